This is an optimization exercise on Yosys and OpenROAD, whose aim is small area, a short achievable clock period and few clock cycles per item, not a production implementation. Where RTL was checked, it was by simulation tests only, not by an equivalence proof against the original. The runs stand in the order in which they began. Some may have run side by side, so a run need not build on the results above it, and the first need not be the original design. The series may have gaps, and a smaller design here may also do less where the tests do not look. No functional check of the RTL was part of runs 2, 3, 6, 8, 9, 12 to 14, 17 and 22.

`flow/design.v`:
```
package iwo_pkg;
  localparam int TABLE_SEGMENTS = 36;
  localparam int TABLE_DEPTH    = TABLE_SEGMENTS + 1;
  localparam int SAMPLE_BITS    = 14;
  localparam int FRAC_BITS   = 8;
  localparam int FRAC_ONE    = 1 << FRAC_BITS;
  localparam int PHASE_LIMIT = TABLE_SEGMENTS * FRAC_ONE;
  localparam int PHASE_W     = $clog2(PHASE_LIMIT);
  localparam int PINT_W      = PHASE_W - FRAC_BITS;
  localparam int IDX_W       = $clog2(TABLE_DEPTH);
  localparam int OP_W          = 1;
  localparam int ENTRY_IDX_W   = 6;
  localparam int ENTRY_VAL_W   = 14;
  localparam int INC_W         = 8;
  localparam int DAC_W         = 16;
  localparam logic [DAC_W-1:0] DAC_MASK = 16'hFFC0;
  localparam int WGT_W = FRAC_BITS + 1;
  localparam int SUM_W = SAMPLE_BITS + WGT_W;
  localparam int CFG_ADDR_W = 2;
  localparam int CFG_DATA_W = 32;
  localparam logic [CFG_ADDR_W-1:0] REG_PHASE_INC = 2'd0;
  typedef enum logic [OP_W-1:0] {
    OP_LOAD = 1'b0,
    OP_STEP = 1'b1
  } op_t;
endpackage
module interpolating_wavetable_oscillator (
  input  logic                   clk,
  input  logic                   rst_n,
  input  logic                   in_valid,
  output logic                   in_stall,
  input  logic [iwo_pkg::OP_W-1:0]        in_operation,
  input  logic [iwo_pkg::ENTRY_IDX_W-1:0] in_entry_index,
  input  logic [iwo_pkg::ENTRY_VAL_W-1:0] in_entry_value,
  output logic                   out_valid,
  input  logic                   out_stall,
  output logic [iwo_pkg::DAC_W-1:0]       out_dac_word,
  input  logic                   psel,
  input  logic                   penable,
  input  logic                   pwrite,
  input  logic [iwo_pkg::CFG_ADDR_W-1:0]  paddr,
  input  logic [iwo_pkg::CFG_DATA_W-1:0]  pwdata,
  output logic [iwo_pkg::CFG_DATA_W-1:0]  prdata,
  output logic                   pready
);
  localparam int TABLE_SEGMENTS = iwo_pkg::TABLE_SEGMENTS;
  localparam int TABLE_DEPTH = iwo_pkg::TABLE_DEPTH;
  localparam int SAMPLE_BITS = iwo_pkg::SAMPLE_BITS;
  localparam int FRAC_BITS = iwo_pkg::FRAC_BITS;
  localparam int FRAC_ONE = iwo_pkg::FRAC_ONE;
  localparam int PHASE_LIMIT = iwo_pkg::PHASE_LIMIT;
  localparam int PHASE_W = iwo_pkg::PHASE_W;
  localparam int PINT_W = iwo_pkg::PINT_W;
  localparam int IDX_W = iwo_pkg::IDX_W;
  localparam int OP_W = iwo_pkg::OP_W;
  localparam int ENTRY_IDX_W = iwo_pkg::ENTRY_IDX_W;
  localparam int ENTRY_VAL_W = iwo_pkg::ENTRY_VAL_W;
  localparam int INC_W = iwo_pkg::INC_W;
  localparam int DAC_W = iwo_pkg::DAC_W;
  localparam int WGT_W = iwo_pkg::WGT_W;
  localparam int SUM_W = iwo_pkg::SUM_W;
  localparam int CFG_ADDR_W = iwo_pkg::CFG_ADDR_W;
  localparam int CFG_DATA_W = iwo_pkg::CFG_DATA_W;
  localparam logic [DAC_W-1:0] DAC_MASK = iwo_pkg::DAC_MASK;
  localparam logic [CFG_ADDR_W-1:0] REG_PHASE_INC = iwo_pkg::REG_PHASE_INC;
  localparam logic [OP_W-1:0] OP_LOAD = 1'b0;
  localparam logic [OP_W-1:0] OP_STEP = 1'b1;
  logic en0, en1, en2;
  logic                   v0_r;
  logic [OP_W-1:0]        op_r;
  logic [ENTRY_IDX_W-1:0] eidx_r;
  logic [ENTRY_VAL_W-1:0] eval_r;
  logic                   v1_r;
  logic [SAMPLE_BITS-1:0] lo_r;
  logic [SAMPLE_BITS-1:0] hi_r;
  logic [FRAC_BITS-1:0]   frac_r;
  logic                   v2_r;
  logic [DAC_W-1:0]       dac_r;
  logic [PHASE_W-1:0]     phase_r;
  logic [PHASE_W-1:0]     phase_nxt;
  logic [INC_W-1:0]       inc_r;
  logic [SAMPLE_BITS-1:0] table_mem [TABLE_DEPTH];
  logic                   step_go;
  logic                   load_go;
  logic [PHASE_W:0]       phase_sum;
  logic [PINT_W-1:0]      phase_int;
  logic [IDX_W-1:0]       lo_idx;
  logic [IDX_W-1:0]       hi_idx;
  logic [WGT_W-1:0]       wgt_lo;
  logic [SUM_W-1:0]       interp_sum;
  logic [SAMPLE_BITS-1:0] interp_val;
  logic [SAMPLE_BITS+1:0] interp_shl;
  logic [DAC_W-1:0]       dac_nxt;
  logic                   cfg_wr;
  assign en2      = !v2_r || !out_stall;
  assign en1      = !v1_r || en2;
  assign en0      = !v0_r || en1;
  assign in_stall = !en0;
  assign pready = 1'b1;
  assign cfg_wr = psel && penable && pwrite && (paddr == REG_PHASE_INC);
  always_comb begin
    prdata = '0;
    if (paddr == REG_PHASE_INC) begin
      prdata = CFG_DATA_W'(inc_r);
    end
  end
  always_ff @(posedge clk) begin
    if (!rst_n) begin
      inc_r <= '0;
    end else if (cfg_wr) begin
      inc_r <= pwdata[INC_W-1:0];
    end
  end
  always_ff @(posedge clk) begin
    if (!rst_n) begin
      v0_r <= 1'b0;
    end else if (en0) begin
      v0_r <= in_valid;
    end
  end
  always_ff @(posedge clk) begin
    if (en0 && in_valid) begin
      op_r   <= in_operation;
      eidx_r <= in_entry_index;
      eval_r <= in_entry_value;
    end
  end
  assign step_go = v0_r && en1 && (op_r == OP_STEP);
  assign load_go = v0_r && en1 && (op_r == OP_LOAD) && (int'(eidx_r) <= TABLE_SEGMENTS);
  always_comb begin
    phase_sum = {1'b0, phase_r} + (PHASE_W + 1)'(inc_r);
    if (phase_sum >= (PHASE_W + 1)'(PHASE_LIMIT)) begin
      phase_nxt = PHASE_W'(phase_sum - (PHASE_W + 1)'(PHASE_LIMIT));
    end else begin
      phase_nxt = PHASE_W'(phase_sum);
    end
    phase_int = phase_nxt[PHASE_W-1:FRAC_BITS];
    if (int'(phase_int) >= TABLE_SEGMENTS) begin
      lo_idx = IDX_W'(TABLE_SEGMENTS - 1);
    end else begin
      lo_idx = IDX_W'(phase_int);
    end
    hi_idx = lo_idx + IDX_W'(1);
  end
  always_ff @(posedge clk) begin
    if (!rst_n) begin
      phase_r <= '0;
    end else if (step_go) begin
      phase_r <= phase_nxt;
    end
  end
  always_ff @(posedge clk) begin
    if (load_go) begin
      table_mem[IDX_W'(eidx_r)] <= SAMPLE_BITS'(eval_r);
    end
  end
  always_ff @(posedge clk) begin
    if (step_go) begin
      lo_r   <= table_mem[lo_idx];
      hi_r   <= table_mem[hi_idx];
      frac_r <= phase_nxt[FRAC_BITS-1:0];
    end
  end
  always_ff @(posedge clk) begin
    if (!rst_n) begin
      v1_r <= 1'b0;
    end else if (en1) begin
      v1_r <= v0_r && (op_r == OP_STEP);
    end
  end
  always_comb begin
    wgt_lo     = WGT_W'(FRAC_ONE) - WGT_W'(frac_r);
    interp_sum = SUM_W'(lo_r) * SUM_W'(wgt_lo) + SUM_W'(hi_r) * SUM_W'(frac_r);
    interp_val = interp_sum[FRAC_BITS +: SAMPLE_BITS];
    interp_shl = {interp_val, 2'b00};
    dac_nxt    = DAC_W'(interp_shl) & DAC_MASK;
  end
  always_ff @(posedge clk) begin
    if (!rst_n) begin
      v2_r <= 1'b0;
    end else if (en2) begin
      v2_r <= v1_r;
    end
  end
  always_ff @(posedge clk) begin
    if (en2 && v1_r) begin
      dac_r <= dac_nxt;
    end
  end
  assign out_valid    = v2_r;
  assign out_dac_word = dac_r;
endmodule
```
`flow/run.sh`:
```
#!/bin/bash
# synth_recipe.tcl (not shown) runs the flow's synth.tcl, then flattens the netlist and writes it again
# the make line also repeats each setting of config.mk as NAME=value (left out here)
make -C /OpenROAD-flow-scripts/flow DESIGN_CONFIG=/design/flow/config.mk WORK_HOME=/design/flow/orfs CLKGATE_MAP_FILE= SYNTH_SCRIPT=/design/flow/synth_recipe.tcl finish
```
`flow/config.mk`:
```
export PLATFORM = sky130hd
export DESIGN_NAME = interpolating_wavetable_oscillator
export DESIGN_NICKNAME = interpolating_wavetable_oscillator
export VERILOG_FILES = /design/flow/design.v
export SDC_FILE = /design/flow/constraint.sdc
export NUM_CORES = 4
export LEC_CHECK = 0
export CAP_MARGIN = 20
export CORE_MARGIN = 2
export CORE_UTILIZATION = 40
export SLEW_MARGIN = 20
```
`flow/constraint.sdc`:
```
create_clock -name core_clock -period 7.0 [get_ports {clk}]
set_input_delay 1.4000 -clock core_clock [delete_from_list [all_inputs] [get_ports {clk}]]
set_output_delay 1.4000 -clock core_clock [all_outputs]
set_load 0.01 [all_outputs]
```
==> results of run 1 <==
cells in the mapped netlist (all sizes together), types with 31 or more instances:
| cell | instances | area share |
|---|---|---|
| a211oi | 116 | 0.024 |
| a21oi | 50 | 0.0072 |
| a311oi | 57 | 0.013 |
| and2 | 140 | 0.023 |
| and3 | 91 | 0.015 |
| buf | 150 | 0.025 |
| clkbuf | 110 | 0.011 |
| edfxtp | 585 | 0.47 |
| fa | 191 | 0.10 |
| ha | 83 | 0.028 |
| inv | 268 | 0.027 |
| mux2i | 72 | 0.019 |
| mux4 | 37 | 0.022 |
| nand2 | 691 | 0.069 |
| nand3 | 153 | 0.020 |
| nor2 | 100 | 0.010 |
| nor3 | 35 | 0.0054 |
| o21ai | 82 | 0.011 |
| o221ai | 31 | 0.0072 |
| o22ai | 37 | 0.0061 |
metrics by stage:
step | util | setup WS [ns]
2_1_floorplan | - | 0.361
3_3_place_gp | 0.429 | 0.406
3_5_place_dp | 0.429 | 0.324
4_1_cts | 0.453 | 0.309
5_1_grt | 0.454 | 0.00731
6_report | 0.454 | 0.468
path summary, 6_finish.rpt:
path	cells after the start	slack (ns)	to
max reg2reg	25	0.47	dac_r[15]
min	2	0.47	phase_r[6]
max	25	0.47	dac_r[15]
min reg2reg	2	0.47	phase_r[6]
registers in the layout (all words and copies together), names as in the netlist:
name,flops
table_mem,518
eval_r,14
hi_r,14
lo_r,14
phase_r,14
dac_r,10
frac_r,8
inc_r,8
eidx_r,6
op_r,1
v0_r,1
v1_r,1
v2_r,1
final cells by class:
cell class	count	share of cell area
clock buffer	92	0.0438
clock inverter	33	0.00893
inverter	269	0.0240
multi-input combinational	2345	0.414
sequential	610	0.427
tap	1254	0.0371
timing repair buffer	217	0.0459
worst max-delay path, stage by stage, from the launching register on:
cell and delay (ns):
sky130_fd_sc_hd__edfxtp_1 0.45, sky130_fd_sc_hd__nor4_1 0.30, sky130_fd_sc_hd__buf_4 0.18, sky130_fd_sc_hd__nand2_1 0.08
sky130_fd_sc_hd__xor2_1 0.15, sky130_fd_sc_hd__buf_4 0.16, sky130_fd_sc_hd__and2_1 0.17, sky130_fd_sc_hd__fa_1 0.50
sky130_fd_sc_hd__inv_1 0.05, sky130_fd_sc_hd__fa_1 0.46, sky130_fd_sc_hd__fa_1 0.53, sky130_fd_sc_hd__inv_1 0.06
sky130_fd_sc_hd__fa_1 0.45, sky130_fd_sc_hd__fa_1 0.51, sky130_fd_sc_hd__inv_1 0.05, sky130_fd_sc_hd__fa_1 0.47
sky130_fd_sc_hd__inv_1 0.04, sky130_fd_sc_hd__ha_1 0.28, sky130_fd_sc_hd__and2_1 0.14, sky130_fd_sc_hd__o211ai_1 0.18
sky130_fd_sc_hd__o211ai_1 0.20, sky130_fd_sc_hd__a31o_2 0.27, sky130_fd_sc_hd__o211a_1 0.24, sky130_fd_sc_hd__o21a_1 0.18
sky130_fd_sc_hd__nor2_1 0.12, sky130_fd_sc_hd__xnor2_1 0.08
cell families (layout without fill, tap and decap cells):
family / count (synthesis) / count (layout) / synth area share
flip-flops: 610 / 610 / 0.479
XOR/XNOR: 24 / 24 / 0.00558
other: 2 / 31 / 0.000199
AO/OA/AOI/OAI: 616 / 616 / 0.123
AND/OR/NAND/NOR: 1283 / 1283 / 0.157
multiplexers: 117 / 117 / 0.0436
adder cells (fa/ha/maj): 274 / 274 / 0.129
buffers and inverters: 529 / 611 / 0.0623
metal layers:
metal  track usage  vias to the layer above  wire length (um)
met3        0.0525                      258             11500
met4         0.103                        8              5190
met2         0.397                     1448             56600
met5             0                        -                94
met1         0.322                    14200             47900
li1              -                    12500                 -
==> run summary, run 1 <==
The global placement routability congestion is 0.926. Violation count after the first detailed-route iteration: 3,199. For the post-place instance area, the log shows 40,100 sq um. TritonCTS built the clock tree. The run gives 3 as the CTS H-tree depth.

Of all nets on the critical path, the largest fanout is 7. The tools report the maximum clock frequency as 153 MHz. The first TritonRoute pass finished after 6 iterations. The count of flip-flops with a built-in enable after synthesis was 585. For this run, design rule violations remaining after detail routing come to 0. Counting the buffers created by CTS gives 71. The tool flagged a number of max-cap violations equal to 0. In this run the mean area of a mapped cell was 10.9 sq um. Leaving out fill and tap cells, the most frequent cells in the layout are 688 x sky130_fd_sc_hd__nand2_1, 585 x sky130_fd_sc_hd__edfxtp_1, 265 x sky130_fd_sc_hd__inv_1.

The run gives 112 as the row count. CTS placed an instance of sky130_fd_sc_hd__clkbuf_16 at the clock tree root. The die boundary width is 311 um, and the area of all placed cells without fillers is 42,300 sq um. The share of final-layout standard cells stronger than drive strength 1 is 0.101.

Once the clock tree was built, the resizer swapped 0 gates to a different size. Detailed placement finished with a half-perimeter wire length of 80,300 um. The number of buffers added on ports is 57, and the final hold slack is 0.469 ns. Commonest non-fill, non-tap cell in the layout: sky130_fd_sc_hd__nand2_1. The initial antenna violation count came out at 3.

After routing, the total negative slack on setup checks comes to 0 ns. The portion of the clock cycle consumed by the worst path in the final layout is 0.933. Counting along the longest clock path gives a buffer depth of 3.

The vertical die dimension works out to 311 um. The flow ran to the end and the layout has no timing, DRC or antenna violations. STA classifies the critical path startpoint as a register. At the end of the flow, the number of nets in the layout was 3,850.

The clock transition time at the flip-flop clock pins of the worst setup and hold paths works out to 0.06 ns. The clock drives 610 sinks. 113 I/O pins were placed. The max-slew headroom at the worst pin came out at 0.129.

The run gives 178,000 um as the first-pass GRT wire length. The via density per instance works out to 5.90. STA classifies the critical path endpoint as a register.

Summing every instance area after synthesis gives 37,700 sq um. The tools report the sequential cell area as 18,100 sq um. For the sequential-to-total area share from yosys stat, the log shows 0.479. The worst setup path is of the register to register kind. The run gives 27,700 as the number of global-route vias before repair. The pin count of the biggest net entering global routing came out at 156. For this block, the routed nets add up to 121,000 um of wire.

Setup violations remaining at the end of the flow were counted as 0. For the final database, setup skew stands at 0.0319 ns. Dividing the detail-routed wire length by the instance count gives 25.2 um. The routed layout has 28,400 vias. Setup repair after global routing left no endpoint under its margin.

STA puts the critical path data required time at 7.38 ns. For this design, the CTS-stage hold fixing added 0 buffers. The die covers 96,700 sq um. Buffers added to address setup during post-CTS repair amount to 0.

The post-route antenna net violation count came out at 0. The max-slew violation count was 0. The post-synthesis instance total is 3,455, and the hold violation count in the final report is 0. The floorplan core area was 93,300 sq um; the insertion delay to the later sink of the worst-skew pair was 0.65 ns. The yosys synthesis warning count came out at 1. The final cell count without fillers is 4,820.

The combined global-route utilization of all metal layers came out at 0.246. The starting utilization of the core area came out at 0.404. The total congestion overflow was 0; the count of filler cells inserted in the layout was 8,658. In this run the critical register-to-register path is launched from frac_r[2]. The layout overhead on the synthesized area was 12.4%; the count of placed standard cells including taps was 4,694. For the unique cell type count in the Yosys netlist, the log shows 90. In this run the most critical hold path is launched from phase_r[6].

Summing all multi-input logic gate instances after layout gives 17,500 sq um. The clock period could shrink to 6.53 ns. The critical path starts at frac_r[2]. The most used flip-flop cell after synthesis was sky130_fd_sc_hd__edfxtp_1. The run gives 6.91 ns as the data arrival time of the worst path. For the pin with the worst max-slew slack, the measured transition is 1.30 ns. The worst min-delay path class is register to register. The synthesized design contains 610 register bits. The number of antenna diodes in the final layout is 0.

Share of synthesized flip-flops with an asynchronous set or reset: 0.
Testbench counts, summed over its fixed seeds: cycles 4,416, items 4,096.
Power of run 1 is not shown: the default activity estimate is doubtful for this run.
==> run 2, diff against run 1 <==
==> flow/design.v (replaced) <==
package iwo_pkg;
  localparam int TABLE_SEGMENTS = 36;
  localparam int TABLE_DEPTH    = TABLE_SEGMENTS + 1;
  localparam int SAMPLE_BITS    = 14;
  localparam int FRAC_BITS   = 8;
  localparam int FRAC_ONE    = 1 << FRAC_BITS;
  localparam int PHASE_LIMIT = TABLE_SEGMENTS * FRAC_ONE;
  localparam int PHASE_W     = $clog2(PHASE_LIMIT);
  localparam int PINT_W      = PHASE_W - FRAC_BITS;
  localparam int IDX_W       = $clog2(TABLE_DEPTH);
  localparam int OP_W          = 1;
  localparam int ENTRY_IDX_W   = 6;
  localparam int ENTRY_VAL_W   = 14;
  localparam int INC_W         = 8;
  localparam int DAC_W         = 16;
  localparam logic [DAC_W-1:0] DAC_MASK = 16'hFFC0;
  localparam int WGT_W = FRAC_BITS + 1;
  localparam int SUM_W = SAMPLE_BITS + WGT_W;
  localparam int CFG_ADDR_W = 2;
  localparam int CFG_DATA_W = 32;
  localparam logic [CFG_ADDR_W-1:0] REG_PHASE_INC = 2'd0;
  typedef enum logic [OP_W-1:0] {
    OP_LOAD = 1'b0,
    OP_STEP = 1'b1
  } op_t;
endpackage
module interpolating_wavetable_oscillator (
  input  logic                   clk,
  input  logic                   rst_n,
  input  logic                   in_valid,
  output logic                   in_stall,
  input  logic [iwo_pkg::OP_W-1:0]        in_operation,
  input  logic [iwo_pkg::ENTRY_IDX_W-1:0] in_entry_index,
  input  logic [iwo_pkg::ENTRY_VAL_W-1:0] in_entry_value,
  output logic                   out_valid,
  input  logic                   out_stall,
  output logic [iwo_pkg::DAC_W-1:0]       out_dac_word,
  input  logic                   psel,
  input  logic                   penable,
  input  logic                   pwrite,
  input  logic [iwo_pkg::CFG_ADDR_W-1:0]  paddr,
  input  logic [iwo_pkg::CFG_DATA_W-1:0]  pwdata,
  output logic [iwo_pkg::CFG_DATA_W-1:0]  prdata,
  output logic                   pready
);
  localparam int SEGS = iwo_pkg::TABLE_SEGMENTS;    
  localparam int DEPTH = iwo_pkg::TABLE_DEPTH;      
  localparam int SB = iwo_pkg::SAMPLE_BITS;         
  localparam int FB = iwo_pkg::FRAC_BITS;           
  localparam int IW = iwo_pkg::INC_W;               
  localparam int EIW = iwo_pkg::ENTRY_IDX_W;        
  localparam int CDW = iwo_pkg::CFG_DATA_W;         
  localparam int OW = 10;                           
  logic go;
  logic [IW-1:0] inc_r;
  logic          cfg_wr;
  assign cfg_wr = psel && penable && pwrite && paddr == iwo_pkg::REG_PHASE_INC;
  assign pready = 1'b1;
  assign prdata = (paddr == iwo_pkg::REG_PHASE_INC) ? CDW'(inc_r) : '0;
  always_ff @(posedge clk) begin
    if (!rst_n) inc_r <= '0;
    else if (cfg_wr) inc_r <= pwdata[IW-1:0];
  end
  logic           v0_r;
  logic           op0_r;
  logic [EIW-1:0] idx0_r;
  logic [SB-1:0]  val0_r;
  assign in_stall = !go;
  always_ff @(posedge clk) begin
    if (!rst_n) v0_r <= 1'b0;
    else if (go) v0_r <= in_valid;
  end
  always_ff @(posedge clk) begin
    if (go) begin
      op0_r  <= in_operation;
      idx0_r <= in_entry_index;
      val0_r <= in_entry_value;
    end
  end
  logic [SB-1:0] tab [DEPTH];
  logic [5:0]    k_r;         
  logic [FB-1:0] f_r;         
  logic [FB:0]   g_r;         
  logic [SB-1:0] lo_r, hi_r;  
  logic          v2_r;        
  logic          stepx, loadx, adv, wrap;
  logic          recalc_r;
  logic [FB:0]   g_sum;
  logic [SB-1:0] rd;          
  assign stepx = go && v0_r && op0_r;
  assign loadx = go && v0_r && !op0_r;
  assign adv   = stepx && g_r[FB];
  assign wrap  = (k_r == 6'(SEGS - 1));
  always_comb begin
    rd = '0;
    for (int j = 0; j < SEGS; j++) begin
      rd = rd | (tab[(j == SEGS - 1) ? 1 : j + 2] & {SB{k_r == 6'(j)}});
    end
  end
  always_ff @(posedge clk) begin
    if (!rst_n) recalc_r <= 1'b0;
    else recalc_r <= cfg_wr;
  end
  assign g_sum = {1'b0, (recalc_r ? f_r : g_r[FB-1:0])} + (FB + 1)'(inc_r);
  always_ff @(posedge clk) begin
    if (!rst_n) begin
      k_r <= '0;
      f_r <= '0;
      g_r <= '0;
    end else begin
      if (stepx) f_r <= g_r[FB-1:0];
      if (stepx || recalc_r) g_r <= g_sum;
      if (adv) k_r <= wrap ? 6'd0 : k_r + 6'd1;
    end
  end
  always_ff @(posedge clk) begin
    for (int j = 0; j < DEPTH; j++) begin
      if (loadx && idx0_r == EIW'(j)) tab[j] <= val0_r;
    end
  end
  always_ff @(posedge clk) begin
    if (adv) begin
      lo_r <= wrap ? tab[0] : hi_r;
      hi_r <= rd;
    end else if (loadx) begin
      if (idx0_r == k_r) lo_r <= val0_r;
      if (idx0_r == k_r + 6'd1) hi_r <= val0_r;
    end
  end
  always_ff @(posedge clk) begin
    if (!rst_n) v2_r <= 1'b0;
    else if (go) v2_r <= v0_r && op0_r;
  end
  localparam int SW = 22;
  logic [SW-1:0] row [9];
  logic [SW-1:0] l1 [6];
  logic [SW-1:0] l2 [4];
  logic [SW-1:0] l3 [3];
  logic [SW-1:0] l4 [2];
  always_comb begin
    for (int j = 0; j < FB; j++) row[j] = SW'(f_r[j] ? hi_r : lo_r) << j;
    row[8] = SW'(lo_r);
    for (int j = 0; j < 3; j++) begin
      l1[2*j] = row[3*j] ^ row[3*j+1] ^ row[3*j+2];
      l1[2*j+1] = ((row[3*j] & row[3*j+1]) | (row[3*j] & row[3*j+2]) | (row[3*j+1] & row[3*j+2])) << 1;
    end
    for (int j = 0; j < 2; j++) begin
      l2[2*j] = l1[3*j] ^ l1[3*j+1] ^ l1[3*j+2];
      l2[2*j+1] = ((l1[3*j] & l1[3*j+1]) | (l1[3*j] & l1[3*j+2]) | (l1[3*j+1] & l1[3*j+2])) << 1;
    end
    l3[0] = l2[0] ^ l2[1] ^ l2[2];
    l3[1] = ((l2[0] & l2[1]) | (l2[0] & l2[2]) | (l2[1] & l2[2])) << 1;
    l3[2] = l2[3];
    l4[0] = l3[0] ^ l3[1] ^ l3[2];
    l4[1] = ((l3[0] & l3[1]) | (l3[0] & l3[2]) | (l3[1] & l3[2])) << 1;
  end
  logic          v3_r;
  logic [SW-1:0] ps_r, pc_r;
  logic [SW-1:0] s;
  logic [OW-1:0] r;
  always_ff @(posedge clk) begin
    if (!rst_n) v3_r <= 1'b0;
    else if (go) v3_r <= v2_r;
  end
  always_ff @(posedge clk) begin
    if (go && v2_r) begin
      ps_r <= l4[0];
      pc_r <= l4[1];
    end
  end
  assign s = ps_r + pc_r;
  assign r = s[21:12];
  logic          ov_r, kv_r;
  logic [OW-1:0] o_r, k_dat_r;
  logic          take;
  assign go   = !kv_r;
  assign take = ov_r && !out_stall;
  always_ff @(posedge clk) begin
    if (!rst_n) begin
      ov_r <= 1'b0;
      kv_r <= 1'b0;
    end else if (kv_r) begin
      if (take) kv_r <= 1'b0;
    end else if (ov_r && !take) begin
      kv_r <= v3_r;
    end else begin
      ov_r <= v3_r;
    end
  end
  always_ff @(posedge clk) begin
    if (kv_r) begin
      if (take) o_r <= k_dat_r;
    end else if (ov_r && !take) begin
      if (v3_r) k_dat_r <= r;
    end else begin
      if (v3_r) o_r <= r;
    end
  end
  assign out_valid    = ov_r;
  assign out_dac_word = {o_r, 6'd0};
endmodule
--- a/flow/config.mk
+++ b/flow/config.mk
@@ -7,5 +7,7 @@
 export LEC_CHECK = 0
+export ABC_CLOCK_PERIOD_IN_PS = 3000
 export CAP_MARGIN = 20
 export CORE_MARGIN = 2
-export CORE_UTILIZATION = 40
+export CORE_UTILIZATION = 55
+export SETUP_SLACK_MARGIN = 3.8
 export SLEW_MARGIN = 20
==> run 2 against run 1 <==
Flip-flop and latch count grew 54. Global-route usage grew 7.3 points. Cell count shrank 39%. Cell area shrank 19%. Fmax grew 89%. Area after synthesis shrank 22%. Non-clock buffer count grew 28. Critical endpoint is now prdata[0]. Largest cell class unchanged.
==> run summary, run 2 <==
The logs give 2,015 for the post-synthesis instance total and 664 for the number of clock sinks. The run gives 290 MHz as the maximum clock frequency. Portion of the clock cycle consumed by the worst path in the final layout: 0.493. STA puts the critical path data required time at 5.60 ns. The number of flip-flops under the largest register name is 518. The share of the synthesized area in the top cell type was 0.638. The combined global-route utilization of all metal layers came out at 0.319.

The critical path startpoint category is an input pin. More flip-flops sit in one register than any other, and that register is tab. In this run the standard cell core region covers 52,800 sq um.

Global routing finished with a remaining overflow of 0. Relative to the synthesized area, the layout overhead comes to 16.9%. The mapped netlist covers 29,500 sq um.

Most used flip-flop cell after synthesis: sky130_fd_sc_hd__edfxtp_1. TritonCTS built the clock tree. After detailed routing, the average wire length per cell comes to 30.2 um.

In the layout the commonest cells are 627 x sky130_fd_sc_hd__edfxtp_1, 199 x sky130_fd_sc_hd__a22oi_1, 166 x sky130_fd_sc_hd__buf_4. The clock transition time at the flip-flop clock pins of the worst setup and hold paths is 0.05 ns. The worst setup path is captured at a primary output. sky130_fd_sc_hd__edfxtp_1 is the most common cell in the netlist. The number of antenna diodes in the final layout is 0. For the max-slew violation count, the log shows 0. The detailed router placed 18,900 vias in this run. The max-cap check violation count was 0; the starting utilization of the core area was 0.559. sky130_fd_sc_hd__edfxtp_1 takes more of the synthesized area than any other cell.

For this run, the detailed router's first-pass iteration total came to 6. After synthesis, the cell types taking the most area are sky130_fd_sc_hd__edfxtp_1 64%, sky130_fd_sc_hd__fa_1 5.8%, sky130_fd_sc_hd__a22oi_1 5.1%. The largest individual stage delay along the critical path comes from the cell sky130_fd_sc_hd__and2_4.

The insertion delay to the later sink of the worst-skew pair is 0.63 ns. The post-synthesis register bit count was 664; the data arrival time of the worst path was 2.05 ns. The initialized floorplan defines 84 standard-cell rows. The max-slew headroom at the worst pin is 0.167.

For the number of global-route vias before repair, the log shows 18,500. In this run the number of H-tree levels came out at 3. The floorplan step defined a die boundary enclosing 55,500 sq um. Dominant cell type by count on the critical path: sky130_fd_sc_hd__buf_6. Setup violations remaining at the end of the flow were counted as 0. The share of synthesized flip-flops with an asynchronous set or reset is 0, and the sum of buffers and inverters on the critical path is 4.

On the worst path, the slowest cell contributes a delay of 0.13 ns. The longest clock path from root to sink contains 3 buffers. The die boundary width was 236 um; the yosys synthesis warning count was 7. Detailed placement finished with a half-perimeter wire length of 54,600 um.

The logs give 0 for the initial antenna violation count and 42 for the pin count of the biggest net entering global routing. The kind of cell adding the most delay to the critical path was buffers and inverters. The critical path class was input pin to primary output. The net count of the finished layout is 2,422.

The clock root buffer master is sky130_fd_sc_hd__clkbuf_16. For the final database, setup skew stands at 0.0315 ns. The die is 236 um tall.

The min-delay analysis places its worst path in the category register to register. Counting instances in the post-synthesis netlist gives the leading cell types as 627 x sky130_fd_sc_hd__edfxtp_1, 199 x sky130_fd_sc_hd__a22oi_1, 148 x sky130_fd_sc_hd__nand2_1. The wire length reported by the detailed router is 89,600 um, and the mean post-synth cell area is 14.6 sq um.

The post-route antenna net violation count is 0, and the final critical delay including setup and external delays is 3.45 ns. After detailed routing, the number of remaining DRC violations is 0. The detailed router finished its first iteration with 2,488 violations. The number of buffers added on ports works out to 57. Yosys mapped a number of flops with a built-in enable equal to 627. For the pin with the worst max-slew slack, the measured transition is 1.25 ns. After detailed routing, the number of vias per cell comes to 6.37. The netlist uses 68 different library cells. The library cell used most frequently in the layout, excluding fill and tap cells, is sky130_fd_sc_hd__edfxtp_1.

In this run the count of I/O pins placed on the die edge is 113. Hold violation count in the final report: 0. At the end of routability-driven placement, the weighted congestion stood at 0.905.

Setup repair after global routing could not meet its margin everywhere. The largest driver fanout on the critical path is 3. The sequential-to-total area share from yosys stat came out at 0.663. The flow ran to the end and the layout has no timing, DRC or antenna violations. The largest registers in the layout are tab x518, pc_r x20, ps_r x20. The share of final-layout standard cells stronger than drive strength 1 works out to 0.201. The critical path goes through buf_8 -> nor2_4 -> buf_6 -> buf_6 -> and2_4 -> buf_6. TritonCTS created 71 clock buffers. The first global-routing pass estimated 126,000 um of wire.

Adding up every negative setup slack in the final design gives 0 ns.
run 2: cell count changes in the layout (fill, tap and decap cells not counted), sizes merged, moves of 42 or more:
cell	change
a211oi	-108
a22oi	+190
a311oi	-56
and2	-115
and3	-70
edfxtp	+42
fa	-106
inv	-168
mux2	+75
nand2	-543
nand3	-125
o21ai	-67
run 2: logic make-up (layout without fill, tap and decap cells):
logic type,Yosys count,in the layout,synth area share
simple gates,439,439,0.0734
flops,664,664,0.663
xor+xnor,17,17,0.00505
fa+ha+maj,140,140,0.0810
buf+inv,243,474,0.0363
compound gates,375,375,0.0915
other cells,2,31,0.000255
mux,135,135,0.0493
run 2: per-stage QoR:
stage / setup slack [ns] / hold WS, ns / instances / instance area [sq um] / util
CTS: 3.55 / 0.461 / 2914 / 33900 / 0.643
detailed placement: 2.81 / 0.455 / 2742 / 31200 / 0.592
finish: 3.55 / 0.456 / 2963 / 34500 / 0.654
global placement: 2.85 / 0.447 / 2742 / 31200 / 0.592
global route: 3.53 / 0.479 / 2963 / 34500 / 0.654
floorplan: 3.78 / 0.432 / 2044 / 29700 / -
run 2: path summary, 6_finish.rpt:
check | start | end | slack, ns | cells past startpoint
worst max register to register | f_r[2] | ps_r[12] | 3.76 | 8
worst min-delay path | g_r[0] | f_r[0] | 0.46 | 2
worst min register to register | g_r[0] | f_r[0] | 0.46 | 2
worst max-delay path | paddr[1] | prdata[0] | 3.55 | 6
run 2: metal layers:
metal,global-route usage,wire [um],vias to the layer above
met5,0,0,-
met4,0.146,4850,0
met3,0.0654,8390,264
met2,0.521,42400,999
met1,0.415,33900,9552
li1,-,-,8051
run 2: cell type report:
| class | instances | area [sq um] |
|---|---|---|
| Timing Repair Buffer | 245 | 2110 |
| Clock inverter | 35 | 300 |
| Tap cell | 688 | 861 |
| Inverter | 101 | 379 |
| Fill cell | 3848 | 18300 |
| Clock buffer | 93 | 1930 |
| Multi-Input combinational cell | 1137 | 9310 |
| Sequential cell | 664 | 19600 |
run 2: worst register-to-register path, stage by stage, from the launching register on:
cell,delay (ns)
sky130_fd_sc_hd__dfxtp_4,0.46
sky130_fd_sc_hd__buf_4,0.16
sky130_fd_sc_hd__mux2_2,0.34
sky130_fd_sc_hd__fa_1,0.53
sky130_fd_sc_hd__inv_1,0.05
sky130_fd_sc_hd__fa_1,0.46
sky130_fd_sc_hd__fa_1,0.50
sky130_fd_sc_hd__inv_1,0.05
sky130_fd_sc_hd__fa_1,0.43
run 2: repair_timing:
action                     4_1_cts  5_1_grt
setup buffers                   44       47
pin swaps                        6       12
gates resized for setup         88       52
setup endpoints to repair       98       66
hold buffers                     0        0
Power of run 2 is not shown: the default activity estimate is doubtful for this run.
==> run 3, diff against run 2 <==
--- a/flow/config.mk
+++ b/flow/config.mk
@@ -7,3 +7,2 @@
 export LEC_CHECK = 0
-export ABC_CLOCK_PERIOD_IN_PS = 3000
 export CAP_MARGIN = 20
@@ -11,3 +10,2 @@
 export CORE_UTILIZATION = 55
-export SETUP_SLACK_MARGIN = 3.8
 export SLEW_MARGIN = 20
==> run 3 against run 2 <==
Global-route usage fell by 0.40 points. Clock-buffer cell count decreased by 1. Critical endpoint is now prdata[3]. Largest cell class unchanged. Wire length down 2.9%. Worst setup slack got worse by 0.80 ns. Flip-flop and latch count unchanged. Die area unchanged.
==> run summary, run 3 <==
TritonCTS built the clock tree. After synthesis the cells add up to 29,500 sq um. The vertical die dimension is 236 um. At the placement stage, the worst setup path has a slack of 2.72 ns. In this run the tool buffered the top-level ports with 57 buffer cells. The kind of cell adding the most delay to the critical path is buffers and inverters. The logs give 0 for the max-slew violation count and 2.75 ns for the least setup slack across all paths after layout. Walking the worst path, the cells encountered are clkdlybuf4s50_1 -> nor2_1 -> and2_1 -> clkdlybuf4s50_1. Across the run, the number of max-cap violations was 0. The post-synthesis register bit count was 664; the setup total negative slack was 0 ns.

The layout overhead on the synthesized area is 13.5%. The final critical delay including setup and external delays was 4.25 ns. The most common cell in the synthesized netlist is sky130_fd_sc_hd__edfxtp_1.

The placed instances occupy a cell area of 31,200 sq um. The DRC violation count after routing is 0. The dominant cell type by count on the critical path was sky130_fd_sc_hd__clkdlybuf4s50_1. The path with the worst hold slack has its endpoint at v2_r.

The clock tree synthesis step divided the H-tree into 3 levels. The setup check on the worst reg-to-reg path leaves a slack of 3.03 ns. The total congestion overflow came out at 0. The first global-routing pass estimated 124,000 um of wire. Most used flip-flop cell after synthesis: sky130_fd_sc_hd__edfxtp_1. The critical path class is input pin to primary output. The logs give 0 for the buffers inserted during post-CTS setup optimization and 33,500 sq um for the area of all placed cells without fillers.

The run gives 0.0291 ns as the worst clock skew on the final layout. The die covers 55,500 sq um. The tools report the beginning of the worst hold path as v2_r. The half-perimeter wire length after detailed placement is 52,800 um, and the sequential-to-total area share from yosys stat is 0.663. The die is 236 um wide.

After technology mapping, the gate count stands at 2,015. 113 I/O pins were placed. The kind of end point of the critical path was a primary output. Entering global routing, the biggest net connects 42 pins.

Routed length per placed instance: 30.3 um. In the layout the commonest cells are 627 x sky130_fd_sc_hd__edfxtp_1, 199 x sky130_fd_sc_hd__a22oi_1, 148 x sky130_fd_sc_hd__nand2_1. The number of clock sinks was 664; the post-CTS resize count was 0. In this run the remaining antenna-violating nets after routing total 0. The run gives 71 as the number of CTS-inserted buffers. The startpoint identified for the worst register-to-register timing path is kv_r. The run gives 18,400 as the total number of vias. For the combined global-route utilization of all metal layers, the log shows 0.315.

Clock root buffer master: sky130_fd_sc_hd__clkbuf_16. The largest driver fanout on the critical path is 8, and the hold violation count in the final report is 0. Startpoint of the worst setup timing path: paddr[1]. Yosys mapped a number of flops with a built-in enable equal to 627.

The clock reaches the later pin of the worst-skew pair after 0.62 ns. The path class of the tightest hold or removal check is register to register. The hold buffer count at CTS was 0; the initial antenna violation count was 1. After synthesis, the netlist uses 68 different library cells.

Clock transition time at the flip-flop clock pins of the worst setup and hold paths: 0.06 ns. The run gives 52,800 sq um as the floorplan core area. Share of the synthesized area in the top cell type: 0.638. For this run, the slowest stage of the critical path takes 0.54 ns. The number of global-route vias before repair is 17,800. The cell with the largest stage delay on the worst path is sky130_fd_sc_hd__clkdlybuf4s50_1.

Leaving out fill and tap cells, the most frequent cell in the layout is sky130_fd_sc_hd__edfxtp_1. The number of antenna diodes in the final layout is 0. The portion of the clock cycle consumed by the worst path in the final layout was 0.608; the data arrival time of the worst path was 2.85 ns. The worst-margin pin slew came out at 1.18 ns.

Final core utilization: 0.635. The synthesized design spends more area on one cell type than any other, namely sky130_fd_sc_hd__edfxtp_1. The starting utilization of the core area was 0.559. The largest registers in the layout are tab x518, pc_r x20, ps_r x20.

The maximum clock frequency was 235 MHz. The number of flip-flops under the largest register name was 518. Counting cells, the worst reg-to-reg path comes to 7.

Ranked by flip-flop count, first place goes to tab. The share of final-layout standard cells stronger than drive strength 1 is 0.141, and the max-slew headroom at the worst pin is 0.212. The yosys synthesis warning count came out at 7.

The run finished with no timing, DRC or antenna violations. Setup repair after global routing left no endpoint under its margin. Required time at the worst-slack endpoint: 5.60 ns. The tools report the post-layout net count as 2,324.

The commonest cells after synthesis are 627 x sky130_fd_sc_hd__edfxtp_1, 199 x sky130_fd_sc_hd__a22oi_1, 148 x sky130_fd_sc_hd__nand2_1. The global placement routability congestion came out at 0.871. The share of synthesized flip-flops with an asynchronous set or reset is 0.

Setup violations remaining at the end of the flow were counted as 0. The sum of buffers and inverters on the critical path was 2; the number of cells traversed by the worst hold path was 2. Summed over all layers, the routed wires come to 86,900 um.

By area the synthesized netlist is led by sky130_fd_sc_hd__edfxtp_1 64%, sky130_fd_sc_hd__fa_1 5.8%, sky130_fd_sc_hd__a22oi_1 5.1%. The first routing iteration left 2,217 violations. The longest clock path from root to sink contains 3 buffers. In this run the critical register-to-register path is captured at tab[10][3].

The mean post-synth cell area is 14.6 sq um. The tools report the critical path startpoint category as an input pin. The first-pass iteration count of the detailed router is 5.

The floorplan has 84 rows. The via density per instance was 6.41.
run 3: cell counts after synthesis:
No cell type changed its count.
run 3: tightest hold or removal path, delay by kind of cell, from the launching register on:
kind,cells,cell delay (ns)
DFF,1,0.31
AOI/OAI and AO/OA,1,0.05
and+or+nand+nor,1,0.05
run 3: kinds of logic after synthesis:
| logic type | count (synthesis) | synth area share |
|---|---|---|
| DFF | 664 | 0.663 |
| and+or+nand+nor | 439 | 0.0734 |
| AOI/OAI and AO/OA | 375 | 0.0915 |
| buffers and inverters | 243 | 0.0363 |
| adders and majority gates | 140 | 0.0810 |
| muxes | 135 | 0.0493 |
| xor gates and xnor gates | 17 | 0.00505 |
| other | 2 | 0.000255 |
run 3: metrics by stage:
stage          std cells  hold slack [ns]
2_1_floorplan       2044            0.432
3_3_place_gp        2734            0.445
3_5_place_dp        2734            0.457
4_1_cts             2862            0.465
5_1_grt             2865            0.480
6_report            2865            0.458
run 3: how the worst max path moves through the flow:
stage / to / cells past startpoint
after detailed placement: prdata[3] / 4
after global placement: tab[10][4] / 7
after global routing: prdata[3] / 4
final: prdata[3] / 4
after floorplan: ps_r[12] / 9
after CTS: prdata[3] / 4
run 3: final cells by class:
type / instances / area, sq um
sequential: 664 / 19600
fill: 3877 / 19300
multi-input combinational: 1137 / 9140
clock buffer: 92 / 1910
timing repair buffer: 147 / 1270
tap: 688 / 861
inverter: 101 / 379
clock inverter: 36 / 359
run 3: layer usage:
metal	routed length, um	vias up	track usage
met5	13	-	0
met4	4170	2	0.137
met3	8210	235	0.0636
met2	41300	915	0.512
met1	33300	9365	0.416
li1	-	7853	-
Power of run 3 is not shown: the default activity estimate is doubtful for this run.
==> run 4, diff against run 3 <==
--- a/flow/design.v
+++ b/flow/design.v
@@ -63,18 +63,2 @@
   end
-  logic           v0_r;
-  logic           op0_r;
-  logic [EIW-1:0] idx0_r;
-  logic [SB-1:0]  val0_r;
-  assign in_stall = !go;
-  always_ff @(posedge clk) begin
-    if (!rst_n) v0_r <= 1'b0;
-    else if (go) v0_r <= in_valid;
-  end
-  always_ff @(posedge clk) begin
-    if (go) begin
-      op0_r  <= in_operation;
-      idx0_r <= in_entry_index;
-      val0_r <= in_entry_value;
-    end
-  end
   logic [SB-1:0] tab [DEPTH];
@@ -82,12 +66,13 @@
   logic [FB-1:0] f_r;         
-  logic [FB:0]   g_r;         
   logic [SB-1:0] lo_r, hi_r;  
   logic          v2_r;        
-  logic          stepx, loadx, adv, wrap;
-  logic          recalc_r;
-  logic [FB:0]   g_sum;
+  logic          acc, stepx, loadx, adv, wrap;
+  logic [FB:0]   f_sum;
   logic [SB-1:0] rd;          
-  assign stepx = go && v0_r && op0_r;
-  assign loadx = go && v0_r && !op0_r;
-  assign adv   = stepx && g_r[FB];
+  assign in_stall = !go;
+  assign acc   = go && in_valid && rst_n;
+  assign stepx = acc && in_operation[0];
+  assign loadx = acc && !in_operation[0];
+  assign f_sum = {1'b0, f_r} + (FB + 1)'(inc_r);
+  assign adv   = stepx && f_sum[FB];
   assign wrap  = (k_r == 6'(SEGS - 1));
@@ -100,7 +85,2 @@
   always_ff @(posedge clk) begin
-    if (!rst_n) recalc_r <= 1'b0;
-    else recalc_r <= cfg_wr;
-  end
-  assign g_sum = {1'b0, (recalc_r ? f_r : g_r[FB-1:0])} + (FB + 1)'(inc_r);
-  always_ff @(posedge clk) begin
     if (!rst_n) begin
@@ -108,6 +88,4 @@
       f_r <= '0;
-      g_r <= '0;
     end else begin
-      if (stepx) f_r <= g_r[FB-1:0];
-      if (stepx || recalc_r) g_r <= g_sum;
+      if (stepx) f_r <= f_sum[FB-1:0];
       if (adv) k_r <= wrap ? 6'd0 : k_r + 6'd1;
@@ -117,3 +95,3 @@
     for (int j = 0; j < DEPTH; j++) begin
-      if (loadx && idx0_r == EIW'(j)) tab[j] <= val0_r;
+      if (loadx && in_entry_index == EIW'(j)) tab[j] <= in_entry_value;
     end
@@ -125,4 +103,4 @@
     end else if (loadx) begin
-      if (idx0_r == k_r) lo_r <= val0_r;
-      if (idx0_r == k_r + 6'd1) hi_r <= val0_r;
+      if (in_entry_index == k_r) lo_r <= in_entry_value;
+      if (in_entry_index == k_r + 6'd1) hi_r <= in_entry_value;
     end
@@ -131,3 +109,3 @@
     if (!rst_n) v2_r <= 1'b0;
-    else if (go) v2_r <= v0_r && op0_r;
+    else if (go) v2_r <= in_valid && in_operation[0];
   end
--- a/flow/config.mk
+++ b/flow/config.mk
@@ -7,2 +7,3 @@
 export LEC_CHECK = 0
+export ABC_CLOCK_PERIOD_IN_PS = 3000
 export CAP_MARGIN = 20
@@ -10,2 +11,4 @@
 export CORE_UTILIZATION = 55
+export CTS_BUF_LIST = sky130_fd_sc_hd__clkbuf_4
+export SETUP_SLACK_MARGIN = 3.8
 export SLEW_MARGIN = 20
==> run 4 against run 3 <==
Still clean. Area after synthesis fell by 4.3%. Worst hold slack got worse by 0.0033 ns. Critical path depth grew 2. Fmax grew 23%. Non-clock buffer count is 83 higher. Clock skew rose by 0.030 ns. Largest cell class unchanged. Highest routed layer is now met4.
==> run summary, run 4 <==
Portion of the clock cycle consumed by the worst path in the final layout: 0.496. The most used flip-flop cell after synthesis was sky130_fd_sc_hd__edfxtp_1. The synthesized design contains 606 enable-type register cells.

Summing every instance area after synthesis gives 28,300 sq um. After detailed routing, the average wire length per cell comes to 28.7 um. The CTS H-tree depth is 4, and the insertion delay to the later sink of the worst-skew pair is 1.00 ns. The share of synthesized flip-flops with an asynchronous set or reset is 0.

STA classifies the critical path endpoint as a primary output. The area occupied by multi-input gates was 9000 sq um. In the final timing run, aggregate negative setup slack is 0 ns. The flow ran to the end and the layout has no timing, DRC or antenna violations. Clock-pin slew was measured on the worst setup and hold paths at 0.06 ns.

The yosys synthesis warning count was 7. The share of the synthesized area in the top cell type was 0.644; the routed wire length on met3 was 8360 um. The sequential cell area is 18,800 sq um, and the largest driver fanout on the critical path is 4.

The data arrival time of the worst path came out at 2.07 ns. For the combined global-route utilization of all metal layers, the log shows 0.321. The die is 231 um tall.

Dividing the synthesized area by the synthesized cell count gives 15.1 sq um. The tools report the required time at the worst-slack endpoint as 5.60 ns. For the wire length reported by the detailed router, the log shows 84,600 um. Commonest non-fill, non-tap cell in the layout: sky130_fd_sc_hd__edfxtp_1. The register with the most flip-flops in the layout has 518 of them. The layout has 3,827 filler cells.

The commonest cells after synthesis are 606 x sky130_fd_sc_hd__edfxtp_1, 201 x sky130_fd_sc_hd__a22oi_1, 101 x sky130_fd_sc_hd__nand2_1. The sequential-to-total area share from yosys stat was 0.663; the floorplan core area was 51,100 sq um. The tree is rooted in a sky130_fd_sc_hd__clkbuf_4. The tools report the violation count after the first detailed-route iteration as 2,261. Uppermost layer routed: met4. The worst min-delay path class is register to register. The share of final-layout standard cells stronger than drive strength 1 is 0.264, and the worst-margin pin slew is 1.14 ns. The final critical delay including setup and external delays was 3.47 ns; the total congestion overflow was 0.

The worst setup path is launched from an input pin. The floorplan step defined a die boundary enclosing 53,200 sq um. The most common cell in the netlist is sky130_fd_sc_hd__edfxtp_1.

The tools report the initial antenna violation count as 2. The hold violation count in the final report came out at 0. For this design, the CTS-stage hold fixing added 0 buffers. For the maximum clock frequency, the log shows 288 MHz. Yosys attributes the largest share of cell area to sky130_fd_sc_hd__edfxtp_1 64%, sky130_fd_sc_hd__fa_1 6.0%, sky130_fd_sc_hd__a22oi_1 5.3%.

In the final layout, the registers with the most flip-flops are tab x518, pc_r x20, ps_r x20. The run gives 0.848 as the global placement routability congestion. In the layout the commonest cells are 606 x sky130_fd_sc_hd__edfxtp_1, 231 x sky130_fd_sc_hd__clkbuf_4, 201 x sky130_fd_sc_hd__a22oi_1. Critical path class: input pin to primary output.

After synthesis, the netlist uses 61 different library cells. Number of buffers added on ports: 57. Between clock sinks in the finished design, the worst skew comes to 0.0594 ns.

Register ranked first by flip-flop count: tab. Clock tree synthesis found a total of 632 sinks. The post-synthesis register bit count came out at 632.

TritonCTS built the clock tree. The die is 231 um wide. 113 I/O pins were placed.

The number of global-route vias before repair was 17,600. The pre-antenna-repair detailed-routing pass consisted of 6 iterations. Relative to the synthesized area, the layout overhead comes to 16.8%.

Max-slew headroom at the worst pin: 0.238. The first global-routing pass estimated 120,000 um of wire. In the routed design, unresolved DRC markers number 0.

The post-route antenna net violation count came out at 0. The met2 wire length is 41,100 um, and the max-slew violation count is 0. The tool flagged a number of max-cap violations equal to 0.

Synthesis produced 1,865 cells. The half-perimeter wire length after detailed placement is 49,000 um. The net count of the finished layout is 2,346. The starting utilization of the core area is 0.553, and the via density per instance is 6.09. The maximum number of buffers from clock root to sink was 3; the wire length on met1 was 31,600 um. The row count is 83, and the number of CTS-inserted buffers is 157. Summed over all instances, the cell type with the most area after synthesis is sky130_fd_sc_hd__edfxtp_1.

Entering global routing, the biggest net connects 47 pins. Final-report setup violation count: 0. Setup repair after global routing could not meet its margin everywhere. Across all layers, the routed design uses 17,900 vias.
run 4: cell count changes in the layout (fill, tap and decap cells not counted), moves of 16 or more:
cell / before / now
sky130_fd_sc_hd__mux2_2: 83 / 58
sky130_fd_sc_hd__buf_4: 87 / 147
sky130_fd_sc_hd__clkbuf_16: 73 / 0
sky130_fd_sc_hd__edfxtp_1: 627 / 606
sky130_fd_sc_hd__clkdlybuf4s50_1: 57 / 34
sky130_fd_sc_hd__nand2_1: 148 / 100
sky130_fd_sc_hd__mux2_4: 0 / 20
sky130_fd_sc_hd__clkinv_1: 16 / 37
sky130_fd_sc_hd__buf_12: 1 / 17
sky130_fd_sc_hd__inv_1: 99 / 83
sky130_fd_sc_hd__dfxtp_1: 37 / 15
sky130_fd_sc_hd__clkbuf_1: 18 / 0
sky130_fd_sc_hd__a21oi_1: 47 / 12
sky130_fd_sc_hd__clkbuf_4: 0 / 231
run 4: cell type report:
class	instances	area share
flip-flops and latches	632	0.568
inverters	90	0.0102
clock buffers	231	0.0525
well taps	680	0.0258
diodes	3	0.000227
repair buffers	230	0.0641
clock inverters	49	0.00614
multi-input cells	1033	0.273
run 4: routing by layer:
metal,track usage,up-vias
met5,0,-
met4,0.141,0
met1,0.415,8964
met2,0.524,1026
met3,0.0747,198
li1,-,7759
run 4: logic make-up (layout without fill, tap and decap cells):
kind of cell	Yosys count	after routing	synth area share
AOI/OAI and AO/OA	350	351	0.0935
xor gates and xnor gates	26	26	0.00806
adders and majority gates	140	140	0.0846
buffers and inverters	230	600	0.0380
DFF	632	632	0.663
muxes	129	129	0.0492
other	2	34	0.000266
and+or+nand+nor	356	356	0.0639
run 4: timing repair:
action                                  in CTS  in global routing
gates cloned                                 1                  1
endpoints found under the setup margin     371                101
pin swaps                                   17                 19
setup buffers                               70                 25
gates resized for setup                    111                 48
run 4: worst max-delay path: stages:
cell and delay [ns]:
sky130_fd_sc_hd__buf_8 0.10, sky130_fd_sc_hd__nor2_4 0.14, sky130_fd_sc_hd__buf_6 0.12, sky130_fd_sc_hd__buf_6 0.08, sky130_fd_sc_hd__and2_4 0.13, sky130_fd_sc_hd__buf_6 0.10
run 4: worst paths after layout:
check / depth (start not counted) / end / start / slack [ns]
max reg2reg: 9 / ps_r[6] / f_r[1] / 3.77
min reg2reg: 2 / v2_r / v2_r / 0.46
min: 2 / v2_r / v2_r / 0.46
max: 6 / prdata[6] / paddr[1] / 3.53
run 4: through the flow:
stage               setup slack (ns)  cell area, sq um  utilization  std cells  hold WS (ns)
finish                          3.53             33000        0.646       2948         0.455
global route                    3.51             33000        0.646       2948         0.485
CTS                             3.53             32500        0.637       2917         0.459
detailed placement              2.01             29800        0.583       2566         0.448
global placement                2.08             29800        0.583       2566         0.444
floorplan                       3.69             28600            -       1894         0.429
Testbench counts for the RTL of run 4, summed over its fixed seeds: cycles 4,416, items 4,096.
Power of run 4 is not shown: the default activity estimate is doubtful for this run.
==> run 5, diff against run 4 <==
--- a/flow/config.mk
+++ b/flow/config.mk
@@ -11,3 +11,3 @@
 export CORE_UTILIZATION = 55
-export CTS_BUF_LIST = sky130_fd_sc_hd__clkbuf_4
+export CTS_BUF_LIST = sky130_fd_sc_hd__clkbuf_2 sky130_fd_sc_hd__clkbuf_4 sky130_fd_sc_hd__clkbuf_8
 export SETUP_SLACK_MARGIN = 3.8
==> run 5 against run 4 <==
Cell count fell by 3.7%. Area after synthesis is the same. Non-clock buffer count fell by 3. Worst setup slack better by 0.024 ns. Sequential share of layout area about the same. Fmax grew 0.69%. Largest cell class unchanged. Register-to-register slack about the same. Clock-buffer cell count shrank 95. Critical path type unchanged. Global-route usage shrank 0.50 points. Still clean. Core utilization decreased by 0.054 points.
==> run summary, run 5 <==
Among all stages on the critical path, the largest delay is contributed by sky130_fd_sc_hd__nor2_4. The portion of the clock cycle consumed by the worst path in the final layout came out at 0.492. After detailed routing, the number of vias per cell comes to 6.20. The commonest non-fill, non-tap cell in the layout is sky130_fd_sc_hd__edfxtp_1. The tools report the post-layout net count as 2,285. The floorplan has 83 rows. For the global placement routability congestion, the log shows 0.848.

The area occupied by multi-input gates is 8970 sq um, and the layout overhead on the synthesized area is 16.7%. From bottom edge to top edge, the die measures 231 um. The H-tree generated during clock tree synthesis spans 3 levels. Clock transition time at the flip-flop clock pins of the worst setup and hold paths: 0.05 ns. The root buffer cell chosen for the clock tree is sky130_fd_sc_hd__clkbuf_8.

Walking the worst path, the cells encountered are buf_8 -> nor2_4 -> buf_6 -> buf_6 -> and2_4 -> buf_6. Sorting the synthesized cells by area gives the leading types as sky130_fd_sc_hd__edfxtp_1 64%, sky130_fd_sc_hd__fa_1 6.0%, sky130_fd_sc_hd__a22oi_1 5.3%. Starting utilization of the core area: 0.553. The register with the most flip-flops in the layout has 518 of them.

The count of filler cells inserted in the layout is 3,756. The worst register-to-register path begins at hi_r[4]. Buffers inserted to repair hold after CTS numbered 0. In this run the worst path has a maximum fanout of 2.

The HPWL after detailed placement is 49,000 um. Dividing the synthesized area by the synthesized cell count gives 15.1 sq um. Setup violations remaining at the end of the flow were counted as 0. The synthesized design spends more area on one cell type than any other, namely sky130_fd_sc_hd__edfxtp_1. Share of synthesized flip-flops with an asynchronous set or reset: 0. For this run, design rule violations remaining after detail routing come to 0. The flow ran to the end and the layout has no timing, DRC or antenna violations. The number of buffers added on ports was 57.

The min-delay analysis places its worst path in the category register to register. The largest registers in the layout are tab x518, pc_r x20, ps_r x20. The maximum number of buffers from clock root to sink was 3; the initial antenna violation count was 2. Counting flops with a built-in enable in the synthesized netlist gives 606. The critical path startpoint category is an input pin. Die boundary width: 231 um. In the post-synthesis netlist, the cell with the most instances is sky130_fd_sc_hd__edfxtp_1.

Max-slew headroom at the worst pin: 0.231. The logs give 17,200 for the number of global-route vias before repair and 28,300 sq um for the summed instance area of the synthesized netlist. For the total number of vias, the log shows 17,600. Worst-margin pin slew: 1.15 ns. The worst setup path is captured at a primary output.

The share of final-layout standard cells stronger than drive strength 1 was 0.231; the post-synthesis register bit count was 632. The routed design could run at a clock period as short as 3.45 ns. The tools report the yosys synthesis warning count as 7. The logs give 0 for the max-cap check violation count and 0 for the post-route antenna net violation count.

The unique cell type count in the Yosys netlist is 61. The setup total negative slack is 0 ns. The data arrival time of the worst path was 2.05 ns. The most critical setup path has its startpoint at paddr[1].

For the max-slew violation count, the log shows 0. The most numerous cell type found on the critical path is sky130_fd_sc_hd__buf_6. For the worst setup path, the data required time is 5.60 ns. In the layout the commonest cells are 606 x sky130_fd_sc_hd__edfxtp_1, 201 x sky130_fd_sc_hd__a22oi_1, 138 x sky130_fd_sc_hd__buf_4.

Across the routed clock network, the largest skew measured is 0.0452 ns. The highest cell delay on the worst timing path came out at 0.13 ns. The clock drives 632 sinks. Summed over all layers, the routed wires come to 83,300 um. For this design the top-level I/O count stands at 113. The pre-antenna-repair detailed-routing pass consisted of 5 iterations. The total congestion overflow came out at 0.

TritonCTS built the clock tree. Entering global routing, the biggest net connects 47 pins. The most used flip-flop cell after synthesis was sky130_fd_sc_hd__edfxtp_1. Timing would allow up to 290 MHz.

The commonest cells after synthesis are 606 x sky130_fd_sc_hd__edfxtp_1, 201 x sky130_fd_sc_hd__a22oi_1, 101 x sky130_fd_sc_hd__nand2_1. The share of the synthesized area in the top cell type was 0.644. The worst setup path is of the input pin to primary output kind. The clock reaches the later pin of the worst-skew pair after 0.72 ns. Dividing the detail-routed wire length by the instance count gives 29.3 um. Setup repair after global routing could not meet its margin everywhere. The first-pass GRT wire length is 119,000 um. Synthesis handed over a netlist of 1,865 instances.

For the sequential cell area, the log shows 18,700 sq um. The run gives 2,317 as the violation count after the first detailed-route iteration. For the sequential-to-total area share from yosys stat, the log shows 0.663. The die covers 53,200 sq um. Combined global-route utilization of all metal layers: 0.316. Buffers inserted during clock tree synthesis total 100. Ranked by flip-flop count, first place goes to tab. The beginning of the worst hold path is v2_r.

The run gives 0 as the hold violation count in the final report. The floorplan core area was 51,100 sq um.
run 5: cell types whose count changed in the layout (fill, tap and decap cells not counted), sizes merged:
cell,change
o31a,-1
inv,-2
bufinv,+2
clkbuf,-94
dlymetal6s2s,-1
dlygate4sd2,-11
buf,-3
clkdlybuf4s50,+12
clkinv,-8
clkinvlp,-2
clkdlybuf4s15,-1
run 5: critical path: cells and delay by family:
family                 cells  cell delay (ns)
and+or+nand+nor            2             0.25
buffers and inverters      4             0.38
run 5: repair_timing:
item	CTS	global route
endpoints found under the setup margin	618	193
pin swaps	21	15
setup buffers	78	15
resized for setup	88	54
run 5: routing by layer:
metal	up-vias	track usage	routed length, um
li1	7538	-	-
met1	8787	0.413	31300
met2	1022	0.516	39900
met3	250	0.0652	7970
met4	0	0.137	4100
met5	-	0	0
run 5: area by class of cell:
class,instances,area share
repair buffers,227,0.0651
clock buffers,136,0.0503
inverters,90,0.0102
multi-input cells,1032,0.272
diodes,3,0.000228
flip-flops and latches,632,0.569
well taps,680,0.0258
clock inverters,39,0.00789
run 5: final timing paths:
| kind | cells after the start | end | slack (ns) |
|---|---|---|---|
| setup / recovery | 6 | prdata[6] | 3.55 |
| hold / removal | 2 | v2_r | 0.45 |
| setup reg to reg | 8 | ps_r[6] | 3.76 |
| hold reg to reg | 2 | v2_r | 0.45 |
run 5: logic make-up (layout without fill, tap and decap cells):
logic type / count (synthesis) / in the layout / synth area share
XOR/XNOR: 26 / 26 / 0.00806
adder cells (fa/ha/maj): 140 / 140 / 0.0846
other: 2 / 34 / 0.000266
flip-flops: 632 / 632 / 0.663
AO/OA/AOI/OAI: 350 / 350 / 0.0935
multiplexers: 129 / 129 / 0.0492
buffers and inverters: 230 / 492 / 0.0380
AND/OR/NAND/NOR: 356 / 356 / 0.0639
run 5: through the flow:
| stage | worst slack (ns) | util | std cells | hold slack, ns | cell area (sq um) |
|---|---|---|---|---|---|
| 6_report | 3.55 | 0.645 | 2839 | 0.453 | 33000 |
| 5_1_grt | 3.53 | 0.645 | 2837 | 0.483 | 33000 |
| 4_1_cts | 3.56 | 0.639 | 2819 | 0.457 | 32600 |
| 3_5_place_dp | 2.01 | 0.583 | 2566 | 0.448 | 29800 |
| 3_3_place_gp | 2.08 | 0.583 | 2566 | 0.444 | 29800 |
| 2_1_floorplan | 3.69 | - | 1894 | 0.429 | 28600 |
Power of run 5 is not shown: the default activity estimate is doubtful for this run.
==> run 6, diff against run 5 <==
--- a/flow/design.v
+++ b/flow/design.v
@@ -58,3 +58,7 @@
   assign pready = 1'b1;
-  assign prdata = (paddr == iwo_pkg::REG_PHASE_INC) ? CDW'(inc_r) : '0;
+  logic [IW-1:0] prd_r;
+  assign prdata = CDW'(prd_r);
+  always_ff @(posedge clk) begin
+    prd_r <= (paddr == iwo_pkg::REG_PHASE_INC) ? inc_r : '0;
+  end
   always_ff @(posedge clk) begin
@@ -64,3 +68,3 @@
   logic [SB-1:0] tab [DEPTH];
-  logic [5:0]    k_r;         
+  logic [SEGS-1:0] kh_r;      
   logic [FB-1:0] f_r;         
@@ -77,3 +81,3 @@
   assign adv   = stepx && f_sum[FB];
-  assign wrap  = (k_r == 6'(SEGS - 1));
+  assign wrap  = kh_r[SEGS-1];
   always_comb begin
@@ -81,3 +85,3 @@
     for (int j = 0; j < SEGS; j++) begin
-      rd = rd | (tab[(j == SEGS - 1) ? 1 : j + 2] & {SB{k_r == 6'(j)}});
+      rd = rd | (tab[(j == SEGS - 1) ? 1 : j + 2] & {SB{kh_r[j]}});
     end
@@ -86,3 +90,3 @@
     if (!rst_n) begin
-      k_r <= '0;
+      kh_r <= SEGS'(1);
       f_r <= '0;
@@ -90,3 +94,3 @@
       if (stepx) f_r <= f_sum[FB-1:0];
-      if (adv) k_r <= wrap ? 6'd0 : k_r + 6'd1;
+      if (adv) kh_r <= {kh_r[SEGS-2:0], kh_r[SEGS-1]};
     end
@@ -95,3 +99,14 @@
     for (int j = 0; j < DEPTH; j++) begin
-      if (loadx && in_entry_index == EIW'(j)) tab[j] <= in_entry_value;
+      if (loadx && we[j]) tab[j] <= in_entry_value;
+    end
+  end
+  logic [DEPTH-1:0] we;
+  logic             hit_lo, hit_hi;
+  always_comb begin
+    hit_lo = 1'b0;
+    hit_hi = 1'b0;
+    for (int j = 0; j < DEPTH; j++) we[j] = (in_entry_index == EIW'(j));
+    for (int j = 0; j < SEGS; j++) begin
+      hit_lo = hit_lo | (we[j] & kh_r[j]);
+      hit_hi = hit_hi | (we[j + 1] & kh_r[j]);
     end
@@ -103,4 +118,4 @@
     end else if (loadx) begin
-      if (in_entry_index == k_r) lo_r <= in_entry_value;
-      if (in_entry_index == k_r + 6'd1) hi_r <= in_entry_value;
+      if (hit_lo) lo_r <= in_entry_value;
+      if (hit_hi) hi_r <= in_entry_value;
     end
@@ -116,3 +131,2 @@
   logic [SW-1:0] l3 [3];
-  logic [SW-1:0] l4 [2];
   always_comb begin
@@ -131,7 +145,5 @@
     l3[2] = l2[3];
-    l4[0] = l3[0] ^ l3[1] ^ l3[2];
-    l4[1] = ((l3[0] & l3[1]) | (l3[0] & l3[2]) | (l3[1] & l3[2])) << 1;
   end
   logic          v3_r;
-  logic [SW-1:0] ps_r, pc_r;
+  logic [SW-1:0] pa_r, pb_r, pc_r;
   logic [SW-1:0] s;
@@ -144,7 +156,8 @@
     if (go && v2_r) begin
-      ps_r <= l4[0];
-      pc_r <= l4[1];
+      pa_r <= l3[0];
+      pb_r <= l3[1];
+      pc_r <= l3[2];
     end
   end
-  assign s = ps_r + pc_r;
+  assign s = (pa_r ^ pb_r ^ pc_r) + (((pa_r & pb_r) | (pa_r & pc_r) | (pb_r & pc_r)) << 1);
   assign r = s[21:12];
--- a/flow/config.mk
+++ b/flow/config.mk
@@ -7,3 +7,3 @@
 export LEC_CHECK = 0
-export ABC_CLOCK_PERIOD_IN_PS = 3000
+export ABC_CLOCK_PERIOD_IN_PS = 2400
 export CAP_MARGIN = 20
@@ -11,4 +11,6 @@
 export CORE_UTILIZATION = 55
-export CTS_BUF_LIST = sky130_fd_sc_hd__clkbuf_2 sky130_fd_sc_hd__clkbuf_4 sky130_fd_sc_hd__clkbuf_8
-export SETUP_SLACK_MARGIN = 3.8
+export CTS_BUF_LIST = sky130_fd_sc_hd__clkbuf_8
+export CTS_CLUSTER_DIAMETER = 60
+export CTS_CLUSTER_SIZE = 16
+export SETUP_SLACK_MARGIN = 4.5
 export SLEW_MARGIN = 20
==> run 6 against run 5 <==
Still clean on timing, DRC and antenna. Worst hold slack better by 0.012 ns. First-iteration DRC count is 2.8% lower. Cell count up 4.2%. Synthesized cell count increased by 6.9%. Fmax grew 17%. Critical path depth rose by 3.
==> run summary, run 6 <==
The sequential-to-total area share from yosys stat was 0.668. Leaving out fill and tap cells, the most frequent cells in the layout are 621 x sky130_fd_sc_hd__edfxtp_1, 186 x sky130_fd_sc_hd__a22oi_1, 163 x sky130_fd_sc_hd__buf_4. The worst-margin pin slew works out to 0.976 ns.

For the floorplan die area, the log shows 56,100 sq um. The worst setup path is captured at a register. Combined global-route utilization of all metal layers: 0.325. At the end of routability-driven placement, the weighted congestion stood at 0.860.

For the number of global-route vias before repair, the log shows 18,300. After legalization and detailed placement, the total HPWL measured 50,500 um. The register with the most flip-flops in the layout has 518 of them.

The floorplan core area came out at 53,700 sq um. Synthesis handed over a netlist of 1,993 instances. The number of antenna diodes was 0; the max-cap check violation count was 0. The most common cell in the netlist was sky130_fd_sc_hd__edfxtp_1. Detailed routing placed a total of 46,600 um of wire on met2.

Hold violation count in the final report: 0. Share of final-layout standard cells stronger than drive strength 1: 0.306. The run gives 0.70 ns as the insertion delay to the later sink of the worst-skew pair.

Wire length reported by the detailed router: 93,700 um. The worst-case register-to-register setup slack is 4.06 ns. For the max-slew violation count, the log shows 0. The tools report the max-slew headroom at the worst pin as 0.348. After synthesis the cells add up to 29,800 sq um.

The run finished with no timing, DRC or antenna violations. After detailed routing, the wire length on met1 is 34,200 um. The share of synthesized flip-flops with an asynchronous set or reset is 0, and the number of clock sinks is 685.

The yosys synthesis warning count was 6. After detailed routing, the number of remaining DRC violations is 0. For the pin count of the biggest net entering global routing, the log shows 58.

The total number of vias was 19,200; the count of flip-flops with a built-in enable after synthesis was 621. Input and output buffers added on the ports amount to 57. The commonest cells after synthesis are 621 x sky130_fd_sc_hd__edfxtp_1, 187 x sky130_fd_sc_hd__a22oi_1, 120 x sky130_fd_sc_hd__nand2_1. By area the synthesized netlist is led by sky130_fd_sc_hd__edfxtp_1 63%, sky130_fd_sc_hd__fa_1 5.7%, sky130_fd_sc_hd__a22oi_1 4.7%. The largest individual stage delay along the critical path comes from the cell sky130_fd_sc_hd__fa_1. The die is 237 um tall. The row count is 85, and the maximum clock frequency is 340 MHz.

The logs give 0.0291 ns for the worst clock skew on the final layout and 52 for the number of CTS-inserted buffers. 113 I/O pins were placed. The logs give 129,000 um for the first-pass GRT wire length and 3.39 ns for the data arrival time of the worst path.

The die boundary width is 237 um. The hold buffer count at CTS came out at 0. Setup repair after global routing could not meet its margin everywhere. Of all nets on the critical path, the largest fanout is 5.

By startpoint and endpoint, the worst setup path is classified as register to register. The portion of the clock cycle consumed by the worst path in the final layout is 0.420, and the starting utilization of the core area is 0.555. For the initial antenna violation count, the log shows 0. Signal routing reaches up to met4.

The unique cell type count in the Yosys netlist came out at 65. In this design, the stage delay of the slowest critical-path cell is 0.59 ns. In this run, the number of DRC markers left after iteration 0 of detailed routing was 2,251. The root buffer cell chosen for the clock tree is sky130_fd_sc_hd__clkbuf_8. TritonCTS built the clock tree. The layout overhead on the synthesized area was 21.0%. The tools report the routed wire length on met3 as 8580 um.

The routed design could run at a clock period as short as 2.94 ns. The post-layout net count is 2,432, and the maximum number of buffers from clock root to sink is 3. For the post-route antenna net violation count, the log shows 0. The mean post-synth cell area was 15.0 sq um. The library cell used most frequently in the layout, excluding fill and tap cells, is sky130_fd_sc_hd__edfxtp_1. Setup violations remaining at the end of the flow were counted as 0. The most used flip-flop cell after synthesis is sky130_fd_sc_hd__edfxtp_1.

The critical path startpoint category was a register. For this run, the detailed router's first-pass iteration total came to 5. The register with the most flip-flops in the final layout is tab. The tools report the setup total negative slack as 0 ns. The path class of the tightest hold or removal check is register to register.

The via density per instance is 6.49. The biggest area contributor in the post-synthesis netlist is sky130_fd_sc_hd__edfxtp_1. The kind of cell adding the most delay to the critical path was adder cells. The share of the synthesized area in the top cell type was 0.625. Traced cell by cell, the critical path runs through fa_1 -> ha_4 -> a21oi_2 -> o21a_2 -> nand4_1 -> o21ai_4 -> a31oi_4 -> or4_1 -> and3_1. The total overflow left after global routing is 0. In the final layout, the registers with the most flip-flops are tab x518, kh_r x36, pa_r x20. Dividing the detail-routed wire length by the instance count gives 31.7 um.

In this run, synthesis produced a sequential element count of 685. After clock tree synthesis, the clock-pin slew on the worst setup and hold paths is 0.10 ns. Required time at the worst-slack endpoint: 7.45 ns. The CTS H-tree depth came out at 2. Sum of buffers and inverters on the critical path: 0.
-- run 6: cell types whose count changed after synthesis, moves of 14 or more --
cell,change
sky130_fd_sc_hd__a31oi_1,-19
sky130_fd_sc_hd__clkbuf_1,+53
sky130_fd_sc_hd__nand2_1,+19
sky130_fd_sc_hd__buf_2,-40
sky130_fd_sc_hd__and3_1,-25
sky130_fd_sc_hd__nand4_1,+28
sky130_fd_sc_hd__dfxtp_1,+38
sky130_fd_sc_hd__a21oi_1,+45
sky130_fd_sc_hd__edfxtp_1,+15
sky130_fd_sc_hd__a221oi_1,+16
sky130_fd_sc_hd__a21boi_1,+36
sky130_fd_sc_hd__a22oi_1,-14
sky130_fd_sc_hd__inv_1,-17
-- run 6: final timing paths --
kind	cells after the start	start	endpoint
worst min-delay path	2	v2_r	v2_r
worst max register to register	9	pc_r[14]	o_r[9]
worst min register to register	2	v2_r	v2_r
worst max-delay path	9	pc_r[14]	o_r[9]
-- run 6: layout make-up --
cell class                      count  area, sq um
Multi-Input combinational cell   1105        10400
Sequential cell                   685        20000
Inverter                           73          274
Clock buffer                       53          729
Tap cell                          696          871
Timing Repair Buffer              317         3640
Clock inverter                     28          183
Fill cell                        3697        17600
-- run 6: cells by family (layout without fill, tap and decap cells) --
kind of cell	count (synthesis)	count (layout)	share of synthesized area
AO/OA/AOI/OAI	421	422	0.104
other	2	31	0.000252
adder cells (fa/ha/maj)	136	136	0.0785
AND/OR/NAND/NOR	353	355	0.0572
buffers and inverters	235	471	0.0344
multiplexers	147	147	0.0536
flip-flops	685	685	0.668
XOR/XNOR	14	14	0.00411
-- run 6: stage by stage --
step	instances	area (sq um)	util	setup WS [ns]	hold WS, ns
detailed placement	2669	31700	0.590	2.20	0.455
CTS	2903	35000	0.653	4.10	0.471
global placement	2669	31700	0.590	2.18	0.447
finish	2957	36100	0.672	4.06	0.465
floorplan	2022	30900	-	3.77	0.429
global route	2957	36100	0.672	3.99	0.493
-- run 6: worst register-to-register path: cells and delay by family, from the launching register on --
kind            cells  cell delay [ns]
compound gates      4             0.72
fa+ha+maj           2             0.82
flops               1             0.41
simple gates        3             0.76
-- run 6: per-layer routing --
metal,vias up,global-route usage
met4,0,0.126
met5,-,0
met2,1064,0.561
met1,9783,0.411
met3,270,0.0581
li1,8066,-
-- run 6: what timing repair did --
action	CTS	global route
pin swaps	72	67
setup buffers	142	45
endpoints found under the setup margin	685	445
gates cloned	11	9
resized for setup	264	141
Power of run 6 is not shown: the default activity estimate is doubtful for this run.
==> run 7, diff against run 6 <==
==> flow/design.v: back to that of run 4 <==
--- a/flow/config.mk
+++ b/flow/config.mk
@@ -7,3 +7,3 @@
 export LEC_CHECK = 0
-export ABC_CLOCK_PERIOD_IN_PS = 2400
+export ABC_CLOCK_PERIOD_IN_PS = 3000
 export CAP_MARGIN = 20
@@ -14,3 +14,3 @@
 export CTS_CLUSTER_SIZE = 16
-export SETUP_SLACK_MARGIN = 4.5
+export SETUP_SLACK_MARGIN = 3.8
 export SLEW_MARGIN = 20
==> run 7 against run 6 <==
Worst hold slack worse by 0.0062 ns. Cell area down 11%. Still clean on timing, DRC and antenna. Die area down 5.2%. Register-to-register slack worse by 0.30 ns. Core utilization down 4.3 points. Flip-flop and latch count down 53. Worst setup slack worse by 0.53 ns. Critical path depth down 3. Fmax down 15%. Via count down 9.4%.
==> run summary, run 7 <==
The run finished with no timing, DRC or antenna violations. The unique cell type count in the Yosys netlist was 61. The beginning of the worst hold path is v2_r. Summing all multi-input logic gate instances after layout gives 9040 sq um. The post-synthesis register bit count is 632, and the final-report setup violation count is 0.

The mean post-synth cell area came out at 15.1 sq um. The critical path goes through buf_8 -> nor2_4 -> buf_6 -> buf_6 -> and2_4 -> buf_6. The total number of vias came out at 17,400. The cell depth of the worst flop-to-flop path was 7; the maximum number of buffers from clock root to sink was 3.

The share of synthesized flip-flops with an asynchronous set or reset was 0; the largest driver fanout on the critical path was 5. The max-slew violation count is 0. The global-route met1 utilization was 0.415; the highest cell delay on the worst timing path was 0.14 ns. The first global-routing pass estimated 118,000 um of wire. The die boundary width works out to 231 um. For this run, the top clock speed supported by timing is 288 MHz.

The portion of the clock cycle consumed by the worst path in the final layout was 0.496. The run gives 2,246 as the post-layout net count. The hold violation count in the final report was 0.

The layout overhead on the synthesized area is 13.8%. The logs give 5.60 ns for the required time at the worst-slack endpoint and 51,100 sq um for the floorplan core area. The register with the most flip-flops in the layout has 518 of them. Synthesis produced a netlist whose cell count is 1,865.

For the post-route antenna net violation count, the log shows 0. After detailed routing, the average wire length per cell comes to 30.2 um. Clock latency on the worst-skew pair, taken at its later pin, is 0.69 ns.

The clock tree synthesis step divided the H-tree into 2 levels. The cell with the largest stage delay on the worst path is sky130_fd_sc_hd__nor2_4. The vertical die dimension works out to 231 um.

The final critical delay including setup and external delays came out at 3.47 ns. The logs give 16,900 for the number of global-route vias before repair and 47 for the pin count of the biggest net entering global routing. Setup repair after global routing could not meet its margin everywhere.

Worst hold endpoint: v2_r. The global routing stage identified its most utilized layer as met2. The met2 capacity usage during global routing was 0.515; the share of the synthesized area in the top cell type was 0.644.

The post-place instance area is 29,800 sq um, and the number of CTS-inserted buffers is 51. The share of final-layout standard cells stronger than drive strength 1 works out to 0.207. Counting flops with a built-in enable in the synthesized netlist gives 606.

The finished cells cover 32,100 sq um. The most numerous cell type found on the critical path is sky130_fd_sc_hd__buf_6. The sum of buffers and inverters on the critical path came out at 4. The startpoint of the worst setup timing path was paddr[1]. The worst setup path is launched from an input pin. The initial antenna violation count came out at 1. Clock-pin slew was measured on the worst setup and hold paths at 0.09 ns.

The tools report the max-slew headroom at the worst pin as 0.244. Of all cell types, the one taking the most synthesized area is sky130_fd_sc_hd__edfxtp_1. The clock arrives with 0.0523 ns of skew. The initialized floorplan defines 83 standard-cell rows.

The sequential cell area is 18,700 sq um. After detailed routing, the number of remaining DRC violations is 0. TritonCTS built the clock tree. Sorting the synthesized cells by area gives the leading types as sky130_fd_sc_hd__edfxtp_1 64%, sky130_fd_sc_hd__fa_1 6.0%, sky130_fd_sc_hd__a22oi_1 5.3%.

By startpoint and endpoint, the worst setup path is classified as input pin to primary output. The number of buffers added on ports was 57. For the total congestion overflow, the log shows 0. STA classifies the critical path endpoint as a primary output. The largest registers in the layout are tab x518, pc_r x20, ps_r x20. Counting the fill cells in the layout gives 3,801. The first detailed-routing pass took 5 iterations. Along the worst hold path, the cell count comes to 2. The run gives 0 as the hold buffer count at CTS.

At the end of routability-driven placement, the weighted congestion stood at 0.848. The number of top-level design ports is 113. The wire-length estimate of the detail-placed layout is 49,000 um.

For the wire length reported by the detailed router, the log shows 83,000 um. Worst min-delay path class: register to register. Most used flip-flop cell after synthesis: sky130_fd_sc_hd__edfxtp_1. The tool flagged a number of max-cap violations equal to 0. The global routing usage on met3 was 0.0489.

STA puts the critical path data arrival time at 2.07 ns. The endpoint identified for the worst register-to-register timing path is hi_r[10]. Counting every sink on the clock net gives 632. In the post-synthesis netlist, the cell with the most instances is sky130_fd_sc_hd__edfxtp_1.

The worst register-to-register path has a setup slack of 3.76 ns. Sequential-to-total area share from yosys stat: 0.663. Launch point of the worst reg-to-reg path: k_r[3].

For the combined global-route utilization of all metal layers, the log shows 0.313. The yosys synthesis warning count was 7. Summed over all failing endpoints, the final setup total negative slack is 0 ns. The cell sitting at the root of the clock tree is a sky130_fd_sc_hd__clkbuf_8. By count the netlist is led by 606 x sky130_fd_sc_hd__edfxtp_1, 201 x sky130_fd_sc_hd__a22oi_1, 101 x sky130_fd_sc_hd__nand2_1. In this run the cell area of the synthesized design comes to 28,300 sq um.

The kind of cell adding the most delay to the critical path was buffers and inverters. Leaving out fill and tap cells, the most frequent cells in the layout are 606 x sky130_fd_sc_hd__edfxtp_1, 201 x sky130_fd_sc_hd__a22oi_1, 140 x sky130_fd_sc_hd__buf_4. For the violation count after the first detailed-route iteration, the log shows 2,174. The worst-margin pin slew works out to 1.13 ns. tab holds more flip-flops than any other register. Dividing the detail-routed via count by the number of cells gives 6.32.

The tools report the starting utilization of the core area as 0.553. The die covers 53,200 sq um. The library cell used most frequently in the layout, excluding fill and tap cells, is sky130_fd_sc_hd__edfxtp_1.
[run 7: stage by stage]
step	std cells	hold slack [ns]	utilization	setup slack, ns
after detailed placement	2566	0.448	0.583	2.01
after global routing	2747	0.490	0.629	3.50
after CTS	2730	0.463	0.622	3.54
after global placement	2566	0.444	0.583	2.08
final	2748	0.459	0.629	3.53
after floorplan	1894	0.429	-	3.69
[run 7: layout make-up]
class                   instances  area share
clock buffers                  52      0.0223
multi-input cells            1033       0.281
flip-flops and latches        632       0.583
repair buffers                236      0.0698
clock inverters                23     0.00615
well taps                     680      0.0265
inverters                      90      0.0105
diodes                          2    0.000156
[run 7: worst max path at each step]
stage	endpoint	slack, ns	cells after the start
detailed placement	hi_r[8]	2.01	5
finish	prdata[6]	3.53	6
global placement	tab[6][4]	2.08	7
global route	prdata[6]	3.50	6
floorplan	tab[19][0]	3.69	6
CTS	prdata[7]	3.54	6
[run 7: cell families after synthesis]
group,after synthesis,synth area share
flip-flops,632,0.663
AND/OR/NAND/NOR,356,0.0639
AO/OA/AOI/OAI,350,0.0935
buffers and inverters,230,0.0380
adder cells (fa/ha/maj),140,0.0846
multiplexers,129,0.0492
XOR/XNOR,26,0.00806
other,2,0.000266
[run 7: routing by layer]
metal,wire length [um],vias up,part of all wire
met4,3900,0,0.047
li1,-,7405,-
met2,40200,946,0.48
met3,7970,217,0.096
met1,30900,8805,0.37
met5,0,-,0
[run 7: tightest hold or removal path: stages, from the launching register on]
cell                      delay [ns]
sky130_fd_sc_hd__dfxtp_1        0.32
sky130_fd_sc_hd__nand3_1        0.06
sky130_fd_sc_hd__nand2_1        0.04
[run 7: what timing repair did]
action,in CTS,in global routing
setup buffers,88,13
pin swaps,27,22
resized for setup,103,53
cloned,1,1
setup endpoints to repair,618,193
Testbench counts for the RTL of run 7, summed over its fixed seeds: cycles 4,416, items 4,096.
Power of run 7 is not shown: the default activity estimate is doubtful for this run.
==> run 8, diff against run 7 <==
--- a/flow/design.v
+++ b/flow/design.v
@@ -58,3 +58,7 @@
   assign pready = 1'b1;
-  assign prdata = (paddr == iwo_pkg::REG_PHASE_INC) ? CDW'(inc_r) : '0;
+  logic [IW-1:0] prd_r;
+  assign prdata = CDW'(prd_r);
+  always_ff @(posedge clk) begin
+    prd_r <= (paddr == iwo_pkg::REG_PHASE_INC) ? inc_r : '0;
+  end
   always_ff @(posedge clk) begin
@@ -64,3 +68,4 @@
   logic [SB-1:0] tab [DEPTH];
-  logic [5:0]    k_r;         
+  logic [SEGS-1:0] kh_r;      
+  logic [5:0]    k_r, k1_r;   
   logic [FB-1:0] f_r;         
@@ -77,3 +82,3 @@
   assign adv   = stepx && f_sum[FB];
-  assign wrap  = (k_r == 6'(SEGS - 1));
+  assign wrap  = kh_r[SEGS-1];
   always_comb begin
@@ -81,3 +86,3 @@
     for (int j = 0; j < SEGS; j++) begin
-      rd = rd | (tab[(j == SEGS - 1) ? 1 : j + 2] & {SB{k_r == 6'(j)}});
+      rd = rd | (tab[(j == SEGS - 1) ? 1 : j + 2] & {SB{kh_r[j]}});
     end
@@ -86,3 +91,5 @@
     if (!rst_n) begin
-      k_r <= '0;
+      kh_r <= SEGS'(1);
+      k_r  <= 6'd0;
+      k1_r <= 6'd1;
       f_r <= '0;
@@ -90,3 +97,7 @@
       if (stepx) f_r <= f_sum[FB-1:0];
-      if (adv) k_r <= wrap ? 6'd0 : k_r + 6'd1;
+      if (adv) begin
+        kh_r <= {kh_r[SEGS-2:0], kh_r[SEGS-1]};
+        k_r  <= wrap ? 6'd0 : k1_r;
+        k1_r <= wrap ? 6'd1 : k1_r + 6'd1;
+      end
     end
@@ -95,5 +106,12 @@
     for (int j = 0; j < DEPTH; j++) begin
-      if (loadx && in_entry_index == EIW'(j)) tab[j] <= in_entry_value;
+      if (loadx && we[j]) tab[j] <= in_entry_value;
     end
   end
+  logic [DEPTH-1:0] we;
+  logic             hit_lo, hit_hi;
+  always_comb begin
+    for (int j = 0; j < DEPTH; j++) we[j] = (in_entry_index == EIW'(j));
+  end
+  assign hit_lo = (in_entry_index == k_r);
+  assign hit_hi = (in_entry_index == k1_r);
   always_ff @(posedge clk) begin
@@ -103,4 +121,4 @@
     end else if (loadx) begin
-      if (in_entry_index == k_r) lo_r <= in_entry_value;
-      if (in_entry_index == k_r + 6'd1) hi_r <= in_entry_value;
+      if (hit_lo) lo_r <= in_entry_value;
+      if (hit_hi) hi_r <= in_entry_value;
     end
@@ -116,3 +134,2 @@
   logic [SW-1:0] l3 [3];
-  logic [SW-1:0] l4 [2];
   always_comb begin
@@ -131,7 +148,5 @@
     l3[2] = l2[3];
-    l4[0] = l3[0] ^ l3[1] ^ l3[2];
-    l4[1] = ((l3[0] & l3[1]) | (l3[0] & l3[2]) | (l3[1] & l3[2])) << 1;
   end
   logic          v3_r;
-  logic [SW-1:0] ps_r, pc_r;
+  logic [SW-1:0] pa_r, pb_r, pc_r;
   logic [SW-1:0] s;
@@ -144,7 +159,8 @@
     if (go && v2_r) begin
-      ps_r <= l4[0];
-      pc_r <= l4[1];
+      pa_r <= l3[0];
+      pb_r <= l3[1];
+      pc_r <= l3[2];
     end
   end
-  assign s = ps_r + pc_r;
+  assign s = (pa_r ^ pb_r ^ pc_r) + (((pa_r & pb_r) | (pa_r & pc_r) | (pb_r & pc_r)) << 1);
   assign r = s[21:12];
--- a/flow/config.mk
+++ b/flow/config.mk
@@ -7,3 +7,3 @@
 export LEC_CHECK = 0
-export ABC_CLOCK_PERIOD_IN_PS = 3000
+export ABC_CLOCK_PERIOD_IN_PS = 2500
 export CAP_MARGIN = 20
@@ -14,3 +14,3 @@
 export CTS_CLUSTER_SIZE = 16
-export SETUP_SLACK_MARGIN = 3.8
+export SETUP_SLACK_MARGIN = 4.1
 export SLEW_MARGIN = 20
==> run 8 against run 7 <==
Critical endpoint is now tab[16][6]. Die area up 6.7%. First-iteration DRC count up 0.51%. Sequential share of layout area up 2.3 points. Cell area up 3.6%. Cell count up 3.9%.
==> run summary, run 8 <==
The run finished with no timing, DRC or antenna violations. In the final layout, the registers with the most flip-flops are tab x518, kh_r x36, pa_r x20. Entering global routing, the biggest net connects 73 pins.

The worst path needs 2.90 ns of the cycle, external delays included. After routing the design area is 33,300 sq um. The tools report the number of CTS-inserted buffers as 53. The clock net in this run drives a total of 697 sinks.

The post-synthesis share of cell area spent on xor and xnor gates is 0.00638, and the required time at the worst-slack endpoint is 7.40 ns. The max-cap check violation count was 0. The largest driver fanout on the critical path was 7. The arithmetic-cell share of the synthesized area counting full adders, half adders and majority gates works out to 0.0779. Of all cell types, the one taking the most synthesized area is sky130_fd_sc_hd__edfxtp_1. The portion of the clock cycle consumed by the worst path in the final layout works out to 0.414. The first-pass iteration count of the detailed router was 5; the number of antenna diodes was 0.

The combined global-route utilization of all metal layers was 0.305. Counting flops with a built-in enable in the synthesized netlist gives 621. The logs give 2,315 for the post-layout net count and 2,185 for the violation count after the first detailed-route iteration.

The run gives 0.668 as the sequential-to-total area share from yosys stat. Among all flip-flop cells after synthesis, the most frequent one is sky130_fd_sc_hd__edfxtp_1. In this run the count of I/O pins placed on the die edge is 113. The die boundary width works out to 238 um. Walking the worst path, the cells encountered are clkbuf_2 -> nand2_4 -> or3_4 -> or3_4 -> or3_4 -> nor2_4 -> buf_12.

The tools report the kind of end point of the critical path as a register. The tools report the CTS H-tree depth as 2. The library cells used most frequently in the layout, excluding fill and tap cells, are 621 x sky130_fd_sc_hd__edfxtp_1, 178 x sky130_fd_sc_hd__a22oi_1, 109 x sky130_fd_sc_hd__inv_1.

The most common cell in the netlist is sky130_fd_sc_hd__edfxtp_1. In this run the remaining antenna-violating nets after routing total 0. Routability-driven placement finished with a final weighted congestion of 0.859. In this run the mean area of a mapped cell was 14.8 sq um. For the pin with the worst max-slew slack, the measured transition is 1.15 ns. The count of filler cells inserted in the layout is 4,135, and the fraction of the mapped netlist area in compound gates is 0.108. The portion of netlist area occupied by mux cells came out at 0.0475. The maximum number of buffers from clock root to sink is 3. The worst hold endpoint is v2_r. For the worst setup path, the data arrival time is 3.30 ns. For this design, the CTS-stage hold fixing added 0 buffers.

The share of synthesized flip-flops with an asynchronous set or reset came out at 0. For this run, design rule violations remaining after detail routing come to 0. The starting utilization of the core area is 0.559.

TritonCTS built the clock tree. The share of the synthesized area in the top cell type works out to 0.618. The number of cells traversed by the worst hold path is 2, and the final-report setup violation count is 0. The HPWL after detailed placement is 51,600 um. The worst hold path begins at v2_r. Commonest non-fill, non-tap cell in the layout: sky130_fd_sc_hd__edfxtp_1.

The slowest stage of the critical path belongs to the cell sky130_fd_sc_hd__or3_4. The max-slew violation count came out at 0. Setup total negative slack on the finished layout was measured at 0 ns. The clock reaches the later pin of the worst-skew pair after 0.70 ns. The register with the most flip-flops in the layout has 518 of them.

The setup path with the least slack is of type input pin to register. The post-synthesis instance total is 2,034. The hold violation count in the final report was 0; the summed instance area of the synthesized netlist was 30,200 sq um.

After detailed routing, the number of vias per cell comes to 6.49. The largest single stage delay on the critical path is 0.44 ns. The worst min-delay path class is register to register. The clock root buffer master was sky130_fd_sc_hd__clkbuf_8. Dominant cell type by count on the critical path: sky130_fd_sc_hd__or3_4. Measured along the y axis, the die boundary spans 238 um.

The total overflow left after global routing is 0. Ranked by flip-flop count, first place goes to tab. The commonest cells after synthesis are 621 x sky130_fd_sc_hd__edfxtp_1, 178 x sky130_fd_sc_hd__a22oi_1, 118 x sky130_fd_sc_hd__clkbuf_1. After floorplanning, the core was divided into 85 placement rows.

Static timing analysis puts the maximum clock frequency at 345 MHz. The floorplan step defined a die boundary enclosing 56,800 sq um. In this run the register-to-register setup slack is 4.11 ns.

The max-slew headroom at the worst pin was 0.236; the initial antenna violation count was 0. The count of buffers added on input and output ports is 57. The routed length per placed instance came out at 30.2 um.

STA classifies the critical path startpoint as an input pin. The logs give 0.0358 ns for the worst clock skew on the final layout and 17,700 for the number of global-route vias before repair. At the placement stage, the worst setup path has a slack of 2.40 ns. Ranked by total cell area, the synthesized netlist is headed by sky130_fd_sc_hd__edfxtp_1 62%, sky130_fd_sc_hd__fa_1 5.6%, sky130_fd_sc_hd__dfxtp_1 5.0%. The tools report the final core utilization as 0.616. The post-synthesis register bit count was 697; the yosys synthesis warning count was 6. The worst register-to-register path begins at kh_r[30]. The dominant combinational cell family by area after synthesis was compound AO/OA/AOI/OAI gates. The cell depth of the worst flop-to-flop path was 6; the total number of vias was 18,500. Clock-pin slew was measured on the worst setup and hold paths at 0.10 ns. The share of final-layout standard cells stronger than drive strength 1 works out to 0.151. Setup repair after global routing left no endpoint under its margin. Once routing completed, OpenROAD measured the worst setup slack at 4.10 ns. The floorplan step defined a core boundary enclosing 54,000 sq um. Compared with the post-synthesis result, the final layout area differs by 10.3%.

Once placement finished, the instance area stood at 31,800 sq um. The first global-routing pass estimated 124,000 um of wire. After synthesis, the netlist uses 67 different library cells. Wires add up to 86,200 um. Capturing point of the worst reg2reg path: hi_r[2]. The basic-gate share of the synthesized area counting and, or, nand and nor cells was 0.0561.
run 8: cell types whose count changed after synthesis, sizes merged, moves of 22 or more:
cell    before  now
o21ai       17   97
a22oi      201  178
nand4       27   60
and3        31    9
a21oi       12   58
dfxtp       26   76
clkbuf      50  120
nor2        83   54
buf         90   48
run 8: cells by family (layout without fill, tap and decap cells):
| kind of cell | after synthesis | count (layout) |
|---|---|---|
| DFF | 697 | 697 |
| AOI/OAI and AO/OA | 466 | 466 |
| and+or+nand+nor | 327 | 329 |
| buffers and inverters | 249 | 343 |
| adders and majority gates | 137 | 137 |
| muxes | 134 | 134 |
| xor gates and xnor gates | 22 | 22 |
| other | 2 | 31 |
run 8: stage by stage:
| step | std cells | hold slack, ns |
|---|---|---|
| global route | 2855 | 0.491 |
| global placement | 2731 | 0.447 |
| CTS | 2849 | 0.469 |
| finish | 2855 | 0.475 |
| floorplan | 2063 | 0.429 |
| detailed placement | 2731 | 0.451 |
run 8: cell type report:
class | instances | area, sq um | area share
Sequential cell | 697 | 20200 | 0.606
Multi-Input combinational cell | 1119 | 9370 | 0.281
Timing Repair Buffer | 164 | 1530 | 0.0460
Tap cell | 696 | 871 | 0.0262
Clock buffer | 56 | 771 | 0.0231
Inverter | 81 | 304 | 0.00913
Clock inverter | 42 | 259 | 0.00778
run 8: critical path, delay by kind of cell:
family	cells	cell delay, ns
and+or+nand+nor	5	1.55
buffers and inverters	2	0.33
run 8: worst max-delay path by stage:
stage | start | end | slack (ns) | depth (start not counted)
after floorplan | rst_n | tab[34][0] | 3.54 | 6
after global placement | in_valid | hi_r[2] | 2.47 | 8
after detailed placement | in_valid | hi_r[2] | 2.40 | 8
after CTS | pa_r[10] | k_dat_r[5] | 4.09 | 7
after global routing | f_r[7] | pa_r[8] | 4.10 | 4
final | in_valid | tab[16][6] | 4.10 | 7
run 8: metal layers:
| metal | share of wire | up-vias | routed length (um) | GRT usage |
|---|---|---|---|---|
| li1 | - | 7938 | - | - |
| met1 | 0.38 | 9458 | 32900 | 0.413 |
| met2 | 0.49 | 986 | 42200 | 0.510 |
| met3 | 0.095 | 148 | 8200 | 0.0480 |
| met4 | 0.033 | 0 | 2880 | 0.0981 |
| met5 | 0 | - | 0 | 0 |
run 8: repair_timing:
| item | in CTS | in global routing |
|---|---|---|
| cloned | 2 | 1 |
| gates resized for setup | 56 | 29 |
| pin swaps | 12 | 5 |
| setup buffers | 18 | 5 |
| endpoints found under the setup margin | 512 | 110 |
Power of run 8 is not shown: the default activity estimate is doubtful for this run.
==> run 9, diff against run 8 <==
--- a/flow/config.mk
+++ b/flow/config.mk
@@ -14,3 +14,3 @@
 export CTS_CLUSTER_SIZE = 16
-export SETUP_SLACK_MARGIN = 4.1
+export SETUP_SLACK_MARGIN = 4.4
 export SLEW_MARGIN = 20
==> run 9 against run 8 <==
Via count grew 3.9%. Cell count rose by 4.8%. Wire length increased by 5.6%. First-iteration DRC count increased by 12%. Flip-flop and latch count unchanged. Clock skew up 0.0015 ns. Synthesized cell count unchanged. Worst setup slack improved by 0.15 ns. Fmax grew 5.4%. Critical path type is now register to register. Highest routed layer unchanged.
==> run summary, run 9 <==
The run finished with no timing, DRC or antenna violations. The tools report the number of global-route vias before repair as 18,700. Derived from the worst setup path, the maximum achievable clock frequency is 364 MHz. Synthesis handed over a netlist of 2,034 instances.

The tools report the first-pass iteration count of the detailed router as 6. Setup repair after global routing could not meet its margin everywhere. The share of the synthesized area in the top cell type is 0.618, and the worst clock skew on the final layout is 0.0372 ns. The run gives 2,449 as the post-layout net count.

The number of flip-flops under the largest register name was 518; the number of buffers added on ports was 57. Setup slack on the critical path of the routed design comes to 4.25 ns. The worst-case register-to-register setup slack is 4.25 ns, and the floorplan die area is 56,800 sq um. At the placement stage, the worst setup path has a slack of 2.54 ns.

The first global-routing pass estimated 127,000 um of wire. The share of final-layout standard cells stronger than drive strength 1 works out to 0.265. The DRC violation count after routing is 0. The hold buffer count at CTS was 0; the CTS H-tree depth was 2.

The clock period could shrink to 2.75 ns. The die is 238 um tall. The worst setup path is captured at a register. Summed over all nets, the half-perimeter wirelength after detailed placement is 51,500 um. After synthesis, the netlist uses 67 different library cells. Clock latency on the worst-skew pair, taken at its later pin, is 0.71 ns.

Summing every instance area after synthesis gives 30,200 sq um. Clock tree synthesis selected as its root buffer the cell sky130_fd_sc_hd__clkbuf_8. For the floorplan core area, the log shows 54,000 sq um.

The combined global-route utilization of all metal layers came out at 0.314. The starting utilization of the core area was 0.559; the max-slew headroom at the worst pin was 0.179. After detailed routing, the average wire length per cell comes to 30.4 um.

The first routing iteration left 2,449 violations. In the synthesized netlist, the cells that appear most often are 621 x sky130_fd_sc_hd__edfxtp_1, 178 x sky130_fd_sc_hd__a22oi_1, 118 x sky130_fd_sc_hd__clkbuf_1. The slowest stage of the critical path belongs to the cell sky130_fd_sc_hd__fa_2. Together, buffers and inverters on the worst path number 4.

The critical path goes through buf_12 -> clkbuf_16 -> mux2_4 -> fa_1 -> inv_2 -> fa_2 -> inv_2 -> fa_2. In the routed layout, each cell is associated on average with a via count of 6.43. The setup total negative slack was 0 ns; the global placement routability congestion was 0.860. The largest driver fanout on the critical path was 5. The setup path with the least slack is of type register to register. For the number of CTS-inserted buffers, the log shows 53.

Counting flops with a built-in enable in the synthesized netlist gives 621. The average instance in the mapped netlist occupies 14.8 sq um. Sequential-to-total area share from yosys stat: 0.668.

Leaving out fill and tap cells, the most frequent cell in the layout is sky130_fd_sc_hd__edfxtp_1. For the initial antenna violation count, the log shows 1. The tools report the critical path startpoint category as a register. The worst-margin pin slew was 1.23 ns; the number of clock sinks was 697.

Setup violations remaining at the end of the flow were counted as 0. The tools report the wire length reported by the detailed router as 91,000 um. After synthesis, the cell types taking the most area are sky130_fd_sc_hd__edfxtp_1 62%, sky130_fd_sc_hd__fa_1 5.6%, sky130_fd_sc_hd__dfxtp_1 5.0%.

The portion of the clock cycle consumed by the worst path in the final layout came out at 0.393. Register ranked first by flip-flop count: tab. The required time at the worst-slack endpoint is 7.42 ns, and the data arrival time of the worst path is 3.17 ns. TritonCTS built the clock tree. The post-synthesis register bit count came out at 697. By instance count, the leading cell after synthesis is sky130_fd_sc_hd__edfxtp_1. Summed over all layers, the global routing overflow is 0. Max-cap violations in this run came to 0. Yosys printed 6 warnings.

Summed over all instances, the cell type with the most area after synthesis is sky130_fd_sc_hd__edfxtp_1. The top cell types in the final layout, fill and taps aside, are 621 x sky130_fd_sc_hd__edfxtp_1, 178 x sky130_fd_sc_hd__a22oi_1, 173 x sky130_fd_sc_hd__buf_4. Entering global routing, the biggest net connects 73 pins. The run gives 0 as the hold violation count in the final report.

In this run the worst hold path is classified as register to register. The logs give 85 for the row count and 0.656 for the final core utilization. The logs give 113 for the number of top-level design ports and 0 for the max-slew violation count. Compared with the post-synthesis result, the final layout area differs by 17.4%.

The highest cell delay on the worst timing path is 0.56 ns. The total number of vias was 19,200; the post-route antenna net violation count was 0. The kind of cell adding the most delay to the critical path was adder cells. The run gives 3 as the maximum number of buffers from clock root to sink.

The die boundary width is 238 um, and the clock transition time at the flip-flop clock pins of the worst setup and hold paths is 0.09 ns. The largest registers in the layout are tab x518, kh_r x36, pa_r x20. Most used flip-flop cell after synthesis: sky130_fd_sc_hd__edfxtp_1.

The share of synthesized flip-flops with an asynchronous set or reset came out at 0.
run 9: cell types whose count changed in the layout (fill, tap and decap cells not counted), sizes merged:
cell / delta
clkdlybuf4s50: -3
a211o: +1
dlygate4sd2: -16
clkinvlp: +3
dlymetal6s2s: -2
inv: -1
nand2: +6
buf: +144
diode: +1
clkbuf: +1
and2: +2
run 9: cell families (layout without fill, tap and decap cells):
logic type               Yosys count  count (layout)  share of synthesized area
multiplexers                     134             134                     0.0475
adder cells (fa/ha/maj)          137             137                     0.0779
AO/OA/AOI/OAI                    466             467                      0.108
AND/OR/NAND/NOR                  327             337                     0.0561
buffers and inverters            249             469                     0.0358
other                              2              32                   0.000249
XOR/XNOR                          22              22                    0.00638
flip-flops                       697             697                      0.668
run 9: what timing repair did:
item | 4_1_cts | 5_1_grt
setup buffers | 113 | 35
setup endpoints to repair | 712 | 346
gates cloned | 5 | 11
gates resized for setup | 242 | 109
pin swaps | 49 | 34
run 9: worst paths after layout:
check               start  cells past startpoint       to
setup / recovery   f_r[0]                      8  pa_r[6]
hold reg to reg   kh_r[8]                      2  kh_r[8]
setup reg to reg   f_r[0]                      8  pa_r[6]
hold / removal    kh_r[8]                      2  kh_r[8]
run 9: cell type report:
cell class	count	area, sq um
multi-input cells	1128	10300
fillers	3895	18600
diodes	1	2.50
flip-flops and latches	697	20200
clock inverters	44	262
well taps	696	871
clock buffers	55	757
inverters	81	304
repair buffers	289	2700
run 9: per-layer routing:
layer	global-route usage	wire length [um]	share of wire
met1	0.416	33400	0.37
met2	0.536	45300	0.50
met3	0.0443	8680	0.095
met4	0.105	3590	0.039
met5	0	0	0
run 9: metrics by stage:
step / hold WS [ns] / cells / cell area [sq um]
2_1_floorplan: 0.429 / 2063 / 30900
3_3_place_gp: 0.439 / 2727 / 31900
3_5_place_dp: 0.444 / 2727 / 31900
4_1_cts: 0.458 / 2944 / 34600
5_1_grt: 0.484 / 2991 / 35400
6_report: 0.457 / 2991 / 35400
run 9: worst register-to-register path: stages (launching register included):
cell                        delay, ns
sky130_fd_sc_hd__dfxtp_4         0.37
sky130_fd_sc_hd__buf_12          0.13
sky130_fd_sc_hd__clkbuf_16       0.16
sky130_fd_sc_hd__mux2_4          0.30
sky130_fd_sc_hd__fa_1            0.49
sky130_fd_sc_hd__inv_2           0.04
sky130_fd_sc_hd__fa_2            0.56
sky130_fd_sc_hd__inv_2           0.04
sky130_fd_sc_hd__fa_2            0.39
Power of run 9 is not shown: the default activity estimate is doubtful for this run.
==> run 10, diff against run 9 <==
==> flow/design.v: back to that of run 4 <==
==> flow/flow/run.sh (new file) <==
#!/bin/bash
# Layout flow: the standard synthesis, then each configuration read-data bit
# (prdata[7:0]) is rebuilt as one gate of its own (see patch_prdata.py), then the standard flow's
# standard layout from floorplan to finish. Each step's full output goes to a log here.
set -euo pipefail
R=orfs/results/sky130hd/interpolating_wavetable_oscillator/base
bash standard.sh synth > log_synth.txt 2>&1
python3 flow/patch_prdata.py $R/1_2_yosys.v > log_patch.txt 2>&1
touch $R/1_2_yosys.v
bash standard.sh > log_layout.txt 2>&1
==> flow/flow/patch_prdata.py (new file) <==
#!/usr/bin/env python3
"""Rewrite the configuration read-data logic of the synthesized netlist so that each
prdata[i] (i < 8) is one gate of its own: prdata[i] = !paddr[1] & !paddr[0] & inc_r[i]
(sky130 nor3b: Y = !(A | B | !C_N)). Cells left without loads are then removed.
Usage: patch_prdata.py NETLIST.v   (edits the file in place)"""
import re, sys

path = sys.argv[1]
src = open(path).read()
head_end = src.index(';', src.index('module ')) + 1
body_start = head_end
end = src.rindex('endmodule')
body = src[body_start:end]

# split into statements: declarations / assigns / cell instances
stmts = re.findall(r'[^;]*;', body, re.S)
cell_re = re.compile(r'^\s*(sky130_fd_sc_hd__\w+)\s+(\S+)\s*\((.*)\)\s*;\s*$', re.S)
pin_re = re.compile(r'\.(\w+)\s*\(\s*(.*?)\s*\)\s*(?:,|$)', re.S)

OUTPINS = {'X', 'Y', 'Q', 'Q_N', 'COUT', 'SUM', 'HI', 'LO'}
cells = []
for i, s in enumerate(stmts):
    m = cell_re.match(s)
    if m:
        pins = dict((p, n.strip()) for p, n in pin_re.findall(m.group(3)))
        cells.append([i, m.group(1), m.group(2), pins])

def drv(net):
    for c in cells:
        for p, n in c[3].items():
            if p in OUTPINS and n == net:
                return c
    return None

removed = set()
newcells = []
for b in range(8):
    net = 'prdata[%d]' % b
    c = drv(net)
    if c is None:
        sys.exit('no driver for ' + net)
    inc = '\\inc_r[%d] ' % b
    if not re.search(re.escape(inc), body):
        sys.exit('no net ' + inc)
    removed.add(c[0])
    newcells.append('\n  sky130_fd_sc_hd__nor3b_1 prd_gate_%d (\n    .A(paddr[1]),\n    .B(paddr[0]),\n    .C_N(%s),\n    .Y(%s)\n  );' % (b, inc, net))

# remove cells whose outputs no longer have loads (iterate)
def loads_of(net, live):
    for c in live:
        for p, n in c[3].items():
            if p not in OUTPINS and n == net:
                return True
    return False

ports = set(re.findall(r'^\s*(?:output)\s+(?:\[[^\]]+\]\s*)?(\S+)\s*;', body, re.M))
assigns = ''.join(s for s in stmts if s.strip().startswith('assign'))
newtxt = ''.join(newcells)
changed = True
while changed:
    changed = False
    live = [c for c in cells if c[0] not in removed]
    for c in live:
        outs = [n for p, n in c[3].items() if p in OUTPINS]
        if not outs or c[1].startswith('sky130_fd_sc_hd__df') or c[1].startswith('sky130_fd_sc_hd__edf'):
            continue
        used = False
        for n in outs:
            base = n.split('[')[0].strip().lstrip('\\')
            if base in ports or n in assigns or loads_of(n, live) or n in newtxt:
                used = True
        if not used:
            removed.add(c[0])
            changed = True
            print('removed', c[1], c[2])

out = src[:body_start] + ''.join(s for i, s in enumerate(stmts) if i not in removed) + newtxt + '\n' + src[end:]
open(path, 'w').write(out)
print('replaced', len(newcells), 'prdata drivers; removed', len(removed), 'cells')
==> flow/standard.sh (new file) <==
#!/bin/bash
# synth_recipe.tcl (not shown) runs the flow's synth.tcl, then flattens the netlist and writes it again
# the make line also repeats each setting of config.mk as NAME=value (left out here)
make -C /OpenROAD-flow-scripts/flow DESIGN_CONFIG=/design/flow/config.mk WORK_HOME=/design/flow/orfs CLKGATE_MAP_FILE= SYNTH_SCRIPT=/design/flow/synth_recipe.tcl "${@:-finish}"
--- a/flow/config.mk
+++ b/flow/config.mk
@@ -7,3 +7,3 @@
 export LEC_CHECK = 0
-export ABC_CLOCK_PERIOD_IN_PS = 2500
+export ABC_CLOCK_PERIOD_IN_PS = 3000
 export CAP_MARGIN = 20
@@ -14,3 +14,3 @@
 export CTS_CLUSTER_SIZE = 16
-export SETUP_SLACK_MARGIN = 4.4
+export SETUP_SLACK_MARGIN = 3.8
 export SLEW_MARGIN = 20
removed: flow/run.sh
==> run 10 against run 9 <==
Critical path depth shrank 5. Non-clock buffer count shrank 53. Fmax shrank 15%. Worst hold slack gained 0.016 ns. Synthesized cell count shrank 8.3%. Still clean. Cell count shrank 8.3%. Area after synthesis shrank 6.4%. Worst setup slack lost 0.49 ns.
==> run summary, run 10 <==
Among all stages on the critical path, the largest delay is contributed by sky130_fd_sc_hd__nor3b_4. The tools report the combined global-route utilization of all metal layers as 0.313. By area the synthesized netlist is led by sky130_fd_sc_hd__edfxtp_1 64%, sky130_fd_sc_hd__fa_1 6.0%, sky130_fd_sc_hd__a22oi_1 5.3%. Clock latency on the worst-skew pair, taken at its later pin, is 0.70 ns.

The area growth from synthesis to layout is 13.4%. The yosys synthesis warning count was 7; the portion of the clock cycle consumed by the worst path in the final layout was 0.463. For this run, the leading register cell type out of synthesis is sky130_fd_sc_hd__edfxtp_1.

The final-report setup violation count is 0. After synthesis the netlist holds a flip-flop and latch count of 632. Hold buffer count at CTS: 0. TritonCTS built the clock tree. Data arrives at the worst endpoint at 1.84 ns. The most common cell in the netlist was sky130_fd_sc_hd__edfxtp_1. Summed over all failing endpoints, the final setup total negative slack is 0 ns. The run gives 5 as the first-pass iteration count of the detailed router. In this run the number of H-tree levels came out at 2. The share of final-layout standard cells stronger than drive strength 1 is 0.201. Setup repair after global routing could not meet its margin everywhere. The launch point of the worst reg-to-reg path is lo_r[12]. The floorplan step set the die height to 231 um. Dividing the detail-routed wire length by the instance count gives 30.1 um. Counting flops per register, the top entry is tab. The tightest hold path in the finished design has a slack of 0.473 ns. The portion of netlist area occupied by mux cells came out at 0.0492. After filler insertion, the fill cell instance count of the layout stands at 3,846. For the summed instance area of the synthesized netlist, the log shows 28,300 sq um. For the wire length reported by the detailed router, the log shows 82,400 um.

Once routing completed, OpenROAD measured the worst setup slack at 3.76 ns. The flow ran to the end and the layout has no timing, DRC or antenna violations. Clock-pin slew was measured on the worst setup and hold paths at 0.08 ns. Subtracting the final worst setup slack from the clock period gives 3.24 ns. The clock root buffer master is sky130_fd_sc_hd__clkbuf_8. Max-cap violations in this run came to 0.

Number of clock sinks: 632. At the pin with the least slew margin, the transition time is 1.09 ns. The die boundary width works out to 231 um. Beginning of the worst hold path: v2_r. The starting utilization of the core area was 0.553; the highest cell delay on the worst timing path was 0.17 ns. The worst setup path is launched from an input pin.

The count of flip-flops with a built-in enable after synthesis was 606. The required time at the worst-slack endpoint was 5.60 ns. The worst setup path is captured at a primary output.

Area of all placed cells without fillers: 32,000 sq um. Dividing the synthesized area by the synthesized cell count gives 15.2 sq um. The core region is 51,100 sq um. The max-slew violation count came out at 0. The wire length on met1 was 30,600 um; the fraction of the mapped netlist area in compound gates was 0.0935.

Leaving out fill and tap cells, the most frequent cell in the layout is sky130_fd_sc_hd__edfxtp_1. The number of flip-flops under the largest register name is 518, and the post-synthesis instance total is 1,865. The share of the synthesized area in the top cell type was 0.644; the maximum clock frequency was 309 MHz. The detailed router finished its first iteration with 1,959 violations. The max-slew headroom at the worst pin was 0.275.

The total congestion overflow came out at 0. The library cells used most frequently in the layout, excluding fill and tap cells, are 606 x sky130_fd_sc_hd__edfxtp_1, 201 x sky130_fd_sc_hd__a22oi_1, 147 x sky130_fd_sc_hd__buf_4. The tools report the post-route antenna net violation count as 0.

Routability-driven placement finished with a final weighted congestion of 0.857. In the detailed route, the total length drawn on met2 is 39,500 um. The clock passes through at most 3 buffers. For the number of CTS-inserted buffers, the log shows 50.

The critical path in this run is classified as input pin to primary output. On the final layout, the worst clock skew is 0.0400 ns. Buffers placed on the I/O ports in this run total 57.

The first-pass GRT wire length is 117,000 um. The run gives 48,700 um as the half-perimeter wire length after detailed placement. Traced cell by cell, the critical path runs through buf_12 -> nor3b_4 -> buf_2. The floorplan step defined a die boundary enclosing 53,200 sq um. The hold violation count in the final report is 0. Entering global routing, the biggest net connects 47 pins. The initial antenna violation count was 1. The sequential-to-total area share from yosys stat was 0.663.

The number of global-route vias before repair came out at 16,900. Post-place instance area: 29,800 sq um. For this run, the post-layout net count is 2,244. The min-delay analysis places its worst path in the category register to register. The largest registers in the layout are tab x518, pc_r x20, ps_r x20.

Uppermost layer routed: met5. The most critical setup path has its startpoint at paddr[0]. After synthesis, the largest family of logic cells by area is compound AO/OA/AOI/OAI gates. Prior to clock tree synthesis, the placed netlist has a worst setup slack of 2.43 ns. In this run the worst path has a maximum fanout of 5.

The post-synthesis share of cell area spent on xor and xnor gates works out to 0.00806. Ranked by instance count, the synthesized netlist is headed by 606 x sky130_fd_sc_hd__edfxtp_1, 201 x sky130_fd_sc_hd__a22oi_1, 101 x sky130_fd_sc_hd__nand2_1. The unique cell type count in the Yosys netlist was 61. The routed wire length on met3 was 8000 um. The run gives 17,200 as the total number of vias. The basic-gate share of the synthesized area counting and, or, nand and nor cells came out at 0.0639.

The share of synthesized flip-flops with an asynchronous set or reset works out to 0. In the routed layout, each cell is associated on average with a via count of 6.28. The synthesized design spends more area on one cell type than any other, namely sky130_fd_sc_hd__edfxtp_1. The number of top-level design ports came out at 113. Row generation in the floorplan step produced 83 rows.

The DRC violation count after routing came out at 0. The arithmetic-cell share of the synthesized area counting full adders, half adders and majority gates was 0.0846.
-- run 10: cell count changes in the layout (fill, tap and decap cells not counted), moves of 27 or more --
cell,previous run,this run
sky130_fd_sc_hd__a21oi_2,34,0
sky130_fd_sc_hd__dfxtp_1,66,15
sky130_fd_sc_hd__o21ai_1,74,1
sky130_fd_sc_hd__nand4_1,60,27
sky130_fd_sc_hd__nor2_1,32,61
sky130_fd_sc_hd__nand2_1,73,100
-- run 10: cell type report --
type                       instances  area, sq um  area share
sequential                       632        18800       0.585
antenna                            1         2.50   0.0000781
timing repair buffer             236         2260      0.0706
clock buffer                      50          688      0.0215
multi-input combinational       1032         8960       0.280
tap                              680          851      0.0266
clock inverter                    21          188     0.00586
inverter                          90          338      0.0105
-- run 10: cells by family after synthesis --
family,Yosys count
and+or+nand+nor,356
DFF,632
muxes,129
xor gates and xnor gates,26
adders and majority gates,140
buffers and inverters,230
AOI/OAI and AO/OA,350
other,2
-- run 10: repair_timing --
action                     CTS  global route
resized for setup           88            39
setup endpoints to repair  356           126
setup buffers               57            43
pin swaps                   20            18
cloned                       3             1
-- run 10: per-layer routing --
layer	up-vias	global-route usage
met4	2	0.146
met5	-	0.0129
met2	906	0.516
li1	7401	-
met3	217	0.0626
met1	8697	0.403
-- run 10: path summary, 6_finish.rpt --
kind,cells past startpoint,slack [ns],to
max,3,3.76,prdata[2]
min,2,0.47,v2_r
max reg2reg,7,3.78,ps_r[12]
min reg2reg,2,0.47,v2_r
-- run 10: through the flow --
step,util,instances
2_1_floorplan,-,1894
3_3_place_gp,0.583,2564
3_5_place_dp,0.583,2565
4_1_cts,0.617,2696
5_1_grt,0.627,2742
6_report,0.627,2742
-- run 10: worst max-delay path, delay by kind of cell --
kind / cells / cell delay (ns)
buf+inv: 2 / 0.27
simple gates: 1 / 0.17
Testbench counts for the RTL of run 10, summed over its fixed seeds: cycles 4,416, items 4,096.
Power of run 10 is not shown: the default activity estimate is doubtful for this run.
==> run 11, diff against run 10 <==
--- a/flow/design.v
+++ b/flow/design.v
@@ -58,3 +58,7 @@
   assign pready = 1'b1;
-  assign prdata = (paddr == iwo_pkg::REG_PHASE_INC) ? CDW'(inc_r) : '0;
+  logic [IW-1:0] prd_r;
+  assign prdata = CDW'(prd_r);
+  always_ff @(posedge clk) begin
+    prd_r <= (paddr == iwo_pkg::REG_PHASE_INC) ? inc_r : '0;
+  end
   always_ff @(posedge clk) begin
@@ -64,3 +68,3 @@
   logic [SB-1:0] tab [DEPTH];
-  logic [5:0]    k_r;         
+  logic [5:0]    k_r, k1_r;   
   logic [FB-1:0] f_r;         
@@ -86,3 +90,4 @@
     if (!rst_n) begin
-      k_r <= '0;
+      k_r  <= 6'd0;
+      k1_r <= 6'd1;
       f_r <= '0;
@@ -90,3 +95,6 @@
       if (stepx) f_r <= f_sum[FB-1:0];
-      if (adv) k_r <= wrap ? 6'd0 : k_r + 6'd1;
+      if (adv) begin
+        k_r  <= wrap ? 6'd0 : k1_r;
+        k1_r <= wrap ? 6'd1 : k1_r + 6'd1;
+      end
     end
@@ -95,5 +103,18 @@
     for (int j = 0; j < DEPTH; j++) begin
-      if (loadx && in_entry_index == EIW'(j)) tab[j] <= in_entry_value;
+      if (we[j]) tab[j] <= in_entry_value;
     end
   end
+  logic [DEPTH-1:0] we;
+  logic [7:0]       wlo;
+  logic [4:0]       whi;
+  always_comb begin
+    for (int a = 0; a < 8; a++) wlo[a] = (in_entry_index[2:0] == 3'(a));
+    for (int b = 0; b < 5; b++) whi[b] = loadx && (in_entry_index[5:3] == 3'(b));
+  end
+  logic             hit_lo, hit_hi;
+  always_comb begin
+    for (int j = 0; j < DEPTH; j++) we[j] = wlo[j % 8] && whi[j / 8];
+  end
+  assign hit_lo = (in_entry_index == k_r);
+  assign hit_hi = (in_entry_index == k1_r);
   always_ff @(posedge clk) begin
@@ -103,4 +124,4 @@
     end else if (loadx) begin
-      if (in_entry_index == k_r) lo_r <= in_entry_value;
-      if (in_entry_index == k_r + 6'd1) hi_r <= in_entry_value;
+      if (hit_lo) lo_r <= in_entry_value;
+      if (hit_hi) hi_r <= in_entry_value;
     end
@@ -116,3 +137,2 @@
   logic [SW-1:0] l3 [3];
-  logic [SW-1:0] l4 [2];
   always_comb begin
@@ -131,7 +151,5 @@
     l3[2] = l2[3];
-    l4[0] = l3[0] ^ l3[1] ^ l3[2];
-    l4[1] = ((l3[0] & l3[1]) | (l3[0] & l3[2]) | (l3[1] & l3[2])) << 1;
   end
   logic          v3_r;
-  logic [SW-1:0] ps_r, pc_r;
+  logic [SW-1:0] pa_r, pb_r, pc_r;
   logic [SW-1:0] s;
@@ -144,7 +162,8 @@
     if (go && v2_r) begin
-      ps_r <= l4[0];
-      pc_r <= l4[1];
+      pa_r <= l3[0];
+      pb_r <= l3[1];
+      pc_r <= l3[2];
     end
   end
-  assign s = ps_r + pc_r;
+  assign s = (pa_r ^ pb_r ^ pc_r) + (((pa_r & pb_r) | (pa_r & pc_r) | (pb_r & pc_r)) << 1);
   assign r = s[21:12];
==> flow/run.sh (new file) <==
#!/bin/bash
# synth_recipe.tcl (not shown) runs the flow's synth.tcl, then flattens the netlist and writes it again
# the make line also repeats each setting of config.mk as NAME=value (left out here)
make -C /OpenROAD-flow-scripts/flow DESIGN_CONFIG=/design/flow/config.mk WORK_HOME=/design/flow/orfs CLKGATE_MAP_FILE= SYNTH_SCRIPT=/design/flow/synth_recipe.tcl finish
--- a/flow/config.mk
+++ b/flow/config.mk
@@ -7,3 +7,3 @@
 export LEC_CHECK = 0
-export ABC_CLOCK_PERIOD_IN_PS = 3000
+export ABC_CLOCK_PERIOD_IN_PS = 2000
 export CAP_MARGIN = 20
@@ -14,3 +14,3 @@
 export CTS_CLUSTER_SIZE = 16
-export SETUP_SLACK_MARGIN = 3.8
+export SETUP_SLACK_MARGIN = 4.4
 export SLEW_MARGIN = 20
removed: flow/flow/run.sh
removed: flow/flow/patch_prdata.py
removed: flow/standard.sh
==> run 11 against run 10 <==
Area after synthesis is 1.6% higher. Fmax is 14% higher. Clock-buffer cell count is 5 higher. Synthesized cell count is 0.64% lower. Cell area is 6.3% higher. Flip-flop and latch count is 29 higher. Via count is 3.4% higher. Global-route usage is 1.2 points higher. Clock skew is 0.0014 ns lower. First-iteration DRC count is 3.5% higher. Wire length is 5.5% higher. Critical path depth is 5 higher.
==> run summary, run 11 <==
The tools report the max-slew headroom at the worst pin as 0.345. For the pin with the worst max-slew slack, the measured transition is 0.981 ns. The detail route stage leaves a number of antenna-violating nets equal to 0.

The library cell used most frequently in the layout, excluding fill and tap cells, is sky130_fd_sc_hd__edfxtp_1. For the pin count of the biggest net entering global routing, the log shows 56. Most common cell in the netlist: sky130_fd_sc_hd__edfxtp_1.

Number of top-level design ports: 113. The critical path in this run is classified as register to register. Data on the critical path is required at its endpoint by 7.45 ns. The worst hold path begins at v2_r. The worst-case register-to-register setup slack is 4.16 ns, and the yosys synthesis warning count is 6. The HPWL after detailed placement is 50,300 um. The number of CTS-inserted buffers is 53. The flow ran to the end and the layout has no timing, DRC or antenna violations.

The number of buffers added on ports was 57. More flip-flops sit in one register than any other, and that register is tab. Setup repair after global routing could not meet its margin everywhere.

The least setup slack across all paths after layout was 4.16 ns. After technology mapping, the gate count stands at 1,853. In the post-synthesis netlist, the biggest area contributors are sky130_fd_sc_hd__edfxtp_1 65%, sky130_fd_sc_hd__a22oi_1 6.6%, sky130_fd_sc_hd__fa_1 5.9%. The number of global-route vias before repair is 17,500, and the count of flip-flops with a built-in enable after synthesis is 621. The combined global-route utilization of all metal layers was 0.325; the data arrival time of the worst path was 3.29 ns.

The share of the synthesized area in the top cell type is 0.650. The most area-hungry cell type in the Yosys netlist was sky130_fd_sc_hd__edfxtp_1. After synthesis, the mean cell area works out to 15.5 sq um. For this run, the post-layout net count is 2,309. The die boundary width works out to 232 um.

The critical path startpoint category was a register. The tool flagged a number of max-cap violations equal to 0. The floorplan has 83 rows.

The hold violation count in the final report came out at 0. The register with the most flip-flops in the layout has 518 of them. The floorplan step defined a die boundary enclosing 54,000 sq um.

The share of final-layout standard cells stronger than drive strength 1 was 0.281; the cell depth of the worst flop-to-flop path was 8. Sequential-to-total area share from yosys stat: 0.678. In this run the critical register-to-register path is launched from pb_r[3]. For this run, the leading register cell type out of synthesis is sky130_fd_sc_hd__edfxtp_1.

The tools report the post-place setup slack as 2.35 ns. The tools report the total number of vias as 17,800. The largest driver fanout on the critical path is 3. Routability-driven placement finished with a final weighted congestion of 0.852. In this run the deepest clock path goes through 3 buffers. STA classifies the critical path endpoint as a register.

Worst clock skew on the final layout: 0.0386 ns. The synthesized netlist occupies a cell area of 28,700 sq um. The tools report the unique cell type count in the Yosys netlist as 60.

Final hold slack: 0.466 ns. The clock drives 661 sinks. Ranked by instance count, the synthesized netlist is headed by 621 x sky130_fd_sc_hd__edfxtp_1, 252 x sky130_fd_sc_hd__a22oi_1, 104 x sky130_fd_sc_hd__nor2_1. The run gives 352 MHz as the maximum clock frequency. The core region is 51,400 sq um. The tools report the insertion delay to the later sink of the worst-skew pair as 0.73 ns. Initial antenna violation count: 2.

Setup violations remaining at the end of the flow were counted as 0. The largest registers in the layout are tab x518, pa_r x20, pb_r x19. Along the worst hold path, the cell count comes to 2. For this run, the detailed router's first-pass iteration total came to 6. The area of all placed cells without fillers was 34,100 sq um; the final critical delay including setup and external delays was 2.84 ns. The first global-routing pass estimated 123,000 um of wire. The run gives 2 as the CTS H-tree depth. The logs give 30,500 sq um for the post-place instance area and 0 for the max-slew violation count. From synthesis to final layout, the design area changed by 18.7%.

The portion of the clock cycle consumed by the worst path in the final layout is 0.406. In the layout the commonest cells are 621 x sky130_fd_sc_hd__edfxtp_1, 251 x sky130_fd_sc_hd__a22oi_1, 164 x sky130_fd_sc_hd__buf_4. The worst register-to-register path ends at o_r[3]. The tree is rooted in a sky130_fd_sc_hd__clkbuf_8. For hold timing, the worst endpoint is v2_r. TritonCTS built the clock tree.

The starting utilization of the core area is 0.558, and the setup total negative slack is 0 ns. The violation count after the first detailed-route iteration was 2,027; the post-synthesis register bit count was 661. Global routing finished with a remaining overflow of 0. The routed length per placed instance is 30.9 um, and the via density per instance is 6.33. The share of synthesized flip-flops with an asynchronous set or reset was 0; the vertical die dimension was 232 um. The worst min-delay path class was register to register.

The DRC violation count after routing was 0; the wire length reported by the detailed router was 86,900 um. After clock tree synthesis, the clock-pin slew on the worst setup and hold paths is 0.10 ns.
run 11: cell types whose count changed in the layout (fill, tap and decap cells not counted), sizes merged, moves of 15 or more:
cell	delta
a221oi	-20
buf	+64
nand4	+30
nor3	+16
clkdlybuf4s50	-17
and3	-30
edfxtp	+15
a22o	-25
nor2	+25
a22oi	+51
run 11: kinds of logic (layout without fill, tap and decap cells):
kind of cell,Yosys count,count (layout),synth area share
mux,129,129,0.0487
fa+ha+maj,137,137,0.0819
simple gates,355,356,0.0626
flops,661,661,0.678
xor+xnor,30,30,0.00915
other cells,2,33,0.000262
compound gates,345,347,0.0874
buf+inv,194,442,0.0323
run 11: worst max-delay path, stage by stage (launching register included):
cell and delay (ns):
sky130_fd_sc_hd__edfxtp_1 0.38, sky130_fd_sc_hd__ha_1 0.31, sky130_fd_sc_hd__ha_1 0.27, sky130_fd_sc_hd__a41o_1 0.19, sky130_fd_sc_hd__a211o_1 0.38, sky130_fd_sc_hd__a221o_2 0.46, sky130_fd_sc_hd__a211oi_2 0.23, sky130_fd_sc_hd__xnor2_1 0.12
sky130_fd_sc_hd__mux2_4 0.26
run 11: repair_timing:
item / 4_1_cts / 5_1_grt
gates resized for setup: 261 / 77
setup endpoints to repair: 656 / 512
cloned: 6 / 3
pin swaps: 50 / 28
hold buffers: 0 / 0
setup buffers: 136 / 20
run 11: how the worst max path moves through the flow:
| stage | start | endpoint | slack [ns] |
|---|---|---|---|
| after floorplan | rst_n | tab[10][0] | 3.84 |
| after global placement | rst_n | tab[14][5] | 2.39 |
| after detailed placement | rst_n | tab[14][5] | 2.35 |
| after CTS | pa_r[3] | o_r[3] | 4.13 |
| after global routing | pb_r[3] | o_r[3] | 4.11 |
| final | pb_r[3] | o_r[3] | 4.16 |
run 11: metrics by stage:
stage / utilization / instances
after floorplan: - / 1882
after detailed placement: 0.594 / 2570
after global placement: 0.594 / 2570
final: 0.663 / 2815
after global routing: 0.663 / 2814
after CTS: 0.653 / 2790
run 11: area by class of cell:
| cell class | instances | area [sq um] |
|---|---|---|
| inverter | 73 | 274 |
| fill | 3620 | 17300 |
| timing repair buffer | 291 | 2900 |
| sequential | 661 | 19500 |
| antenna | 2 | 5.00 |
| multi-input combinational | 1030 | 9560 |
| clock inverter | 23 | 224 |
| clock buffer | 55 | 757 |
| tap | 680 | 851 |
run 11: routing by layer:
layer | vias to the layer above | GRT usage | part of all wire
met1 | 9001 | 0.421 | 0.36
met5 | - | 0 | 0
met4 | 0 | 0.136 | 0.049
li1 | 7578 | - | -
met2 | 1024 | 0.544 | 0.49
met3 | 207 | 0.0575 | 0.099
Testbench counts for the RTL of run 11, summed over its fixed seeds: cycles 4,416, items 4,096.
Power of run 11 is not shown: the default activity estimate is doubtful for this run.
==> run 12, diff against run 11 <==
--- a/flow/design.v
+++ b/flow/design.v
@@ -76,3 +76,3 @@
   assign in_stall = !go;
-  assign acc   = go && in_valid && rst_n;
+  assign acc   = go && in_valid;
   assign stepx = acc && in_operation[0];
@@ -154,4 +154,5 @@
   logic [SW-1:0] pa_r, pb_r, pc_r;
-  logic [SW-1:0] s;
-  logic [OW-1:0] r;
+  logic [SW-1:0] fs, fc;
+  logic [12:0]   lsum;
+  logic [OW-1:0] h0, h1, r;
   always_ff @(posedge clk) begin
@@ -167,4 +168,8 @@
   end
-  assign s = (pa_r ^ pb_r ^ pc_r) + (((pa_r & pb_r) | (pa_r & pc_r) | (pb_r & pc_r)) << 1);
-  assign r = s[21:12];
+  assign fs   = pa_r ^ pb_r ^ pc_r;
+  assign fc   = ((pa_r & pb_r) | (pa_r & pc_r) | (pb_r & pc_r)) << 1;
+  assign lsum = {1'b0, fs[11:0]} + {1'b0, fc[11:0]};
+  assign h0   = fs[21:12] + fc[21:12];
+  assign h1   = fs[21:12] + fc[21:12] + 10'd1;
+  assign r    = lsum[12] ? h1 : h0;
   logic          ov_r, kv_r;
--- a/flow/config.mk
+++ b/flow/config.mk
@@ -7,3 +7,3 @@
 export LEC_CHECK = 0
-export ABC_CLOCK_PERIOD_IN_PS = 2000
+export ABC_CLOCK_PERIOD_IN_PS = 2500
 export CAP_MARGIN = 20
==> run 12 against run 11 <==
Clock skew is 0.0097 ns lower. Global-route usage is 0.85 points lower. Critical path depth is 2 higher. Cell area is 1.9% higher. Via count is 2.2% higher. Area after synthesis is 0.45% higher. Highest routed layer unchanged. Worst hold slack better by 0.015 ns. Critical path type unchanged. Non-clock buffer count is 31 higher. Clock-buffer cell count is 4 lower. Wire length is 0.11% higher. First-iteration DRC count is 16% higher.
==> run summary, run 12 <==
The pin count of the biggest net entering global routing came out at 56. The clock transition time at the flip-flop clock pins of the worst setup and hold paths is 0.11 ns. Buffers placed on the I/O ports in this run total 57. The worst hold path terminates at v2_r. The arithmetic-cell share of the synthesized area counting full adders, half adders and majority gates is 0.0827, and the share of final-layout standard cells stronger than drive strength 1 is 0.301.

The largest registers in the layout are tab x518, pa_r x20, pb_r x19. The run gives 30,800 sq um as the post-place instance area. The first TritonRoute pass finished after 6 iterations.

Fraction of the mapped netlist area in compound gates: 0.0937. Cell depth of the worst flop-to-flop path: 10. Setup repair after global routing could not meet its margin everywhere.

For the final database, setup skew stands at 0.0289 ns. Dividing the detail-routed via count by the number of cells gives 6.35. Clock root buffer master: sky130_fd_sc_hd__clkbuf_8. The slowest stage of the critical path belongs to the cell sky130_fd_sc_hd__or4b_4.

After routing the design area is 34,700 sq um. Yosys instantiated no cell more often than sky130_fd_sc_hd__edfxtp_1. The first global-routing pass estimated 121,000 um of wire. The cell family contributing the most delay on the critical path is adder cells.

The max-slew headroom at the worst pin is 0.330. Wire length reported by the detailed router: 87,000 um. The worst hold path belongs to the class register to register.

The number of buffers and inverters on the critical path is 0. The total number of vias was 18,200. The layout overhead on the synthesized area is 20.4%. For the row count, the log shows 83. Final critical delay including setup and external delays: 3.40 ns. In this run the remaining antenna-violating nets after routing total 0. The startpoint identified for the worst register-to-register timing path is pc_r[12].

STA classifies the critical path startpoint as a register. TritonCTS built the clock tree. Number of global-route vias before repair: 17,500.

The worst hold path begins at v2_r. Leaving out fill and tap cells, the most frequent cell in the layout is sky130_fd_sc_hd__edfxtp_1. The number of CTS-inserted buffers was 50.

The flow ran to the end and the layout has no timing, DRC or antenna violations. Count of flip-flops with a built-in enable after synthesis: 621. Dividing the synthesized area by the synthesized cell count gives 15.3 sq um. The run gives 0.69 ns as the insertion delay to the later sink of the worst-skew pair. For this block, the initial DRC count from the detailed router was 2,350. The CTS H-tree depth was 2. Synthesis handed over a netlist of 1,882 instances. The run gives 0.559 as the starting utilization of the core area.

Ranked by total cell area, the synthesized netlist is headed by sky130_fd_sc_hd__edfxtp_1 65%, sky130_fd_sc_hd__fa_1 6.0%, sky130_fd_sc_hd__a22oi_1 5.2%. The tools report the final-report setup violation count as 0. The yosys synthesis warning count is 6, and the largest driver fanout on the critical path is 4. The post-synthesis register bit count works out to 661.

The post-synthesis share of cell area spent on xor and xnor gates is 0.00907. Dividing the detail-routed wire length by the instance count gives 30.4 um. Traced cell by cell, the critical path runs through fa_1 -> ha_2 -> fa_2 -> a211oi_4 -> nor2_2 -> o311ai_2 -> nand2_1 -> or4b_4 -> mux2i_1 -> o2111ai_1. STA classifies the critical path endpoint as a register.

Hold violation count in the final report: 0. The register with the most flip-flops in the layout has 518 of them. The run gives 0.854 as the global placement routability congestion. The wire length on met1 came out at 32,500 um. After the last flow step, the layout net total stands at 2,367. Counting instances in the post-synthesis netlist gives the leading cell types as 621 x sky130_fd_sc_hd__edfxtp_1, 201 x sky130_fd_sc_hd__a22oi_1, 111 x sky130_fd_sc_hd__nor2_1. The critical path class was register to register.

Data on the critical path is required at its endpoint by 7.44 ns. The run gives 0 as the max-slew violation count. The maximum number of buffers from clock root to sink is 3. Synthesis instantiated 56 different standard cells from the library. The met2 wire length is 42,000 um, and the floorplan core area is 51,600 sq um. The max-cap check violation count is 0. The highest layer touched by signal routing is met4. The capturing point of the worst reg2reg path is o_r[9].

The maximum clock frequency is 294 MHz. Setup total negative slack: 0 ns. After global routing the overflow that remains totals 0.

Worst-case register-to-register setup slack: 3.60 ns. For the pin with the worst max-slew slack, the measured transition is 1.00 ns. The portion of the clock cycle consumed by the worst path in the final layout was 0.486. The combined global-route utilization of all metal layers is 0.316, and the routed wire length on met3 is 7450 um.

The floorplan step defined a die boundary enclosing 54,300 sq um. For this design the top-level I/O count stands at 113. In the layout the commonest cells are 621 x sky130_fd_sc_hd__edfxtp_1, 201 x sky130_fd_sc_hd__a22oi_1, 167 x sky130_fd_sc_hd__buf_4.

Data on the critical path arrives at its endpoint at 3.84 ns. For this run, design rule violations remaining after detail routing come to 0. Register ranked first by flip-flop count: tab.

The basic-gate share of the synthesized area counting and, or, nand and nor cells works out to 0.0625. The initial antenna violation count came out at 1. The portion of netlist area occupied by mux cells came out at 0.0469. For this design, the sink count on the clock tree is 661. From bottom edge to top edge, the die measures 233 um. The most used flip-flop cell after synthesis was sky130_fd_sc_hd__edfxtp_1.

The half-perimeter wire length after detailed placement is 48,600 um, and the summed instance area of the synthesized netlist is 28,800 sq um. After clock tree synthesis, the flow added hold-fix buffers numbering 0. The share of synthesized flip-flops with an asynchronous set or reset is 0, and the highest cell delay on the worst timing path is 0.55 ns.

Die boundary width: 233 um. sky130_fd_sc_hd__edfxtp_1 takes more of the synthesized area than any other cell. The sequential-to-total area share from yosys stat is 0.675, and the number of cells traversed by the worst hold path is 2.

After synthesis, the largest family of logic cells by area is compound AO/OA/AOI/OAI gates. The share of the synthesized area in the top cell type was 0.647.
-- run 12: worst max path at each step --
| stage | slack, ns | to | depth (start not counted) | from |
|---|---|---|---|---|
| floorplan | 3.66 | k_dat_r[9] | 11 | pc_r[12] |
| global placement | 2.87 | tab[14][10] | 7 | in_operation[0] |
| detailed placement | 2.85 | tab[14][1] | 7 | in_operation[0] |
| CTS | 3.52 | in_stall | 1 | kv_r |
| global route | 3.40 | o_r[9] | 10 | pc_r[12] |
| finish | 3.60 | o_r[9] | 10 | pc_r[12] |
-- run 12: worst reg2reg max path: stages (launching register included) --
cell                        delay (ns)
sky130_fd_sc_hd__edfxtp_1         0.40
sky130_fd_sc_hd__fa_1             0.49
sky130_fd_sc_hd__ha_2             0.22
sky130_fd_sc_hd__fa_2             0.39
sky130_fd_sc_hd__a211oi_4         0.29
sky130_fd_sc_hd__nor2_2           0.09
sky130_fd_sc_hd__o311ai_2         0.31
sky130_fd_sc_hd__nand2_1          0.13
sky130_fd_sc_hd__or4b_4           0.55
sky130_fd_sc_hd__mux2i_1          0.17
sky130_fd_sc_hd__o2111ai_1        0.13
-- run 12: routing by layer --
metal | vias to the layer above | GRT usage
met5 | - | 0
met1 | 9233 | 0.414
li1 | 7757 | -
met4 | 0 | 0.148
met2 | 969 | 0.522
met3 | 235 | 0.0506
-- run 12: final cells by class --
class | instances | area (sq um)
antenna | 1 | 2.50
clock buffer | 51 | 702
clock inverter | 17 | 114
fill | 3500 | 16900
inverter | 74 | 283
multi-input combinational | 1057 | 10000
sequential | 661 | 19500
tap | 680 | 851
timing repair buffer | 322 | 3260
-- run 12: stage by stage --
stage          cells  setup WS (ns)  hold slack [ns]   util
2_1_floorplan   1911           3.66            0.439      -
3_3_place_gp    2584           2.87            0.456  0.596
3_5_place_dp    2585           2.85            0.476  0.596
4_1_cts         2799           3.52            0.492  0.654
5_1_grt         2862           3.40            0.509  0.673
6_report        2863           3.60            0.481  0.673
-- run 12: timing repair --
action	4_1_cts	5_1_grt
gates resized for setup	258	121
hold endpoints to repair	0	0
pin swaps	66	48
cloned	6	5
endpoints found under the setup margin	655	230
setup buffers	140	58
-- run 12: cells by family after synthesis --
group / after synthesis
flops: 661
fa+ha+maj: 139
xor+xnor: 29
buf+inv: 199
simple gates: 362
mux: 125
other cells: 2
compound gates: 365
Power of run 12 is not shown: the default activity estimate is doubtful for this run.
==> run 13, diff against run 12 <==
--- a/flow/design.v
+++ b/flow/design.v
@@ -58,7 +58,3 @@
   assign pready = 1'b1;
-  logic [IW-1:0] prd_r;
-  assign prdata = CDW'(prd_r);
-  always_ff @(posedge clk) begin
-    prd_r <= (paddr == iwo_pkg::REG_PHASE_INC) ? inc_r : '0;
-  end
+  assign prdata = (paddr == iwo_pkg::REG_PHASE_INC) ? CDW'(inc_r) : '0;
   always_ff @(posedge clk) begin
@@ -68,3 +64,3 @@
   logic [SB-1:0] tab [DEPTH];
-  logic [5:0]    k_r, k1_r;   
+  logic [5:0]    k_r;         
   logic [FB-1:0] f_r;         
@@ -90,4 +86,3 @@
     if (!rst_n) begin
-      k_r  <= 6'd0;
-      k1_r <= 6'd1;
+      k_r <= '0;
       f_r <= '0;
@@ -95,11 +90,3 @@
       if (stepx) f_r <= f_sum[FB-1:0];
-      if (adv) begin
-        k_r  <= wrap ? 6'd0 : k1_r;
-        k1_r <= wrap ? 6'd1 : k1_r + 6'd1;
-      end
-    end
-  end
-  always_ff @(posedge clk) begin
-    for (int j = 0; j < DEPTH; j++) begin
-      if (we[j]) tab[j] <= in_entry_value;
+      if (adv) k_r <= wrap ? 6'd0 : k_r + 6'd1;
     end
@@ -112,9 +99,9 @@
     for (int b = 0; b < 5; b++) whi[b] = loadx && (in_entry_index[5:3] == 3'(b));
-  end
-  logic             hit_lo, hit_hi;
-  always_comb begin
     for (int j = 0; j < DEPTH; j++) we[j] = wlo[j % 8] && whi[j / 8];
   end
-  assign hit_lo = (in_entry_index == k_r);
-  assign hit_hi = (in_entry_index == k1_r);
+  always_ff @(posedge clk) begin
+    for (int j = 0; j < DEPTH; j++) begin
+      if (we[j]) tab[j] <= in_entry_value;
+    end
+  end
   always_ff @(posedge clk) begin
@@ -124,4 +111,4 @@
     end else if (loadx) begin
-      if (hit_lo) lo_r <= in_entry_value;
-      if (hit_hi) hi_r <= in_entry_value;
+      if (in_entry_index == k_r) lo_r <= in_entry_value;
+      if (in_entry_index == k_r + 6'd1) hi_r <= in_entry_value;
     end
@@ -137,2 +124,3 @@
   logic [SW-1:0] l3 [3];
+  logic [SW-1:0] l4 [2];
   always_comb begin
@@ -151,8 +139,9 @@
     l3[2] = l2[3];
+    l4[0] = l3[0] ^ l3[1] ^ l3[2];
+    l4[1] = ((l3[0] & l3[1]) | (l3[0] & l3[2]) | (l3[1] & l3[2])) << 1;
   end
   logic          v3_r;
-  logic [SW-1:0] pa_r, pb_r, pc_r;
-  logic [SW-1:0] fs, fc;
-  logic [12:0]   lsum;
-  logic [OW-1:0] h0, h1, r;
+  logic [SW-1:0] ps_r, pc_r;
+  logic [SW-1:0] s;
+  logic [OW-1:0] r;
   always_ff @(posedge clk) begin
@@ -163,13 +152,8 @@
     if (go && v2_r) begin
-      pa_r <= l3[0];
-      pb_r <= l3[1];
-      pc_r <= l3[2];
+      ps_r <= l4[0];
+      pc_r <= l4[1];
     end
   end
-  assign fs   = pa_r ^ pb_r ^ pc_r;
-  assign fc   = ((pa_r & pb_r) | (pa_r & pc_r) | (pb_r & pc_r)) << 1;
-  assign lsum = {1'b0, fs[11:0]} + {1'b0, fc[11:0]};
-  assign h0   = fs[21:12] + fc[21:12];
-  assign h1   = fs[21:12] + fc[21:12] + 10'd1;
-  assign r    = lsum[12] ? h1 : h0;
+  assign s = ps_r + pc_r;
+  assign r = s[21:12];
   logic          ov_r, kv_r;
==> flow/flow/run.sh (new file) <==
#!/bin/bash
# Layout flow: the standard synthesis, then each configuration read-data bit
# (prdata[7:0]) is rebuilt as one gate of its own (see patch_prdata.py), then the standard flow's
# standard layout from floorplan to finish. Each step's full output goes to a log here.
set -euo pipefail
R=orfs/results/sky130hd/interpolating_wavetable_oscillator/base
bash standard.sh synth > log_synth.txt 2>&1
python3 flow/patch_prdata.py $R/1_2_yosys.v > log_patch.txt 2>&1
touch $R/1_2_yosys.v
bash standard.sh > log_layout.txt 2>&1
==> flow/flow/patch_prdata.py: back to that of run 10 <==
==> flow/standard.sh (new file) <==
#!/bin/bash
# synth_recipe.tcl (not shown) runs the flow's synth.tcl, then flattens the netlist and writes it again
# the make line also repeats each setting of config.mk as NAME=value (left out here)
make -C /OpenROAD-flow-scripts/flow DESIGN_CONFIG=/design/flow/config.mk WORK_HOME=/design/flow/orfs CLKGATE_MAP_FILE= SYNTH_SCRIPT=/design/flow/synth_recipe.tcl "${@:-finish}"
--- a/flow/config.mk
+++ b/flow/config.mk
@@ -7,6 +7,6 @@
 export LEC_CHECK = 0
-export ABC_CLOCK_PERIOD_IN_PS = 2500
+export ABC_CLOCK_PERIOD_IN_PS = 3000
 export CAP_MARGIN = 20
 export CORE_MARGIN = 2
-export CORE_UTILIZATION = 55
+export CORE_UTILIZATION = 60
 export CTS_BUF_LIST = sky130_fd_sc_hd__clkbuf_8
@@ -14,3 +14,3 @@
 export CTS_CLUSTER_SIZE = 16
-export SETUP_SLACK_MARGIN = 4.4
+export SETUP_SLACK_MARGIN = 3.76
 export SLEW_MARGIN = 20
removed: flow/run.sh
==> run 13 against run 12 <==
Still clean. Fmax rose by 3.7%. Cell count fell by 8.7%. Global-route usage rose by 1.5 points. Core utilization rose by 0.59 points. Flip-flop and latch count fell by 29. Worst setup slack improved by 0.12 ns. Register-to-register slack improved by 0.13 ns. Area after synthesis fell by 2.7%. Critical path type is now input pin to primary output. Largest cell class unchanged.
==> run summary, run 13 <==
The flow ran to the end and the layout has no timing, DRC or antenna violations. The worst clock skew on the final layout was 0.0474 ns; the mean post-synth cell area was 15.4 sq um. In the layout the commonest cells are 606 x sky130_fd_sc_hd__edfxtp_1, 157 x sky130_fd_sc_hd__buf_4, 132 x sky130_fd_sc_hd__a22oi_1.

Entering global routing, the biggest net connects 47 pins. Setup repair after global routing could not meet its margin everywhere. The most area-hungry cell type in the Yosys netlist is sky130_fd_sc_hd__edfxtp_1. The floorplan step defined a die boundary enclosing 48,500 sq um. Measured along the x axis, the die boundary spans 220 um. The tools report the row count as 79. The capturing instance or port of the critical path was prdata[3].

Yosys instantiated no cell more often than sky130_fd_sc_hd__edfxtp_1. For this design, the sink count on the clock tree is 632. The endpoint identified for the worst register-to-register timing path is hi_r[11].

Setup violations remaining at the end of the flow were counted as 0. The detail route stage leaves a number of antenna-violating nets equal to 0. After global routing the overflow that remains totals 0. By startpoint and endpoint, the worst setup path is classified as input pin to primary output. The worst path in the final design needs a cycle of 3.28 ns, including I/O delays and setup. The data arrival time of the worst path is 1.88 ns. Ranked by instance count, the synthesized netlist is headed by 606 x sky130_fd_sc_hd__edfxtp_1, 132 x sky130_fd_sc_hd__a22oi_1, 98 x sky130_fd_sc_hd__clkbuf_1. In this design, the stage delay of the slowest critical-path cell is 0.19 ns.

The number of top-level design ports was 113; the clock transition time at the flip-flop clock pins of the worst setup and hold paths was 0.09 ns. In the final design database the tool counted 2,194 nets. Kind of cell adding the most delay to the critical path: buffers and inverters. Routability-driven placement finished with a final weighted congestion of 0.876. The first global-routing pass estimated 112,000 um of wire. The portion of the clock cycle consumed by the worst path in the final layout came out at 0.469. The tools report the number of global-route vias before repair as 16,600. The yosys synthesis warning count is 7, and the half-perimeter wire length after detailed placement is 49,800 um. Synthesis produced 1,825 cells. In this run the number of H-tree levels came out at 2. STA puts the critical path data required time at 5.60 ns.

The critical path goes through buf_12 -> nor3b_2 -> buf_2. TritonCTS built the clock tree. For the final routed database, the setup TNS stands at 0 ns. The summed instance area of the synthesized netlist is 28,000 sq um, and the hold buffer count at CTS is 0. In this run the number of cells on the critical path is 3. The tools report the initial antenna violation count as 0. The maximum number of buffers from clock root to sink is 3.

Yosys attributes the largest share of cell area to sky130_fd_sc_hd__edfxtp_1 65%, sky130_fd_sc_hd__fa_1 6.1%, sky130_fd_sc_hd__a22oi_1 3.5%. The run gives 0.331 as the combined global-route utilization of all metal layers. Clock root buffer master: sky130_fd_sc_hd__clkbuf_8. Yosys mapped a number of flops with a built-in enable equal to 606. The largest registers in the layout are tab x518, pc_r x20, ps_r x20.

The kind of end point of the critical path was a primary output. Post-synthesis register bit count: 632. Share of synthesized flip-flops with an asynchronous set or reset: 0. The tools report the total number of vias as 17,100.

The worst-margin pin slew was 0.994 ns. The tools report the critical path startpoint category as an input pin. The launch point of the worst reg-to-reg path was k_r[0]. Of all nets on the critical path, the largest fanout is 9.

The slowest stage of the critical path belongs to the cell sky130_fd_sc_hd__nor3b_2. The cell depth of the worst flop-to-flop path came out at 10. Dividing the detail-routed via count by the number of cells gives 6.55. The tools report the max-slew violation count as 0. After detailed routing, the average wire length per cell comes to 30.4 um. The vertical die dimension is 220 um. The number of flip-flops under the largest register name was 518; the sequential-to-total area share from yosys stat was 0.668.

For this run, the detailed router's first-pass iteration total came to 5. The maximum clock frequency was 305 MHz; the number of antenna diodes was 0. The startpoint of the worst setup timing path is paddr[1]. Register ranked first by flip-flop count: tab. After floorplanning, the core was sized to cover 46,400 sq um. The share of final-layout standard cells stronger than drive strength 1 is 0.199, and the hold violation count in the final report is 0. The critical path contains buffers and inverters numbering 2 combined. Wires add up to 79,400 um. The number of clock buffers added by TritonCTS is 49. The worst min-delay path class was register to register.

The share of the synthesized area in the top cell type is 0.649. The starting utilization of the core area was 0.605; the DRC violation count after routing was 0. Max-cap violations in this run came to 0. The logs give 54 for the unique cell type count in the Yosys netlist and 0.337 for the max-slew headroom at the worst pin. The number of buffers added on ports came out at 57. The detailed router finished its first iteration with 2,222 violations. The commonest non-fill, non-tap cell in the layout is sky130_fd_sc_hd__edfxtp_1. In the synthesized netlist the dominant register cell turns out to be sky130_fd_sc_hd__edfxtp_1. The area growth from synthesis to layout is 12.2%. Clock latency on the worst-skew pair, taken at its later pin, is 0.70 ns. Across all register-to-register paths, the minimum setup slack is 3.73 ns.
run 13: repair_timing:
action	in CTS	in global routing
pin swaps	13	11
gates resized for setup	120	28
setup buffers	31	56
gates cloned	0	1
endpoints found under the setup margin	404	216
hold endpoints to repair	0	0
run 13: how the worst min path moves through the flow:
stage / from / to / cells after the start
finish: v2_r / v2_r / 2
global route: v2_r / v2_r / 2
CTS: v2_r / v2_r / 2
detailed placement: v2_r / v2_r / 2
global placement: v2_r / v2_r / 2
floorplan: v2_r / v2_r / 2
run 13: worst min-delay path, delay by kind of cell, from the launching register on:
kind | cells | cell delay, ns
AOI/OAI and AO/OA | 1 | 0.07
DFF | 1 | 0.32
and+or+nand+nor | 1 | 0.05
run 13: final cells by class:
cell class,instances,area [sq um]
flip-flops and latches,632,18700
fillers,3246,14900
multi-input cells,987,8820
repair buffers,229,1940
well taps,607,759
clock buffers,50,688
inverters,93,349
clock inverters,17,153
run 13: cells by family (layout without fill, tap and decap cells):
group           after synthesis  count (layout)  synth area share
mux                         130             130            0.0499
flops                       632             632             0.668
fa+ha+maj                   140             140            0.0852
other cells                   2              31          0.000268
compound gates              354             354            0.0968
simple gates                308             308            0.0567
buf+inv                     235             389            0.0360
xor+xnor                     24              24           0.00750
run 13: metrics by stage:
step	utilization	instance area [sq um]	hold WS [ns]	setup slack, ns	cells
global placement	0.637	29500	0.459	2.27	2459
global route	0.679	31500	0.529	3.72	2615
detailed placement	0.637	29500	0.473	2.33	2459
floorplan	-	28200	0.439	3.66	1854
CTS	0.666	30900	0.488	3.63	2557
finish	0.679	31500	0.484	3.72	2615
run 13: metal layers:
metal	vias up	global-route usage	part of all wire
met4	0	0.157	0.051
met1	8584	0.435	0.37
met5	-	0	0
li1	7293	-	-
met2	1020	0.538	0.47
met3	228	0.0641	0.11
Power of run 13 is not shown: the default activity estimate is doubtful for this run.
==> run 14, diff against run 13 <==
--- a/flow/design.v
+++ b/flow/design.v
@@ -58,3 +58,7 @@
   assign pready = 1'b1;
-  assign prdata = (paddr == iwo_pkg::REG_PHASE_INC) ? CDW'(inc_r) : '0;
+  logic [IW-1:0] prd_r;
+  assign prdata = CDW'(prd_r);
+  always_ff @(posedge clk) begin
+    prd_r <= (paddr == iwo_pkg::REG_PHASE_INC) ? inc_r : '0;
+  end
   always_ff @(posedge clk) begin
@@ -64,3 +68,3 @@
   logic [SB-1:0] tab [DEPTH];
-  logic [5:0]    k_r;         
+  logic [5:0]    k_r, k1_r;   
   logic [FB-1:0] f_r;         
@@ -86,3 +90,4 @@
     if (!rst_n) begin
-      k_r <= '0;
+      k_r  <= 6'd0;
+      k1_r <= 6'd1;
       f_r <= '0;
@@ -90,3 +95,11 @@
       if (stepx) f_r <= f_sum[FB-1:0];
-      if (adv) k_r <= wrap ? 6'd0 : k_r + 6'd1;
+      if (adv) begin
+        k_r  <= wrap ? 6'd0 : k1_r;
+        k1_r <= wrap ? 6'd1 : k1_r + 6'd1;
+      end
+    end
+  end
+  always_ff @(posedge clk) begin
+    for (int j = 0; j < DEPTH; j++) begin
+      if (we[j]) tab[j] <= in_entry_value;
     end
@@ -99,9 +112,9 @@
     for (int b = 0; b < 5; b++) whi[b] = loadx && (in_entry_index[5:3] == 3'(b));
+  end
+  logic             hit_lo, hit_hi;
+  always_comb begin
     for (int j = 0; j < DEPTH; j++) we[j] = wlo[j % 8] && whi[j / 8];
   end
-  always_ff @(posedge clk) begin
-    for (int j = 0; j < DEPTH; j++) begin
-      if (we[j]) tab[j] <= in_entry_value;
-    end
-  end
+  assign hit_lo = (in_entry_index == k_r);
+  assign hit_hi = (in_entry_index == k1_r);
   always_ff @(posedge clk) begin
@@ -111,4 +124,4 @@
     end else if (loadx) begin
-      if (in_entry_index == k_r) lo_r <= in_entry_value;
-      if (in_entry_index == k_r + 6'd1) hi_r <= in_entry_value;
+      if (hit_lo) lo_r <= in_entry_value;
+      if (hit_hi) hi_r <= in_entry_value;
     end
@@ -124,3 +137,2 @@
   logic [SW-1:0] l3 [3];
-  logic [SW-1:0] l4 [2];
   always_comb begin
@@ -139,9 +151,9 @@
     l3[2] = l2[3];
-    l4[0] = l3[0] ^ l3[1] ^ l3[2];
-    l4[1] = ((l3[0] & l3[1]) | (l3[0] & l3[2]) | (l3[1] & l3[2])) << 1;
   end
   logic          v3_r;
-  logic [SW-1:0] ps_r, pc_r;
-  logic [SW-1:0] s;
-  logic [OW-1:0] r;
+  logic [SW-1:0] pa_r, pb_r, pc_r;
+  logic [SW-1:0] fs, fc;
+  logic [12:0]   lsum;
+  logic [OW-1:0] h0, h1, r;
+  logic [OW:0]   h1x;
   always_ff @(posedge clk) begin
@@ -152,8 +164,14 @@
     if (go && v2_r) begin
-      ps_r <= l4[0];
-      pc_r <= l4[1];
-    end
-  end
-  assign s = ps_r + pc_r;
-  assign r = s[21:12];
+      pa_r <= l3[0];
+      pb_r <= l3[1];
+      pc_r <= l3[2];
+    end
+  end
+  assign fs   = pa_r ^ pb_r ^ pc_r;
+  assign fc   = ((pa_r & pb_r) | (pa_r & pc_r) | (pb_r & pc_r)) << 1;
+  assign lsum = {1'b0, fs[11:0]} + {1'b0, fc[11:0]};
+  assign h0   = fs[21:12] + fc[21:12];
+  assign h1x  = {fs[21:12], 1'b1} + {fc[21:12], 1'b1};
+  assign h1   = h1x[10:1];
+  assign r    = lsum[12] ? h1 : h0;
   logic          ov_r, kv_r;
==> flow/run.sh (new file) <==
#!/bin/bash
# synth_recipe.tcl (not shown) runs the flow's synth.tcl, then flattens the netlist and writes it again
# the make line also repeats each setting of config.mk as NAME=value (left out here)
make -C /OpenROAD-flow-scripts/flow DESIGN_CONFIG=/design/flow/config.mk WORK_HOME=/design/flow/orfs CLKGATE_MAP_FILE= SYNTH_SCRIPT=/design/flow/synth_recipe.tcl finish
--- a/flow/config.mk
+++ b/flow/config.mk
@@ -7,6 +7,6 @@
 export LEC_CHECK = 0
-export ABC_CLOCK_PERIOD_IN_PS = 3000
+export ABC_CLOCK_PERIOD_IN_PS = 2500
 export CAP_MARGIN = 20
 export CORE_MARGIN = 2
-export CORE_UTILIZATION = 60
+export CORE_UTILIZATION = 55
 export CTS_BUF_LIST = sky130_fd_sc_hd__clkbuf_8
@@ -14,3 +14,3 @@
 export CTS_CLUSTER_SIZE = 16
-export SETUP_SLACK_MARGIN = 3.76
+export SETUP_SLACK_MARGIN = 4.4
 export SLEW_MARGIN = 20
removed: flow/flow/run.sh
removed: flow/flow/patch_prdata.py
removed: flow/standard.sh
==> run 14 against run 13 <==
Critical endpoint is now o_r[9]. Flip-flop and latch count increased by 29. Clock-buffer cell count increased by 3. Non-clock buffer count increased by 85.
==> run summary, run 14 <==
The unique cell type count in the Yosys netlist came out at 65. Entering global routing, the biggest net connects 56 pins. The final route contains 18,400 vias. STA classifies the critical path startpoint as a register.

The met2 wire length came out at 44,100 um. The largest registers in the layout are tab x518, pa_r x20, pb_r x19. Measured along the x axis, the die boundary spans 234 um.

The worst register-to-register path begins at pc_r[10]. TritonCTS built the clock tree. The mean post-synth cell area was 15.2 sq um; the final hold slack was 0.480 ns. The yosys synthesis warning count is 6.

After detailed routing, no signal wire sits above met4. Adding up every negative setup slack in the final design gives 0 ns. For this block, wires on met1 add up to 32,000 um. The sequential-to-total area share from yosys stat was 0.670; the cell depth of the worst flop-to-flop path was 8. At the end of routability-driven placement, the weighted congestion stood at 0.836. The floorplan step defined a die boundary enclosing 54,700 sq um.

Setup slack on the worst reg-to-reg path comes out at 4.03 ns. Max-slew violation count: 0. For the maximum number of buffers from clock root to sink, the log shows 3. The first detailed-routing pass ran for 5 iterations.

In this run the number of H-tree levels came out at 2. The cell sitting at the root of the clock tree is a sky130_fd_sc_hd__clkbuf_8. Synthesis produced 1,909 cells. At the worst endpoint, the required time is 7.45 ns.

The share of final-layout standard cells stronger than drive strength 1 is 0.292. Data arrives at the worst endpoint at 3.41 ns. Dividing the detail-routed wire length by the instance count gives 30.5 um.

The library cell used most frequently in the layout, excluding fill and tap cells, is sky130_fd_sc_hd__edfxtp_1. Startpoint of the worst setup timing path: pc_r[10]. For the first-pass GRT wire length, the log shows 120,000 um. Worst-margin pin slew: 1.07 ns. Yosys mapped a number of flops with a built-in enable equal to 621.

After detailed routing, the total wire length is 88,100 um. From synthesis to final layout, the design area changed by 19.8%. The most used flip-flop cell after synthesis is sky130_fd_sc_hd__edfxtp_1. The tools report the starting utilization of the core area as 0.555. The logs give 0 for the hold violation count in the final report and 52,300 sq um for the floorplan core area. The share of the synthesized area in the top cell type came out at 0.642. The run gives 661 as the number of clock sinks. The vertical die dimension was 234 um; the portion of the clock cycle consumed by the worst path in the final layout was 0.424. The combined global-route utilization of all metal layers was 0.313. The worst register-to-register path ends at o_r[9]. In this run the worst path has a maximum fanout of 6.

The critical path class is register to register. The net count of the finished layout is 2,377. The register with the most flip-flops in the layout has 518 of them. The capturing instance or port of the critical path was o_r[9]. The post-place setup slack is 2.62 ns. The post-synthesis register bit count was 661. The tools report the final-report setup violation count as 0.

The slowest stage of the critical path is the sky130_fd_sc_hd__fa_1 cell. Clock transition time at the flip-flop clock pins of the worst setup and hold paths: 0.10 ns. Half-perimeter wire length after detailed placement: 50,100 um. The critical path goes through fa_1 -> ha_4 -> and4_4 -> o2111ai_4 -> o211a_4 -> mux2_4 -> o21a_1 -> o31a_1. Based on the critical path, the design can be clocked at up to 337 MHz. The worst path in the final design needs a cycle of 2.97 ns, including I/O delays and setup.

The number of top-level design ports came out at 113. STA classifies the critical path endpoint as a register. The share of synthesized flip-flops with an asynchronous set or reset works out to 0. The most common cell in the netlist is sky130_fd_sc_hd__edfxtp_1. The tightest min-delay check is of the register to register type.

The count of nets left with antenna violations once routing finished came out at 0. Row generation in the floorplan step produced 84 rows. The worst hold path begins at v2_r.

Most area-hungry cell type in the Yosys netlist: sky130_fd_sc_hd__edfxtp_1. In this run, the number of DRC markers left after iteration 0 of detailed routing was 2,114. After detailed routing, the number of remaining DRC violations is 0. Dividing the detail-routed via count by the number of cells gives 6.36. In the post-route analysis, the smallest setup slack over all paths is 4.03 ns.

Max-cap violations in this run came to 0. The routed wire length on met3 was 8020 um. After synthesis, the most frequently instantiated cells are 621 x sky130_fd_sc_hd__edfxtp_1, 252 x sky130_fd_sc_hd__a22oi_1, 96 x sky130_fd_sc_hd__nand2_1. The run finished with no timing, DRC or antenna violations.

By area the synthesized netlist is led by sky130_fd_sc_hd__edfxtp_1 64%, sky130_fd_sc_hd__a22oi_1 6.5%, sky130_fd_sc_hd__fa_1 6.0%. For the number of global-route vias before repair, the log shows 17,400. After synthesis the cells add up to 29,000 sq um. The library cells used most frequently in the layout, excluding fill and tap cells, are 621 x sky130_fd_sc_hd__edfxtp_1, 252 x sky130_fd_sc_hd__a22oi_1, 175 x sky130_fd_sc_hd__buf_4. Setup repair after global routing could not meet its margin everywhere.

The total congestion overflow was 0. Clock latency on the worst-skew pair, taken at its later pin, is 0.71 ns. Clock tree synthesis inserted a total of 52 buffers.

The tools report the max-slew headroom at the worst pin as 0.288. The highest cell delay on the worst timing path works out to 0.53 ns. Ranked by flip-flop count, first place goes to tab. In this run the tool buffered the top-level ports with 57 buffer cells. The logs give 1 for the initial antenna violation count and 0.0381 ns for the worst clock skew on the final layout.
## run 14: cell count changes after synthesis, sizes merged, moves of 15 or more
cell	previous run	this run
clkbuf	98	54
buf	44	77
a22o	60	0
a22oi	132	252
nor3	12	27
a221oi	59	1
edfxtp	606	621
and3	29	6
nor2	76	102
nand2	54	97
## run 14: kinds of logic after synthesis
group           after synthesis  synth area share
flops                       661             0.670
other cells                   2          0.000259
fa+ha+maj                   140            0.0828
xor+xnor                     23           0.00694
compound gates              373            0.0918
mux                         123            0.0456
buf+inv                     211            0.0342
simple gates                376            0.0688
## run 14: worst max-delay path, delay by kind of cell, from the launching register on
kind            cells  cell delay (ns)
compound gates      4             0.89
fa+ha+maj           2             0.83
flops               1             0.40
mux                 1             0.33
simple gates        1             0.27
## run 14: area by class of cell
class / instances / area [sq um]
clock buffer: 53 / 729
antenna: 1 / 2.50
multi-input combinational: 1066 / 9980
fill: 3667 / 17500
inverter: 80 / 300
timing repair buffer: 314 / 3210
sequential: 661 / 19500
tap: 688 / 861
clock inverter: 24 / 209
## run 14: what timing repair did
action                                  CTS  global route
gates cloned                              2             2
endpoints found under the setup margin  655           330
setup buffers                            82           116
endpoints found under the hold margin     0             0
pin swaps                                54            38
hold buffers                              0             0
gates resized for setup                 168           148
## run 14: through the flow
stage               instance area [sq um]  std cells  utilization
CTS                                 33200       2768        0.635
finish                              34800       2887        0.665
global route                        34800       2886        0.665
global placement                    30900       2607        0.590
floorplan                           29900       1938            -
detailed placement                  30900       2607        0.590
## run 14: per-layer routing
metal,up-vias,global-route usage
li1,7787,-
met1,9330,0.401
met2,1013,0.537
met3,220,0.0554
met4,0,0.116
met5,-,0
## run 14: worst min-delay path by stage
stage	to	slack [ns]	cells past startpoint
finish	v2_r	0.48	2
floorplan	v2_r	0.44	2
CTS	v2_r	0.48	2
detailed placement	v2_r	0.47	2
global placement	v2_r	0.46	2
global route	v2_r	0.52	2
Power of run 14 is not shown: the default activity estimate is doubtful for this run.
==> run 15, diff against run 14 <==
--- a/flow/design.v
+++ b/flow/design.v
@@ -76,3 +76,3 @@
   assign in_stall = !go;
-  assign acc   = go && in_valid;
+  assign acc   = go && in_valid && rst_n;
   assign stepx = acc && in_operation[0];
@@ -154,6 +154,4 @@
   logic [SW-1:0] pa_r, pb_r, pc_r;
-  logic [SW-1:0] fs, fc;
-  logic [12:0]   lsum;
-  logic [OW-1:0] h0, h1, r;
-  logic [OW:0]   h1x;
+  logic [SW-1:0] s;
+  logic [OW-1:0] r;
   always_ff @(posedge clk) begin
@@ -169,9 +167,4 @@
   end
-  assign fs   = pa_r ^ pb_r ^ pc_r;
-  assign fc   = ((pa_r & pb_r) | (pa_r & pc_r) | (pb_r & pc_r)) << 1;
-  assign lsum = {1'b0, fs[11:0]} + {1'b0, fc[11:0]};
-  assign h0   = fs[21:12] + fc[21:12];
-  assign h1x  = {fs[21:12], 1'b1} + {fc[21:12], 1'b1};
-  assign h1   = h1x[10:1];
-  assign r    = lsum[12] ? h1 : h0;
+  assign s = (pa_r ^ pb_r ^ pc_r) + (((pa_r & pb_r) | (pa_r & pc_r) | (pb_r & pc_r)) << 1);
+  assign r = s[21:12];
   logic          ov_r, kv_r;
==> run 15 against run 14 <==
Register-to-register slack better by 0.12 ns. Global-route usage is 1.2 points higher. Critical path depth stayed put. Worst hold slack worse by 0.013 ns. Fmax is 4.4% higher. Cell area is 2.1% lower. Clock skew is 0.00051 ns higher. Cell count is 2.5% lower. First-iteration DRC count is 4.1% lower. Highest routed layer unchanged.
==> run summary, run 15 <==
The most area-hungry cell type in the Yosys netlist was sky130_fd_sc_hd__edfxtp_1. The cell depth of the worst flop-to-flop path was 8. The register ranked first by flip-flop count is tab. The most common cell in the netlist was sky130_fd_sc_hd__edfxtp_1. Setup repair after global routing could not meet its margin everywhere. The kind of end point of the critical path is a register.

The synthesized netlist occupies a cell area of 28,700 sq um. Number of top-level design ports: 113. Together, buffers and inverters on the worst path number 0. The share of final-layout standard cells stronger than drive strength 1 is 0.281, and the highest cell delay on the worst timing path is 0.46 ns. The die boundary width is 232 um. The basic-gate share of the synthesized area counting and, or, nand and nor cells works out to 0.0626.

In the synthesized netlist the dominant register cell turns out to be sky130_fd_sc_hd__edfxtp_1. For the final-report setup violation count, the log shows 0. The fraction of the mapped netlist area in compound gates came out at 0.0874.

The portion of netlist area occupied by mux cells works out to 0.0487. Number of clock sinks: 661. Derived from the worst setup path, the maximum achievable clock frequency is 352 MHz. The CTS H-tree depth came out at 2.

The final critical delay including setup and external delays was 2.84 ns. The total congestion overflow is 0. The logs give 123,000 um for the first-pass GRT wire length and 17,500 for the number of global-route vias before repair.

By area, the combinational part of the netlist is dominated by compound AO/OA/AOI/OAI gates. The required time at the worst-slack endpoint was 7.45 ns; the share of the synthesized area in the top cell type was 0.650. During placement, the flow inserted port buffers numbering 57. The clock transition time at the flip-flop clock pins of the worst setup and hold paths is 0.10 ns, and the largest driver fanout on the critical path is 3. The critical path startpoint category was a register. The signal on the critical path passes through ha_1 -> ha_1 -> a41o_1 -> a211o_1 -> a221o_2 -> a211oi_2 -> xnor2_1 -> mux2_4. Post-layout net count: 2,309. The worst min-delay path class was register to register.

In this run the critical register-to-register path is launched from pb_r[3]. In the post-synthesis netlist, the biggest area contributors are sky130_fd_sc_hd__edfxtp_1 65%, sky130_fd_sc_hd__a22oi_1 6.6%, sky130_fd_sc_hd__fa_1 5.9%. The clock arrives with 0.0386 ns of skew.

The routed layout has 17,800 vias. The run gives 60 as the unique cell type count in the Yosys netlist. For this run, design rule violations remaining after detail routing come to 0. The cell with the largest stage delay on the worst path is sky130_fd_sc_hd__a221o_2. Hold timing on the final database bottoms out at a slack of 0.466 ns. The library cells used most frequently in the layout, excluding fill and tap cells, are 621 x sky130_fd_sc_hd__edfxtp_1, 251 x sky130_fd_sc_hd__a22oi_1, 164 x sky130_fd_sc_hd__buf_4. The startpoint identified for the worst hold timing path is v2_r.

Worst hold endpoint: v2_r. For the starting utilization of the core area, the log shows 0.558. The hold violation count in the final report is 0, and the sequential-to-total area share from yosys stat is 0.678.

The share of synthesized flip-flops with an asynchronous set or reset was 0. Summed over all layers, the routed wires come to 86,900 um. In this design, the largest share of critical-path delay is due to compound AO/OA/AOI/OAI gates. The run gives 6 as the first-pass iteration count of the detailed router. The portion of the clock cycle consumed by the worst path in the final layout came out at 0.406. The commonest cells after synthesis are 621 x sky130_fd_sc_hd__edfxtp_1, 252 x sky130_fd_sc_hd__a22oi_1, 104 x sky130_fd_sc_hd__nor2_1.

The endpoint identified for the worst register-to-register timing path is o_r[3]. Worst-margin pin slew: 0.981 ns. Counting instances, the worst hold path has a depth of 2. Measured along the y axis, the die boundary spans 232 um. The number of clock buffers added by TritonCTS is 53.

The tools report the initial antenna violation count as 2. At the later pin of the worst-skew pair, clock insertion delay measures 0.73 ns. The max-slew violation count came out at 0. The pin count of the biggest net entering global routing came out at 56. The flow ran to the end and the layout has no timing, DRC or antenna violations. The dominant cell type by count on the critical path is sky130_fd_sc_hd__ha_1. The half-perimeter wire length after detailed placement was 50,300 um; the number of flip-flops under the largest register name was 518. The arithmetic-cell share of the synthesized area counting full adders, half adders and majority gates was 0.0819.

The mean post-synth cell area was 15.5 sq um; the max-cap check violation count was 0. The largest registers in the layout are tab x518, pa_r x20, pb_r x19. TritonCTS built the clock tree. The setup total negative slack was 0 ns. The floorplan step defined a core boundary enclosing 51,400 sq um. The combined global-route utilization of all metal layers was 0.325; the post-synthesis instance total was 1,853. The worst-case register-to-register setup slack is 4.16 ns. The hold buffer count at CTS is 0, and the routed length per placed instance is 30.9 um. The maximum number of buffers from clock root to sink came out at 3. The max-slew headroom at the worst pin is 0.345. The global placement routability congestion is 0.852, and the row count is 83.

The die covers 54,000 sq um. The setup path with the least slack is of type register to register. The post-synthesis share of cell area spent on xor and xnor gates was 0.00915. In this run, the number of DRC markers left after iteration 0 of detailed routing was 2,027.

After synthesis the netlist holds a flip-flop and latch count of 661. At the worst endpoint, the arrival time is 3.29 ns. Compared with the post-synthesis result, the final layout area differs by 18.7%. The yosys synthesis warning count is 6, and the count of flip-flops with a built-in enable after synthesis is 621. Via density per instance: 6.33.

Post-route antenna net violation count: 0. Leaving out fill and tap cells, the most frequent cell in the layout is sky130_fd_sc_hd__edfxtp_1. In this run the clock root is driven by a sky130_fd_sc_hd__clkbuf_8.
## run 15: per-stage QoR
| step | cell area [sq um] | worst slack (ns) | util | instances |
|---|---|---|---|---|
| 2_1_floorplan | 29300 | 3.84 | - | 1882 |
| 3_3_place_gp | 30500 | 2.39 | 0.594 | 2570 |
| 3_5_place_dp | 30500 | 2.35 | 0.594 | 2570 |
| 4_1_cts | 33600 | 4.13 | 0.653 | 2790 |
| 5_1_grt | 34100 | 4.11 | 0.663 | 2814 |
| 6_report | 34100 | 4.16 | 0.663 | 2815 |
## run 15: worst max-delay path by stage
stage,from,end,slack [ns],cells after the start
4_1_cts,pa_r[3],o_r[3],4.13,8
6_report,pb_r[3],o_r[3],4.16,8
3_3_place_gp,rst_n,tab[14][5],2.39,7
2_1_floorplan,rst_n,tab[10][0],3.84,5
3_5_place_dp,rst_n,tab[14][5],2.35,7
5_1_grt,pb_r[3],o_r[3],4.11,8
## run 15: area by class of cell
cell class | count | area (sq um)
fill | 3620 | 17300
tap | 680 | 851
multi-input combinational | 1030 | 9560
timing repair buffer | 291 | 2900
inverter | 73 | 274
clock buffer | 55 | 757
clock inverter | 23 | 224
antenna | 2 | 5.00
sequential | 661 | 19500
## run 15: layer usage
layer,track usage,share of wire,up-vias
met5,0,0,-
met2,0.544,0.49,1024
met1,0.421,0.36,9001
li1,-,-,7578
met3,0.0575,0.099,207
met4,0.136,0.049,0
## run 15: what timing repair did
item                       4_1_cts  5_1_grt
setup buffers                  136       20
pin swaps                       50       28
setup endpoints to repair      656      512
gates resized for setup        261       77
cloned                           6        3
## run 15: worst register-to-register path, cell delays in order, from the launching register on
cell and delay, ns:
sky130_fd_sc_hd__edfxtp_1 0.38, sky130_fd_sc_hd__ha_1 0.31, sky130_fd_sc_hd__ha_1 0.27, sky130_fd_sc_hd__a41o_1 0.19, sky130_fd_sc_hd__a211o_1 0.38, sky130_fd_sc_hd__a221o_2 0.46, sky130_fd_sc_hd__a211oi_2 0.24, sky130_fd_sc_hd__xnor2_1 0.12
sky130_fd_sc_hd__mux2_4 0.26
## run 15: cells by family (layout without fill, tap and decap cells)
family | count (synthesis) | count (layout)
other cells | 2 | 33
simple gates | 355 | 356
compound gates | 345 | 347
buf+inv | 194 | 442
mux | 129 | 129
xor+xnor | 30 | 30
fa+ha+maj | 137 | 137
flops | 661 | 661
Testbench counts for the RTL of run 15, summed over its fixed seeds: cycles 4,416, items 4,096.
Power of run 15 is not shown: the default activity estimate is doubtful for this run.
==> run 16, diff against run 15 <==
==> flow/design.v: back to that of run 4 <==
==> flow/flow/run.sh (new file) <==
#!/bin/bash
# Layout flow: the standard synthesis, then each configuration read-data bit
# (prdata[7:0]) is rebuilt as one gate of its own (see patch_prdata.py), then the standard flow's
# standard layout from floorplan to finish. Each step's full output goes to a log here.
set -euo pipefail
R=orfs/results/sky130hd/interpolating_wavetable_oscillator/base
bash standard.sh synth > log_synth.txt 2>&1
python3 flow/patch_prdata.py $R/1_2_yosys.v > log_patch.txt 2>&1
touch $R/1_2_yosys.v
bash standard.sh > log_layout.txt 2>&1
==> flow/flow/patch_prdata.py: back to that of run 10 <==
==> flow/standard.sh (new file) <==
#!/bin/bash
# synth_recipe.tcl (not shown) runs the flow's synth.tcl, then flattens the netlist and writes it again
# the make line also repeats each setting of config.mk as NAME=value (left out here)
make -C /OpenROAD-flow-scripts/flow DESIGN_CONFIG=/design/flow/config.mk WORK_HOME=/design/flow/orfs CLKGATE_MAP_FILE= SYNTH_SCRIPT=/design/flow/synth_recipe.tcl "${@:-finish}"
--- a/flow/config.mk
+++ b/flow/config.mk
@@ -7,3 +7,3 @@
 export LEC_CHECK = 0
-export ABC_CLOCK_PERIOD_IN_PS = 2500
+export ABC_CLOCK_PERIOD_IN_PS = 3000
 export CAP_MARGIN = 20
@@ -14,3 +14,3 @@
 export CTS_CLUSTER_SIZE = 16
-export SETUP_SLACK_MARGIN = 4.4
+export SETUP_SLACK_MARGIN = 4.0
 export SLEW_MARGIN = 20
removed: flow/run.sh
==> run 16 against run 15 <==
Via count fell by 2.1%. Fmax decreased by 13%. Core utilization down 1.3 points. Clock-buffer cell count is 3 lower. Area after synthesis fell by 1.5%. Critical path type is now input pin to primary output. Largest cell class unchanged.
==> run summary, run 16 <==
The required time at the worst-slack endpoint was 5.60 ns; the arithmetic-cell share of the synthesized area counting full adders, half adders and majority gates was 0.0846. The tools report the final hold slack as 0.466 ns. Timing would allow up to 306 MHz. The basic-gate share of the synthesized area counting and, or, nand and nor cells is 0.0639, and the met2 wire length is 42,000 um. For the CTS H-tree depth, the log shows 2.

Most used flip-flop cell after synthesis: sky130_fd_sc_hd__edfxtp_1. The portion of the clock cycle consumed by the worst path in the final layout is 0.466. Routability-driven placement finished with a final weighted congestion of 0.863.

Leaving out fill and tap cells, the most frequent cell in the layout is sky130_fd_sc_hd__edfxtp_1. The logs give 1.86 ns for the data arrival time of the worst path and 18,700 sq um for the sequential cell area. The share of the synthesized area in the top cell type is 0.644. The routed length per placed instance is 30.6 um.

The fraction of the mapped netlist area in compound gates is 0.0935, and the DRC violation count after routing is 0. The post-synthesis share of cell area spent on xor and xnor gates was 0.00806; the total congestion overflow was 0. The path class of the tightest hold or removal check is register to register. The summed instance area of the synthesized netlist came out at 28,300 sq um. With fillers left out, the area of the finished cells amounts to 33,200 sq um. The logs give 49,400 um for the half-perimeter wire length after detailed placement and 632 for the number of clock sinks. By count the netlist is led by 606 x sky130_fd_sc_hd__edfxtp_1, 201 x sky130_fd_sc_hd__a22oi_1, 101 x sky130_fd_sc_hd__nand2_1.

The tools report the maximum number of buffers from clock root to sink as 3. The hold violation count in the final report was 0. Yosys attributes the largest share of cell area to sky130_fd_sc_hd__edfxtp_1 64%, sky130_fd_sc_hd__fa_1 6.0%, sky130_fd_sc_hd__a22oi_1 5.3%. Clock latency on the worst-skew pair, taken at its later pin, is 0.70 ns. Among all cell types in the netlist, the one instantiated most often is sky130_fd_sc_hd__edfxtp_1. For the pin with the worst max-slew slack, the measured transition is 0.940 ns. Of all nets on the critical path, the largest fanout is 5. Synthesis produced 1,865 cells. The register with the most flip-flops in the layout has 518 of them. Counting flops with a built-in enable in the synthesized netlist gives 606. In the layout the commonest cells are 606 x sky130_fd_sc_hd__edfxtp_1, 201 x sky130_fd_sc_hd__a22oi_1, 135 x sky130_fd_sc_hd__buf_4.

The sequential-to-total area share from yosys stat is 0.663. Hold repair after CTS inserted 0 buffers. After clock tree synthesis, the clock-pin slew on the worst setup and hold paths is 0.09 ns. After synthesis the netlist holds a flip-flop and latch count of 632.

The dominant combinational cell family by area after synthesis was compound AO/OA/AOI/OAI gates. Measured in cells, the most critical reg-to-reg path has a length of 8. Summed over all nets, wire length on met3 after detailed routing comes to 7100 um. After floorplanning, the core was divided into 83 placement rows. Clock root buffer master: sky130_fd_sc_hd__clkbuf_8. In this run the vertical extent of the chip is 231 um. Layout overhead on the synthesized area: 17.5%. Die boundary width: 231 um. The final critical delay including setup and external delays is 3.26 ns. The logs give 1 for the initial antenna violation count and 84,800 um for the wire length reported by the detailed router.

The first-pass GRT wire length is 119,000 um, and the number of cells traversed by the worst hold path is 2. The tools report the max-slew headroom at the worst pin as 0.371. The largest registers in the layout are tab x518, pc_r x20, ps_r x20. In the final routing, the length of wire on met1 measures 31,900 um. The run gives 30,000 sq um as the post-place instance area. The run gives 0 ns as the setup total negative slack.

The synthesized design spends more area on one cell type than any other, namely sky130_fd_sc_hd__edfxtp_1. TritonCTS built the clock tree. The via density per instance was 6.29; the number of global-route vias before repair was 17,100. For this block, the via count after detailed routing is 17,400.

The run gives 0 as the post-route antenna net violation count. Setup repair after global routing could not meet its margin everywhere. The count of filler cells inserted in the layout is 3,681, and the mean post-synth cell area is 15.2 sq um.

The starting utilization of the core area is 0.553. The portion of netlist area occupied by mux cells came out at 0.0492. The run gives 0 as the max-cap check violation count. The share of final-layout standard cells stronger than drive strength 1 was 0.256.

The worst clock skew on the final layout is 0.0315 ns. STA classifies the critical path endpoint as a primary output. Entering global routing, the biggest net connects 47 pins.

Counting flops per register, the top entry is tab. The share of synthesized flip-flops with an asynchronous set or reset is 0, and the area occupied by multi-input gates is 9570 sq um. For this design the top-level I/O count stands at 113. The flow ran to the end and the layout has no timing, DRC or antenna violations. Yosys mapped the design onto 61 distinct sky130hd cell types. For this run, the number of Yosys warnings is 7. The logs give 0.317 for the combined global-route utilization of all metal layers and 0 for the max-slew violation count. In this run, the number of DRC markers left after iteration 0 of detailed routing was 2,102. The logs give 2,273 for the post-layout net count and 53,200 sq um for the floorplan die area. The number of CTS-inserted buffers was 51. The critical path is of the input pin to primary output type. The number of buffers added on ports works out to 57. In this run the top signal layer used is met5.

First-pass iteration count of the detailed router: 7. The run gives 0 as the final-report setup violation count. After floorplanning, the core was sized to cover 51,100 sq um. The worst setup path is launched from an input pin.
## run 16: cell families (layout without fill, tap and decap cells)
| kind of cell | Yosys count | count (layout) |
|---|---|---|
| AO/OA/AOI/OAI | 350 | 353 |
| XOR/XNOR | 26 | 26 |
| adder cells (fa/ha/maj) | 140 | 140 |
| AND/OR/NAND/NOR | 356 | 356 |
| flip-flops | 632 | 632 |
| buffers and inverters | 230 | 426 |
| multiplexers | 129 | 129 |
| other | 2 | 32 |
## run 16: worst paths after layout
check	start	to	slack, ns
max	paddr[0]	prdata[7]	3.74
min	v2_r	v2_r	0.47
max reg2reg	f_r[2]	ps_r[9]	3.75
min reg2reg	v2_r	v2_r	0.47
## run 16: timing repair
action,4_1_cts,5_1_grt
setup buffers,105,32
gates resized for setup,177,61
endpoints found under the setup margin,629,108
pin swaps,46,31
cloned,5,4
## run 16: final cells by class
class,count,area share
Antenna cell,1,0.0000754
Clock buffer,52,0.0216
Clock inverter,23,0.00663
Inverter,90,0.0102
Multi-Input combinational cell,1035,0.288
Sequential cell,632,0.565
Tap cell,680,0.0256
Timing Repair Buffer,261,0.0830
## run 16: worst max-delay path, stage by stage
cell and delay, ns:
sky130_fd_sc_hd__buf_16 0.12, sky130_fd_sc_hd__nor3b_4 0.18, sky130_fd_sc_hd__buf_2 0.15
## run 16: metrics by stage
stage	setup slack, ns	utilization	cells
floorplan	3.70	-	1894
global placement	1.78	0.587	2551
detailed placement	1.71	0.588	2551
CTS	3.73	0.638	2736
global route	3.70	0.650	2773
finish	3.74	0.650	2774
## run 16: routing by layer
metal,GRT usage,up-vias
li1,-,7471
met1,0.408,8912
met2,0.533,870
met3,0.0564,186
met4,0.133,2
met5,0,-
Testbench counts for the RTL of run 16, summed over its fixed seeds: cycles 4,416, items 4,096.
Power of run 16 is not shown: the default activity estimate is doubtful for this run.
==> run 17, diff against run 16 <==
--- a/flow/design.v
+++ b/flow/design.v
@@ -72,3 +72,3 @@
   assign in_stall = !go;
-  assign acc   = go && in_valid && rst_n;
+  assign acc   = go && in_valid;
   assign stepx = acc && in_operation[0];
@@ -93,5 +93,13 @@
   end
+  logic [DEPTH-1:0] we;
+  logic [7:0]       wlo;
+  logic [4:0]       whi;
+  always_comb begin
+    for (int a = 0; a < 8; a++) wlo[a] = (in_entry_index[2:0] == 3'(a));
+    for (int b = 0; b < 5; b++) whi[b] = loadx && (in_entry_index[5:3] == 3'(b));
+    for (int j = 0; j < DEPTH; j++) we[j] = wlo[j % 8] && whi[j / 8];
+  end
   always_ff @(posedge clk) begin
     for (int j = 0; j < DEPTH; j++) begin
-      if (loadx && in_entry_index == EIW'(j)) tab[j] <= in_entry_value;
+      if (we[j]) tab[j] <= in_entry_value;
     end
--- a/flow/config.mk
+++ b/flow/config.mk
@@ -14,3 +14,3 @@
 export CTS_CLUSTER_SIZE = 16
-export SETUP_SLACK_MARGIN = 4.0
+export SETUP_SLACK_MARGIN = 3.8
 export SLEW_MARGIN = 20
==> run 17 against run 16 <==
Area after synthesis down 0.76%. First-iteration DRC count up 4.7%. Cell area down 3.8%. Register-to-register slack better by 0.04 ns. Critical path depth unchanged. Core utilization down 1.4 points. Sequential share of layout area up 2.2 points. Clock skew up 0.030 ns. Wire length down 3.3%. Still clean on timing, DRC and antenna. Synthesized cell count down 2.1%.
==> run summary, run 17 <==
The flow ran to the end and the layout has no timing, DRC or antenna violations. The first-pass iteration count of the detailed router is 6, and the yosys synthesis warning count is 7. The kind of cell adding the most delay to the critical path is buffers and inverters. The tools report the clock root buffer master as sky130_fd_sc_hd__clkbuf_8. The critical path startpoint category was an input pin. The highest cell delay on the worst timing path is 0.19 ns.

For the unique cell type count in the Yosys netlist, the log shows 54. The worst min-delay path class was register to register. The count of filler cells inserted in the layout was 3,654; the CTS H-tree depth was 2. Final critical delay including setup and external delays: 3.26 ns.

For this run, the leading register cell type out of synthesis is sky130_fd_sc_hd__edfxtp_1. The most area-hungry cell type in the Yosys netlist was sky130_fd_sc_hd__edfxtp_1. Based on the critical path, the design can be clocked at up to 307 MHz. The worst setup path is captured at a primary output. The pin count of the biggest net entering global routing is 47, and the number of top-level design ports is 113.

The logs give 0.502 for the met2 capacity usage during global routing and 632 for the number of clock sinks. The tools report the post-synthesis instance total as 1,825. The count of flip-flops with a built-in enable after synthesis is 606, and the violation count after the first detailed-route iteration is 2,200. The global routing stage identified its most utilized layer as met2. The largest registers in the layout are tab x518, pc_r x20, ps_r x20. The share of synthesized flip-flops with an asynchronous set or reset was 0. Share of final-layout standard cells stronger than drive strength 1: 0.217. The floorplan core area was 50,300 sq um; the number of global-route vias before repair was 16,500.

Setup repair after global routing could not meet its margin everywhere. The max-slew headroom at the worst pin is 0.210, and the area of all placed cells without fillers is 31,900 sq um. After clock tree synthesis, the clock-pin slew on the worst setup and hold paths is 0.09 ns. In the final design database the tool counted 2,221 nets. The share of the synthesized area in the top cell type was 0.649; the routed length per placed instance was 30.3 um. The signal on the critical path passes through buf_12 -> nor3b_4 -> buf_2.

The logs give 49 for the number of CTS-inserted buffers and 5.60 ns for the required time at the worst-slack endpoint. The least setup slack across all paths after layout came out at 3.74 ns. Summing all placed instances gives a cell area of 29,600 sq um. The count of buffers added on input and output ports is 57. Initial antenna violation count: 0. For this run, design rule violations remaining after detail routing come to 0. In this run the vertical extent of the chip is 230 um. Dividing the detail-routed via count by the number of cells gives 6.36. The final-report setup violation count is 0.

The most common cell in the netlist was sky130_fd_sc_hd__edfxtp_1. The combined global-route utilization of all metal layers is 0.309. TritonCTS built the clock tree. Mean post-synth cell area: 15.4 sq um. In the synthesized netlist, the cells that appear most often are 606 x sky130_fd_sc_hd__edfxtp_1, 132 x sky130_fd_sc_hd__a22oi_1, 98 x sky130_fd_sc_hd__clkbuf_1. On the critical path, the stage with the largest delay is an instance of sky130_fd_sc_hd__nor3b_4. The total congestion overflow is 0. The portion of the clock cycle consumed by the worst path in the final layout works out to 0.466.

The number of buffers and inverters on the critical path is 2. At the later pin of the worst-skew pair, clock insertion delay measures 0.73 ns. By area the synthesized netlist is led by sky130_fd_sc_hd__edfxtp_1 65%, sky130_fd_sc_hd__fa_1 6.1%, sky130_fd_sc_hd__a22oi_1 3.5%. The number of flip-flops under the largest register name was 518. OpenSTA, run right after detailed placement, puts the worst setup slack at 2.35 ns.

For the pin with the worst max-slew slack, the measured transition is 1.19 ns. After synthesis the netlist holds a flip-flop and latch count of 632. The tools report the global routing usage on met3 as 0.0440.

The first global-routing pass estimated 117,000 um of wire. tab holds more flip-flops than any other register. The max-slew violation count came out at 0. After detailed routing, the total wire length is 82,000 um.

The top cell types in the final layout, fill and taps aside, are 606 x sky130_fd_sc_hd__edfxtp_1, 176 x sky130_fd_sc_hd__buf_4, 132 x sky130_fd_sc_hd__a22oi_1. The critical path is of the input pin to primary output type. Data arrival time of the worst path: 1.86 ns. Compared with the post-synthesis result, the final layout area differs by 13.9%.

The largest driver fanout on the critical path was 5. Hold is met by 0.515 ns. Summed over all nets, the half-perimeter wirelength after detailed placement is 50,400 um. Across the routed clock network, the largest skew measured is 0.0618 ns.

Across the run, the number of max-cap violations was 0. The post-route antenna net violation count is 0. The sequential-to-total area share from yosys stat is 0.668, and the floorplan die area is 52,800 sq um. For the summed instance area of the synthesized netlist, the log shows 28,000 sq um. Detailed routing inserted a total of 17,200 vias. Global placement routability congestion: 0.866. The tools report the row count as 82. The library cell used most frequently in the layout, excluding fill and tap cells, is sky130_fd_sc_hd__edfxtp_1.

The tools report the global-route met1 utilization as 0.423. Setup total negative slack: 0 ns. For the maximum number of buffers from clock root to sink, the log shows 3. The logs give 0 for the hold buffer count at CTS and 0 for the hold violation count in the final report.

The die boundary width works out to 230 um. The starting utilization of the core area came out at 0.558.
run 17: cell types whose count changed in the layout (fill, tap and decap cells not counted), moves of 18 or more:
cell,previous run,this run
sky130_fd_sc_hd__fa_2,23,0
sky130_fd_sc_hd__a221oi_1,20,55
sky130_fd_sc_hd__buf_12,34,10
sky130_fd_sc_hd__nand2_1,98,53
sky130_fd_sc_hd__buf_4,135,176
sky130_fd_sc_hd__a22oi_1,201,132
sky130_fd_sc_hd__fa_1,62,85
sky130_fd_sc_hd__a21oi_1,12,30
sky130_fd_sc_hd__a22o_1,25,60
sky130_fd_sc_hd__mux2_2,44,67
sky130_fd_sc_hd__mux2_4,34,11
run 17: worst reg2reg max path: cells and delay by family, from the launching register on:
kind,cells,cell delay [ns]
adders and majority gates,4,1.95
DFF,1,0.44
buffers and inverters,3,0.28
muxes,1,0.27
run 17: routing by layer:
metal,up-vias,part of all wire
li1,7357,-
met1,8725,0.38
met2,942,0.47
met3,208,0.094
met4,0,0.050
met5,-,0
run 17: path summary, 6_finish.rpt:
path,startpoint,endpoint,slack (ns),depth (start not counted)
worst max-delay path,paddr[1],prdata[0],3.74,3
worst min-delay path,v2_r,v2_r,0.52,2
worst max register to register,lo_r[9],ps_r[11],3.79,8
worst min register to register,v2_r,v2_r,0.52,2
run 17: final cells by class:
cell class	instances	area [sq um]	area share
timing repair buffer	256	2210	0.0692
clock inverter	19	204	0.00638
clock buffer	49	674	0.0211
multi-input combinational	987	8910	0.279
tap	672	841	0.0263
sequential	632	18800	0.587
antenna	1	2.50	0.0000783
inverter	93	349	0.0109
run 17: metrics by stage:
stage / instances / util
after floorplan: 1854 / -
after global placement: 2522 / 0.589
after detailed placement: 2522 / 0.589
after CTS: 2639 / 0.619
after global routing: 2708 / 0.635
final: 2709 / 0.635
run 17: logic make-up (layout without fill, tap and decap cells):
logic type               count (synthesis)  count (layout)  share of synthesized area
AO/OA/AOI/OAI                          354             354                     0.0968
XOR/XNOR                                24              24                    0.00750
adder cells (fa/ha/maj)                140             140                     0.0852
buffers and inverters                  235             417                     0.0360
flip-flops                             632             632                      0.668
multiplexers                           130             130                     0.0499
other                                    2              32                   0.000268
AND/OR/NAND/NOR                        308             308                     0.0567
run 17: timing repair:
item / in CTS / in global routing
setup buffers: 48 / 67
pin swaps: 18 / 22
gates resized for setup: 121 / 56
endpoints found under the setup margin: 333 / 297
gates cloned: 1 / 1
hold endpoints to repair: 0 / 0
Power of run 17 is not shown: the default activity estimate is doubtful for this run.
==> run 18, diff against run 17 <==
--- a/flow/design.v
+++ b/flow/design.v
@@ -158,27 +158,11 @@
   assign r = s[21:12];
-  logic          ov_r, kv_r;
-  logic [OW-1:0] o_r, k_dat_r;
-  logic          take;
-  assign go   = !kv_r;
-  assign take = ov_r && !out_stall;
+  logic          ov_r;
+  logic [OW-1:0] o_r;
+  assign go = !(ov_r && out_stall);
   always_ff @(posedge clk) begin
-    if (!rst_n) begin
-      ov_r <= 1'b0;
-      kv_r <= 1'b0;
-    end else if (kv_r) begin
-      if (take) kv_r <= 1'b0;
-    end else if (ov_r && !take) begin
-      kv_r <= v3_r;
-    end else begin
-      ov_r <= v3_r;
-    end
+    if (!rst_n) ov_r <= 1'b0;
+    else if (go) ov_r <= v3_r;
   end
   always_ff @(posedge clk) begin
-    if (kv_r) begin
-      if (take) o_r <= k_dat_r;
-    end else if (ov_r && !take) begin
-      if (v3_r) k_dat_r <= r;
-    end else begin
-      if (v3_r) o_r <= r;
-    end
+    if (go && v3_r) o_r <= r;
   end
==> run 18 against run 17 <==
Global-route usage is essentially flat. Cell area shrank 1.5%. Flip-flop and latch count shrank 11. Die area shrank 1.0%. Fmax shrank 0.80%. Worst setup slack lost 0.026 ns. Clock-buffer cell count grew 3. Wire length shrank 1.1%. Cell count grew 0.44%. Critical endpoint is now tab[28][3].
==> run summary, run 18 <==
The dominant combinational cell family by area after synthesis was compound AO/OA/AOI/OAI gates. The synthesized design spends more area on one cell type than any other, namely sky130_fd_sc_hd__edfxtp_1. In this run the horizontal extent of the chip is 229 um. The logs give 304 MHz for the maximum clock frequency and 2,096 for the violation count after the first detailed-route iteration.

The first global-routing pass estimated 115,000 um of wire. Basic-gate share of the synthesized area counting and, or, nand and nor cells: 0.0653. The routed length per placed instance was 29.8 um; the clock transition time at the flip-flop clock pins of the worst setup and hold paths was 0.09 ns. The share of the synthesized area in the top cell type was 0.645. The portion of netlist area occupied by mux cells is 0.0465.

In the post-route analysis, the smallest setup slack over all paths is 3.71 ns. The run gives 52,300 sq um as the floorplan die area. The share of synthesized flip-flops with an asynchronous set or reset is 0. The Yosys step of the flow raised 7 warnings. The number of hold buffers added after CTS was 0. The CTS H-tree depth is 2, and the via density per instance is 6.25. Setup repair after global routing could not meet its margin everywhere. The logs give 0.302 for the max-slew headroom at the worst pin and 0.831 for the global placement routability congestion. The worst setup path is launched from an input pin. The synthesized netlist occupies a cell area of 27,800 sq um. Before antenna repair, the detailed router went through 5 iterations.

The number of flip-flops under the largest register name came out at 518. Subtracting the final worst setup slack from the clock period gives 3.29 ns. The later pin in the worst-skew pair is clocked with a latency of 0.71 ns. The tools report the total number of vias as 17,000. The run gives 3.80 ns as the worst-case register-to-register setup slack.

The data arrival time of the worst path is 3.64 ns. TritonCTS built the clock tree. The layout overhead on the synthesized area is 13.4%.

The tool flagged a number of max-cap violations equal to 0. Clock skew on the completed layout was measured at 0.0421 ns. Leaving out fill and tap cells, the most frequent cell in the layout is sky130_fd_sc_hd__edfxtp_1.

In this run the critical register-to-register path is captured at ps_r[11]. Setup total negative slack: 0 ns. The number of clock sinks came out at 621.

The largest driver fanout on the critical path is 13. The largest registers in the layout are tab x518, pc_r x20, ps_r x20. After floorplanning, the core was sized to cover 50,000 sq um. Max-slew violation count: 0.

The startpoint of the worst setup timing path is in_valid. The post-synthesis instance total was 1,824; the arithmetic-cell share of the synthesized area counting full adders, half adders and majority gates was 0.0862. The tools report the launch point of the worst reg-to-reg path as hi_r[4]. The number of top-level design ports came out at 113. The worst hold endpoint was v2_r. In this run the tool buffered the top-level ports with 57 buffer cells. The starting utilization of the core area was 0.555. For the total congestion overflow, the log shows 0. The worst hold path passes through 2 cells. The mean post-synth cell area came out at 15.2 sq um. The wire length reported by the detailed router came out at 81,200 um.

The most used flip-flop cell after synthesis is sky130_fd_sc_hd__edfxtp_1. The portion of the clock cycle consumed by the worst path in the final layout came out at 0.470. For the final-report setup violation count, the log shows 0.

Detailed placement ended at an HPWL of 48,300 um. The post-synthesis register bit count is 621, and the number of global-route vias before repair is 16,600. The post-synthesis share of cell area spent on xor and xnor gates was 0.00695; the post-place instance area was 29,300 sq um. The post-place setup slack came out at 2.44 ns. Once detail routing completed, the nets flagged for antenna violations numbered 0. Yosys mapped the design onto 68 distinct sky130hd cell types. The register ranked first by flip-flop count was tab. The vertical die dimension came out at 229 um. Sorting the synthesized cells by area gives the leading types as sky130_fd_sc_hd__edfxtp_1 65%, sky130_fd_sc_hd__fa_1 6.1%, sky130_fd_sc_hd__a22oi_1 5.8%.

The synthesized design contains 596 enable-type register cells. In this run the most critical hold path is launched from v2_r. Counting instances in the post-synthesis netlist gives the leading cell types as 596 x sky130_fd_sc_hd__edfxtp_1, 213 x sky130_fd_sc_hd__a22oi_1, 112 x sky130_fd_sc_hd__nand2_1. In this run the clock root is driven by a sky130_fd_sc_hd__clkbuf_8. The number of cells on the worst reg-to-reg path is 7. The run finished with no timing, DRC or antenna violations.

The run gives 0 as the initial antenna violation count. The most common cell in the netlist is sky130_fd_sc_hd__edfxtp_1. For the combined global-route utilization of all metal layers, the log shows 0.310. The final hold slack was 0.484 ns; the number of CTS-inserted buffers was 50. The fraction of the mapped netlist area in compound gates was 0.0945. In the layout the commonest cells are 596 x sky130_fd_sc_hd__edfxtp_1, 213 x sky130_fd_sc_hd__a22oi_1, 164 x sky130_fd_sc_hd__buf_4. The sequential-to-total area share from yosys stat is 0.663. The run gives 42 as the pin count of the biggest net entering global routing. The maximum number of buffers from clock root to sink came out at 3.

After the last flow step, the layout net total stands at 2,230. The required time at the worst-slack endpoint is 7.36 ns, and the worst-margin pin slew is 1.04 ns. The row count was 82; the DRC violation count after routing was 0.

The share of final-layout standard cells stronger than drive strength 1 was 0.206. The run gives 0 as the hold violation count in the final report. Worst min-delay path class: register to register. The area of all placed cells without fillers came out at 31,500 sq um. By startpoint and endpoint, the worst setup path is classified as input pin to register.

The number of antenna diodes in the final layout is 0. The kind of end point of the critical path was a register.
-- run 18: critical path: stages --
cell	delay (ns)
sky130_fd_sc_hd__clkdlybuf4s50_1	0.50
sky130_fd_sc_hd__nand2_1	0.07
sky130_fd_sc_hd__or2_2	0.34
sky130_fd_sc_hd__nor2_1	0.27
sky130_fd_sc_hd__nand3_1	0.39
sky130_fd_sc_hd__nor2_1	0.30
sky130_fd_sc_hd__buf_4	0.36
-- run 18: cell type report --
class | count | area (sq um)
Multi-Input combinational cell | 1024 | 8780
Timing Repair Buffer | 241 | 2070
Tap cell | 672 | 841
Clock buffer | 52 | 716
Inverter | 90 | 338
Sequential cell | 621 | 18400
Fill cell | 3784 | 18500
Clock inverter | 21 | 297
-- run 18: timing repair --
action,4_1_cts,5_1_grt
resized for setup,109,34
setup buffers,78,22
pin swaps,18,17
endpoints found under the setup margin,266,173
cloned,4,1
-- run 18: worst max-delay path by stage --
stage	to	slack [ns]	depth (start not counted)
6_report	tab[28][3]	3.71	7
3_3_place_gp	tab[17][9]	2.52	8
2_1_floorplan	tab[10][0]	3.69	6
5_1_grt	ps_r[11]	3.71	7
3_5_place_dp	tab[17][11]	2.44	8
4_1_cts	ps_r[11]	3.74	7
-- run 18: kinds of logic after synthesis --
family	after synthesis
flops	621
simple gates	359
compound gates	349
buf+inv	211
fa+ha+maj	140
mux	120
xor+xnor	22
other cells	2
-- run 18: per-layer routing --
layer  global-route usage  part of all wire  up-vias
met2                0.525              0.50      866
li1                     -                 -     7311
met4                0.107             0.032        0
met3               0.0550             0.088      151
met1                0.406              0.38     8666
met5                    0                 0        -
-- run 18: stage by stage --
stage | util | cells
floorplan | - | 1853
global placement | 0.586 | 2543
detailed placement | 0.586 | 2543
CTS | 0.623 | 2698
global route | 0.630 | 2721
finish | 0.630 | 2721
Testbench counts for the RTL of run 18, summed over its fixed seeds: cycles 4,416, items 4,096.
Power of run 18 is not shown: the default activity estimate is doubtful for this run.
==> run 19, diff against run 18 <==
--- a/flow/config.mk
+++ b/flow/config.mk
@@ -10,3 +10,3 @@
 export CORE_MARGIN = 2
-export CORE_UTILIZATION = 55
+export CORE_UTILIZATION = 65
 export CTS_BUF_LIST = sky130_fd_sc_hd__clkbuf_8
==> run 19 against run 18 <==
Via count up 0.75%. Wire length down 5.5%. First-iteration DRC count up 13%. Still clean on timing, DRC and antenna. Core utilization up 10 points.
==> run summary, run 19 <==
In this run the worst hold path is classified as register to register. By startpoint and endpoint, the worst setup path is classified as input pin to primary output. The tools report the worst hold endpoint as v2_r. Based on the critical path, the design can be clocked at up to 306 MHz. The unique cell type count in the Yosys netlist came out at 68. Subtracting the final worst setup slack from the clock period gives 3.27 ns. Yosys printed 7 warnings.

At the later pin of the worst-skew pair, clock insertion delay measures 0.69 ns. The critical path goes through clkbuf_16 -> nor3b_2 -> buf_2. The most common cell in the netlist was sky130_fd_sc_hd__edfxtp_1. In this run the remaining antenna-violating nets after routing total 0. The DRC violation count after routing was 0; the count of flip-flops with a built-in enable after synthesis was 596. The cell depth of the worst flop-to-flop path works out to 8. The kind of cell adding the most delay to the critical path was buffers and inverters.

The portion of the clock cycle consumed by the worst path in the final layout was 0.467. Buffers placed on the I/O ports in this run total 57. After synthesis the cells add up to 27,800 sq um.

The cell count after synthesis came out at 1,824. The worst register-to-register path begins at lo_r[6]. Total congestion overflow: 0.

The number of top-level design ports was 113. Beginning of the worst hold path: v2_r. For this block, the initial DRC count from the detailed router was 2,363. Synthesis inferred 621 register bits.

The register with the most flip-flops in the layout has 518 of them. The run gives 0.0689 ns as the worst clock skew on the final layout. In the layout the commonest cells are 596 x sky130_fd_sc_hd__edfxtp_1, 213 x sky130_fd_sc_hd__a22oi_1, 139 x sky130_fd_sc_hd__buf_4. Counting instances, the worst hold path has a depth of 2.

Setup violations remaining at the end of the flow were counted as 0. Ranked by instance count, the synthesized netlist is headed by 596 x sky130_fd_sc_hd__edfxtp_1, 213 x sky130_fd_sc_hd__a22oi_1, 112 x sky130_fd_sc_hd__nand2_1. From bottom edge to top edge, the die measures 211 um. The global placement routability congestion is 0.911, and the max-slew violation count is 0.

Detailed routing inserted a total of 17,100 vias. The half-perimeter wire length after detailed placement is 45,900 um. Before antenna repair, the detailed router went through 6 iterations.

The share of synthesized flip-flops with an asynchronous set or reset was 0. After routing, the total negative slack on setup checks comes to 0 ns. The longest clock path from root to sink contains 3 buffers. The worst-case register-to-register setup slack came out at 3.81 ns.

In the final layout, the registers with the most flip-flops are tab x518, pc_r x20, ps_r x20. In this run the horizontal extent of the chip is 211 um. The largest driver fanout on the critical path is 4, and the routed length per placed instance is 30.1 um. Among all stages on the critical path, the largest delay is contributed by sky130_fd_sc_hd__nor3b_2. Capturing point of the worst reg2reg path: ps_r[8]. Setup repair after global routing could not meet its margin everywhere. The die covers 44,400 sq um.

At the pin with the least slew margin, the transition time is 1.16 ns. The run finished with no timing, DRC or antenna violations. Startpoint of the worst setup timing path: paddr[1]. In this run, placement finished with an instance count of 2,406. The first-pass GRT wire length is 109,000 um. Across all hold checks on the routed design, the worst slack comes to 0.490 ns. The tree built by TritonCTS fans out to 621 sinks. Register ranked first by flip-flop count: tab.

The tools report the max-slew headroom at the worst pin as 0.224. Of all cell types, the one taking the most synthesized area is sky130_fd_sc_hd__edfxtp_1. The most used flip-flop cell after synthesis is sky130_fd_sc_hd__edfxtp_1. The share of the synthesized area in the top cell type is 0.645, and the layout overhead on the synthesized area is 11.2%.

The tree is rooted in a sky130_fd_sc_hd__clkbuf_8. The initial antenna violation count was 0. STA classifies the critical path startpoint as an input pin. The required time at the worst-slack endpoint is 5.60 ns.

The routed design has 76,700 um of wire. STA classifies the critical path endpoint as a primary output. Entering global routing, the biggest net connects 42 pins. The hold buffer count at CTS is 0. The via density per instance works out to 6.72. The clock transition time at the flip-flop clock pins of the worst setup and hold paths is 0.10 ns.

Data on the critical path arrives at its endpoint at 1.87 ns. The run gives 47 as the number of CTS-inserted buffers. The logs give 0.347 for the combined global-route utilization of all metal layers and 2,196 for the post-layout net count.

After floorplanning, the core was sized to cover 42,000 sq um. The tool flagged a number of max-cap violations equal to 0. CTS built an H-tree with a depth of 2. The mean post-synth cell area works out to 15.2 sq um. For the starting utilization of the core area, the log shows 0.660. The sum of buffers and inverters on the critical path came out at 2. The hold violation count in the final report is 0, and the sequential-to-total area share from yosys stat is 0.663. The share of final-layout standard cells stronger than drive strength 1 came out at 0.190.

TritonCTS built the clock tree. The commonest non-fill, non-tap cell in the layout is sky130_fd_sc_hd__edfxtp_1. Yosys attributes the largest share of cell area to sky130_fd_sc_hd__edfxtp_1 65%, sky130_fd_sc_hd__fa_1 6.1%, sky130_fd_sc_hd__a22oi_1 5.8%. The tools report the final cell count without fillers as 2,548. The number of global-route vias before repair was 16,400; the row count was 75. The highest cell delay on the worst timing path came out at 0.17 ns.
==> run 19: cell counts after synthesis <==
No cell type changed its count.
==> run 19: timing repair <==
action,in CTS,in global routing
resized for setup,102,39
setup buffers,29,45
endpoints found under the setup margin,191,242
pin swaps,14,11
gates cloned,3,1
==> run 19: area by class of cell <==
cell class,count,area [sq um]
flip-flops and latches,621,18400
fillers,2761,11200
multi-input cells,1023,8760
repair buffers,211,1800
clock buffers,50,688
well taps,539,674
inverters,90,338
clock inverters,13,168
diodes,1,2.50
==> run 19: cells by family after synthesis <==
kind of cell	Yosys count	share of synthesized area
buffers and inverters	211	0.0371
adder cells (fa/ha/maj)	140	0.0862
multiplexers	120	0.0465
XOR/XNOR	22	0.00695
AO/OA/AOI/OAI	349	0.0945
other	2	0.000271
flip-flops	621	0.663
AND/OR/NAND/NOR	359	0.0653
==> run 19: tightest hold or removal path, stage by stage (launching register included) <==
cell	delay, ns
sky130_fd_sc_hd__dfxtp_1	0.33
sky130_fd_sc_hd__nand2_1	0.05
sky130_fd_sc_hd__a21boi_0	0.07
==> run 19: through the flow <==
step	setup slack [ns]	util	instance area, sq um
after floorplan	3.69	-	28000
final	3.73	0.734	30900
after global routing	3.72	0.734	30900
after CTS	3.75	0.721	30300
after detailed placement	2.61	0.692	29100
after global placement	2.37	0.692	29100
==> run 19: worst max path at each step <==
stage,cells after the start,endpoint,slack [ns]
after floorplan,6,tab[10][0],3.69
after global placement,8,tab[18][0],2.37
after detailed placement,8,tab[13][11],2.61
after CTS,7,tab[24][10],3.75
after global routing,3,prdata[2],3.72
final,3,prdata[3],3.73
==> run 19: layer usage <==
layer / vias up / GRT usage / wire [um]
li1: 7236 / - / -
met1: 8566 / 0.460 / 27700
met2: 1085 / 0.567 / 36700
met3: 235 / 0.0623 / 8400
met4: 0 / 0.157 / 3910
met5: - / 0 / 0
Power of run 19 is not shown: the default activity estimate is doubtful for this run.
==> run 20, diff against run 19 <==
--- a/flow/flow/run.sh
+++ b/flow/flow/run.sh
@@ -3,3 +3,4 @@
 # (prdata[7:0]) is rebuilt as one gate of its own (see patch_prdata.py), then the standard flow's
-# standard layout from floorplan to finish. Each step's full output goes to a log here.
+# standard layout from floorplan to finish, with plain buffers (buf_2) as the port
+# buffers. Each step's full output goes to a log file here.
 set -euo pipefail
@@ -9,2 +10,2 @@
 touch $R/1_2_yosys.v
-bash standard.sh > log_layout.txt 2>&1
+bash standard.sh BUFFER_PORTS_ARGS="-buffer_cell sky130_fd_sc_hd__buf_2" finish > log_layout.txt 2>&1
--- a/flow/config.mk
+++ b/flow/config.mk
@@ -10,3 +10,3 @@
 export CORE_MARGIN = 2
-export CORE_UTILIZATION = 65
+export CORE_UTILIZATION = 72
 export CTS_BUF_LIST = sky130_fd_sc_hd__clkbuf_8
==> run 20 against run 19 <==
Cell count shrank 2.1%. Sequential share of layout area grew 0.99 points. Fmax shrank 0.68%. Largest cell class unchanged.
==> run summary, run 20 <==
The share of final-layout standard cells stronger than drive strength 1 was 0.204. Including well taps, the total number of placed cells is 2,362. The worst-margin pin slew was 1.24 ns; the count of filler cells inserted in the layout was 2,114. The most used flip-flop cell after synthesis was sky130_fd_sc_hd__edfxtp_1.

Walking the worst path, the cells encountered are buf_2 -> nand2_4 -> nand2_1 -> or2_2 -> nor2_1 -> nand2_1 -> nor2_2. The logs give 2,172 for the post-layout net count and 7.28 ns for the required time at the worst-slack endpoint. The finished layout holds 2,494 standard cells, fillers aside. For the violation count after the first detailed-route iteration, the log shows 2,287. CTS built an H-tree with a depth of 2.

The hold violation count in the final report is 0. The area occupied by multi-input gates is 8740 sq um, and the max-slew violation count is 0. At the placement stage, the worst setup path has a slack of 2.85 ns.

For the final-report setup violation count, the log shows 0. The critical path class was input pin to register. Entering global routing, the biggest net connects 42 pins. Worst min-delay path class: register to register.

Summing all placed instances gives a cell area of 28,700 sq um. The kind of end point of the critical path is a register. The flow ran to the end and the layout has no timing, DRC or antenna violations. The mean post-synth cell area came out at 15.2 sq um. The register ranked first by flip-flop count is tab.

Insertion delay to the later sink of the worst-skew pair: 0.68 ns. The vertical die dimension came out at 200 um. After synthesis, the cell types taking the most area are sky130_fd_sc_hd__edfxtp_1 65%, sky130_fd_sc_hd__fa_1 6.1%, sky130_fd_sc_hd__a22oi_1 5.8%. After routing the design area is 30,400 sq um. The logs give 0.377 for the combined global-route utilization of all metal layers and 0.0371 ns for the worst clock skew on the final layout. The run gives 18,400 sq um as the sequential cell area. The tools report the half-perimeter wire length after detailed placement as 45,500 um.

The basic-gate share of the synthesized area counting and, or, nand and nor cells works out to 0.0653. The first-pass GRT wire length is 109,000 um, and the highest cell delay on the worst timing path is 0.93 ns. The fraction of the mapped netlist area in compound gates was 0.0945; the die boundary width was 200 um.

The share of synthesized flip-flops with an asynchronous set or reset works out to 0. Dividing the detail-routed via count by the number of cells gives 6.89. After synthesis, the netlist uses 68 different library cells. The starting utilization of the core area was 0.733. The root buffer cell chosen for the clock tree is sky130_fd_sc_hd__clkbuf_8. The run gives 3.57 ns as the data arrival time of the worst path.

The logs give 0 for the hold buffer count at CTS and 0 for the total congestion overflow. In this run the remaining antenna-violating nets after routing total 0. Clock tree synthesis inserted a total of 47 buffers. In the final layout, the registers with the most flip-flops are tab x518, pc_r x20, ps_r x20. The portion of netlist area occupied by mux cells was 0.0465. The library cell used most frequently in the layout, excluding fill and tap cells, is sky130_fd_sc_hd__edfxtp_1.

The share of the synthesized area in the top cell type was 0.645; the arithmetic-cell share of the synthesized area counting full adders, half adders and majority gates was 0.0862. The clock net in this run drives a total of 621 sinks. For the total number of vias, the log shows 17,200. The max-cap check violation count is 0, and the maximum clock frequency is 304 MHz. The first TritonRoute pass finished after 6 iterations. For the final routed database, the setup TNS stands at 0 ns. The largest driver fanout on the critical path was 14; the least setup slack across all paths after layout was 3.71 ns. The max-slew headroom at the worst pin is 0.174.

The most area-hungry cell type in the Yosys netlist is sky130_fd_sc_hd__edfxtp_1. 113 I/O pins were placed. The initial antenna violation count is 1. The run gives 0.663 as the sequential-to-total area share from yosys stat. From synthesis to final layout, the design area changed by 9.38%.

The dominant combinational cell family by area after synthesis is compound AO/OA/AOI/OAI gates. The routed length per placed instance works out to 30.3 um. The worst path in the final design needs a cycle of 3.29 ns, including I/O delays and setup. In this run the cell area of the synthesized design comes to 27,800 sq um.

The portion of the clock cycle consumed by the worst path in the final layout came out at 0.470. The cell that appears most often on the critical path is sky130_fd_sc_hd__nand2_1. The register with the most flip-flops in the layout has 518 of them. The library cells used most frequently in the layout, excluding fill and tap cells, are 596 x sky130_fd_sc_hd__edfxtp_1, 213 x sky130_fd_sc_hd__a22oi_1, 115 x sky130_fd_sc_hd__buf_4. In this run the tool buffered the top-level ports with 57 buffer cells.

Floorplan core area: 37,800 sq um. DRC violation count after routing: 0. Clock-pin slew was measured on the worst setup and hold paths at 0.09 ns.

Among all cell types in the netlist, the one instantiated most often is sky130_fd_sc_hd__edfxtp_1. The congestion estimate from routability-driven global placement came to 0.900. Counting flops and latches in the post-synthesis netlist gives 621. The post-synthesis share of cell area spent on xor and xnor gates works out to 0.00695. Setup repair after global routing could not meet its margin everywhere.

The count of flip-flops with a built-in enable after synthesis is 596, and the post-synthesis instance total is 1,824. The number of antenna diodes came out at 0. The slowest stage of the critical path belongs to the cell sky130_fd_sc_hd__nor2_2.

The floorplan has 71 rows. The commonest cells after synthesis are 596 x sky130_fd_sc_hd__edfxtp_1, 213 x sky130_fd_sc_hd__a22oi_1, 112 x sky130_fd_sc_hd__nand2_1. The critical path startpoint category is an input pin. Number of global-route vias before repair: 16,800. The run gives 75,500 um as the wire length reported by the detailed router. The floorplan die area came out at 40,100 sq um. For the maximum number of buffers from clock root to sink, the log shows 3. For this run, the number of Yosys warnings is 7. TritonCTS built the clock tree.
-- run 20: cell types whose count changed in the layout (fill, tap and decap cells not counted), moves of 3 or more --
cell                              before  now
sky130_fd_sc_hd__clkinv_8              0    3
sky130_fd_sc_hd__clkdlybuf4s50_1      45    0
sky130_fd_sc_hd__buf_2                12   56
sky130_fd_sc_hd__nor2_2               23   29
sky130_fd_sc_hd__buf_8                 0    3
sky130_fd_sc_hd__buf_4               139  115
sky130_fd_sc_hd__nor2_4               13    9
-- run 20: final timing paths --
kind / start / endpoint / slack (ns) / depth (start not counted)
setup / recovery: out_stall / tab[7][9] / 3.71 / 7
hold reg to reg: v2_r / v2_r / 0.47 / 2
hold / removal: v2_r / v2_r / 0.47 / 2
setup reg to reg: f_r[7] / ps_r[10] / 3.75 / 8
-- run 20: kinds of logic (layout without fill, tap and decap cells) --
kind of cell             after synthesis  after routing
AO/OA/AOI/OAI                        349            350
other                                  2             31
multiplexers                         120            120
XOR/XNOR                              22             22
AND/OR/NAND/NOR                      359            359
flip-flops                           621            621
adder cells (fa/ha/maj)              140            140
buffers and inverters                211            340
-- run 20: cell type report --
cell class / instances / area share
clock inverters: 14 / 0.00445
well taps: 511 / 0.0211
repair buffers: 188 / 0.0463
clock buffers: 48 / 0.0218
flip-flops and latches: 621 / 0.607
inverters: 90 / 0.0111
multi-input cells: 1022 / 0.288
-- run 20: repair_timing --
item | 4_1_cts | 5_1_grt
pin swaps | 12 | 8
cloned | 2 | 0
setup endpoints to repair | 126 | 149
setup buffers | 42 | 26
resized for setup | 45 | 42
-- run 20: metrics by stage --
step,hold WS [ns],utilization
6_report,0.474,0.802
5_1_grt,0.524,0.802
4_1_cts,0.484,0.792
3_5_place_dp,0.470,0.758
3_3_place_gp,0.452,0.757
2_1_floorplan,0.439,-
-- run 20: worst max-delay path, delay by kind of cell --
kind                   cells  cell delay, ns
buffers and inverters      1            0.12
AND/OR/NAND/NOR            6            2.03
-- run 20: layer usage --
layer	vias up	part of all wire	global-route usage
met2	1297	0.48	0.607
met3	283	0.13	0.0882
met4	0	0.060	0.187
met5	-	0	0
met1	8426	0.33	0.489
li1	7188	-	-
Power of run 20 is not shown: the default activity estimate is doubtful for this run.
==> run 21, diff against run 20 <==
--- a/flow/config.mk
+++ b/flow/config.mk
@@ -10,3 +10,3 @@
 export CORE_MARGIN = 2
-export CORE_UTILIZATION = 72
+export CORE_UTILIZATION = 65
 export CTS_BUF_LIST = sky130_fd_sc_hd__clkbuf_8
==> run 21 against run 20 <==
Fmax up 0.99%. Register-to-register slack improved by 0.06 ns. Largest cell class unchanged. Sequential share of layout area down 0.27 points. Wire length is 2.3% higher. Worst hold slack improved by 0.014 ns. Core utilization fell by 7.7 points. Clock-buffer cell count unchanged. Non-clock buffer count grew 15. Critical endpoint is now prdata[0]. Flip-flop and latch count unchanged.
==> run summary, run 21 <==
The run finished with no timing, DRC or antenna violations. The fraction of the mapped netlist area in compound gates is 0.0945, and the share of the synthesized area in the top cell type is 0.645. The mapped netlist covers 27,800 sq um. The arithmetic-cell share of the synthesized area counting full adders, half adders and majority gates was 0.0862; the first-pass iteration count of the detailed router was 6.

More flip-flops sit in one register than any other, and that register is tab. After synthesis, the most frequently instantiated cells are 596 x sky130_fd_sc_hd__edfxtp_1, 213 x sky130_fd_sc_hd__a22oi_1, 112 x sky130_fd_sc_hd__nand2_1. The basic-gate share of the synthesized area counting and, or, nand and nor cells works out to 0.0653. The global placement routability congestion is 0.882, and the insertion delay to the later sink of the worst-skew pair is 0.70 ns. The register with the most flip-flops in the layout has 518 of them.

The initial antenna violation count was 2; the post-synthesis share of cell area spent on xor and xnor gates was 0.00695. TritonCTS built the clock tree. The vertical die dimension was 211 um; the number of global-route vias before repair was 16,100. The run gives 1.86 ns as the data arrival time of the worst path.

For this run, the leading register cell type out of synthesis is sky130_fd_sc_hd__edfxtp_1. The number of antenna diodes in the final layout is 0. The library cells used most frequently in the layout, excluding fill and tap cells, are 596 x sky130_fd_sc_hd__edfxtp_1, 213 x sky130_fd_sc_hd__a22oi_1, 132 x sky130_fd_sc_hd__buf_4.

Setup total negative slack: 0 ns. The dominant combinational cell family by area after synthesis was compound AO/OA/AOI/OAI gates. Counting flops and latches in the post-synthesis netlist gives 621.

The first global-routing pass estimated 109,000 um of wire. TritonCTS created 48 clock buffers. The tree is rooted in a sky130_fd_sc_hd__clkbuf_8.

Buffers placed on the I/O ports in this run total 57. Post-route antenna net violation count: 0. The tools report the unique cell type count in the Yosys netlist as 68. The routed design has 77,300 um of wire. Setup violations remaining at the end of the flow were counted as 0. The kind of end point of the critical path was a primary output. In the routed layout, each cell is associated on average with a via count of 6.68.

The tools report the starting utilization of the core area as 0.660. In the final layout, the registers with the most flip-flops are tab x518, pc_r x20, ps_r x20. The tools report the final core utilization as 0.725. Maximum clock frequency: 307 MHz. The total area inside the core boundary comes to 42,000 sq um. In this run, the number of DRC markers left after iteration 0 of detailed routing was 2,606. The combined global-route utilization of all metal layers is 0.350, and the CTS H-tree depth is 2. The max-slew headroom at the worst pin is 0.291, and the floorplan die area is 44,400 sq um. The count of flip-flops with a built-in enable after synthesis was 596; the share of synthesized flip-flops with an asynchronous set or reset was 0. The post-layout net count was 2,188; the number of clock sinks was 621. For the pin count of the biggest net entering global routing, the log shows 42. From left edge to right edge, the die measures 211 um. The tool flagged a number of max-cap violations equal to 0. The worst setup path is of the input pin to primary output kind. The hold violation count in the final report came out at 0. After global routing the overflow that remains totals 0. The logs give 113 for the number of top-level design ports and 75 for the row count.

The clock arrives with 0.0532 ns of skew. Synthesis produced a netlist whose cell count is 1,824. Sequential-to-total area share from yosys stat: 0.663.

Clock-pin slew was measured on the worst setup and hold paths at 0.09 ns. Counting along the longest clock path gives a buffer depth of 3. The share of final-layout standard cells stronger than drive strength 1 was 0.207.

The max-slew violation count came out at 0. The required time at the worst-slack endpoint was 5.60 ns. After layout, the minimum clock period comes to 3.26 ns.

The most common cell in the netlist was sky130_fd_sc_hd__edfxtp_1. At the pin with the least slew margin, the transition time is 1.06 ns. Along the worst path, the maximum fanout reaches 4.

Each instance of the synthesized netlist takes up on average 15.2 sq um. Setup repair after global routing could not meet its margin everywhere. The half-perimeter wire length after detailed placement came out at 46,300 um.

The tools report the critical path startpoint category as an input pin. The portion of the clock cycle consumed by the worst path in the final layout is 0.465. The routed layout has 17,000 vias. The commonest non-fill, non-tap cell in the layout was sky130_fd_sc_hd__edfxtp_1. The worst min-delay path class is register to register. Yosys printed 7 warnings. The routed length per placed instance came out at 30.4 um. The largest total area in the synthesized netlist belongs to sky130_fd_sc_hd__edfxtp_1. Sorting the synthesized cells by area gives the leading types as sky130_fd_sc_hd__edfxtp_1 65%, sky130_fd_sc_hd__fa_1 6.1%, sky130_fd_sc_hd__a22oi_1 5.8%. After detailed routing, the number of remaining DRC violations is 0.

Compared with the post-synthesis result, the final layout area differs by 9.86%. The portion of netlist area occupied by mux cells is 0.0465.
## run 21: repair_timing
item,4_1_cts,5_1_grt
hold buffers,0,0
pin swaps,9,10
cloned,2,1
setup buffers,14,61
endpoints found under the setup margin,101,109
gates resized for setup,39,30
## run 21: critical path, stage by stage
cell	delay (ns)
sky130_fd_sc_hd__buf_16	0.11
sky130_fd_sc_hd__nor3b_2	0.19
sky130_fd_sc_hd__buf_2	0.16
## run 21: area by class of cell
cell class	count	area (sq um)
sequential	621	18400
multi-input combinational	1022	8710
clock inverter	16	170
clock buffer	48	661
inverter	90	338
tap	539	674
fill	2745	11600
timing repair buffer	203	1510
## run 21: final timing paths
check	cells past startpoint	from	slack (ns)	to
worst max-delay path	3	paddr[0]	3.74	prdata[0]
worst max register to register	7	lo_r[5]	3.81	ps_r[11]
worst min register to register	2	v2_r	0.49	v2_r
worst min-delay path	2	v2_r	0.49	v2_r
## run 21: logic make-up (layout without fill, tap and decap cells)
kind of cell / Yosys count / after routing
adder cells (fa/ha/maj): 140 / 140
AND/OR/NAND/NOR: 359 / 359
XOR/XNOR: 22 / 22
AO/OA/AOI/OAI: 349 / 350
buffers and inverters: 211 / 357
flip-flops: 621 / 621
multiplexers: 120 / 120
other: 2 / 31
## run 21: routing by layer
metal,wire length (um),global-route usage,part of all wire
met4,3820,0.152,0.049
met5,27,0,0.00035
met2,37500,0.579,0.49
met3,8520,0.0650,0.11
met1,27400,0.459,0.35
## run 21: through the flow
stage	cell area, sq um	worst slack, ns	instances	hold WS, ns
2_1_floorplan	28000	3.69	1853	0.439
3_3_place_gp	28700	2.80	2395	0.450
3_5_place_dp	28700	2.79	2396	0.471
4_1_cts	29800	3.78	2476	0.484
5_1_grt	30500	3.73	2539	0.514
6_report	30500	3.74	2539	0.488
Power of run 21 is not shown: the default activity estimate is doubtful for this run.
==> run 22, diff against run 21 <==
--- a/flow/design.v
+++ b/flow/design.v
@@ -98,3 +98,3 @@
     for (int a = 0; a < 8; a++) wlo[a] = (in_entry_index[2:0] == 3'(a));
-    for (int b = 0; b < 5; b++) whi[b] = loadx && (in_entry_index[5:3] == 3'(b));
+    for (int b = 0; b < 5; b++) whi[b] = in_valid && !in_operation[0] && (in_entry_index[5:3] == 3'(b));
     for (int j = 0; j < DEPTH; j++) we[j] = wlo[j % 8] && whi[j / 8];
--- a/flow/config.mk
+++ b/flow/config.mk
@@ -10,3 +10,3 @@
 export CORE_MARGIN = 2
-export CORE_UTILIZATION = 65
+export CORE_UTILIZATION = 55
 export CTS_BUF_LIST = sky130_fd_sc_hd__clkbuf_8
==> run 22 against run 21 <==
Via count down 0.12%. Core utilization decreased by 11 points. Still clean on timing, DRC and antenna. Global-route usage decreased by 4.6 points. Wire length up 2.2%. Cell area increased by 0.71%. Clock skew grew 0.014 ns. Cell count is 6.4% higher. Worst hold slack lost 0.021 ns. Critical path depth stayed put. Flip-flop and latch count unchanged.
==> run summary, run 22 <==
The flow ran to the end and the layout has no timing, DRC or antenna violations. The filler cells instantiated in the layout total 3,814. The share of synthesized flip-flops with an asynchronous set or reset works out to 0. For this block, the initial DRC count from the detailed router was 1,941.

For the combined global-route utilization of all metal layers, the log shows 0.304. tab holds more flip-flops than any other register. After synthesis, the cell types taking the most area are sky130_fd_sc_hd__edfxtp_1 65%, sky130_fd_sc_hd__fa_1 6.1%, sky130_fd_sc_hd__a22oi_1 5.9%.

The number of buffers added on ports came out at 57. The setup path with the least slack is of type input pin to primary output. The launch point of the worst reg-to-reg path is lo_r[8]. Setup repair after global routing could not meet its margin everywhere. The synthesized netlist contains 62 unique library cells.

The routed design has 79,000 um of wire. The post-synthesis instance total is 1,844, and the share of the synthesized area in the top cell type is 0.646. The commonest non-fill, non-tap cell in the layout was sky130_fd_sc_hd__edfxtp_1. The run gives 113 as the number of top-level design ports. In the final layout, the registers with the most flip-flops are tab x518, pc_r x20, ps_r x20. The tools report the hold violation count in the final report as 0.

The first-pass iteration count of the detailed router came out at 5. Vertical die dimension: 228 um. The endpoint identified for the worst register-to-register timing path is ps_r[10]. The tools report the clock root buffer master as sky130_fd_sc_hd__clkbuf_8.

The tools report the half-perimeter wire length after detailed placement as 48,900 um. Timing would allow up to 308 MHz. The tools report the startpoint of the worst setup timing path as paddr[1].

Following the worst setup path forward leads to its endpoint at prdata[3]. The clock reaches the later pin of the worst-skew pair after 0.73 ns. Measured in cells, the most critical reg-to-reg path has a length of 7.

TritonCTS built the clock tree. The floorplan die area is 52,200 sq um, and the routed length per placed instance is 29.2 um. The data arrival time of the worst path came out at 1.85 ns.

Once detail routing completed, the nets flagged for antenna violations numbered 0. For this block, the via count after detailed routing is 16,900. The first global-routing pass estimated 114,000 um of wire. The number of flip-flops under the largest register name is 518, and the mean post-synth cell area is 15.0 sq um.

In the layout the commonest cells are 596 x sky130_fd_sc_hd__edfxtp_1, 218 x sky130_fd_sc_hd__a22oi_1, 133 x sky130_fd_sc_hd__buf_4. Across the run, the number of max-cap violations was 0. Summed instance area of the synthesized netlist: 27,700 sq um. Starting utilization of the core area: 0.554.

Counting flops with a built-in enable in the synthesized netlist gives 596. The portion of the clock cycle consumed by the worst path in the final layout works out to 0.465. The floorplan has 82 rows.

The largest driver fanout on the critical path is 5. The pin count of the biggest net entering global routing is 42, and the clock transition time at the flip-flop clock pins of the worst setup and hold paths is 0.09 ns. The setup total negative slack came out at 0 ns. Max-slew headroom at the worst pin: 0.406.

The logs give 0 for the final-report setup violation count and 16,400 for the number of global-route vias before repair. The worst-margin pin slew was 0.891 ns. The most used flip-flop cell after synthesis is sky130_fd_sc_hd__edfxtp_1. Summed over all instances, the cell type with the most area after synthesis is sky130_fd_sc_hd__edfxtp_1. The net count of the finished layout is 2,210. The total area inside the core boundary comes to 50,000 sq um. The max-slew violation count is 0. The sequential-to-total area share from yosys stat came out at 0.664. The worst setup path is captured at a primary output. Global placement routability congestion: 0.887. The worst setup path is launched from an input pin. The worst clock skew on the final layout was 0.0668 ns. Total congestion overflow: 0. The worst path needs 3.25 ns of the cycle, external delays included. The run gives 2 as the initial antenna violation count. For the number of clock sinks, the log shows 621. The number of CTS-inserted buffers is 50.

The number of hold buffers added after CTS was 0. The min-delay analysis places its worst path in the category register to register. The H-tree was split into 2 levels. The commonest cells after synthesis are 596 x sky130_fd_sc_hd__edfxtp_1, 218 x sky130_fd_sc_hd__a22oi_1, 110 x sky130_fd_sc_hd__nor2_1. The maximum number of buffers from clock root to sink is 3.

The run gives 3.80 ns as the worst-case register-to-register setup slack. The post-synthesis register bit count was 621; the layout overhead on the synthesized area was 10.8%. The DRC violation count after routing is 0, and the die boundary width is 228 um. Share of final-layout standard cells stronger than drive strength 1: 0.205. During synthesis, Yosys emitted a total of 7 warnings.

By instance count, the leading cell after synthesis is sky130_fd_sc_hd__edfxtp_1. The required time at the worst-slack endpoint is 5.60 ns, and the via density per instance is 6.27.
[run 22: cell types whose count changed after synthesis, sizes merged, moves of 8 or more]
cell | previous run | this run
a22o | 20 | 9
nand4 | 20 | 31
mux2i | 50 | 58
a221oi | 17 | 3
nor3 | 19 | 29
nor2 | 105 | 115
nand2 | 113 | 103
[run 22: cells by family (layout without fill, tap and decap cells)]
kind of cell | after synthesis | after routing | synth area share
buffers and inverters | 213 | 366 | 0.0366
multiplexers | 129 | 129 | 0.0498
adder cells (fa/ha/maj) | 140 | 140 | 0.0863
AO/OA/AOI/OAI | 338 | 339 | 0.0897
XOR/XNOR | 22 | 22 | 0.00696
flip-flops | 621 | 621 | 0.664
AND/OR/NAND/NOR | 379 | 379 | 0.0660
other | 2 | 33 | 0.000271
[run 22: area by class of cell]
cell class	instances	area (sq um)	share of cell area
Clock inverter	20	178	0.00579
Antenna cell	2	5.00	0.000163
Sequential cell	621	18400	0.600
Multi-Input combinational cell	1040	8690	0.283
Inverter	91	342	0.0111
Timing Repair Buffer	204	1510	0.0493
Clock buffer	51	702	0.0229
Tap cell	672	841	0.0274
[run 22: repair_timing]
item | CTS | global route
hold endpoints to repair | 0 | 0
resized for setup | 39 | 36
pin swaps | 2 | 11
setup buffers | 29 | 49
setup endpoints to repair | 102 | 43
gates cloned | 1 | 1
[run 22: worst min-delay path by stage]
stage | start | depth (start not counted) | endpoint | slack [ns]
after floorplan | v2_r | 2 | v2_r | 0.44
after global placement | v2_r | 2 | v2_r | 0.45
after detailed placement | v2_r | 2 | v2_r | 0.46
after CTS | v2_r | 2 | v2_r | 0.47
after global routing | v3_r | 1 | ov_r | 0.51
final | v2_r | 2 | v2_r | 0.47
[run 22: routing by layer]
| metal | vias to the layer above | GRT usage | share of wire |
|---|---|---|---|
| li1 | 7285 | - | - |
| met1 | 8533 | 0.399 | 0.37 |
| met2 | 913 | 0.513 | 0.49 |
| met3 | 200 | 0.0462 | 0.093 |
| met4 | 0 | 0.121 | 0.043 |
| met5 | - | 0 | 0 |
[run 22: stage by stage]
| stage | instances | utilization | setup WS (ns) | area (sq um) | hold slack, ns |
|---|---|---|---|---|---|
| 2_1_floorplan | 1873 | - | 3.78 | 27900 | 0.439 |
| 3_3_place_gp | 2548 | 0.578 | 2.87 | 28900 | 0.451 |
| 3_5_place_dp | 2548 | 0.578 | 2.75 | 28900 | 0.458 |
| 4_1_cts | 2649 | 0.603 | 3.74 | 30100 | 0.471 |
| 5_1_grt | 2700 | 0.614 | 3.66 | 30700 | 0.506 |
| 6_report | 2701 | 0.614 | 3.75 | 30700 | 0.467 |
[run 22: worst max-delay path: stages]
cell and delay, ns:
sky130_fd_sc_hd__buf_12 0.11, sky130_fd_sc_hd__nor3b_1 0.18, sky130_fd_sc_hd__buf_2 0.16
Power of run 22 is not shown: the default activity estimate is doubtful for this run.
==> run 23, diff against run 22 <==
--- a/flow/design.v
+++ b/flow/design.v
@@ -98,3 +98,3 @@
     for (int a = 0; a < 8; a++) wlo[a] = (in_entry_index[2:0] == 3'(a));
-    for (int b = 0; b < 5; b++) whi[b] = in_valid && !in_operation[0] && (in_entry_index[5:3] == 3'(b));
+    for (int b = 0; b < 5; b++) whi[b] = loadx && (in_entry_index[5:3] == 3'(b));
     for (int j = 0; j < DEPTH; j++) we[j] = wlo[j % 8] && whi[j / 8];
==> run 23 against run 22 <==
Still clean on timing, DRC and antenna. Core utilization is 0.14 points higher. Clock skew is 0.025 ns lower. Sequential share of layout area is 0.12 points lower. Global-route usage is 0.073 points higher. Register-to-register slack hardly changed. Critical path depth stayed put. Non-clock buffer count is 7 higher. Critical endpoint is now prdata[5].
==> run summary, run 23 <==
Along the worst path, the maximum fanout reaches 5. The run gives 114,000 um as the first-pass GRT wire length. In the final layout, the registers with the most flip-flops are tab x518, pc_r x20, ps_r x20. The wire-length estimate of the detail-placed layout is 47,400 um. The max-slew violation count is 0, and the number of antenna diodes is 0.

Measured in cells, the most critical reg-to-reg path has a length of 8. The portion of the clock cycle consumed by the worst path in the final layout was 0.465. The max-slew headroom at the worst pin is 0.211, and the via density per instance is 6.25.

At the worst endpoint, the arrival time is 1.85 ns. The worst hold path was traced through 2 stages. Number of flip-flops under the largest register name: 518.

The number of global-route vias before repair is 16,300. Setup total negative slack: 0 ns. The routed length per placed instance is 29.8 um, and the number of top-level design ports is 113. After detailed routing, the total wire length is 80,000 um. Input and output buffers added on the ports amount to 57. The worst min-delay path class is register to register.

Including well taps, the total number of placed cells is 2,529. In this run the remaining antenna-violating nets after routing total 0. The initial antenna violation count was 0.

After clock tree synthesis, the clock-pin slew on the worst setup and hold paths is 0.10 ns. The final critical delay including setup and external delays works out to 3.25 ns. The tools report the yosys synthesis warning count as 7. In this run the critical register-to-register path is captured at ps_r[8]. The combined global-route utilization of all metal layers was 0.304; the number of clock sinks was 621. Registers take 18,400 sq um.

The critical path in this run is classified as input pin to primary output. The tool flagged a number of max-cap violations equal to 0. The sequential-to-total area share from yosys stat came out at 0.663. The total number of vias was 16,800; the post-synthesis register bit count was 621.

Summing all multi-input logic gate instances after layout gives 8730 sq um. The detailed router finished its first iteration with 2,058 violations. The worst setup path is captured at a primary output.

The library cell used most frequently in the layout, excluding fill and tap cells, is sky130_fd_sc_hd__edfxtp_1. The run gives 0.0422 ns as the worst clock skew on the final layout. Averaged over all synthesized cells, the footprint is 15.2 sq um. The post-layout net count was 2,198. The critical path startpoint category is an input pin.

The flow ran to the end and the layout has no timing, DRC or antenna violations. The total congestion overflow was 0; the row count was 82. The floorplan step set the die height to 229 um.

The worst register-to-register path begins at f_r[1]. The top cell types in the final layout, fill and taps aside, are 596 x sky130_fd_sc_hd__edfxtp_1, 213 x sky130_fd_sc_hd__a22oi_1, 141 x sky130_fd_sc_hd__buf_4. The share of synthesized flip-flops with an asynchronous set or reset was 0. Clock tree synthesis selected as its root buffer the cell sky130_fd_sc_hd__clkbuf_8. Clock tree synthesis inserted a total of 50 buffers. In this run the cell area of the synthesized design comes to 27,800 sq um.

The tools report the first-pass iteration count of the detailed router as 6. The worst hold endpoint is v2_r. Data on the critical path is required at its endpoint by 5.60 ns. Across all hold checks on the routed design, the worst slack comes to 0.488 ns.

Counting instances in the post-synthesis netlist gives the leading cell types as 596 x sky130_fd_sc_hd__edfxtp_1, 213 x sky130_fd_sc_hd__a22oi_1, 112 x sky130_fd_sc_hd__nand2_1. The maximum number of buffers from clock root to sink was 3; the final cell count without fillers was 2,684. For the worst-skew pair, the clock arrives at the later sink with an insertion delay of 0.70 ns. Setup repair after global routing could not meet its margin everywhere. The register ranked first by flip-flop count was tab. Static timing analysis puts the maximum clock frequency at 307 MHz.

Hold violation count in the final report: 0. The run gives 2 as the CTS H-tree depth. From left edge to right edge, the die measures 229 um.

Global placement routability congestion: 0.835. The share of final-layout standard cells stronger than drive strength 1 works out to 0.214. In this run the most critical hold path is launched from v2_r. Count of flip-flops with a built-in enable after synthesis: 596. The most used flip-flop cell after synthesis is sky130_fd_sc_hd__edfxtp_1.

sky130_fd_sc_hd__edfxtp_1 is the most common cell in the netlist. Final-report setup violation count: 0. The area growth from synthesis to layout is 10.9%. TritonCTS built the clock tree. In this run, distinct cell masters in the synthesized netlist total 68.

Entering global routing, the biggest net connects 42 pins. For flop-to-flop paths, the worst setup slack is 3.79 ns. The logs give 50,000 sq um for the floorplan core area and 0 for the DRC violation count after routing. The floorplan die area came out at 52,300 sq um. The run gives 0.555 as the starting utilization of the core area.

The number of hold buffers added after CTS was 0. The worst-margin pin slew is 1.18 ns, and the share of the synthesized area in the top cell type is 0.645. The synthesized design spends more area on one cell type than any other, namely sky130_fd_sc_hd__edfxtp_1. The filler cells instantiated in the layout total 3,812.

The post-synthesis instance total was 1,824. Sorting the synthesized cells by area gives the leading types as sky130_fd_sc_hd__edfxtp_1 65%, sky130_fd_sc_hd__fa_1 6.1%, sky130_fd_sc_hd__a22oi_1 5.8%.
[run 23: cell count changes after synthesis, sizes merged, moves of 5 or more]
cell    before  now
a22oi      218  213
and2        18   13
nand2      103  113
a221oi       3   17
mux2i       58   50
nor3        29   19
a22o         9   20
nand4       31   20
nor2       115  105
[run 23: cells by family (layout without fill, tap and decap cells)]
kind of cell / Yosys count / in the layout / synth area share
flip-flops: 621 / 621 / 0.663
AND/OR/NAND/NOR: 359 / 359 / 0.0653
AO/OA/AOI/OAI: 349 / 350 / 0.0945
buffers and inverters: 211 / 369 / 0.0371
adder cells (fa/ha/maj): 140 / 140 / 0.0862
multiplexers: 120 / 120 / 0.0465
XOR/XNOR: 22 / 22 / 0.00695
other: 2 / 31 / 0.000271
[run 23: stage by stage]
stage | util | setup slack, ns | cell area [sq um]
5_1_grt | 0.616 | 3.71 | 30800
3_5_place_dp | 0.578 | 2.83 | 28900
3_3_place_gp | 0.578 | 2.85 | 28900
6_report | 0.616 | 3.75 | 30800
4_1_cts | 0.608 | 3.74 | 30400
2_1_floorplan | - | 3.69 | 28000
[run 23: how the worst max path moves through the flow]
stage / start / cells past startpoint / end / slack, ns
floorplan: out_stall / 6 / tab[10][0] / 3.69
global placement: out_stall / 8 / tab[25][11] / 2.85
detailed placement: out_stall / 8 / tab[25][11] / 2.83
CTS: paddr[1] / 3 / prdata[4] / 3.74
global route: lo_r[5] / 7 / ps_r[11] / 3.71
finish: paddr[0] / 3 / prdata[5] / 3.75
[run 23: worst max-delay path: stages]
cell                      delay, ns
sky130_fd_sc_hd__buf_12        0.11
sky130_fd_sc_hd__nor3b_2       0.18
sky130_fd_sc_hd__buf_2         0.16
[run 23: area by class of cell]
class,instances,share of cell area
Sequential cell,621,0.599
Multi-Input combinational cell,1022,0.284
Timing Repair Buffer,211,0.0510
Tap cell,672,0.0273
Clock buffer,50,0.0224
Inverter,90,0.0110
Clock inverter,18,0.00581
[run 23: repair_timing]
| item | CTS | global route |
|---|---|---|
| gates cloned | 2 | 0 |
| pin swaps | 7 | 16 |
| resized for setup | 48 | 33 |
| setup buffers | 55 | 30 |
| endpoints found under the setup margin | 115 | 57 |
| hold endpoints to repair | 0 | 0 |
[run 23: layer usage]
layer	wire length, um	part of all wire	GRT usage
met4	3540	0.044	0.124
met3	6630	0.083	0.0487
met5	0	0	0
met2	38800	0.49	0.503
met1	31000	0.39	0.406
Testbench counts for the RTL of run 23, summed over its fixed seeds: cycles 4,416, items 4,096.
Power of run 23 is not shown: the default activity estimate is doubtful for this run.
==> run 24, diff against run 23 <==
--- a/flow/config.mk
+++ b/flow/config.mk
@@ -10,3 +10,3 @@
 export CORE_MARGIN = 2
-export CORE_UTILIZATION = 55
+export CORE_UTILIZATION = 60
 export CTS_BUF_LIST = sky130_fd_sc_hd__clkbuf_8
@@ -14,3 +14,3 @@
 export CTS_CLUSTER_SIZE = 16
-export SETUP_SLACK_MARGIN = 3.8
+export SETUP_SLACK_MARGIN = 3.72
 export SLEW_MARGIN = 20
==> run 24 against run 23 <==
Worst hold slack got worse by 0.013 ns. Critical path depth rose by 5. First-iteration DRC count rose by 5.6%. Wire length fell by 3.3%.
==> run summary, run 24 <==
tab holds more flip-flops than any other register. The tools report the combined global-route utilization of all metal layers as 0.328. The die boundary width is 219 um. The beginning of the worst hold path was v2_r.

Post-synthesis instance total: 1,824. The congestion estimate from routability-driven global placement came to 0.851. The register with the most flip-flops in the layout has 518 of them. Final critical delay including setup and external delays: 3.28 ns.

The total congestion overflow was 0. Post-place instance area: 28,800 sq um. After detailed routing, the average wire length per cell comes to 30.3 um. The floorplan has 78 rows.

The count of flip-flops with a built-in enable after synthesis came out at 596. The path class of the tightest hold or removal check is register to register. The CTS H-tree depth is 2, and the hold violation count in the final report is 0.

The worst-margin pin slew is 1.20 ns. The worst hold path passes through 2 cells. The maximum clock frequency was 305 MHz. The launch point of the worst reg-to-reg path is k_r[5].

TritonCTS created 47 clock buffers. STA classifies the critical path startpoint as an input pin. The first-pass GRT wire length was 110,000 um. The starting utilization of the core area is 0.610. The run gives 2,140 as the post-layout net count.

By instance count, the leading cell after synthesis is sky130_fd_sc_hd__edfxtp_1. The share of synthesized flip-flops with an asynchronous set or reset is 0, and the worst-case register-to-register setup slack is 3.77 ns. The share of final-layout standard cells stronger than drive strength 1 was 0.179; the cell depth of the worst flop-to-flop path was 7.

For this design, the CTS-stage hold fixing added 0 buffers. The run gives 30,000 sq um as the area of all placed cells without fillers. In the detailed route, the total length drawn on met2 is 37,500 um. In the final routing, the length of wire on met1 measures 28,200 um. The most used flip-flop cell after synthesis is sky130_fd_sc_hd__edfxtp_1. The Yosys step of the flow raised 7 warnings. The synthesized design contains 621 register bits. The run gives 0.201 as the max-slew headroom at the worst pin. Clock transition time at the flip-flop clock pins of the worst setup and hold paths: 0.09 ns.

Yosys attributes the largest share of cell area to sky130_fd_sc_hd__edfxtp_1 65%, sky130_fd_sc_hd__fa_1 6.1%, sky130_fd_sc_hd__a22oi_1 5.8%. The layout overhead on the synthesized area works out to 8.01%. The uppermost layer routed is met5. Detailed placement finished with a half-perimeter wire length of 46,400 um. Worst hold endpoint: v2_r. The largest driver fanout on the critical path is 8, and the number of top-level design ports is 113. The maximum number of buffers from clock root to sink is 3.

The vertical die dimension is 219 um, and the share of the synthesized area in the top cell type is 0.645. 0 antenna diodes ended up in the layout. Data on the critical path is required at its endpoint by 7.36 ns.

The via density per instance is 6.48, and the wire length reported by the detailed router is 77,400 um. Setup repair after global routing could not meet its margin everywhere. Leaving out fill and tap cells, the most frequent cell in the layout is sky130_fd_sc_hd__edfxtp_1. The sequential-to-total area share from yosys stat came out at 0.663. The top cell types in the final layout, fill and taps aside, are 596 x sky130_fd_sc_hd__edfxtp_1, 213 x sky130_fd_sc_hd__a22oi_1, 111 x sky130_fd_sc_hd__nand2_1.

Buffers placed on the I/O ports in this run total 57. Summed over all instances, the cell type with the most area after synthesis is sky130_fd_sc_hd__edfxtp_1. Setup total negative slack: 0 ns. The tools report the kind of end point of the critical path as a register.

In this run the cell area of the synthesized design comes to 27,800 sq um. The logs give 8510 um for the routed wire length on met3 and 2,174 for the violation count after the first detailed-route iteration. The DRC violation count after routing came out at 0. For this block, the via count after detailed routing is 16,600. In this run the worst setup path begins at out_stall. The largest registers in the layout are tab x518, pc_r x20, ps_r x20. Entering global routing, the biggest net connects 47 pins. The final-report setup violation count is 0.

At the worst endpoint, the arrival time is 3.65 ns. The core region is 45,500 sq um. The portion of the clock cycle consumed by the worst path in the final layout is 0.469. TritonCTS built the clock tree. For the max-cap check violation count, the log shows 0. The unique cell type count in the Yosys netlist was 68; the number of clock sinks was 621. The final hold slack came out at 0.474 ns.

Critical path class: input pin to register. The insertion delay to the later sink of the worst-skew pair was 0.69 ns. For the final core utilization, the log shows 0.659.

Capturing point of the worst reg2reg path: hi_r[5]. Counting instances in the post-synthesis netlist gives the leading cell types as 596 x sky130_fd_sc_hd__edfxtp_1, 213 x sky130_fd_sc_hd__a22oi_1, 112 x sky130_fd_sc_hd__nand2_1. The logs give 2 for the initial antenna violation count and 0.0340 ns for the worst clock skew on the final layout. Floorplan die area: 48,000 sq um. Once detail routing completed, the nets flagged for antenna violations numbered 0. The pre-antenna-repair detailed-routing pass consisted of 6 iterations. The number of global-route vias before repair is 16,100. The run finished with no timing, DRC or antenna violations. Dividing the synthesized area by the synthesized cell count gives 15.2 sq um. The clock root buffer master is sky130_fd_sc_hd__clkbuf_8. The tools report the max-slew violation count as 0.
## run 24: repair_timing
item | in CTS | in global routing
pin swaps | 2 | 1
endpoints found under the setup margin | 52 | 24
resized for setup | 27 | 7
setup buffers | 2 | 28
## run 24: area by class of cell
type	instances	area, sq um
inverter	90	338
fill	3328	15500
multi-input combinational	1021	8590
tap	600	751
sequential	621	18400
clock inverter	16	156
clock buffer	48	661
timing repair buffer	157	1040
## run 24: kinds of logic (layout without fill, tap and decap cells)
kind of cell | after synthesis | after routing | share of synthesized area
muxes | 120 | 120 | 0.0465
other | 2 | 31 | 0.000271
AOI/OAI and AO/OA | 349 | 349 | 0.0945
buffers and inverters | 211 | 311 | 0.0371
DFF | 621 | 621 | 0.663
adders and majority gates | 140 | 140 | 0.0862
xor gates and xnor gates | 22 | 22 | 0.00695
and+or+nand+nor | 359 | 359 | 0.0653
## run 24: metal layers
| layer | vias up | track usage |
|---|---|---|
| li1 | 7108 | - |
| met1 | 8334 | 0.431 |
| met2 | 922 | 0.539 |
| met3 | 188 | 0.0675 |
| met4 | 2 | 0.132 |
| met5 | - | 0 |
## run 24: per-stage QoR
step	setup WS, ns	std cells
floorplan	3.69	1853
global placement	2.75	2458
detailed placement	2.98	2458
CTS	3.70	2524
global route	3.71	2553
finish	3.72	2553
## run 24: worst max-delay path by stage
| stage | end | cells past startpoint |
|---|---|---|
| after floorplan | tab[10][0] | 6 |
| after global placement | tab[6][4] | 8 |
| after detailed placement | tab[17][11] | 8 |
| after CTS | ps_r[11] | 7 |
| after global routing | ps_r[6] | 8 |
| final | tab[6][6] | 8 |
## run 24: worst max-delay path, stage by stage
cell and delay [ns]:
sky130_fd_sc_hd__buf_2 0.11, sky130_fd_sc_hd__nand2_2 0.10, sky130_fd_sc_hd__nand2_1 0.07, sky130_fd_sc_hd__or2_2 0.33, sky130_fd_sc_hd__nor2_1 0.22, sky130_fd_sc_hd__nand2_1 0.30
sky130_fd_sc_hd__nor2_2 0.73, sky130_fd_sc_hd__buf_4 0.36
Power of run 24 is not shown: the default activity estimate is doubtful for this run.

separate check: timing with driven ports:
The flow's constraints put no driver on any port. The routed layouts listed below were extracted and timed again, unchanged, in two steps. Step 1, drivers: a clkbuf_16 drives clk and a buf_2 each remaining input, both assumed. Step 2, shift: input delay + t, output delay - t, t = (earliest + latest rising clock arrival at the registers) / 2. This alone moves slack from input paths to output paths. a / b / c = ideal / step 1 / step 2; a / b = the first two.
run | shift t [ns] | setup slack, ns | latest minus earliest clock arrival (ns) | worst register clock-pin slew, ns | worst data-port slew with drivers (ns)
run 1 | 0.704 | 0.468 / 0.468 / 0.468 | 0.040 / 0.040 | 0.06 / 0.06 | 0.05
run 2 | 0.674 | 3.551 / 3.510 / 3.510 | 0.036 / 0.036 | 0.06 / 0.06 | 0.06
run 3 | 0.672 | 2.747 / 2.718 / 2.718 | 0.031 / 0.032 | 0.07 / 0.07 | 0.07
run 4 | 1.022 | 3.530 / 3.490 / 2.818 | 0.063 / 0.063 | 0.07 / 0.07 | 0.07
run 5 | 0.756 | 3.553 / 3.515 / 3.038 | 0.046 / 0.046 | 0.07 / 0.07 | 0.06
run 6 | 0.744 | 4.060 / 4.060 / 3.393 | 0.034 / 0.035 | 0.11 / 0.11 | 0.13
run 7 | 0.726 | 3.530 / 3.491 / 3.078 | 0.053 / 0.053 | 0.10 / 0.10 | 0.06
run 8 | 0.742 | 4.101 / 4.105 / 3.392 | 0.046 / 0.045 | 0.11 / 0.11 | 0.05
run 9 | 0.750 | 4.250 / 4.250 / 3.533 | 0.045 / 0.045 | 0.11 / 0.11 | 0.05
run 10 | 0.730 | 3.761 / 3.666 / 3.091 | 0.041 / 0.041 | 0.11 / 0.11 | 0.14
run 11 | 0.754 | 4.159 / 4.159 / 3.585 | 0.055 / 0.055 | 0.10 / 0.10 | 0.05
run 12 | 0.732 | 3.598 / 3.598 / 3.598 | 0.037 / 0.037 | 0.11 / 0.11 | 0.04
run 13 | 0.729 | 3.720 / 3.661 / 3.075 | 0.060 / 0.060 | 0.11 / 0.11 | 0.10
run 14 | 0.746 | 4.035 / 4.035 / 3.649 | 0.044 / 0.045 | 0.10 / 0.10 | 0.06
run 15 | 0.754 | 4.159 / 4.159 / 3.585 | 0.055 / 0.055 | 0.10 / 0.10 | 0.05
run 16 | 0.738 | 3.737 / 3.636 / 3.248 | 0.033 / 0.033 | 0.10 / 0.10 | 0.16
run 17 | 0.758 | 3.740 / 3.664 / 3.084 | 0.068 / 0.068 | 0.11 / 0.11 | 0.14
run 18 | 0.739 | 3.713 / 3.622 / 2.996 | 0.054 / 0.054 | 0.10 / 0.10 | 0.15
run 19 | 0.714 | 3.733 / 3.640 / 3.141 | 0.070 / 0.070 | 0.11 / 0.11 | 0.14
run 20 | 0.708 | 3.710 / 3.676 / 3.033 | 0.057 / 0.057 | 0.10 / 0.10 | 0.14
run 21 | 0.722 | 3.743 / 3.653 / 3.095 | 0.055 / 0.055 | 0.10 / 0.10 | 0.14
run 22 | 0.754 | 3.748 / 3.674 / 3.289 | 0.071 / 0.072 | 0.11 / 0.11 | 0.11
run 23 | 0.726 | 3.746 / 3.651 / 3.133 | 0.065 / 0.065 | 0.10 / 0.10 | 0.14
run 24 | 0.723 | 3.717 / 3.714 / 3.027 | 0.045 / 0.046 | 0.10 / 0.10 | 0.07
After both steps setup and hold are still met in every run listed.
